This design comes from an exercise in tuning for small area and a short achievable clock period on the open sky130 flow, not from production work. In this exercise RTL edits were held to simulation tests only and were not proved equivalent to the original. Order is by start time. A run may have started before the one above it ended, and the first run may already hold edits. Not every run is shown, and edits may drop behaviour that the tests do not exercise. The flow treats the clock pin as an ideal source, which a real chip does not have. Power is estimated from default activity; no workload was simulated.

$ cat run.sh
#!/bin/bash
# synth_recipe.tcl (not shown) runs the flow's synth.tcl, then flattens the netlist and writes it again
# the make line also repeats each setting of config.mk as NAME=value (left out here)
make -C /OpenROAD-flow-scripts/flow DESIGN_CONFIG=/design/flow/config.mk WORK_HOME=/design/flow/orfs CLKGATE_MAP_FILE= SYNTH_SCRIPT=/design/flow/synth_recipe.tcl finish
$ cat config.mk
export PLATFORM = sky130hd
export DESIGN_NAME = fetch_linebuffer_mp
export DESIGN_NICKNAME = fetch_linebuffer_mp
export VERILOG_FILES = /design/flow/design.v
export SDC_FILE = /design/flow/constraint.sdc
export NUM_CORES = 4
export LEC_CHECK = 0
export CAP_MARGIN = 20
export CORE_MARGIN = 2
export CORE_UTILIZATION = 40
export SETUP_SLACK_MARGIN = 0.5
export SLEW_MARGIN = 20
$ cat constraint.sdc
create_clock -name core_clock -period 7.0 [get_ports {clk}]
set_input_delay 1.4000 -clock core_clock [delete_from_list [all_inputs] [get_ports {clk}]]
set_output_delay 1.4000 -clock core_clock [all_outputs]
set_load 0.01 [all_outputs]
$ cat design.v
package types;
    localparam int LB_TAG_BITS = 27;
    typedef enum logic [1:0] {
        IDLE  = 2'd0,
        BUSY  = 2'd1,
        DRAIN = 2'd2
    } lb_state_t;
endpackage
module lb_port_lookup
#(
    parameter int NUM_ENTRIES = 4,
    parameter int LINE_BITS   = 256,
    parameter int WIDX        = 3
) (
    input  logic [NUM_ENTRIES*types::LB_TAG_BITS-1:0] tags,
    input  logic [NUM_ENTRIES-1:0]             valid,
    input  logic [NUM_ENTRIES*LINE_BITS-1:0]   data,
    input  logic [types::LB_TAG_BITS-1:0]             line_tag,
    input  logic [WIDX-1:0]                    word_idx,
    output logic                               hit,
    output logic [NUM_ENTRIES-1:0]             hit_vec,
    output logic [31:0]                        word
);
    logic [LINE_BITS-1:0] line_sel;
    generate
        for (genvar gi = 0; gi < NUM_ENTRIES; gi++) begin : g_cmp
            assign hit_vec[gi] = valid[gi] &&
                (tags[gi*types::LB_TAG_BITS +: types::LB_TAG_BITS] == line_tag);
        end
    endgenerate
    assign hit = |hit_vec;
    always_comb begin
        line_sel = '0;
        for (int e = 0; e < NUM_ENTRIES; e++) begin
            if (hit_vec[e]) begin
                line_sel = line_sel | data[e*LINE_BITS +: LINE_BITS];
            end
        end
    end
    assign word = line_sel[{word_idx, 5'b00000} +: 32];
endmodule
module fetch_linebuffer_mp
#(
    parameter int NUM_ENTRIES = 4,
    parameter int NUM_PORTS   = 2,
    parameter int LINE_BITS   = 256
) (
    input  logic                       clk,
    input  logic                       rst,
    input  logic [NUM_PORTS*32-1:0]    fetch_addr,
    input  logic [NUM_PORTS*4-1:0]     fetch_rmask,
    output logic [NUM_PORTS*32-1:0]    fetch_rdata,
    output logic [NUM_PORTS-1:0]       fetch_resp,
    input  logic                       invalidate,
    output logic [31:0]                cache_addr,
    output logic [3:0]                 cache_rmask,
    input  logic [LINE_BITS-1:0]       cache_rdata_line,
    input  logic                       cache_resp
);
    localparam int WORDS    = LINE_BITS / 32;
    localparam int WIDX     = (WORDS > 1) ? $clog2(WORDS) : 1;
    localparam int PTR_BITS = (NUM_ENTRIES > 1) ? $clog2(NUM_ENTRIES) : 1;
    types::lb_state_t                 state_reg;
    logic [types::LB_TAG_BITS-1:0]    req_tag_reg;
    logic [PTR_BITS-1:0]       rr_ptr_reg;
    logic [NUM_ENTRIES-1:0]    valid_reg;
    logic [types::LB_TAG_BITS-1:0]    tag_reg  [NUM_ENTRIES];
    logic [LINE_BITS-1:0]      data_reg [NUM_ENTRIES];
    logic [NUM_ENTRIES*types::LB_TAG_BITS-1:0] tags_flat;
    logic [NUM_ENTRIES*LINE_BITS-1:0]   data_flat;
    logic [NUM_PORTS-1:0]      active;
    logic [NUM_PORTS-1:0]      lk_hit;
    logic [NUM_PORTS-1:0]      miss;
    logic [NUM_PORTS-1:0]      bypass;
    logic [NUM_ENTRIES-1:0]    port_vec [NUM_PORTS];
    logic [31:0]               lk_word  [NUM_PORTS];
    logic                      any_miss;
    logic [types::LB_TAG_BITS-1:0]    miss_tag;
    logic                      has_invalid;
    logic [PTR_BITS-1:0]       victim;
    logic                      fill_en;
    generate
        for (genvar gi = 0; gi < NUM_ENTRIES; gi++) begin : g_flat
            assign tags_flat[gi*types::LB_TAG_BITS +: types::LB_TAG_BITS] = tag_reg[gi];
            assign data_flat[gi*LINE_BITS +: LINE_BITS]     = data_reg[gi];
        end
        for (genvar gi = 0; gi < NUM_PORTS; gi++) begin : g_port
            logic [types::LB_TAG_BITS-1:0] port_tag;
            logic [WIDX-1:0]        word_idx;
            assign port_tag = fetch_addr[gi*32+5 +: types::LB_TAG_BITS];
            assign word_idx = fetch_addr[gi*32+2 +: WIDX];
            assign active[gi] = |fetch_rmask[gi*4 +: 4];
            lb_port_lookup #(
                .NUM_ENTRIES (NUM_ENTRIES),
                .LINE_BITS   (LINE_BITS),
                .WIDX        (WIDX)
            ) u_lookup (
                .tags     (tags_flat),
                .valid    (valid_reg),
                .data     (data_flat),
                .line_tag (port_tag),
                .word_idx (word_idx),
                .hit      (lk_hit[gi]),
                .hit_vec  (port_vec[gi]),
                .word     (lk_word[gi])
            );
            assign miss[gi]   = active[gi] && !(|port_vec[gi]);
            assign bypass[gi] = active[gi] && cache_resp && (state_reg == types::BUSY) &&
                                (req_tag_reg == port_tag);
            assign fetch_resp[gi] = !invalidate && ((active[gi] && lk_hit[gi]) || bypass[gi]);
            assign fetch_rdata[gi*32 +: 32] = lk_hit[gi] ? lk_word[gi] :
                cache_rdata_line[{word_idx, 5'b00000} +: 32];
        end
    endgenerate
    always_comb begin
        any_miss = 1'b0;
        miss_tag = '0;
        for (int p = NUM_PORTS - 1; p >= 0; p--) begin
            if (miss[p]) begin
                any_miss = 1'b1;
                miss_tag = fetch_addr[p*32+5 +: types::LB_TAG_BITS];
            end
        end
    end
    always_comb begin
        has_invalid = 1'b0;
        victim      = rr_ptr_reg;
        for (int e = NUM_ENTRIES - 1; e >= 0; e--) begin
            if (!valid_reg[e]) begin
                has_invalid = 1'b1;
                victim      = PTR_BITS'(e);
            end
        end
    end
    assign fill_en = (state_reg == types::BUSY) && cache_resp && !invalidate;
    always_ff @(posedge clk) begin
        if (rst) begin
            state_reg   <= types::IDLE;
            req_tag_reg <= '0;
            rr_ptr_reg  <= '0;
            valid_reg   <= '0;
            cache_addr  <= '0;
            cache_rmask <= 4'h0;
        end else begin
            case (state_reg)
                types::IDLE: begin
                    if (!invalidate && any_miss) begin
                        state_reg   <= types::BUSY;
                        req_tag_reg <= miss_tag;
                        cache_addr  <= {miss_tag, 5'b00000};
                        cache_rmask <= 4'hF;
                    end
                end
                types::BUSY: begin
                    if (cache_resp) begin
                        state_reg   <= types::IDLE;
                        cache_addr  <= '0;
                        cache_rmask <= 4'h0;
                    end else if (invalidate) begin
                        state_reg   <= types::DRAIN;
                    end
                end
                types::DRAIN: begin
                    if (cache_resp) begin
                        state_reg   <= types::IDLE;
                        cache_addr  <= '0;
                        cache_rmask <= 4'h0;
                    end
                end
                default: begin
                    state_reg   <= types::IDLE;
                    cache_addr  <= '0;
                    cache_rmask <= 4'h0;
                end
            endcase
            if (fill_en) begin
                valid_reg[victim] <= 1'b1;
                if (!has_invalid) begin
                    rr_ptr_reg <= (rr_ptr_reg == PTR_BITS'(NUM_ENTRIES - 1)) ?
                                  '0 : rr_ptr_reg + 1'b1;
                end
            end
            if (invalidate) begin
                valid_reg <= '0;
            end
        end
    end
    always_ff @(posedge clk) begin
        if (fill_en) begin
            tag_reg[victim]  <= req_tag_reg;
            data_reg[victim] <= cache_rdata_line;
        end
    end
endmodule
==> results of run 1 <==
## power by group
part	total, mW	internal, mW	switching (mW)
clock	7.04	3.97	3.07
combinational	1.51	0.632	0.876
sequential	7.99	7.90	0.0817
## synth_stat cells, drive strengths merged (8+ instances only)
master	instances	area (sq um)
clkbuf	243	912
xor2	90	788
nand2	315	1180
a31oi	35	219
nand4	95	601
a211o	18	158
a31o	9	78.8
a32oi	15	131
a211oi	36	270
o22ai	92	576
nand3	174	871
nor3	100	517
o21ai	8	40.0
a22o	8	70.1
buf	172	886
a21oi	519	2620
dfxtp	63	1260
edfxtp	1132	34000
nor4b	12	105
or3	46	288
mux2i	8	80.1
and4	11	96.3
nand4b	10	87.6
a22oi	576	4320
inv	8	30.0
a222oi	266	2660
nor2	69	264
or4	10	75.1
o2bb2ai	27	236
xnor2	180	1580
o221ai	14	123
nor4	98	658
## metal layers
layer / wire length, um / track usage (%) / part of all wire (%) / vias to the layer above
li1: - / - / - / 20100
met3: 34000 / 8.68 / 14 / 721
met4: 12700 / 17.0 / 5.2 / 44
met1: 88100 / 43.0 / 36 / 24200
met2: 108000 / 48.5 / 44 / 4284
met5: 265 / 0 / 0.11 / -
## worst register-to-register path, delay by kind of cell (launching register included)
kind / cells / cell delay (ns)
AOI/OAI and AO/OA: 2 / 0.48
buffers and inverters: 6 / 1.34
DFF: 1 / 0.47
xor gates and xnor gates: 1 / 0.26
and+or+nand+nor: 6 / 1.37
## cells by family (layout without fill, tap and decap cells)
| logic type | Yosys count | after routing | synth area share [%] |
|---|---|---|---|
| multiplexers | 8 | 8 | 0.142 |
| flip-flops | 1195 | 1195 | 62.7 |
| adder cells (fa/ha/maj) | 4 | 4 | 0.0890 |
| other | 1 | 41 | 0.00667 |
| AO/OA/AOI/OAI | 1649 | 1649 | 20.9 |
| AND/OR/NAND/NOR | 965 | 970 | 8.73 |
| XOR/XNOR | 270 | 270 | 4.21 |
| buffers and inverters | 423 | 1220 | 3.25 |
## placed cells by master (no fill, tap or decap), types with 13 or more instances in the layout
cell	count
a211o_1	15
a211oi_1	35
a21oi_1	509
a222oi_1	266
a22oi_1	573
a31oi_1	33
a32oi_1	15
buf_12	109
buf_16	23
buf_4	358
buf_6	24
bufbuf_16	16
clkbuf_1	27
clkbuf_16	145
clkdlybuf4s50_1	346
clkinv_1	18
clkinv_2	31
dfxtp_1	63
diode_2	36
dlygate4sd2_1	47
dlymetal6s2s_1	24
edfxtp_1	1132
nand2_1	311
nand3_1	167
nand4_1	94
nor2_1	51
nor2_4	14
nor3_1	86
nor3_2	13
nor4_1	78
nor4_2	13
o221ai_1	13
o22ai_1	90
o2bb2ai_1	27
or3_1	33
xnor2_1	110
xnor2_2	61
xor2_1	87
## worst min-delay path by stage
| stage | slack [ns] | depth (start not counted) | start | endpoint |
|---|---|---|---|---|
| global placement | 0.44 | 1 | cache_addr[13] | cache_addr[13] |
| floorplan | 0.49 | 2 | rr_ptr_reg[1] | rr_ptr_reg[1] |
| CTS | 0.46 | 1 | cache_addr[14] | cache_addr[14] |
| global route | 0.49 | 1 | cache_addr[12] | cache_addr[12] |
| detailed placement | 0.45 | 1 | cache_addr[14] | cache_addr[14] |
| finish | 0.46 | 1 | cache_addr[14] | cache_addr[14] |
## area by class of cell
type                       instances  area [sq um]
antenna                           36          90.1
clock buffer                     165          3530
clock inverter                    81           782
fill                           11700         66300
inverter                           8          30.0
multi-input combinational       2906         20400
sequential                      1195         35300
tap                             1876          2350
timing repair buffer             966         10800
## stage by stage
step	hold slack (ns)	std cells	setup TNS, ns
final	0.461	7233	0
after global routing	0.486	7225	0
after CTS	0.465	7163	0
after detailed placement	0.446	6878	-4.41
after global placement	0.443	6878	-3.18
after floorplan	0.491	4519	0
## repair_timing
action,4_1_cts,5_1_grt
setup endpoints to repair,65,61
setup buffers,18,25
resized for setup,255,97
gates cloned,21,9
pin swaps,32,27
==> reports/results.txt, run 1 <==
crit path kind -> in -> out
drt first pass iters -> 11
first-pass GRT wire length -> 335000 um
cell count along the critical path -> 17
Syn-to-layout area delta -> 30.3%
Clock Skew -> 0.0283 ns
Setup-failing EPs final -> 0
number of global-route vias before repair -> 46.6k
most frequent CP cell -> buf_12
Mapped Area -> 56200 sq um
Peak VDD IR -> 0.000202 V
CP top delay family -> buffers and inverters
clk latency of the worst-skew pair -> 0.79 ns
TritonCTS clock tree -> built
nets -> 5548
residual DRC count -> 0
share of layout cells above drive strength 1 -> 18.1%
num rows -> 137
crit path buf inv count -> 8
largest net degree at the start of global routing -> 138
Slew HR -> 25.5%
crit path to -> fetch_rdata[62]
drt total wl -> 243000 um
Seq cells post-synth -> 1195
max-cap check violation count -> 0
Design Power -> 16.5 mW
gpl congestion -> 0.915
clk buf depth -> 3
PwrDens -> 226 nW/um^2
Post-Place Cell Area -> 66100 sq um
CORE AREA -> 140000 sq um
CTS root buf -> clkbuf_16
async set-reset flop share out of synthesis -> 0%
Crit. End Element -> output pin
Setup crit start kind -> input port
Die Y -> 379 um
Syn Area/Cell -> 12.5 sq um
vias -> 49.4k
vias per cell -> 6.83
outcome -> timing/DRC/antenna clean
cell area after layout -> 73300 sq um
clock buffer count from CTS -> 135
YS warnings -> 4
WP data required -> 5.60 ns
Post-Route Utilization -> 52.5%
clock transition at the registers of the reported paths -> 0.06 ns
Sink Count -> 1195
main flop type after synthesis -> edfxtp_1
antenna violations before repair -> 65
Worst Hold Class -> reg -> reg
slowest stage delay, CP -> 0.58 ns
pins over their slew limit -> 0
initial drt markers -> 8787
R2R setup slack -> 2.98 ns
minimum clock period -> 6.61 ns
max FFs per register -> 1024
Crit Path Max Fanout -> 15
routed length per placed instance -> 33.6 um
Final WS setup -> 0.390 ns
CTS Hold Buffers Added -> 0
reg2reg end -> req_tag_reg[18]
Final Hold Violating Endpoints -> 0
CP max stage cell -> clkdlybuf4s50_1
setup slack at placement -> -0.317 ns
Yosys cell types -> 65
initial core utilization -> 40.3%
Tcrit/Tclk final -> 94.4%
number of synthesized flops with an enable pin -> 1132
grt total ovfl -> 0
Die Area -> 144000 sq um
I/O Buffers -> 424
worst r2r src -> tag_reg[0][25]
RSZ-0062 raised after global routing -> yes
leak pwr -> 23.7 nW
Worst Path Arrival -> 5.21 ns
antenna viol nets, final -> 0
hpwl dp -> 153000 um
GRT Total Usage -> 32.4%
die width -> 379 um
Cells after Synth -> 4515
I/O pin total -> 434
post-synthesis sequential area ratio -> 62.7%
R2R cell count -> 15
Slew @ Worst Pin -> 1.12 ns
fmax -> 0.151 GHz
critical path cell sequence -> clkdlybuf4s50_1 > buf_12 > xnor2_4 > nand4_1 > nor4_2 > and4_4 > buf_4 > buf_12 > buf_12 > buf_16 > a222oi_1 > nand2_1 > o22ai_1 > nor3_1 > buf_4 > a211o_1 > clkdlybuf4s50_1
crit path from -> fetch_addr[58]
# H-tree levels -> 4
==> inputs of run 2 (changes only) <==
--- a/config.mk
+++ b/config.mk
@@ -8,5 +8,5 @@
 export CAP_MARGIN = 20
 export CORE_MARGIN = 2
 export CORE_UTILIZATION = 40
-export SETUP_SLACK_MARGIN = 0.5
+export SETUP_SLACK_MARGIN = 3
 export SLEW_MARGIN = 20
==> reports/results.txt, run 2 <==
outcome -> timing/DRC/antenna clean
CP top delay family -> simple AND/OR/NAND/NOR gates
area fraction of the dominant cell type after synthesis -> 60.5% (unchanged)
Worst Path Arrival -> 4.65 ns (-0.56 ns)
Mapped Area -> 56200 sq um (unchanged)
hpwl dp -> 155000 um (+0.90%)
leak pwr -> 25.9 nW (+9.2%)
Cells after Synth -> 4515 (unchanged)
RSZ-0062 raised after global routing -> yes
total placed cells including tap cells -> 6886 (+0.12%)
CTS root buf -> clkbuf_16
share of layout cells above drive strength 1 -> 29.1% (+11 points)
Post-Route Utilization -> 56.5% (+4.0 points)
die width -> 379 um (unchanged)
highest-count cells in the layout ignoring fill and taps -> edfxtp_1, a22oi_1, a21oi_1, buf_4, nand2_1
CP max stage cell -> or4_4
Setup-failing EPs final -> 0 (unchanged)
Worst Hold Class -> reg -> reg
Clock Skew -> 0.0299 ns (+0.00168 ns)
Tcrit/Tclk final -> 86.4% (-8.0 points)
PwrDens -> 209 nW/um^2 (-7.5%)
num rows -> 137 (unchanged)
max-cap check violation count -> 0 (unchanged)
critical path cell sequence -> buf_6 > buf_6 > xnor2_4 > nand4_1 > or4_4 > nor4_4 > buf_12 > or4_4 > buf_12 > buf_16 > nor2_4 > buf_12 > buf_8 > a22oi_2 > nand4_1 > or3_4 > buf_6
routed length per placed instance -> 34.7 um (+3.1%)
Syn Area/Cell -> 12.5 sq um (unchanged)
Crit Path Max Fanout -> 4 (-11)
clock buffer count from CTS -> 135 (unchanged)
clk buf depth -> 3 (unchanged)
most common library cells after synthesis -> edfxtp_1, a22oi_1, a21oi_1
commonest non-fill, non-tap cell in the layout -> edfxtp_1
vias -> 51.3k (+3.8%)
I/O Buffers -> 424 (unchanged)
main flop type after synthesis -> edfxtp_1
initial core utilization -> 40.3% (unchanged)
clock transition at the registers of the reported paths -> 0.06 ns (about the same)
drt first pass iters -> 12 (+1)
drt total wl -> 260000 um (+6.7%)
Die Y -> 379 um (unchanged)
slowest stage delay, CP -> 0.54 ns (-0.04 ns)
async set-reset flop share out of synthesis -> 0% (unchanged)
top-count cell post-synth -> edfxtp_1
Seq cells post-synth -> 1195 (unchanged)
post-synth top area cell -> edfxtp_1
Sink Count -> 1195 (unchanged)
TritonCTS clock tree -> built
fmax -> 0.165 GHz (+9.2%)
antenna viol nets, final -> 0 (unchanged)
synth top area cells -> edfxtp_1, a22oi_1, a222oi_1, a21oi_1, xnor2_1
I/O pin total -> 434 (unchanged)
Yosys cell types -> 65 (unchanged)
# H-tree levels -> 4 (unchanged)
max FFs per register -> 1024 (unchanged)
crit path kind -> in -> out
Die Area -> 144000 sq um (unchanged)
gpl congestion -> 0.969 (+6.0%)
largest net degree at the start of global routing -> 139 (+0.72%)
setup TNS -> 0 ns (unchanged)
number of global-route vias before repair -> 47.9k (+2.8%)
GRT Total Usage -> 33.8% (+1.4 points)
Final Hold Violating Endpoints -> 0 (unchanged)
WP data required -> 5.60 ns (about the same)
grt total ovfl -> 0 (unchanged)
minimum clock period -> 6.05 ns (-0.560 ns)
residual DRC count -> 0 (unchanged)
Slew @ Worst Pin -> 1.20 ns (+0.0854 ns)
post-synthesis sequential area ratio -> 62.7% (unchanged)
antenna violations before repair -> 66 (+1.5%)
number of synthesized flops with an enable pin -> 1132 (unchanged)
pins over their slew limit -> 0 (unchanged)
clk latency of the worst-skew pair -> 0.80 ns (about the same)
first-pass GRT wire length -> 349000 um (+4.0%)
YS warnings -> 4 (unchanged)
Syn-to-layout area delta -> 40.3%
Crit. End Element -> output pin
crit path buf inv count -> 8 (unchanged)
Slew HR -> 19.1% (-6.4 points)
non-filler cells, final -> 7491 (+3.6%)
Peak VDD IR -> 0.000243 V (+20%)
initial drt markers -> 8961 (+2.0%)
nets -> 5809 (+4.7%)
vias per cell -> 6.85 (+0.26%)
WHS -> 0.461 ns (+0.000222 ns)
Setup crit start kind -> input port
CORE AREA -> 140000 sq um (unchanged)
run 2: cell counts after synthesis:
Identical to the previous run, type by type.
run 2: worst register-to-register path, stage by stage (launching register included):
cell      delay [ns]
edfxtp_1        0.54
xnor2_4         0.22
nand4_1         0.11
or4_4           0.57
nor4_4          0.21
buf_12          0.19
or4_4           0.18
buf_12          0.12
buf_4           0.11
buf_6           0.13
nor2_4          0.08
buf_12          0.19
nor3_4          0.19
buf_4           0.17
buf_6           0.21
a22oi_1         0.14
a211oi_1        0.25
run 2: cell type report:
class / count / area [sq um]
Antenna cell: 36 / 90.1
Clock buffer: 174 / 3620
Clock inverter: 69 / 523
Fill cell: 11200 / 60600
Inverter: 8 / 30.0
Multi-Input combinational cell: 2907 / 22800
Sequential cell: 1195 / 35300
Tap cell: 1876 / 2350
Timing Repair Buffer: 1226 / 14200
run 2: final timing paths:
path                                  endpoint  slack, ns           start  depth (start not counted)
worst min-delay path            cache_addr[13]       0.46  cache_addr[13]                          1
worst max-delay path            fetch_rdata[9]       0.95  fetch_addr[10]                         17
worst min register to register  cache_addr[13]       0.46  cache_addr[13]                          1
worst max register to register  req_tag_reg[6]       3.32  tag_reg[0][16]                         16
run 2: kinds of logic after synthesis:
kind of cell             after synthesis  share of synthesized area, %
AND/OR/NAND/NOR                      965                          8.73
multiplexers                           8                         0.142
adder cells (fa/ha/maj)                4                        0.0890
buffers and inverters                423                          3.25
AO/OA/AOI/OAI                       1649                          20.9
flip-flops                          1195                          62.7
XOR/XNOR                             270                          4.21
other                                  1                       0.00667
run 2: metrics by stage:
| step | cell area (sq um) | power [mW] | setup WS [ns] |
|---|---|---|---|
| 2_1_floorplan | 56300 | 8.63 | 0.419 |
| 3_3_place_gp | 66000 | 9.53 | -0.420 |
| 3_5_place_dp | 66000 | 9.53 | -0.431 |
| 4_1_cts | 74700 | 16.3 | 0.996 |
| 5_1_grt | 78900 | 16.8 | 0.900 |
| 6_report | 78900 | 16.5 | 0.950 |
run 2: power by group:
group	switching, mW	internal (mW)
registers	0.0833	7.90
logic	0.969	0.728
clock network	3.03	3.75
total	4.08	12.4
run 2: routing by layer:
metal	GRT usage (%)	up-vias	share of wire (%)
li1	-	20700	-
met2	49.8	4520	43
met1	44.6	25100	35
met4	18.8	44	6.8
met3	10.1	909	14
met5	0	-	0.11
run 2: repair_timing:
action,CTS,global route
resized for setup,800,568
gates cloned,40,24
pin swaps,215,330
setup buffers,138,124
setup endpoints to repair,121,120
hold buffers,0,0
==> inputs of run 3 (changes only) <==
==> design.v (replaced) <==
package types;
    localparam int LB_TAG_BITS = 27;
endpackage
module lb_port_lookup
#(
    parameter int NUM_ENTRIES = 4,
    parameter int LINE_BITS   = 256,
    parameter int WIDX        = 3
) (
    input  logic [NUM_ENTRIES*types::LB_TAG_BITS-1:0] tags,
    input  logic [NUM_ENTRIES-1:0]             valid,
    input  logic [NUM_ENTRIES*LINE_BITS-1:0]   data,
    input  logic [types::LB_TAG_BITS-1:0]      req_tag,
    input  logic                               req_live,
    input  logic [LINE_BITS-1:0]               fill_line,
    input  logic [types::LB_TAG_BITS-1:0]      line_tag,
    input  logic [WIDX-1:0]                    word_idx,
    output logic                               hit,
    output logic                               req_match,
    output logic [31:0]                        word
);
    localparam int WORDS = LINE_BITS / 32;
    logic [NUM_ENTRIES-1:0] hit_vec;
    logic [WORDS-1:0]       wdec;
    for (genvar e = 0; e < NUM_ENTRIES; e++) begin : g_cmp
        assign hit_vec[e] = valid[e] &&
            (tags[e*types::LB_TAG_BITS +: types::LB_TAG_BITS] == line_tag);
    end
    assign hit       = |hit_vec;
    assign req_match = req_live && (req_tag == line_tag);
    for (genvar w = 0; w < WORDS; w++) begin : g_dec
        assign wdec[w] = (word_idx == WIDX'(w));
    end
    logic [31:0] ent_word [NUM_ENTRIES];
    logic [31:0] fill_word;
    always_comb begin
        for (int e = 0; e < NUM_ENTRIES; e++) begin
            ent_word[e] = '0;
            for (int w = 0; w < WORDS; w++)
                ent_word[e] = ent_word[e] |
                    ({32{wdec[w]}} & data[e*LINE_BITS + w*32 +: 32]);
        end
        fill_word = '0;
        for (int w = 0; w < WORDS; w++)
            fill_word = fill_word | ({32{wdec[w]}} & fill_line[w*32 +: 32]);
    end
    always_comb begin
        word = {32{req_match}} & fill_word;
        for (int e = 0; e < NUM_ENTRIES; e++)
            word = word | ({32{hit_vec[e]}} & ent_word[e]);
    end
endmodule
module fetch_linebuffer_mp
#(
    parameter int NUM_ENTRIES = 4,
    parameter int NUM_PORTS   = 2,
    parameter int LINE_BITS   = 256
) (
    input  logic                       clk,
    input  logic                       rst,
    input  logic [NUM_PORTS*32-1:0]    fetch_addr,
    input  logic [NUM_PORTS*4-1:0]     fetch_rmask,
    output logic [NUM_PORTS*32-1:0]    fetch_rdata,
    output logic [NUM_PORTS-1:0]       fetch_resp,
    input  logic                       invalidate,
    output logic [31:0]                cache_addr,
    output logic [3:0]                 cache_rmask,
    input  logic [LINE_BITS-1:0]       cache_rdata_line,
    input  logic                       cache_resp
);
    localparam int TB       = types::LB_TAG_BITS;
    localparam int WORDS    = LINE_BITS / 32;
    localparam int WIDX     = (WORDS > 1) ? $clog2(WORDS) : 1;
    localparam int PTR_BITS = (NUM_ENTRIES > 1) ? $clog2(NUM_ENTRIES) : 1;
    logic                      busy_reg;
    logic                      live_reg;
    logic [TB-1:0]             req_tag_reg;
    logic [PTR_BITS-1:0]       rr_ptr_reg;
    logic [NUM_ENTRIES-1:0]    valid_reg;
    logic [NUM_ENTRIES*TB-1:0]        tag_reg;
    logic [NUM_ENTRIES*LINE_BITS-1:0] data_reg;
    logic [NUM_PORTS-1:0]      active;
    logic [NUM_PORTS-1:0]      hit;
    logic [NUM_PORTS-1:0]      req_match;
    logic [TB-1:0]             port_tag [NUM_PORTS];
    assign cache_addr  = {req_tag_reg, 5'b00000};
    assign cache_rmask = {4{busy_reg}};
    for (genvar p = 0; p < NUM_PORTS; p++) begin : g_port
        assign port_tag[p] = fetch_addr[p*32+5 +: TB];
        assign active[p]   = |fetch_rmask[p*4 +: 4];
        lb_port_lookup #(
            .NUM_ENTRIES (NUM_ENTRIES),
            .LINE_BITS   (LINE_BITS),
            .WIDX        (WIDX)
        ) u_lookup (
            .tags      (tag_reg),
            .valid     (valid_reg),
            .data      (data_reg),
            .req_tag   (req_tag_reg),
            .req_live  (busy_reg & live_reg),
            .fill_line (cache_rdata_line),
            .line_tag  (port_tag[p]),
            .word_idx  (fetch_addr[p*32+2 +: WIDX]),
            .hit       (hit[p]),
            .req_match (req_match[p]),
            .word      (fetch_rdata[p*32 +: 32])
        );
        assign fetch_resp[p] = !invalidate && active[p] &&
                               (hit[p] || (req_match[p] && cache_resp));
    end
    logic [NUM_PORTS-1:0] miss;
    logic                 any_miss;
    logic [TB-1:0]        miss_tag;
    assign miss = active & ~hit;
    always_comb begin
        any_miss = 1'b0;
        miss_tag = port_tag[NUM_PORTS-1];
        for (int p = NUM_PORTS - 1; p >= 0; p--) begin
            if (miss[p]) begin
                any_miss = 1'b1;
                miss_tag = port_tag[p];
            end
        end
    end
    logic                   has_invalid;
    logic [NUM_ENTRIES-1:0] victim_oh;
    always_comb begin
        has_invalid = 1'b0;
        victim_oh   = '0;
        for (int e = 0; e < NUM_ENTRIES; e++) begin
            if (!valid_reg[e] && !has_invalid) begin
                has_invalid  = 1'b1;
                victim_oh[e] = 1'b1;
            end
        end
        if (!has_invalid) victim_oh[rr_ptr_reg] = 1'b1;
    end
    logic                   fill_en;
    logic [NUM_ENTRIES-1:0] we;
    assign fill_en = busy_reg && live_reg && cache_resp && !invalidate;
    assign we      = victim_oh & {NUM_ENTRIES{fill_en}};
    always_ff @(posedge clk) begin
        if (rst) begin
            busy_reg   <= 1'b0;
            live_reg   <= 1'b0;
            rr_ptr_reg <= '0;
            valid_reg  <= '0;
        end else begin
            if (busy_reg) begin
                busy_reg <= !cache_resp;
                live_reg <= live_reg && !invalidate;
            end else begin
                busy_reg <= !invalidate && any_miss;
                live_reg <= 1'b1;
            end
            if (fill_en && !has_invalid) rr_ptr_reg <= rr_ptr_reg + 1'b1;
            if (invalidate) valid_reg <= '0;
            else            valid_reg <= valid_reg | we;
        end
    end
    always_ff @(posedge clk) begin
        if (!busy_reg) req_tag_reg <= miss_tag;
    end
    always_ff @(posedge clk) begin
        for (int e = 0; e < NUM_ENTRIES; e++) begin
            if (we[e]) begin
                tag_reg[e*TB +: TB]               <= req_tag_reg;
                data_reg[e*LINE_BITS +: LINE_BITS] <= cache_rdata_line;
            end
        end
    end
endmodule
==> flow/run.sh (new file) <==
#!/bin/bash
# Standard synthesis and layout, except: the slow OR4 and NOR4 cells are kept out of
# mapping, port buffers are small plain buffers that timing repair may
# resize, clock sinks are gathered into larger clusters without dummy loads,
# and timing repair is pushed harder.
DU="sky130_fd_sc_hd__probe_p_8 sky130_fd_sc_hd__probec_p_8 sky130_fd_sc_hd__lpflow_bleeder_1 sky130_fd_sc_hd__lpflow_clkbufkapwr_1 sky130_fd_sc_hd__lpflow_clkbufkapwr_16 sky130_fd_sc_hd__lpflow_clkbufkapwr_2 sky130_fd_sc_hd__lpflow_clkbufkapwr_4 sky130_fd_sc_hd__lpflow_clkbufkapwr_8 sky130_fd_sc_hd__lpflow_clkinvkapwr_1 sky130_fd_sc_hd__lpflow_clkinvkapwr_16 sky130_fd_sc_hd__lpflow_clkinvkapwr_2 sky130_fd_sc_hd__lpflow_clkinvkapwr_4 sky130_fd_sc_hd__lpflow_clkinvkapwr_8 sky130_fd_sc_hd__lpflow_decapkapwr_12 sky130_fd_sc_hd__lpflow_decapkapwr_3 sky130_fd_sc_hd__lpflow_decapkapwr_4 sky130_fd_sc_hd__lpflow_decapkapwr_6 sky130_fd_sc_hd__lpflow_decapkapwr_8 sky130_fd_sc_hd__lpflow_inputiso0n_1 sky130_fd_sc_hd__lpflow_inputiso0p_1 sky130_fd_sc_hd__lpflow_inputiso1n_1 sky130_fd_sc_hd__lpflow_inputiso1p_1 sky130_fd_sc_hd__lpflow_inputisolatch_1 sky130_fd_sc_hd__lpflow_isobufsrc_1 sky130_fd_sc_hd__lpflow_isobufsrc_16 sky130_fd_sc_hd__lpflow_isobufsrc_2 sky130_fd_sc_hd__lpflow_isobufsrc_4 sky130_fd_sc_hd__lpflow_isobufsrc_8 sky130_fd_sc_hd__lpflow_isobufsrckapwr_16 sky130_fd_sc_hd__lpflow_lsbuf_lh_hl_isowell_tap_1 sky130_fd_sc_hd__lpflow_lsbuf_lh_hl_isowell_tap_2 sky130_fd_sc_hd__lpflow_lsbuf_lh_hl_isowell_tap_4 sky130_fd_sc_hd__lpflow_lsbuf_lh_isowell_4 sky130_fd_sc_hd__lpflow_lsbuf_lh_isowell_tap_1 sky130_fd_sc_hd__lpflow_lsbuf_lh_isowell_tap_2 sky130_fd_sc_hd__lpflow_lsbuf_lh_isowell_tap_4"
DU="$DU sky130_fd_sc_hd__or4_1 sky130_fd_sc_hd__or4_2 sky130_fd_sc_hd__or4_4"
DU="$DU sky130_fd_sc_hd__or4b_1 sky130_fd_sc_hd__or4b_2 sky130_fd_sc_hd__or4b_4"
DU="$DU sky130_fd_sc_hd__or4bb_1 sky130_fd_sc_hd__or4bb_2 sky130_fd_sc_hd__or4bb_4"
DU="$DU sky130_fd_sc_hd__nor4_1 sky130_fd_sc_hd__nor4_2 sky130_fd_sc_hd__nor4_4"
DU="$DU sky130_fd_sc_hd__nor4b_1 sky130_fd_sc_hd__nor4b_2 sky130_fd_sc_hd__nor4b_4"
DU="$DU sky130_fd_sc_hd__nor4bb_1 sky130_fd_sc_hd__nor4bb_2 sky130_fd_sc_hd__nor4bb_4"
CTS="-sink_clustering_enable -repair_clock_nets -dont_use_dummy_load"
CTS="$CTS -sink_clustering_size 24 -sink_clustering_max_diameter 60"
bash standard.sh "DONT_USE_CELLS=$DU" MATCH_CELL_FOOTPRINT=0 \
  "BUFFER_PORTS_ARGS=-buffer_cell sky130_fd_sc_hd__buf_1" \
  CORE_UTILIZATION=45 "CTS_ARGS=$CTS" \
  SETUP_SLACK_MARGIN=2 finish > standard.log 2>&1
==> standard.sh (new file) <==
#!/bin/bash
# synth_recipe.tcl (not shown) runs the flow's synth.tcl, then flattens the netlist and writes it again
# the make line also repeats each setting of config.mk as NAME=value (left out here)
make -C /OpenROAD-flow-scripts/flow DESIGN_CONFIG=/design/flow/config.mk WORK_HOME=/design/flow/orfs CLKGATE_MAP_FILE= SYNTH_SCRIPT=/design/flow/synth_recipe.tcl "${@:-finish}"
--- a/config.mk
+++ b/config.mk
@@ -8,5 +8,5 @@
 export CAP_MARGIN = 20
 export CORE_MARGIN = 2
 export CORE_UTILIZATION = 40
-export SETUP_SLACK_MARGIN = 3
+export SETUP_SLACK_MARGIN = 0.5
 export SLEW_MARGIN = 20
removed: run.sh
==> reports/results.txt, run 3 <==
outcome -> timing/DRC/antenna clean
clk buf depth -> 3 (unchanged)
met2 WL -> 92800 um (-17%)
PwrDens -> 230 nW/um^2 (+10%)
WP data required -> 5.60 ns (about the same)
clock transition at the registers of the reported paths -> 0.08 ns (+0.02 ns)
Seq cells post-synth -> 1167 (-2.3%)
met1 wire length -> 78600 um (-14%)
CTS Hold Buffers Added -> 0 (unchanged)
highest-count cells in the layout ignoring fill and taps -> edfxtp_1, a22oi_1, buf_1, xnor2_1, nand4_1
vias per cell -> 7.38 (+7.7%)
total placed cells including tap cells -> 5498 (-20%)
initial drt markers -> 6565 (-27%)
nets -> 4510 (-22%)
Clock Skew -> 0.0516 ns (+0.0216 ns)
first-pass GRT wire length -> 294000 um (-16%)
cell area after layout -> 61600 sq um (-22%)
reg2reg end -> data_reg[621]
Die Area -> 122000 sq um (-15%)
fmax -> 0.199 GHz (+20%)
initial core utilization -> 45.3% (+5.1 points)
grt total ovfl -> 0 (unchanged)
WHS -> 0.471 ns (+0.0101 ns)
Final WS setup -> 1.97 ns (+1.02 ns)
drt total wl -> 211000 um (-19%)
crit path to -> fetch_rdata[53]
Setup crit start kind -> input port
Yosys cell types -> 40 (-38%)
Crit. End Element -> output pin
Tcrit/Tclk final -> 71.9% (-15 points)
worst r2r src -> busy_reg
Syn Area/Cell -> 14.0 sq um (+12%)
crit path from -> fetch_addr[36]
vias -> 42.2k (-18%)
async set-reset flop share out of synthesis -> 0% (unchanged)
YS warnings -> 5 (+1)
non-filler cells, final -> 5722 (-24%)
met3 wire length -> 28100 um (-25%)
Sink Count -> 1167 (-2.3%)
Setup-failing EPs final -> 0 (unchanged)
GRT Total Usage -> 33.4% (-0.45 points)
synth top area cells -> edfxtp_1, a22oi_1, xnor2_1, nand4_1, a221oi_1
TritonCTS clock tree -> built
I/O pin total -> 434 (unchanged)
post-synth top area cell -> edfxtp_1
post-synthesis sequential area ratio -> 65.4% (+2.7 points)
residual DRC count -> 0 (unchanged)
max FFs per register -> 1024 (unchanged)
setup slack at placement -> 1.23 ns (+1.66 ns)
antenna viol nets, final -> 0 (unchanged)
critical path cell sequence -> clkbuf_4 > nor3b_4 > buf_12 > buf_16 > a22oi_1 > a31oi_1 > nor3_2 > nand2_1 > buf_1
routed length per placed instance -> 36.9 um (+6.4%)
Worst Path Arrival -> 3.63 ns (-1.02 ns)
pins over their slew limit -> 0 (unchanged)
Slew @ Worst Pin -> 1.26 ns (+0.0530 ns)
share of layout cells above drive strength 1 -> 11.7% (-17 points)
hpwl dp -> 111000 um (-28%)
minimum clock period -> 5.03 ns (-1.02 ns)
Mapped Area -> 53500 sq um (-4.9%)
top-count cell post-synth -> edfxtp_1
I/O Buffers -> 424 (unchanged)
RSZ-0062 raised after global routing -> yes
num rows -> 126 (-8.0%)
gpl congestion -> 0.919 (-5.2%)
Crit Path Max Fanout -> 51 (+47)
Design Power -> 14.1 mW (-14%)
clock buffer count from CTS -> 108 (-20%)
Worst Hold Class -> reg -> reg
drt first pass iters -> 7 (-5)
number of global-route vias before repair -> 40.2k (-16%)
setup TNS -> 0 ns (unchanged)
commonest non-fill, non-tap cell in the layout -> edfxtp_1
die width -> 349 um (-8.0%)
# H-tree levels -> 3 (-1)
Slew HR -> 16.3% (-2.8 points)
R2R cell count -> 6 (-10)
R2R setup slack -> 3.80 ns (+0.48 ns)
Syn-to-layout area delta -> 15.1%
filler cell count -> 9951 (-11%)
CTS root buf -> clkbuf_16
clk latency of the worst-skew pair -> 0.75 ns (-0.05 ns)
max-cap check violation count -> 0 (unchanged)
antenna violations before repair -> 37 (-44%)
CORE AREA -> 118000 sq um (-15%)
Die Y -> 349 um (-8.0%)
number of synthesized flops with an enable pin -> 1159 (+2.4%)
leak pwr -> 18.3 nW (-29%)
Post-Place Cell Area -> 56900 sq um (-14%)
CP max stage cell -> nor3b_4
main flop type after synthesis -> edfxtp_1
Final Hold Violating Endpoints -> 0 (unchanged)
most common library cells after synthesis -> edfxtp_1, a22oi_1, clkbuf_1
largest net degree at the start of global routing -> 165 (+19%)
Peak VDD IR -> 0.000199 V (-18%)
Top Metal Used -> met5
area fraction of the dominant cell type after synthesis -> 65.1% (+4.6 points)
crit path kind -> in -> out
slowest stage delay, CP -> 0.40 ns (-0.14 ns)
Cells after Synth -> 3824 (-15%)
Post-Route Utilization -> 52.2% (-4.3 points)
-- run 3: cell count changes in the layout (fill, tap and decap cells not counted), moves of 233 or more --
| cell | previous run | this run |
|---|---|---|
| buf_4 | 431 | 98 |
| a21oi_1 | 453 | 3 |
| clkdlybuf4s50_1 | 301 | 0 |
| nand2_1 | 303 | 70 |
| buf_1 | 0 | 366 |
| a22oi_1 | 501 | 991 |
| a222oi_1 | 266 | 32 |
-- run 3: area by class of cell --
class	count	area, sq um	area share [%]
repair buffers	605	4100	6.66
well taps	1536	1920	3.12
diodes	14	35.0	0.0569
flip-flops and latches	1167	35000	56.8
inverters	6	22.5	0.0366
multi-input cells	2286	17800	28.9
clock buffers	108	2700	4.39
-- run 3: worst min path at each step --
stage                to  depth (start not counted)      from  slack, ns
6_report       live_reg                          2  live_reg       0.47
5_1_grt        live_reg                          2  live_reg       0.51
4_1_cts        live_reg                          2  live_reg       0.47
3_5_place_dp   live_reg                          2  live_reg       0.46
3_3_place_gp   live_reg                          2  live_reg       0.46
2_1_floorplan  live_reg                          2  live_reg       0.44
-- run 3: routing by layer --
| metal | global-route usage, % | up-vias |
|---|---|---|
| li1 | - | 16900 |
| met1 | 45.3 | 21000 |
| met2 | 49.9 | 3562 |
| met3 | 9.51 | 694 |
| met4 | 15.2 | 52 |
| met5 | 0 | - |
-- run 3: cell families after synthesis --
family,count (synthesis),share of synthesized area [%]
AOI/OAI and AO/OA,1518,21.8
xor gates and xnor gates,271,4.45
adders and majority gates,4,0.0936
buffers and inverters,391,3.01
DFF,1167,65.4
muxes,27,0.709
other,1,0.00701
and+or+nand+nor,445,4.52
-- run 3: timing repair --
item / 4_1_cts / 5_1_grt
gates cloned: 20 / 2
setup buffers: 68 / 12
setup endpoints to repair: 66 / 63
pin swaps: 26 / 6
gates resized for setup: 142 / 80
-- run 3: power breakdown --
group | internal, mW | switching (mW) | leakage, nW
clock | 2.69 | 2.44 | 1.33
sequential | 7.73 | 0.0535 | 10.5
combinational | 0.399 | 0.818 | 6.42
total | 10.8 | 3.31 | 18.3
-- run 3: worst max-delay path: cells and delay by family --
family                 cells  cell delay [ns]
AOI/OAI and AO/OA          2             0.45
and+or+nand+nor            3             0.63
buffers and inverters      4             0.97
==> inputs of run 4 (changes only) <==
--- a/flow/run.sh
+++ b/flow/run.sh
@@ -2,7 +2,7 @@
 # Standard synthesis and layout, except: the slow OR4 and NOR4 cells are kept out of
 # mapping, port buffers are small plain buffers that timing repair may
 # resize, clock sinks are gathered into larger clusters without dummy loads,
-# and timing repair is pushed harder.
+# and timing repair is pushed harder on the worst path (flow/post_cts.tcl).
 DU="sky130_fd_sc_hd__probe_p_8 sky130_fd_sc_hd__probec_p_8 sky130_fd_sc_hd__lpflow_bleeder_1 sky130_fd_sc_hd__lpflow_clkbufkapwr_1 sky130_fd_sc_hd__lpflow_clkbufkapwr_16 sky130_fd_sc_hd__lpflow_clkbufkapwr_2 sky130_fd_sc_hd__lpflow_clkbufkapwr_4 sky130_fd_sc_hd__lpflow_clkbufkapwr_8 sky130_fd_sc_hd__lpflow_clkinvkapwr_1 sky130_fd_sc_hd__lpflow_clkinvkapwr_16 sky130_fd_sc_hd__lpflow_clkinvkapwr_2 sky130_fd_sc_hd__lpflow_clkinvkapwr_4 sky130_fd_sc_hd__lpflow_clkinvkapwr_8 sky130_fd_sc_hd__lpflow_decapkapwr_12 sky130_fd_sc_hd__lpflow_decapkapwr_3 sky130_fd_sc_hd__lpflow_decapkapwr_4 sky130_fd_sc_hd__lpflow_decapkapwr_6 sky130_fd_sc_hd__lpflow_decapkapwr_8 sky130_fd_sc_hd__lpflow_inputiso0n_1 sky130_fd_sc_hd__lpflow_inputiso0p_1 sky130_fd_sc_hd__lpflow_inputiso1n_1 sky130_fd_sc_hd__lpflow_inputiso1p_1 sky130_fd_sc_hd__lpflow_inputisolatch_1 sky130_fd_sc_hd__lpflow_isobufsrc_1 sky130_fd_sc_hd__lpflow_isobufsrc_16 sky130_fd_sc_hd__lpflow_isobufsrc_2 sky130_fd_sc_hd__lpflow_isobufsrc_4 sky130_fd_sc_hd__lpflow_isobufsrc_8 sky130_fd_sc_hd__lpflow_isobufsrckapwr_16 sky130_fd_sc_hd__lpflow_lsbuf_lh_hl_isowell_tap_1 sky130_fd_sc_hd__lpflow_lsbuf_lh_hl_isowell_tap_2 sky130_fd_sc_hd__lpflow_lsbuf_lh_hl_isowell_tap_4 sky130_fd_sc_hd__lpflow_lsbuf_lh_isowell_4 sky130_fd_sc_hd__lpflow_lsbuf_lh_isowell_tap_1 sky130_fd_sc_hd__lpflow_lsbuf_lh_isowell_tap_2 sky130_fd_sc_hd__lpflow_lsbuf_lh_isowell_tap_4"
 DU="$DU sky130_fd_sc_hd__or4_1 sky130_fd_sc_hd__or4_2 sky130_fd_sc_hd__or4_4"
 DU="$DU sky130_fd_sc_hd__or4b_1 sky130_fd_sc_hd__or4b_2 sky130_fd_sc_hd__or4b_4"
@@ -12,7 +12,8 @@
 DU="$DU sky130_fd_sc_hd__nor4bb_1 sky130_fd_sc_hd__nor4bb_2 sky130_fd_sc_hd__nor4bb_4"
 CTS="-sink_clustering_enable -repair_clock_nets -dont_use_dummy_load"
 CTS="$CTS -sink_clustering_size 24 -sink_clustering_max_diameter 60"
-bash standard.sh "DONT_USE_CELLS=$DU" MATCH_CELL_FOOTPRINT=0 \
+bash standard.sh "DONT_USE_CELLS=$DU" TNS_END_PERCENT=0 \
+  "POST_CTS_TCL=$(pwd)/flow/post_cts.tcl" MATCH_CELL_FOOTPRINT=0 \
   "BUFFER_PORTS_ARGS=-buffer_cell sky130_fd_sc_hd__buf_1" \
   CORE_UTILIZATION=45 "CTS_ARGS=$CTS" \
-  SETUP_SLACK_MARGIN=2 finish > standard.log 2>&1
+  SETUP_SLACK_MARGIN=3 finish > standard.log 2>&1
==> flow/post_cts.tcl (new file) <==
estimate_parasitics -placement
for {set i 0} {$i < 2} {incr i} {
  repair_timing -setup -setup_margin $::env(SETUP_SLACK_MARGIN) -repair_tns 0 \
    -sequence "unbuffer,sizeup,swap,buffer,clone,split" -verbose
}
detailed_placement
check_placement -verbose
==> reports/results.txt, run 4 <==
antenna viol nets, final -> 0 (unchanged)
num rows -> 126 (unchanged)
Tcrit/Tclk final -> 68.5% (-3.4 points)
nets -> 4553 (+0.95%)
PwrDens -> 220 nW/um^2 (-4.0%)
die width -> 349 um (unchanged)
CORE AREA -> 118000 sq um (unchanged)
main flop type after synthesis -> edfxtp_1
Die Y -> 349 um (unchanged)
WP data required -> 5.60 ns (about the same)
Sink Count -> 1167 (unchanged)
cell area after layout -> 64000 sq um (+4.0%)
clk latency of the worst-skew pair -> 0.72 ns (-0.03 ns)
Mapped Area -> 53500 sq um (unchanged)
max FFs per register -> 1024 (unchanged)
commonest non-fill, non-tap cell in the layout -> edfxtp_1
top-count cell post-synth -> edfxtp_1
max-cap check violation count -> 0 (unchanged)
Setup crit start kind -> input port
vias -> 43.3k (+2.6%)
minimum clock period -> 4.80 ns (-0.235 ns)
largest net degree at the start of global routing -> 168 (+1.8%)
number of synthesized flops with an enable pin -> 1159 (unchanged)
post-synthesis sequential area ratio -> 65.4% (unchanged)
YS warnings -> 5 (unchanged)
highest-count cells in the layout ignoring fill and taps -> edfxtp_1, a22oi_1, buf_1, nand4_1, xnor2_1
vias per cell -> 7.49 (+1.6%)
TritonCTS clock tree -> built
Yosys cell types -> 40 (unchanged)
residual DRC count -> 0 (unchanged)
synth top area cells -> edfxtp_1, a22oi_1, xnor2_1, nand4_1, a221oi_1
antenna violations before repair -> 63 (+70%)
Die Area -> 122000 sq um (unchanged)
I/O pin total -> 434 (unchanged)
first-pass GRT wire length -> 306000 um (+4.2%)
Crit Path Max Fanout -> 54 (+5.9%)
fmax -> 0.208 GHz (+4.9%)
I/O Buffers -> 424 (unchanged)
hpwl dp -> 110000 um (-0.90%)
Syn Area/Cell -> 14.0 sq um (unchanged)
async set-reset flop share out of synthesis -> 0% (unchanged)
crit path kind -> in -> out
post-synth top area cell -> edfxtp_1
total placed cells including tap cells -> 5492 (-0.11%)
Slew HR -> 29.0% (+13 points)
area fraction of the dominant cell type after synthesis -> 65.1% (unchanged)
Clock Skew -> 0.0472 ns (-0.00437 ns)
initial core utilization -> 45.3% (unchanged)
most common library cells after synthesis -> edfxtp_1, a22oi_1, clkbuf_1
Peak VDD IR -> 0.000229 V (+15%)
Final Hold Violating Endpoints -> 0 (unchanged)
Slew @ Worst Pin -> 1.06 ns (-0.191 ns)
initial drt markers -> 7823 (+19%)
Crit. End Element -> output pin
non-filler cells, final -> 5777 (+0.96%)
Worst Path Arrival -> 3.40 ns (-0.23 ns)
Post-Place Cell Area -> 56800 sq um (-0.19%)
Setup-failing EPs final -> 0 (unchanged)
setup TNS -> 0 ns (unchanged)
leak pwr -> 19.4 nW (+6.2%)
clock transition at the registers of the reported paths -> 0.05 ns (-0.03 ns)
RSZ-0062 raised after global routing -> yes
grt total ovfl -> 0 (unchanged)
Seq cells post-synth -> 1167 (unchanged)
GRT Total Usage -> 35.1% (+1.7 points)
routed length per placed instance -> 38.1 um (+3.2%)
drt total wl -> 220000 um (+4.2%)
Syn-to-layout area delta -> 19.7%
Worst Hold Class -> reg -> reg
drt first pass iters -> 7 (unchanged)
gpl congestion -> 0.923 (+0.36%)
outcome -> timing/DRC/antenna clean
Cells after Synth -> 3824 (unchanged)
pins over their slew limit -> 0 (unchanged)
number of global-route vias before repair -> 41.1k (+2.1%)
share of layout cells above drive strength 1 -> 17.0% (+5.3 points)
-- run 4: cell counts after synthesis --
No cell type changed its count.
-- run 4: critical path, stage by stage --
cell and delay (ns):
buf_6 0.16, and3b_4 0.29, buf_12 0.23, a22oi_1 0.26
nand4_1 0.14, a222oi_1 0.42, nand2_1 0.21, buf_2 0.19
-- run 4: logic make-up (layout without fill, tap and decap cells) --
| family | after synthesis | in the layout | synth area share, % |
|---|---|---|---|
| xor gates and xnor gates | 271 | 271 | 4.45 |
| muxes | 27 | 27 | 0.709 |
| buffers and inverters | 391 | 768 | 3.01 |
| other | 1 | 31 | 0.00701 |
| DFF | 1167 | 1167 | 65.4 |
| adders and majority gates | 4 | 4 | 0.0936 |
| and+or+nand+nor | 445 | 455 | 4.52 |
| AOI/OAI and AO/OA | 1518 | 1518 | 21.8 |
-- run 4: final cells by class --
type,count,area (sq um)
Antenna cell,26,65.1
Clock buffer,103,2580
Fill cell,9545,53900
Inverter,6,22.5
Multi-Input combinational cell,2280,18900
Sequential cell,1167,35000
Tap cell,1536,1920
Timing Repair Buffer,659,5560
-- run 4: worst paths after layout --
| check | depth (start not counted) | slack [ns] | start | to |
|---|---|---|---|---|
| worst max-delay path | 8 | 2.20 | fetch_addr[4] | fetch_rdata[0] |
| worst min-delay path | 2 | 0.48 | live_reg | live_reg |
| worst max register to register | 6 | 3.73 | busy_reg | data_reg[721] |
| worst min register to register | 2 | 0.48 | live_reg | live_reg |
-- run 4: per-layer routing --
| layer | up-vias | routed length (um) | GRT usage [%] |
|---|---|---|---|
| met2 | 3932 | 94300 | 50.8 |
| li1 | 17000 | - | - |
| met3 | 843 | 32600 | 11.4 |
| met5 | - | 394 | 0 |
| met1 | 21500 | 80500 | 47.7 |
| met4 | 66 | 12000 | 17.1 |
-- run 4: per-stage QoR --
step / utilization, % / hold slack (ns) / power (mW) / setup slack [ns]
5_1_grt: 54.3 / 0.503 / 14.4 / 2.21
2_1_floorplan: - / 0.439 / 8.52 / -0.131
3_5_place_dp: 48.2 / 0.474 / 9.03 / 1.11
3_3_place_gp: 48.2 / 0.456 / 9.02 / 1.11
6_report: 54.3 / 0.477 / 14.1 / 2.20
-- run 4: power by group --
part | internal [mW] | leakage [nW] | total [mW] | switching [mW]
Clock | 2.57 | 1.27 | 4.99 | 2.42
Sequential | 7.73 | 10.5 | 7.78 | 0.0536
Combinational | 0.464 | 7.61 | 1.34 | 0.871
Total | 10.8 | 19.4 | 14.1 | 3.35
==> inputs of run 5 (changes only) <==
==> flow/run.sh (replaced) <==
#!/bin/bash
# Standard synthesis and layout, except: the slow OR4 and NOR4 cells are kept out of
# mapping, port buffers are small plain buffers that timing repair may
# resize, clock sinks are gathered into larger clusters without dummy loads,
# and timing repair is pushed harder.
DU="sky130_fd_sc_hd__probe_p_8 sky130_fd_sc_hd__probec_p_8 sky130_fd_sc_hd__lpflow_bleeder_1 sky130_fd_sc_hd__lpflow_clkbufkapwr_1 sky130_fd_sc_hd__lpflow_clkbufkapwr_16 sky130_fd_sc_hd__lpflow_clkbufkapwr_2 sky130_fd_sc_hd__lpflow_clkbufkapwr_4 sky130_fd_sc_hd__lpflow_clkbufkapwr_8 sky130_fd_sc_hd__lpflow_clkinvkapwr_1 sky130_fd_sc_hd__lpflow_clkinvkapwr_16 sky130_fd_sc_hd__lpflow_clkinvkapwr_2 sky130_fd_sc_hd__lpflow_clkinvkapwr_4 sky130_fd_sc_hd__lpflow_clkinvkapwr_8 sky130_fd_sc_hd__lpflow_decapkapwr_12 sky130_fd_sc_hd__lpflow_decapkapwr_3 sky130_fd_sc_hd__lpflow_decapkapwr_4 sky130_fd_sc_hd__lpflow_decapkapwr_6 sky130_fd_sc_hd__lpflow_decapkapwr_8 sky130_fd_sc_hd__lpflow_inputiso0n_1 sky130_fd_sc_hd__lpflow_inputiso0p_1 sky130_fd_sc_hd__lpflow_inputiso1n_1 sky130_fd_sc_hd__lpflow_inputiso1p_1 sky130_fd_sc_hd__lpflow_inputisolatch_1 sky130_fd_sc_hd__lpflow_isobufsrc_1 sky130_fd_sc_hd__lpflow_isobufsrc_16 sky130_fd_sc_hd__lpflow_isobufsrc_2 sky130_fd_sc_hd__lpflow_isobufsrc_4 sky130_fd_sc_hd__lpflow_isobufsrc_8 sky130_fd_sc_hd__lpflow_isobufsrckapwr_16 sky130_fd_sc_hd__lpflow_lsbuf_lh_hl_isowell_tap_1 sky130_fd_sc_hd__lpflow_lsbuf_lh_hl_isowell_tap_2 sky130_fd_sc_hd__lpflow_lsbuf_lh_hl_isowell_tap_4 sky130_fd_sc_hd__lpflow_lsbuf_lh_isowell_4 sky130_fd_sc_hd__lpflow_lsbuf_lh_isowell_tap_1 sky130_fd_sc_hd__lpflow_lsbuf_lh_isowell_tap_2 sky130_fd_sc_hd__lpflow_lsbuf_lh_isowell_tap_4"
DU="$DU sky130_fd_sc_hd__or4_1 sky130_fd_sc_hd__or4_2 sky130_fd_sc_hd__or4_4"
DU="$DU sky130_fd_sc_hd__or4b_1 sky130_fd_sc_hd__or4b_2 sky130_fd_sc_hd__or4b_4"
DU="$DU sky130_fd_sc_hd__or4bb_1 sky130_fd_sc_hd__or4bb_2 sky130_fd_sc_hd__or4bb_4"
DU="$DU sky130_fd_sc_hd__nor4_1 sky130_fd_sc_hd__nor4_2 sky130_fd_sc_hd__nor4_4"
DU="$DU sky130_fd_sc_hd__nor4b_1 sky130_fd_sc_hd__nor4b_2 sky130_fd_sc_hd__nor4b_4"
DU="$DU sky130_fd_sc_hd__nor4bb_1 sky130_fd_sc_hd__nor4bb_2 sky130_fd_sc_hd__nor4bb_4"
CTS="-sink_clustering_enable -repair_clock_nets -dont_use_dummy_load"
CTS="$CTS -sink_clustering_size 30 -sink_clustering_max_diameter 65"
bash standard.sh "DONT_USE_CELLS=$DU" MATCH_CELL_FOOTPRINT=0 \
  "BUFFER_PORTS_ARGS=-buffer_cell sky130_fd_sc_hd__buf_1" \
  CORE_UTILIZATION=60 "CTS_ARGS=$CTS" \
  SETUP_SLACK_MARGIN=2 finish > standard.log 2>&1
removed: flow/post_cts.tcl
==> reports/results.txt, run 5 <==
R2R cell count -> 8 (+2)
drt first pass iters -> 10 (+3)
Post-Route Utilization -> 67.5% (+13 points)
I/O Buffers -> 424 (unchanged)
Sink Count -> 1167 (unchanged)
CP top delay family -> simple AND/OR/NAND/NOR gates
WP data required -> 5.60 ns (about the same)
pins over their slew limit -> 0 (unchanged)
non-filler cells, final -> 5292 (-8.4%)
most common library cells after synthesis -> edfxtp_1, a22oi_1, clkbuf_1
PwrDens -> 219 nW/um^2 (-0.64%)
Final WS setup -> 1.91 ns (-0.296 ns)
post-synthesis sequential area ratio -> 65.4% (unchanged)
routed length per placed instance -> 37.7 um (-0.83%)
Slew @ Worst Pin -> 1.05 ns (-0.0179 ns)
synth top area cells -> edfxtp_1, a22oi_1, xnor2_1, nand4_1, a221oi_1
area fraction of the dominant cell type after synthesis -> 65.1% (unchanged)
num rows -> 109 (-13%)
number of synthesized flops with an enable pin -> 1159 (unchanged)
antenna viol nets, final -> 0 (unchanged)
Slew HR -> 30.2% (+1.2 points)
Yosys cell types -> 40 (unchanged)
cell count along the critical path -> 10 (+2)
largest net degree at the start of global routing -> 176 (+4.8%)
slowest stage delay, CP -> 0.32 ns (-0.10 ns)
CP max stage cell -> nor2_2
gpl congestion -> 0.963 (+4.4%)
filler cell count -> 6221 (-35%)
Clock Skew -> 0.0458 ns (-0.00136 ns)
Tcrit/Tclk final -> 72.8% (+4.2 points)
first-pass GRT wire length -> 281000 um (-8.1%)
YS warnings -> 5 (unchanged)
Setup crit start kind -> input port
vias per cell -> 8.01 (+6.9%)
crit path from -> fetch_addr[38]
leak pwr -> 17.6 nW (-9.4%)
Post-Place Cell Area -> 56300 sq um (-0.81%)
nets -> 4440 (-2.5%)
total placed cells including tap cells -> 5119 (-6.8%)
grt total ovfl -> 0 (unchanged)
Worst Path Arrival -> 3.69 ns (+0.29 ns)
Peak VDD IR -> 0.000221 V (-3.2%)
main flop type after synthesis -> edfxtp_1
max FFs per register -> 1024 (unchanged)
clk buf depth -> 3
highest-count cells in the layout ignoring fill and taps -> edfxtp_1, a22oi_1, buf_1, xnor2_1, nand4_1
RSZ-0062 raised after global routing -> no
clock transition at the registers of the reported paths -> 0.07 ns (+0.02 ns)
clock buffer count from CTS -> 74
Crit Path Max Fanout -> 16 (-70%)
Syn-to-layout area delta -> 11.5%
top-count cell post-synth -> edfxtp_1
antenna violations before repair -> 43 (-32%)
area taken by multi-input logic gates -> 17500 sq um (-7.3%)
TritonCTS clock tree -> built
Syn Area/Cell -> 14.0 sq um (unchanged)
WHS -> 0.477 ns (+0.0000690 ns)
FF+latch area -> 35000 sq um (unchanged)
Die Y -> 303 um (-13%)
outcome -> timing/DRC/antenna clean
Worst Min Path Start -> live_reg
reg2reg end -> data_reg[17]
Cells after Synth -> 3824 (unchanged)
Worst Hold Class -> reg -> reg
share of layout cells above drive strength 1 -> 9.58% (-7.4 points)
minimum clock period -> 5.09 ns (+0.296 ns)
cell area after layout -> 59600 sq um (-6.8%)
commonest non-fill, non-tap cell in the layout -> edfxtp_1
Crit. End Element -> output pin
I/O pin total -> 434 (unchanged)
drt total wl -> 200000 um (-9.2%)
initial drt markers -> 7467 (-4.6%)
setup slack at placement -> 1.09 ns (-0.0233 ns)
hpwl dp -> 108000 um (-1.6%)
max-cap check violation count -> 0 (unchanged)
crit path buf inv count -> 3 (unchanged)
crit path to -> fetch_rdata[58]
# H-tree levels -> 3
critical path cell sequence -> clkbuf_2 > xnor2_1 > nand4_1 > nor2_2 > nand3_4 > buf_4 > a31oi_2 > nor3_1 > nand2_1 > buf_1
number of global-route vias before repair -> 41.7k (+1.5%)
worst r2r src -> busy_reg
post-synth top area cell -> edfxtp_1
initial core utilization -> 60.5% (+15 points)
R2R setup slack -> 3.63 ns (-0.10 ns)
async set-reset flop share out of synthesis -> 0% (unchanged)
Mapped Area -> 53500 sq um (unchanged)
fmax -> 0.196 GHz (-5.8%)
Die Area -> 91500 sq um (-25%)
residual DRC count -> 0 (unchanged)
Final Hold Violating Endpoints -> 0 (unchanged)
GRT Total Usage -> 42.3% (+7.2 points)
die width -> 303 um (-13%)
Seq cells post-synth -> 1167 (unchanged)
clk latency of the worst-skew pair -> 0.69 ns (-0.03 ns)
CTS Hold Buffers Added -> 0
CTS root buf -> clkbuf_16
Setup-failing EPs final -> 0 (unchanged)
vias -> 42.4k (-2.0%)
crit path kind -> in -> out
CORE AREA -> 88400 sq um (-25%)
-- run 5: cell counts after synthesis --
Identical to the previous run, type by type.
-- run 5: cell type report --
type,count,area share [%]
diodes,25,0.105
clock buffers,74,3.11
flip-flops and latches,1167,58.6
inverters,6,0.0378
well taps,1165,2.44
repair buffers,574,6.31
multi-input cells,2281,29.4
-- run 5: layer usage --
metal,wire [um],vias up,track usage (%)
met5,310,-,0
met3,30100,990,12.6
met2,89400,4234,63.7
met1,65900,20400,54.7
met4,14000,44,25.0
li1,-,16700,-
-- run 5: what timing repair did --
action | CTS | global route
gates cloned | 14 | 4
setup endpoints to repair | 66 | 62
resized for setup | 112 | 63
pin swaps | 25 | 14
setup buffers | 46 | 8
-- run 5: how the worst min path moves through the flow --
stage | depth (start not counted) | to
after floorplan | 2 | live_reg
after global placement | 2 | live_reg
after detailed placement | 2 | live_reg
after CTS | 2 | live_reg
after global routing | 2 | live_reg
final | 2 | live_reg
-- run 5: stage by stage --
step | setup TNS [ns] | total power, mW
finish | 0 | 13.1
global route | 0 | 13.3
CTS | 0 | 13.0
detailed placement | 0 | 9.02
global placement | 0 | 9.00
floorplan | -37.17 | 8.52
-- run 5: worst min-delay path, stage by stage, from the launching register on --
cell and delay (ns):
dfxtp_1 0.31, nand2b_1 0.06, a21oi_1 0.06
-- run 5: where the power goes --
part,total [mW],switching (mW),internal [mW]
sequential,7.78,0.0557,7.72
combinational,1.20,0.806,0.391
clock,4.09,2.21,1.88
-- run 5: cells by family (layout without fill, tap and decap cells) --
kind of cell / after synthesis / after routing / share of synthesized area, %
AO/OA/AOI/OAI: 1518 / 1518 / 21.8
flip-flops: 1167 / 1167 / 65.4
AND/OR/NAND/NOR: 445 / 456 / 4.52
buffers and inverters: 391 / 654 / 3.01
XOR/XNOR: 271 / 271 / 4.45
multiplexers: 27 / 27 / 0.709
adder cells (fa/ha/maj): 4 / 4 / 0.0936
other: 1 / 30 / 0.00701
==> inputs of run 6 (changes only) <==
--- a/flow/run.sh
+++ b/flow/run.sh
@@ -12,7 +12,7 @@
 DU="$DU sky130_fd_sc_hd__nor4bb_1 sky130_fd_sc_hd__nor4bb_2 sky130_fd_sc_hd__nor4bb_4"
 CTS="-sink_clustering_enable -repair_clock_nets -dont_use_dummy_load"
 CTS="$CTS -sink_clustering_size 30 -sink_clustering_max_diameter 65"
-bash standard.sh "DONT_USE_CELLS=$DU" MATCH_CELL_FOOTPRINT=0 \
+bash standard.sh "DONT_USE_CELLS=$DU" TNS_END_PERCENT=0 MATCH_CELL_FOOTPRINT=0 \
   "BUFFER_PORTS_ARGS=-buffer_cell sky130_fd_sc_hd__buf_1" \
   CORE_UTILIZATION=60 "CTS_ARGS=$CTS" \
-  SETUP_SLACK_MARGIN=2 finish > standard.log 2>&1
+  SETUP_SLACK_MARGIN=2.5 finish > standard.log 2>&1
==> reports/results.txt, run 6 <==
Seq cells post-synth -> 1167 (unchanged)
R2R setup slack -> 3.76 ns (+0.13 ns)
Cells after Synth -> 3824 (unchanged)
Clock Skew -> 0.0547 ns (+0.00890 ns)
Yosys cell types -> 40 (unchanged)
GRT Total Usage -> 45.4% (+3.1 points)
Die Area -> 91500 sq um (unchanged)
gpl congestion -> 0.931 (-3.3%)
most frequent CP cell -> clkbuf_2
I/O Buffers -> 424 (unchanged)
Slew @ Worst Pin -> 1.12 ns (+0.0703 ns)
PwrDens -> 213 nW/um^2 (-2.6%)
residual DRC count -> 0 (unchanged)
crit path buf inv count -> 4 (+1)
Post-Route Utilization -> 70.0% (+2.5 points)
clock buffer count from CTS -> 74 (unchanged)
Peak VDD IR -> 0.000261 V (+18%)
antenna viol nets, final -> 0 (unchanged)
num rows -> 109 (unchanged)
commonest non-fill, non-tap cell in the layout -> edfxtp_1
crit path kind -> in -> out
leak pwr -> 18.7 nW (+6.3%)
first-pass GRT wire length -> 298000 um (+5.8%)
minimum clock period -> 4.89 ns (-0.209 ns)
CORE AREA -> 88400 sq um (unchanged)
YS warnings -> 5 (unchanged)
TritonCTS clock tree -> built
RSZ-0062 raised after global routing -> yes
Worst Hold Class -> reg -> reg
top-count cell post-synth -> edfxtp_1
grt total ovfl -> 0 (unchanged)
Die Y -> 303 um (unchanged)
worst r2r src -> busy_reg
post-synthesis sequential area ratio -> 65.4% (unchanged)
Syn-to-layout area delta -> 15.7%
pins over their slew limit -> 0 (unchanged)
vias -> 43.6k (+2.8%)
setup slack at placement -> 1.20 ns (+0.117 ns)
Syn Area/Cell -> 14.0 sq um (unchanged)
most common library cells after synthesis -> edfxtp_1, a22oi_1, clkbuf_1
Slew HR -> 25.5% (-4.7 points)
crit path from -> fetch_addr[56]
Setup crit start kind -> input port
clock transition at the registers of the reported paths -> 0.06 ns (about the same)
Crit Path Max Fanout -> 6 (-10)
Worst Min Path Start -> live_reg
Final WS setup -> 2.11 ns (+0.209 ns)
critical path cell sequence -> clkbuf_2 > xnor2_1 > nand4_1 > nor2_1 > nand3_4 > buf_12 > clkbuf_16 > a31oi_1 > nor3_1 > nand2_1 > clkbuf_2
I/O pin total -> 434 (unchanged)
Setup-failing EPs final -> 0 (unchanged)
outcome -> timing/DRC/antenna clean
area fraction of the dominant cell type after synthesis -> 65.1% (unchanged)
clk buf depth -> 3 (unchanged)
Worst Path Arrival -> 3.49 ns (-0.20 ns)
nets -> 4499 (+1.3%)
Crit. End Element -> output pin
share of layout cells above drive strength 1 -> 14.5% (+4.9 points)
synth top area cells -> edfxtp_1, a22oi_1, xnor2_1, nand4_1, a221oi_1
WHS -> 0.488 ns (+0.0109 ns)
routed length per placed instance -> 40.2 um (+6.6%)
highest-count cells in the layout ignoring fill and taps -> edfxtp_1, a22oi_1, buf_1, nand4_1, xnor2_1
antenna violations before repair -> 48 (+12%)
async set-reset flop share out of synthesis -> 0% (unchanged)
max FFs per register -> 1024 (unchanged)
number of global-route vias before repair -> 41.9k (+0.41%)
Final Hold Violating Endpoints -> 0 (unchanged)
hold depth -> 2 (unchanged)
vias per cell -> 8.13 (+1.4%)
slowest stage delay, CP -> 0.38 ns (+0.06 ns)
drt first pass iters -> 13 (+3)
CTS root buf -> clkbuf_16
initial core utilization -> 60.5% (unchanged)
hpwl dp -> 105000 um (-2.7%)
Mapped Area -> 53500 sq um (unchanged)
die width -> 303 um (unchanged)
initial drt markers -> 7892 (+5.7%)
CP max stage cell -> xnor2_1
main flop type after synthesis -> edfxtp_1
clk latency of the worst-skew pair -> 0.68 ns (about the same)
setup TNS -> 0 ns (unchanged)
max-cap check violation count -> 0 (unchanged)
drt total wl -> 216000 um (+8.0%)
WHS Endpoint -> live_reg
fmax -> 0.205 GHz (+4.3%)
WP data required -> 5.60 ns (about the same)
CP top delay family -> simple AND/OR/NAND/NOR gates
number of synthesized flops with an enable pin -> 1159 (unchanged)
reg2reg end -> data_reg[561]
# H-tree levels -> 3 (unchanged)
largest net degree at the start of global routing -> 172 (-2.3%)
Tcrit/Tclk final -> 69.8% (-3.0 points)
post-synth top area cell -> edfxtp_1
Design Power -> 13.2 mW (+0.98%)
filler cell count -> 5945 (-4.4%)
R2R cell count -> 6 (-2)
Sink Count -> 1167 (unchanged)
[run 6: cell count changes in the layout (fill, tap and decap cells not counted), sizes merged]
cell and change:
and3 -1, buf +68, clkbuf -8, diode +11
nand3 +1, and3b -1
[run 6: final cells by class]
| class | count | area (sq um) | area share (%) |
|---|---|---|---|
| Sequential cell | 1167 | 35000 | 56.5 |
| Multi-Input combinational cell | 2280 | 18500 | 30.0 |
| Timing Repair Buffer | 634 | 4930 | 7.98 |
| Clock buffer | 74 | 1850 | 2.99 |
| Tap cell | 1165 | 1460 | 2.36 |
| Antenna cell | 36 | 90.1 | 0.146 |
| Inverter | 6 | 22.5 | 0.0364 |
[run 6: cell families after synthesis]
family	Yosys count	synth area share [%]
flops	1167	65.4
simple gates	445	4.52
buf+inv	391	3.01
xor+xnor	271	4.45
compound gates	1518	21.8
fa+ha+maj	4	0.0936
other cells	1	0.00701
mux	27	0.709
[run 6: how the worst max path moves through the flow]
| stage | endpoint | slack [ns] | cells after the start |
|---|---|---|---|
| floorplan | data_reg[1000] | -0.13 | 4 |
| global placement | fetch_rdata[36] | 1.19 | 10 |
| detailed placement | fetch_rdata[58] | 1.20 | 10 |
| CTS | fetch_rdata[32] | 2.26 | 10 |
| global route | fetch_rdata[32] | 2.11 | 11 |
| finish | fetch_rdata[61] | 2.11 | 11 |
[run 6: tightest hold or removal path: cells and delay by family, from the launching register on]
| kind | cells | cell delay (ns) |
|---|---|---|
| AOI/OAI and AO/OA | 1 | 0.06 |
| DFF | 1 | 0.31 |
| and+or+nand+nor | 1 | 0.06 |
[run 6: layer usage]
metal / part of all wire, % / GRT usage (%)
met3: 17 / 14.8
met2: 43 / 65.8
met5: 0.12 / 0.207
met4: 8.2 / 30.5
met1: 32 / 58.7
[run 6: stage by stage]
| step | instances | area [sq um] |
|---|---|---|
| final | 5362 | 61800 |
| after global routing | 5345 | 61800 |
| after CTS | 5310 | 60800 |
| after detailed placement | 5111 | 56200 |
| after global placement | 5111 | 56200 |
| after floorplan | 3828 | 53500 |
[run 6: power breakdown]
part	switching (mW)	internal, mW
clock network	2.21	1.88
registers	0.0579	7.72
logic	0.874	0.446
[run 6: what timing repair did]
item                                    4_1_cts  5_1_grt
setup buffers                                88        6
cloned                                       37        9
hold endpoints to repair                      0        0
hold buffers                                  0        0
endpoints found under the setup margin       66       66
resized for setup                           370      147
pin swaps                                    79       51
==> inputs of run 7 (changes only) <==
--- a/flow/run.sh
+++ b/flow/run.sh
@@ -2,7 +2,8 @@
 # Standard synthesis and layout, except: the slow OR4 and NOR4 cells are kept out of
 # mapping, port buffers are small plain buffers that timing repair may
 # resize, clock sinks are gathered into larger clusters without dummy loads,
-# and timing repair is pushed harder.
+# and timing repair is pushed harder, with a last sizing pass on the worst
+# path after clock tree synthesis (flow/post_cts.tcl).
 DU="sky130_fd_sc_hd__probe_p_8 sky130_fd_sc_hd__probec_p_8 sky130_fd_sc_hd__lpflow_bleeder_1 sky130_fd_sc_hd__lpflow_clkbufkapwr_1 sky130_fd_sc_hd__lpflow_clkbufkapwr_16 sky130_fd_sc_hd__lpflow_clkbufkapwr_2 sky130_fd_sc_hd__lpflow_clkbufkapwr_4 sky130_fd_sc_hd__lpflow_clkbufkapwr_8 sky130_fd_sc_hd__lpflow_clkinvkapwr_1 sky130_fd_sc_hd__lpflow_clkinvkapwr_16 sky130_fd_sc_hd__lpflow_clkinvkapwr_2 sky130_fd_sc_hd__lpflow_clkinvkapwr_4 sky130_fd_sc_hd__lpflow_clkinvkapwr_8 sky130_fd_sc_hd__lpflow_decapkapwr_12 sky130_fd_sc_hd__lpflow_decapkapwr_3 sky130_fd_sc_hd__lpflow_decapkapwr_4 sky130_fd_sc_hd__lpflow_decapkapwr_6 sky130_fd_sc_hd__lpflow_decapkapwr_8 sky130_fd_sc_hd__lpflow_inputiso0n_1 sky130_fd_sc_hd__lpflow_inputiso0p_1 sky130_fd_sc_hd__lpflow_inputiso1n_1 sky130_fd_sc_hd__lpflow_inputiso1p_1 sky130_fd_sc_hd__lpflow_inputisolatch_1 sky130_fd_sc_hd__lpflow_isobufsrc_1 sky130_fd_sc_hd__lpflow_isobufsrc_16 sky130_fd_sc_hd__lpflow_isobufsrc_2 sky130_fd_sc_hd__lpflow_isobufsrc_4 sky130_fd_sc_hd__lpflow_isobufsrc_8 sky130_fd_sc_hd__lpflow_isobufsrckapwr_16 sky130_fd_sc_hd__lpflow_lsbuf_lh_hl_isowell_tap_1 sky130_fd_sc_hd__lpflow_lsbuf_lh_hl_isowell_tap_2 sky130_fd_sc_hd__lpflow_lsbuf_lh_hl_isowell_tap_4 sky130_fd_sc_hd__lpflow_lsbuf_lh_isowell_4 sky130_fd_sc_hd__lpflow_lsbuf_lh_isowell_tap_1 sky130_fd_sc_hd__lpflow_lsbuf_lh_isowell_tap_2 sky130_fd_sc_hd__lpflow_lsbuf_lh_isowell_tap_4"
 DU="$DU sky130_fd_sc_hd__or4_1 sky130_fd_sc_hd__or4_2 sky130_fd_sc_hd__or4_4"
 DU="$DU sky130_fd_sc_hd__or4b_1 sky130_fd_sc_hd__or4b_2 sky130_fd_sc_hd__or4b_4"
@@ -12,7 +13,7 @@
 DU="$DU sky130_fd_sc_hd__nor4bb_1 sky130_fd_sc_hd__nor4bb_2 sky130_fd_sc_hd__nor4bb_4"
 CTS="-sink_clustering_enable -repair_clock_nets -dont_use_dummy_load"
 CTS="$CTS -sink_clustering_size 30 -sink_clustering_max_diameter 65"
-bash standard.sh "DONT_USE_CELLS=$DU" TNS_END_PERCENT=0 MATCH_CELL_FOOTPRINT=0 \
+bash standard.sh "DONT_USE_CELLS=$DU" "POST_CTS_TCL=$(pwd)/flow/post_cts.tcl" MATCH_CELL_FOOTPRINT=0 \
   "BUFFER_PORTS_ARGS=-buffer_cell sky130_fd_sc_hd__buf_1" \
   CORE_UTILIZATION=60 "CTS_ARGS=$CTS" \
-  SETUP_SLACK_MARGIN=2.5 finish > standard.log 2>&1
+  SETUP_SLACK_MARGIN=2 finish > standard.log 2>&1
==> flow/post_cts.tcl (new file) <==
estimate_parasitics -placement
repair_timing -setup -setup_margin $::env(SETUP_SLACK_MARGIN) -repair_tns 0 \
  -sequence "sizeup,swap" -verbose
detailed_placement
check_placement -verbose
==> reports/results.txt, run 7 <==
minimum clock period -> 5.04 ns (+0.158 ns)
Crit. End Element -> output pin
vias -> 42.3k (-3.0%)
initial drt markers -> 7200 (-8.8%)
Setup-failing EPs final -> 0 (unchanged)
FF+latch area -> 35000 sq um (unchanged)
highest-count cells in the layout ignoring fill and taps -> edfxtp_1, a22oi_1, buf_1, xnor2_1, nand4_1
main flop type after synthesis -> edfxtp_1
Final WS setup -> 1.96 ns (-0.158 ns)
first-pass GRT wire length -> 281000 um (-5.5%)
residual DRC count -> 0 (unchanged)
crit path kind -> in -> out
clk latency of the worst-skew pair -> 0.69 ns (about the same)
Final Hold Violating Endpoints -> 0 (unchanged)
most common library cells after synthesis -> edfxtp_1, a22oi_1, clkbuf_1
Slew @ Worst Pin -> 1.13 ns (+0.0134 ns)
area fraction of the dominant cell type after synthesis -> 65.1% (unchanged)
I/O pin total -> 434 (unchanged)
Peak VDD IR -> 0.000222 V (-15%)
Yosys cell types -> 40 (unchanged)
hpwl dp -> 108000 um (+2.8%)
Cells after Synth -> 3824 (unchanged)
YS warnings -> 5 (unchanged)
GRT Total Usage -> 42.3% (-3.2 points)
Worst Path Arrival -> 3.64 ns (+0.15 ns)
Slew HR -> 24.6% (-0.89 points)
num rows -> 109 (unchanged)
max-cap check violation count -> 0 (unchanged)
Design Power -> 13.1 mW (-0.97%)
Die Area -> 91500 sq um (unchanged)
leak pwr -> 17.6 nW (-6.0%)
filler cell count -> 6220 (+4.6%)
number of synthesized flops with an enable pin -> 1159 (unchanged)
initial core utilization -> 60.5% (unchanged)
fmax -> 0.198 GHz (-3.1%)
die width -> 303 um (unchanged)
drt total wl -> 200000 um (-7.4%)
antenna viol nets, final -> 0 (unchanged)
Mapped Area -> 53500 sq um (unchanged)
routed length per placed instance -> 37.8 um (-6.2%)
synth top area cells -> edfxtp_1, a22oi_1, xnor2_1, nand4_1, a221oi_1
WP data required -> 5.60 ns (about the same)
setup slack at placement -> 1.09 ns (-0.117 ns)
grt total ovfl -> 0 (unchanged)
number of global-route vias before repair -> 41.7k (-0.30%)
Setup crit start kind -> input port
share of layout cells above drive strength 1 -> 9.51% (-5.0 points)
drt first pass iters -> 12 (-1)
max FFs per register -> 1024 (unchanged)
largest net degree at the start of global routing -> 176 (+2.3%)
Die Y -> 303 um (unchanged)
antenna violations before repair -> 42 (-13%)
WHS -> 0.475 ns (-0.0122 ns)
cell area after layout -> 59600 sq um (-3.6%)
async set-reset flop share out of synthesis -> 0% (unchanged)
Syn-to-layout area delta -> 11.4%
Worst Hold Class -> reg -> reg
vias per cell -> 7.99 (-1.7%)
CORE AREA -> 88400 sq um (unchanged)
commonest non-fill, non-tap cell in the layout -> edfxtp_1
PwrDens -> 219 nW/um^2 (+2.8%)
Post-Route Utilization -> 67.4% (-2.6 points)
pins over their slew limit -> 0 (unchanged)
gpl congestion -> 0.963 (+3.5%)
I/O Buffers -> 424 (unchanged)
Tcrit/Tclk final -> 72.1% (+2.3 points)
post-synth top area cell -> edfxtp_1
Seq cells post-synth -> 1167 (unchanged)
Syn Area/Cell -> 14.0 sq um (unchanged)
clock transition at the registers of the reported paths -> 0.07 ns (about the same)
post-synthesis sequential area ratio -> 65.4% (unchanged)
Sink Count -> 1167 (unchanged)
Post-Place Cell Area -> 56300 sq um (+0.18%)
Clock Skew -> 0.0438 ns (-0.0109 ns)
Crit Path Max Fanout -> 9 (+3)
RSZ-0062 raised after global routing -> yes
outcome -> timing/DRC/antenna clean
top-count cell post-synth -> edfxtp_1
area taken by multi-input logic gates -> 17500 sq um (-5.5%)
TritonCTS clock tree -> built
nets -> 4439 (-1.3%)
run 7: critical path, cell delays in order:
cell and delay [ns]:
clkbuf_4 0.20, xnor2_4 0.22, nand4_1 0.28, nor3_4 0.30
buf_12 0.16, nand3_4 0.16, buf_12 0.22, a31oi_1 0.26
nor3_1 0.14, nand2_1 0.11, buf_1 0.16
run 7: cell type report:
class	instances	share of cell area, %
antenna	25	0.105
inverter	6	0.0378
sequential	1167	58.7
clock buffer	74	3.11
timing repair buffer	573	6.25
multi-input combinational	2281	29.4
tap	1165	2.45
run 7: cell families after synthesis:
group | after synthesis | synth area share [%]
and+or+nand+nor | 445 | 4.52
buffers and inverters | 391 | 3.01
adders and majority gates | 4 | 0.0936
muxes | 27 | 0.709
DFF | 1167 | 65.4
other | 1 | 0.00701
AOI/OAI and AO/OA | 1518 | 21.8
xor gates and xnor gates | 271 | 4.45
run 7: per-stage QoR:
step	TNS [ns]	cells
final	0	5291
after global routing	0	5282
after detailed placement	0	5119
after global placement	0	5119
after floorplan	-37.17	3828
run 7: power by group:
part	total [mW]	switching [mW]	internal [mW]
combinational	1.20	0.806	0.390
sequential	7.78	0.0551	7.72
clock	4.09	2.21	1.88
run 7: routing by layer:
layer,wire [um],global-route usage (%),vias up
li1,-,-,16800
met1,66400,54.5,20400
met2,89600,63.9,4092
met3,29900,12.6,974
met4,13600,24.9,38
met5,264,0,-
run 7: path summary, 6_finish.rpt:
path / cells past startpoint / startpoint / slack [ns] / endpoint
worst max-delay path: 11 / fetch_addr[63] / 1.96 / fetch_rdata[55]
worst min-delay path: 2 / live_reg / 0.48 / live_reg
worst max register to register: 8 / busy_reg / 3.62 / data_reg[16]
worst min register to register: 2 / live_reg / 0.48 / live_reg
==> inputs of run 8 (changes only) <==
--- a/flow/run.sh
+++ b/flow/run.sh
@@ -1,5 +1,5 @@
 #!/bin/bash
-# Standard synthesis and layout, except: the slow OR4 and NOR4 cells are kept out of
+# Standard synthesis and layout, except: the slow OR4, NOR4 and AOI222 cells are kept out of
 # mapping, port buffers are small plain buffers that timing repair may
 # resize, clock sinks are gathered into larger clusters without dummy loads,
 # and timing repair is pushed harder, with a last sizing pass on the worst
@@ -11,6 +11,7 @@
 DU="$DU sky130_fd_sc_hd__nor4_1 sky130_fd_sc_hd__nor4_2 sky130_fd_sc_hd__nor4_4"
 DU="$DU sky130_fd_sc_hd__nor4b_1 sky130_fd_sc_hd__nor4b_2 sky130_fd_sc_hd__nor4b_4"
 DU="$DU sky130_fd_sc_hd__nor4bb_1 sky130_fd_sc_hd__nor4bb_2 sky130_fd_sc_hd__nor4bb_4"
+DU="$DU sky130_fd_sc_hd__a222oi_1"
 CTS="-sink_clustering_enable -repair_clock_nets -dont_use_dummy_load"
 CTS="$CTS -sink_clustering_size 30 -sink_clustering_max_diameter 65"
 bash standard.sh "DONT_USE_CELLS=$DU" "POST_CTS_TCL=$(pwd)/flow/post_cts.tcl" MATCH_CELL_FOOTPRINT=0 \
==> reports/results.txt, run 8 <==
FF+latch area -> 35000 sq um (unchanged)
GRT Max-Usage Layer -> met2
initial core utilization -> 60.6% (+0.086 points)
number of global-route vias before repair -> 41.8k (+0.13%)
Setup crit start kind -> input port
Clock Skew -> 0.0651 ns (+0.0213 ns)
share of layout cells above drive strength 1 -> 9.98% (+0.47 points)
TritonCTS clock tree -> built
Slew @ Worst Pin -> 1.12 ns (-0.00550 ns)
Clk pwr share -> 30.9% (-0.4 points)
filler cell count -> 6275 (+0.88%)
area share of fa/ha/maj cells after synthesis -> 0.0935% (-0.00013 points)
XOR/XNOR Fraction of Synth Area -> 4.45% (-0.0063 points)
Final Hold Violating Endpoints -> 0 (unchanged)
PwrDens -> 217 nW/um^2 (-0.90%)
commonest non-fill, non-tap cell in the layout -> edfxtp_1
Tcrit/Tclk final -> 71.7% (-0.39 points)
Post-Route Utilization -> 67.7% (+0.26 points)
async set-reset flop share out of synthesis -> 0% (unchanged)
area fraction of the dominant cell type after synthesis -> 65.0% (-0.093 points)
Setup-failing EPs final -> 0 (unchanged)
Mapped Area -> 53500 sq um (+0.14%)
Die Area -> 91600 sq um (+0.14%)
setup slack at placement -> 1.20 ns (+0.115 ns)
Syn Area/Cell -> 13.9 sq um (-0.69%)
residual DRC count -> 0 (unchanged)
max FFs per register -> 1024 (unchanged)
die width -> 303 um (about the same)
drt total wl -> 196000 um (-2.0%)
internal power -> 9.95 mW (-0.36%)
leak pwr -> 17.6 nW (+0.24%)
antenna violations before repair -> 41 (-2.4%)
Yosys cell types -> 39 (-2.5%)
largest family of logic cells by synthesized area -> compound AO/OA/AOI/OAI gates
simple-gate portion of the synthesized area -> 4.82% (+0.30 points)
Post-Place Cell Area -> 56500 sq um (+0.38%)
GRT Total Usage -> 41.6% (-0.69 points)
drt first pass iters -> 10 (-2)
multiplexer share of the synthesized area -> 0.708% (-0.0010 points)
post-synthesis sequential area ratio -> 65.3% (-0.093 points)
clk latency of the worst-skew pair -> 0.66 ns (-0.03 ns)
grt total ovfl -> 0 (unchanged)
Slew HR -> 25.0% (+0.37 points)
Crit Path Max Fanout -> 12 (+3)
synth top area cells -> edfxtp_1, a22oi_1, xnor2_1, nand4_1, a221oi_1
gpl congestion -> 0.897 (-6.8%)
nets -> 4488 (+1.1%)
main flop type after synthesis -> edfxtp_1
Flop pwr share -> 59.8% (+0.3 points)
outcome -> timing/DRC/antenna clean
GR Util met3 -> 14.1% (+1.4 points)
cell area after layout -> 59800 sq um (+0.38%)
Crit. End Element -> output pin
fmax -> 0.199 GHz (+0.54%)
Peak VDD IR -> 0.000220 V (-1.0%)
hpwl dp -> 109000 um (+0.50%)
vias per cell -> 7.96 (-0.34%)
total placed cells including tap cells -> 5162 (+0.84%)
Cells after Synth -> 3856 (+0.84%)
minimum clock period -> 5.02 ns (-0.0272 ns)
met1 Track Usage GR -> 55.2% (+0.70 points)
Syn-to-layout area delta -> 11.7%
first-pass GRT wire length -> 278000 um (-1.1%)
routed length per placed instance -> 36.7 um (-2.9%)
Sink Count -> 1167 (unchanged)
I/O pin total -> 434 (unchanged)
Sw Pwr -> 3.04 mW (-1.1%)
max-cap check violation count -> 0 (unchanged)
Logic pwr share -> 9.3% (about the same)
post-synth top area cell -> edfxtp_1
YS warnings -> 5 (unchanged)
Die Y -> 303 um (about the same)
I/O Buffers -> 424 (unchanged)
highest-count cells in the layout ignoring fill and taps -> edfxtp_1, a22oi_1, buf_1, xnor2_1, nand4_1
largest net degree at the start of global routing -> 153 (-13%)
pins over their slew limit -> 0 (unchanged)
area taken by multi-input logic gates -> 17700 sq um (+0.86%)
WHS -> 0.474 ns (-0.00166 ns)
num rows -> 109 (unchanged)
clock transition at the registers of the reported paths -> 0.05 ns (-0.02 ns)
initial drt markers -> 7194 (-0.083%)
antenna viol nets, final -> 0 (unchanged)
Worst Hold Class -> reg -> reg
number of synthesized flops with an enable pin -> 1159 (unchanged)
most common library cells after synthesis -> edfxtp_1, a22oi_1, clkbuf_1
setup TNS -> 0 ns (unchanged)
Switching Fraction -> 23.4% (-0.13 points)
RSZ-0062 raised after global routing -> yes
Final WS setup -> 1.98 ns (+0.0272 ns)
crit path kind -> in -> out
Design Power -> 13.0 mW (-0.53%)
top-count cell post-synth -> edfxtp_1
Seq cells post-synth -> 1167 (unchanged)
vias -> 42.5k (+0.60%)
compound-cell area share of the yosys netlist -> 21.6% (-0.18 points)
Worst Path Arrival -> 3.62 ns (-0.02 ns)
non-filler cells, final -> 5341 (+0.95%)
WP data required -> 5.60 ns (about the same)
CORE AREA -> 88400 sq um (unchanged)
GR Layer Usage met2 -> 61.3% (-2.5 points)
==> run 8: cell type report <==
cell class / count / area share, %
Multi-Input combinational cell: 2312 / 29.5
Clock buffer: 72 / 3.01
Tap cell: 1165 / 2.44
Antenna cell: 26 / 0.109
Inverter: 6 / 0.0377
Sequential cell: 1167 / 58.5
Timing Repair Buffer: 593 / 6.43
==> run 8: power groups by stage <==
stage / combinational [mW] / clock [mW] / sequential (mW)
floorplan: 0.596 / 0 / 7.93
global placement: 1.07 / 0 / 7.93
detailed placement: 1.09 / 0 / 7.93
global route: 1.25 / 4.24 / 7.78
finish: 1.20 / 4.01 / 7.78
==> run 8: worst max-delay path: stages <==
cell and delay [ns]:
clkbuf_2 0.20, xnor2_2 0.27, nand4_1 0.28, nor3_2 0.35, nand3_4 0.16, buf_6 0.23, a31oi_1 0.29, nor3_1 0.12
nand2_1 0.11, buf_1 0.17
==> run 8: worst paths after layout <==
path,to,from,slack (ns),depth (start not counted)
setup reg to reg,data_reg[204],busy_reg,3.56,8
setup / recovery,fetch_rdata[55],fetch_addr[62],1.98,10
hold reg to reg,live_reg,live_reg,0.47,2
hold / removal,live_reg,live_reg,0.47,2
==> run 8: metal layers <==
layer	part of all wire, %	up-vias	wire, um
li1	-	16800	-
met4	5.9	44	11600
met5	0.16	-	319
met2	44	4134	85900
met1	34	20500	66400
met3	16	988	31600
==> run 8: cells by family (layout without fill, tap and decap cells) <==
family | count (synthesis) | count (layout)
AOI/OAI and AO/OA | 1518 | 1518
xor gates and xnor gates | 271 | 271
adders and majority gates | 4 | 4
buffers and inverters | 391 | 671
DFF | 1167 | 1167
muxes | 27 | 27
other | 1 | 31
and+or+nand+nor | 477 | 487
==> inputs of run 9 (changes only) <==
--- a/design.v
+++ b/design.v
@@ -1,53 +1,18 @@
 package types;
     localparam int LB_TAG_BITS = 27;
 endpackage
-module lb_port_lookup
+module lb_word_pick
 #(
-    parameter int NUM_ENTRIES = 4,
-    parameter int LINE_BITS   = 256,
-    parameter int WIDX        = 3
+    parameter int NUM_SRC = 5
 ) (
-    input  logic [NUM_ENTRIES*types::LB_TAG_BITS-1:0] tags,
-    input  logic [NUM_ENTRIES-1:0]             valid,
-    input  logic [NUM_ENTRIES*LINE_BITS-1:0]   data,
-    input  logic [types::LB_TAG_BITS-1:0]      req_tag,
-    input  logic                               req_live,
-    input  logic [LINE_BITS-1:0]               fill_line,
-    input  logic [types::LB_TAG_BITS-1:0]      line_tag,
-    input  logic [WIDX-1:0]                    word_idx,
-    output logic                               hit,
-    output logic                               req_match,
-    output logic [31:0]                        word
+    input  logic [NUM_SRC-1:0]    sel,
+    input  logic [NUM_SRC*32-1:0] words,
+    output logic [31:0]           word
 );
-    localparam int WORDS = LINE_BITS / 32;
-    logic [NUM_ENTRIES-1:0] hit_vec;
-    logic [WORDS-1:0]       wdec;
-    for (genvar e = 0; e < NUM_ENTRIES; e++) begin : g_cmp
-        assign hit_vec[e] = valid[e] &&
-            (tags[e*types::LB_TAG_BITS +: types::LB_TAG_BITS] == line_tag);
-    end
-    assign hit       = |hit_vec;
-    assign req_match = req_live && (req_tag == line_tag);
-    for (genvar w = 0; w < WORDS; w++) begin : g_dec
-        assign wdec[w] = (word_idx == WIDX'(w));
-    end
-    logic [31:0] ent_word [NUM_ENTRIES];
-    logic [31:0] fill_word;
     always_comb begin
-        for (int e = 0; e < NUM_ENTRIES; e++) begin
-            ent_word[e] = '0;
-            for (int w = 0; w < WORDS; w++)
-                ent_word[e] = ent_word[e] |
-                    ({32{wdec[w]}} & data[e*LINE_BITS + w*32 +: 32]);
-        end
-        fill_word = '0;
-        for (int w = 0; w < WORDS; w++)
-            fill_word = fill_word | ({32{wdec[w]}} & fill_line[w*32 +: 32]);
-    end
-    always_comb begin
-        word = {32{req_match}} & fill_word;
-        for (int e = 0; e < NUM_ENTRIES; e++)
-            word = word | ({32{hit_vec[e]}} & ent_word[e]);
+        word = '0;
+        for (int i = 0; i < NUM_SRC; i++)
+            word = word | ({32{sel[i]}} & words[i*32 +: 32]);
     end
 endmodule
 module fetch_linebuffer_mp
@@ -88,22 +53,37 @@
     for (genvar p = 0; p < NUM_PORTS; p++) begin : g_port
         assign port_tag[p] = fetch_addr[p*32+5 +: TB];
         assign active[p]   = |fetch_rmask[p*4 +: 4];
-        lb_port_lookup #(
-            .NUM_ENTRIES (NUM_ENTRIES),
-            .LINE_BITS   (LINE_BITS),
-            .WIDX        (WIDX)
-        ) u_lookup (
-            .tags      (tag_reg),
-            .valid     (valid_reg),
-            .data      (data_reg),
-            .req_tag   (req_tag_reg),
-            .req_live  (busy_reg & live_reg),
-            .fill_line (cache_rdata_line),
-            .line_tag  (port_tag[p]),
-            .word_idx  (fetch_addr[p*32+2 +: WIDX]),
-            .hit       (hit[p]),
-            .req_match (req_match[p]),
-            .word      (fetch_rdata[p*32 +: 32])
+        logic [NUM_ENTRIES-1:0] hit_vec;
+        logic                   req_match_p;
+        logic [WORDS-1:0]       wdec;
+        logic [WIDX-1:0]        word_idx;
+        assign word_idx = fetch_addr[p*32+2 +: WIDX];
+        for (genvar e = 0; e < NUM_ENTRIES; e++) begin : g_cmp
+            assign hit_vec[e] = valid_reg[e] && (tag_reg[e*TB +: TB] == port_tag[p]);
+        end
+        assign hit[p] = |hit_vec;
+        assign req_match_p  = busy_reg && live_reg && (req_tag_reg == port_tag[p]);
+        assign req_match[p] = req_match_p;
+        for (genvar w = 0; w < WORDS; w++) begin : g_dec
+            assign wdec[w] = (word_idx == WIDX'(w));
+        end
+        logic [(NUM_ENTRIES+1)*32-1:0] words;
+        always_comb begin
+            words = '0;
+            for (int e = 0; e < NUM_ENTRIES; e++)
+                for (int w = 0; w < WORDS; w++)
+                    words[e*32 +: 32] = words[e*32 +: 32] |
+                        ({32{wdec[w]}} & data_reg[e*LINE_BITS + w*32 +: 32]);
+            for (int w = 0; w < WORDS; w++)
+                words[NUM_ENTRIES*32 +: 32] = words[NUM_ENTRIES*32 +: 32] |
+                    ({32{wdec[w]}} & cache_rdata_line[w*32 +: 32]);
+        end
+        lb_word_pick #(
+            .NUM_SRC (NUM_ENTRIES + 1)
+        ) u_pick (
+            .sel   ({req_match_p, hit_vec}),
+            .words (words),
+            .word  (fetch_rdata[p*32 +: 32])
         );
         assign fetch_resp[p] = !invalidate && active[p] &&
                                (hit[p] || (req_match[p] && cache_resp));
--- a/flow/run.sh
+++ b/flow/run.sh
@@ -1,5 +1,6 @@
 #!/bin/bash
-# Standard synthesis and layout, except: the slow OR4, NOR4 and AOI222 cells are kept out of
+# Standard synthesis and layout, except: the final word select (lb_word_pick)
+# is mapped on its own before the design is flattened, the slow OR4 and NOR4 cells are kept out of
 # mapping, port buffers are small plain buffers that timing repair may
 # resize, clock sinks are gathered into larger clusters without dummy loads,
 # and timing repair is pushed harder, with a last sizing pass on the worst
@@ -11,10 +12,9 @@
 DU="$DU sky130_fd_sc_hd__nor4_1 sky130_fd_sc_hd__nor4_2 sky130_fd_sc_hd__nor4_4"
 DU="$DU sky130_fd_sc_hd__nor4b_1 sky130_fd_sc_hd__nor4b_2 sky130_fd_sc_hd__nor4b_4"
 DU="$DU sky130_fd_sc_hd__nor4bb_1 sky130_fd_sc_hd__nor4bb_2 sky130_fd_sc_hd__nor4bb_4"
-DU="$DU sky130_fd_sc_hd__a222oi_1"
 CTS="-sink_clustering_enable -repair_clock_nets -dont_use_dummy_load"
 CTS="$CTS -sink_clustering_size 30 -sink_clustering_max_diameter 65"
-bash standard.sh "DONT_USE_CELLS=$DU" "POST_CTS_TCL=$(pwd)/flow/post_cts.tcl" MATCH_CELL_FOOTPRINT=0 \
+bash standard.sh "DONT_USE_CELLS=$DU" SYNTH_HIERARCHICAL=1 SYNTH_MINIMUM_KEEP_SIZE=0 "POST_CTS_TCL=$(pwd)/flow/post_cts.tcl" MATCH_CELL_FOOTPRINT=0 \
   "BUFFER_PORTS_ARGS=-buffer_cell sky130_fd_sc_hd__buf_1" \
   CORE_UTILIZATION=60 "CTS_ARGS=$CTS" \
-  SETUP_SLACK_MARGIN=2 finish > standard.log 2>&1
+  SETUP_SLACK_MARGIN=2.8 finish > standard.log 2>&1
==> reports/results.txt, run 9 <==
post-synthesis sequential area ratio -> 65.3% (about the same)
I/O pin total -> 434 (unchanged)
TritonCTS clock tree -> built
Slew HR -> 22.5% (-2.5 points)
minimum clock period -> 4.69 ns (-0.326 ns)
Die Area -> 91600 sq um (about the same)
reg2reg end -> data_reg[732]
highest-count cells in the layout ignoring fill and taps -> a22oi_1, edfxtp_1, nand4_1, buf_1, xnor2_1
cell area after layout -> 64100 sq um (+7.2%)
die width -> 303 um (about the same)
antenna viol nets, final -> 0 (unchanged)
Cells after Synth -> 3822 (-0.88%)
initial drt markers -> 9360 (+30%)
clk latency of the worst-skew pair -> 0.67 ns (about the same)
crit path kind -> in -> out
pins over their slew limit -> 0 (unchanged)
drt first pass iters -> 10 (unchanged)
main flop type after synthesis -> edfxtp_1
leak pwr -> 19.7 nW (+12%)
num rows -> 109 (unchanged)
commonest non-fill, non-tap cell in the layout -> a22oi_1
Worst Min Path Start -> live_reg
total placed cells including tap cells -> 5132 (-0.58%)
Setup-failing EPs final -> 0 (unchanged)
fmax -> 0.213 GHz (+6.9%)
Mapped Area -> 53500 sq um (about the same)
WP data required -> 5.60 ns (about the same)
Crit Path Max Fanout -> 13 (+1)
vias -> 44.8k (+5.3%)
max-cap check violation count -> 0 (unchanged)
most common library cells after synthesis -> a22oi_1, edfxtp_1, nand4_1
initial core utilization -> 60.6% (about the same)
async set-reset flop share out of synthesis -> 0% (unchanged)
outcome -> timing/DRC/antenna clean
Worst Hold Class -> reg -> reg
setup slack at placement -> 1.21 ns (+0.00900 ns)
Clock Skew -> 0.0494 ns (-0.0157 ns)
RSZ-0062 raised after global routing -> yes
residual DRC count -> 0 (unchanged)
area taken by multi-input logic gates -> 18700 sq um (+5.8%)
gpl congestion -> 0.987 (+10%)
R2R cell count -> 7 (-1)
Worst Path Arrival -> 3.29 ns (-0.33 ns)
Sink Count -> 1167 (unchanged)
Slew @ Worst Pin -> 1.16 ns (+0.0371 ns)
YS warnings -> 9 (+4)
vias per cell -> 8.24 (+3.6%)
Die Y -> 303 um (about the same)
Crit. End Element -> output pin
I/O Buffers -> 424 (unchanged)
drt total wl -> 221000 um (+13%)
PwrDens -> 208 nW/um^2 (-4.3%)
Syn-to-layout area delta -> 19.8%
CORE AREA -> 88400 sq um (unchanged)
Post-Place Cell Area -> 56200 sq um (-0.65%)
GRT Total Usage -> 45.3% (+3.7 points)
first-pass GRT wire length -> 297000 um (+6.8%)
Design Power -> 13.3 mW (+2.6%)
synth top area cells -> edfxtp_1, a22oi_1, nand4_1, xnor2_1, clkbuf_1
Seq cells post-synth -> 1167 (unchanged)
hold depth -> 2 (unchanged)
hpwl dp -> 111000 um (+2.0%)
Final WS setup -> 2.31 ns (+0.326 ns)
Yosys cell types -> 37 (-5.1%)
WHS -> 0.490 ns (+0.0157 ns)
non-filler cells, final -> 5432 (+1.7%)
clock transition at the registers of the reported paths -> 0.08 ns (+0.03 ns)
grt total ovfl -> 0 (unchanged)
Tcrit/Tclk final -> 67.0% (-4.7 points)
worst r2r src -> busy_reg
Setup crit start kind -> input port
FF+latch area -> 35000 sq um (unchanged)
nets -> 4575 (+1.9%)
Peak VDD IR -> 0.000240 V (+9.5%)
top-count cell post-synth -> a22oi_1
number of global-route vias before repair -> 41.7k (-0.23%)
area fraction of the dominant cell type after synthesis -> 65.0% (about the same)
share of layout cells above drive strength 1 -> 18.3% (+8.3 points)
max FFs per register -> 1024 (unchanged)
Final Hold Violating Endpoints -> 0 (unchanged)
antenna violations before repair -> 41 (unchanged)
largest net degree at the start of global routing -> 185 (+21%)
post-synth top area cell -> edfxtp_1
number of synthesized flops with an enable pin -> 1159 (unchanged)
filler cell count -> 5620 (-10%)
WHS Endpoint -> live_reg
R2R setup slack -> 3.52 ns (-0.04 ns)
Syn Area/Cell -> 14.0 sq um (+0.87%)
routed length per placed instance -> 40.8 um (+11%)
==> run 9: stage by stage <==
stage          util [%]  TNS, ns
2_1_floorplan         -   -37.17
3_3_place_gp       63.6        0
3_5_place_dp       63.6        0
5_1_grt            72.5        0
6_report           72.6        0
==> run 9: cells by family (layout without fill, tap and decap cells) <==
kind of cell               count (synthesis)  count (layout)  synth area share [%]
AOI/OAI and AO/OA                       1422            1422                  20.2
xor gates and xnor gates                 271             271                  4.43
adders and majority gates                  4               4                0.0935
buffers and inverters                    391             792                  3.36
DFF                                     1167            1167                  65.3
muxes                                     27              27                 0.708
other                                      1              35               0.00700
and+or+nand+nor                          539             549                  5.89
==> run 9: worst max-delay path by stage <==
stage | start | end
after global placement | fetch_addr[6] | fetch_rdata[18]
after detailed placement | fetch_addr[6] | fetch_rdata[18]
after global routing | fetch_addr[15] | fetch_rdata[25]
final | fetch_addr[35] | fetch_rdata[33]
after floorplan | invalidate | data_reg[1000]
==> run 9: cell type report <==
type	instances	share of cell area, %
diodes	30	0.117
clock buffers	73	2.85
inverters	13	0.324
multi-input cells	2278	29.1
flip-flops and latches	1167	54.5
well taps	1165	2.27
repair buffers	703	10.7
repair inverters	3	0.0897
==> run 9: worst max-delay path: stages <==
cell	delay, ns
clkbuf_16	0.14
nand2_4	0.11
nor2_4	0.07
buf_12	0.15
buf_4	0.22
a22oi_2	0.20
nand4_1	0.14
a222oi_1	0.54
nand2_1	0.14
buf_1	0.16
==> run 9: power breakdown <==
group	internal [mW]	switching, mW
registers	7.72	0.0613
clock network	1.85	2.20
logic	0.534	0.958
==> run 9: layer usage <==
metal / up-vias / wire (um) / track usage, %
met5: - / 276 / 0
met2: 5060 / 93100 / 65.2
met1: 21500 / 71800 / 60.9
met3: 1135 / 41300 / 17.1
li1: 17100 / - / -
met4: 36 / 15100 / 22.2
==> inputs of run 10 (changes only) <==
--- a/flow/run.sh
+++ b/flow/run.sh
@@ -17,4 +17,4 @@
 bash standard.sh "DONT_USE_CELLS=$DU" SYNTH_HIERARCHICAL=1 SYNTH_MINIMUM_KEEP_SIZE=0 "POST_CTS_TCL=$(pwd)/flow/post_cts.tcl" MATCH_CELL_FOOTPRINT=0 \
   "BUFFER_PORTS_ARGS=-buffer_cell sky130_fd_sc_hd__buf_1" \
   CORE_UTILIZATION=60 "CTS_ARGS=$CTS" \
-  SETUP_SLACK_MARGIN=2.8 finish > standard.log 2>&1
+  SETUP_SLACK_MARGIN=2.4 finish > standard.log 2>&1
==> reports/results.txt, run 10 <==
WP data required -> 5.60 ns (about the same)
GRT Total Usage -> 44.3% (-1.0 points)
Crit. End Element -> output pin
gpl congestion -> 0.987 (unchanged)
vias -> 44.1k (-1.5%)
Syn Area/Cell -> 14.0 sq um (unchanged)
Worst Min Path Start -> live_reg
crit path kind -> in -> out
Clock Skew -> 0.0587 ns (+0.00922 ns)
Setup crit start kind -> input port
largest net degree at the start of global routing -> 185 (unchanged)
vias per cell -> 8.17 (-0.90%)
drt first pass iters -> 13 (+3)
area taken by multi-input logic gates -> 18600 sq um (-0.58%)
post-synthesis sequential area ratio -> 65.3% (unchanged)
async set-reset flop share out of synthesis -> 0% (unchanged)
YS warnings -> 9 (unchanged)
Tcrit/Tclk final -> 67.4% (+0.39 points)
num rows -> 109 (unchanged)
die width -> 303 um (unchanged)
minimum clock period -> 4.72 ns (+0.0272 ns)
hpwl dp -> 111000 um (unchanged)
initial drt markers -> 9570 (+2.2%)
post-synth top area cell -> edfxtp_1
number of global-route vias before repair -> 41.1k (-1.4%)
first-pass GRT wire length -> 291000 um (-2.0%)
residual DRC count -> 0 (unchanged)
antenna viol nets, final -> 0 (unchanged)
Slew @ Worst Pin -> 1.11 ns (-0.0533 ns)
top-count cell post-synth -> a22oi_1
pins over their slew limit -> 0 (unchanged)
highest-count cells in the layout ignoring fill and taps -> a22oi_1, edfxtp_1, nand4_1, buf_1, xnor2_1
antenna violations before repair -> 31 (-24%)
Cells after Synth -> 3822 (unchanged)
main flop type after synthesis -> edfxtp_1
fmax -> 0.212 GHz (-0.58%)
Seq cells post-synth -> 1167 (unchanged)
Worst Hold Class -> reg -> reg
number of synthesized flops with an enable pin -> 1159 (unchanged)
FF+latch area -> 35000 sq um (unchanged)
Worst Path Arrival -> 3.32 ns (+0.03 ns)
Crit Path Max Fanout -> 76 (+63)
CP max stage cell -> a222oi_1
max FFs per register -> 1024 (unchanged)
slowest stage delay, CP -> 0.45 ns (-0.09 ns)
clock transition at the registers of the reported paths -> 0.08 ns (about the same)
initial core utilization -> 60.6% (unchanged)
Yosys cell types -> 37 (unchanged)
R2R setup slack -> 3.54 ns (+0.02 ns)
max-cap check violation count -> 0 (unchanged)
nets -> 4548 (-0.59%)
drt total wl -> 221000 um (-0.35%)
total placed cells including tap cells -> 5132 (unchanged)
routed length per placed instance -> 40.9 um (+0.22%)
CORE AREA -> 88400 sq um (unchanged)
critical path cell sequence -> buf_12 > nand2_1 > nor2_4 > buf_12 > a22oi_1 > nand4_1 > a222oi_1 > nand2_2 > buf_6
most common library cells after synthesis -> a22oi_1, edfxtp_1, nand4_1
leak pwr -> 19.5 nW (-1.3%)
RSZ-0062 raised after global routing -> yes
Syn-to-layout area delta -> 18.5%
filler cell count -> 5713 (+1.7%)
outcome -> timing/DRC/antenna clean
WHS Endpoint -> live_reg
hold depth -> 2 (unchanged)
setup slack at placement -> 1.21 ns (unchanged)
I/O pin total -> 434 (unchanged)
most frequent CP cell -> buf_12
TritonCTS clock tree -> built
area fraction of the dominant cell type after synthesis -> 65.0% (unchanged)
Mapped Area -> 53500 sq um (unchanged)
Post-Route Utilization -> 71.8% (-0.76 points)
commonest non-fill, non-tap cell in the layout -> a22oi_1
Die Y -> 303 um (unchanged)
clk latency of the worst-skew pair -> 0.67 ns (about the same)
PwrDens -> 210 nW/um^2 (+0.89%)
synth top area cells -> edfxtp_1, a22oi_1, nand4_1, xnor2_1, clkbuf_1
worst r2r src -> busy_reg
I/O Buffers -> 424 (unchanged)
Final Hold Violating Endpoints -> 0 (unchanged)
Setup-failing EPs final -> 0 (unchanged)
Peak VDD IR -> 0.000241 V (+0.25%)
R2R cell count -> 7 (unchanged)
Sink Count -> 1167 (unchanged)
Final WS setup -> 2.28 ns (-0.0272 ns)
share of layout cells above drive strength 1 -> 17.0% (-1.3 points)
Die Area -> 91600 sq um (unchanged)
non-filler cells, final -> 5401 (-0.57%)
Slew HR -> 26.1% (+3.6 points)
reg2reg end -> data_reg[732]
grt total ovfl -> 0 (unchanged)
[run 10: cell counts after synthesis]
No cell type changed its count.
[run 10: per-stage QoR]
| step | hold WS, ns | power (mW) | TNS, ns | cell area (sq um) |
|---|---|---|---|---|
| 6_report | 0.484 | 13.3 | 0 | 63500 |
| 5_1_grt | 0.511 | 13.6 | 0 | 63400 |
| 3_5_place_dp | 0.475 | 9.06 | 0 | 56200 |
| 3_3_place_gp | 0.459 | 9.04 | 0 | 56200 |
| 2_1_floorplan | 0.439 | 8.55 | -37.17 | 53600 |
[run 10: worst max path at each step]
stage                   startpoint              end  slack (ns)  depth (start not counted)
floorplan               invalidate   data_reg[1000]       -0.13                          4
global placement     fetch_addr[6]  fetch_rdata[18]        1.23                         10
detailed placement   fetch_addr[6]  fetch_rdata[18]        1.21                         10
global route        fetch_addr[21]  fetch_rdata[25]        2.30                         10
finish               fetch_addr[3]   fetch_rdata[4]        2.28                          9
[run 10: cell type report]
| class | count | area share (%) |
|---|---|---|
| Sequential cell | 1167 | 55.1 |
| Multi-Input combinational cell | 2277 | 29.3 |
| Timing Repair Buffer | 678 | 10.0 |
| Clock buffer | 73 | 2.88 |
| Tap cell | 1165 | 2.30 |
| Inverter | 13 | 0.315 |
| Antenna cell | 26 | 0.103 |
| Timing Repair inverter | 2 | 0.0434 |
[run 10: routing by layer]
layer / routed length (um) / part of all wire [%] / global-route usage (%) / vias up
met5: 223 / 0.10 / 0 / -
met4: 14700 / 6.7 / 22.0 / 26
met3: 41700 / 19 / 16.1 / 1005
met2: 92500 / 42 / 63.8 / 4804
met1: 71600 / 32 / 59.7 / 21300
li1: - / - / - / 17000
[run 10: cell families (layout without fill, tap and decap cells)]
kind of cell               after synthesis  after routing  synth area share [%]
and+or+nand+nor                        539            548                  5.89
buffers and inverters                  391            766                  3.36
adders and majority gates                4              4                0.0935
xor gates and xnor gates               271            271                  4.43
muxes                                   27             27                 0.708
AOI/OAI and AO/OA                     1422           1422                  20.2
other                                    1             31               0.00700
DFF                                   1167           1167                  65.3
[run 10: critical path, delay by kind of cell]
kind / cells / cell delay, ns
compound gates: 2 / 0.71
simple gates: 4 / 0.53
buf+inv: 3 / 0.50
[run 10: power by group]
group	total, mW	internal (mW)	leakage [nW]	switching [mW]
sequential	7.78	7.72	10.5	0.0616
clock	4.05	1.85	0.900	2.20
combinational	1.48	0.525	8.07	0.954
total	13.3	10.1	19.5	3.21
==> inputs of run 11 (changes only) <==
--- a/flow/run.sh
+++ b/flow/run.sh
@@ -17,4 +17,4 @@
 bash standard.sh "DONT_USE_CELLS=$DU" SYNTH_HIERARCHICAL=1 SYNTH_MINIMUM_KEEP_SIZE=0 "POST_CTS_TCL=$(pwd)/flow/post_cts.tcl" MATCH_CELL_FOOTPRINT=0 \
   "BUFFER_PORTS_ARGS=-buffer_cell sky130_fd_sc_hd__buf_1" \
   CORE_UTILIZATION=60 "CTS_ARGS=$CTS" \
-  SETUP_SLACK_MARGIN=2.4 finish > standard.log 2>&1
+  SETUP_SLACK_MARGIN=2 finish > standard.log 2>&1
==> reports/results.txt, run 11 <==
Seq cells post-synth -> 1167 (unchanged)
synth top area cells -> edfxtp_1, a22oi_1, nand4_1, xnor2_1, clkbuf_1
largest net degree at the start of global routing -> 185 (unchanged)
Slew @ Worst Pin -> 1.15 ns (+0.0443 ns)
I/O pin total -> 434 (unchanged)
Peak VDD IR -> 0.000241 V (about the same)
area fraction of the dominant cell type after synthesis -> 65.0% (unchanged)
Die Y -> 303 um (unchanged)
hold depth -> 2 (unchanged)
leak pwr -> 17.4 nW (-11%)
share of layout cells above drive strength 1 -> 8.52% (-8.5 points)
highest-count cells in the layout ignoring fill and taps -> a22oi_1, edfxtp_1, nand4_1, buf_1, xnor2_1
Crit. End Element -> output pin
Setup crit start kind -> input port
top-count cell post-synth -> a22oi_1
Tcrit/Tclk final -> 71.9% (+4.5 points)
reg2reg end -> data_reg[732]
Final Hold Violating Endpoints -> 0 (unchanged)
Die Area -> 91600 sq um (unchanged)
crit path kind -> in -> out
WHS Endpoint -> live_reg
I/O Buffers -> 424 (unchanged)
Setup-failing EPs final -> 0 (unchanged)
antenna violations before repair -> 30 (-3.2%)
hpwl dp -> 111000 um (unchanged)
Slew HR -> 23.1% (-3.0 points)
number of global-route vias before repair -> 40.8k (-0.63%)
Yosys cell types -> 37 (unchanged)
multiplexer share of the synthesized area -> 0.708% (unchanged)
cell area after layout -> 59000 sq um (-7.0%)
number of synthesized flops with an enable pin -> 1159 (unchanged)
Crit Path Max Fanout -> 17 (-78%)
die width -> 303 um (unchanged)
Post-Route Utilization -> 66.8% (-5.1 points)
Worst Min Path Start -> live_reg
Clock Skew -> 0.0509 ns (-0.00772 ns)
R2R setup slack -> 3.57 ns (+0.03 ns)
Cells after Synth -> 3822 (unchanged)
outcome -> timing/DRC/antenna clean
clk latency of the worst-skew pair -> 0.67 ns (about the same)
TritonCTS clock tree -> built
first-pass GRT wire length -> 272000 um (-6.5%)
Sink Count -> 1167 (unchanged)
residual DRC count -> 0 (unchanged)
initial drt markers -> 7929 (-17%)
async set-reset flop share out of synthesis -> 0% (unchanged)
largest family of logic cells by synthesized area -> compound AO/OA/AOI/OAI gates
vias per cell -> 7.93 (-2.9%)
pins over their slew limit -> 0 (unchanged)
Mapped Area -> 53500 sq um (unchanged)
simple-gate portion of the synthesized area -> 5.89% (unchanged)
post-synth top area cell -> edfxtp_1
nets -> 4413 (-3.0%)
max FFs per register -> 1024 (unchanged)
Worst Hold Class -> reg -> reg
Worst Path Arrival -> 3.63 ns (+0.31 ns)
WHS -> 0.485 ns (+0.000631 ns)
minimum clock period -> 5.03 ns (+0.314 ns)
initial core utilization -> 60.6% (unchanged)
most common library cells after synthesis -> a22oi_1, edfxtp_1, nand4_1
YS warnings -> 9 (unchanged)
GRT Total Usage -> 40.6% (-3.6 points)
R2R cell count -> 7 (unchanged)
area share of fa/ha/maj cells after synthesis -> 0.0935% (unchanged)
Post-Place Cell Area -> 56200 sq um (unchanged)
worst r2r src -> busy_reg
CORE AREA -> 88400 sq um (unchanged)
routed length per placed instance -> 36.7 um (-10%)
main flop type after synthesis -> edfxtp_1
WP data required -> 5.60 ns (about the same)
vias -> 41.7k (-5.4%)
num rows -> 109 (unchanged)
max-cap check violation count -> 0 (unchanged)
grt total ovfl -> 0 (unchanged)
gpl congestion -> 0.987 (unchanged)
antenna viol nets, final -> 0 (unchanged)
drt first pass iters -> 10 (-3)
drt total wl -> 193000 um (-12%)
RSZ-0062 raised after global routing -> yes
Syn-to-layout area delta -> 10.2%
compound-cell area share of the yosys netlist -> 20.2% (unchanged)
PwrDens -> 221 nW/um^2 (+5.2%)
XOR/XNOR Fraction of Synth Area -> 4.43% (unchanged)
post-synthesis sequential area ratio -> 65.3% (unchanged)
clock transition at the registers of the reported paths -> 0.08 ns (about the same)
commonest non-fill, non-tap cell in the layout -> a22oi_1
Syn Area/Cell -> 14.0 sq um (unchanged)
fmax -> 0.199 GHz (-6.2%)
-- run 11: cells by family (layout without fill, tap and decap cells) --
group                      Yosys count  after routing
xor gates and xnor gates           271            271
and+or+nand+nor                    539            547
DFF                               1167           1167
other                                1             28
buffers and inverters              391            632
adders and majority gates            4              4
AOI/OAI and AO/OA                 1422           1422
muxes                               27             27
-- run 11: worst max path at each step --
| stage | slack, ns | cells after the start | to | startpoint |
|---|---|---|---|---|
| global placement | 1.23 | 10 | fetch_rdata[18] | fetch_addr[6] |
| detailed placement | 1.21 | 10 | fetch_rdata[18] | fetch_addr[6] |
| floorplan | -0.13 | 4 | data_reg[1000] | invalidate |
| finish | 1.97 | 10 | fetch_rdata[4] | fetch_addr[27] |
| global route | 1.94 | 10 | fetch_rdata[53] | fetch_addr[40] |
-- run 11: power breakdown --
part / internal [mW] / switching [mW]
Combinational: 0.391 / 0.832
Sequential: 7.72 / 0.0549
Clock: 1.85 / 2.16
-- run 11: layout make-up --
class / instances / area (sq um)
multi-input cells: 2276 / 17200
clock buffers: 73 / 1830
well taps: 1165 / 1460
fillers: 6238 / 29400
diodes: 23 / 57.6
flip-flops and latches: 1167 / 35000
inverters: 13 / 181
repair buffers: 546 / 3270
-- run 11: critical path: stages --
cell and delay (ns):
clkbuf_2 0.20, xnor2_1 0.21, nand4_1 0.21, nor3_2 0.30, nand3_2 0.17, bufinv_16 0.33
buf_12 0.25, a222oi_1 0.15, nand2_1 0.19, buf_1 0.18
-- run 11: metrics by stage --
stage               TNS, ns  power (mW)  setup WS, ns  instances
floorplan            -37.17        8.55        -0.131       3826
global placement          0        9.04          1.23       5132
detailed placement        0        9.06          1.21       5132
global route              0        13.3          1.94       5254
finish                    0        13.0          1.97       5263
-- run 11: layer usage --
metal	vias up	global-route usage, %	routed length (um)
li1	16700	-	-
met1	20200	55.4	67900
met2	4063	60.0	85800
met3	778	11.7	29900
met4	24	20.2	9480
met5	-	0	169
==> inputs of run 12 (changes only) <==
--- a/flow/run.sh
+++ b/flow/run.sh
@@ -13,8 +13,8 @@
 DU="$DU sky130_fd_sc_hd__nor4b_1 sky130_fd_sc_hd__nor4b_2 sky130_fd_sc_hd__nor4b_4"
 DU="$DU sky130_fd_sc_hd__nor4bb_1 sky130_fd_sc_hd__nor4bb_2 sky130_fd_sc_hd__nor4bb_4"
 CTS="-sink_clustering_enable -repair_clock_nets -dont_use_dummy_load"
-CTS="$CTS -sink_clustering_size 30 -sink_clustering_max_diameter 65"
+CTS="$CTS -sink_clustering_size 30 -sink_clustering_max_diameter 55"
 bash standard.sh "DONT_USE_CELLS=$DU" SYNTH_HIERARCHICAL=1 SYNTH_MINIMUM_KEEP_SIZE=0 "POST_CTS_TCL=$(pwd)/flow/post_cts.tcl" MATCH_CELL_FOOTPRINT=0 \
   "BUFFER_PORTS_ARGS=-buffer_cell sky130_fd_sc_hd__buf_1" \
-  CORE_UTILIZATION=60 "CTS_ARGS=$CTS" \
+  CORE_UTILIZATION=70 "CTS_ARGS=$CTS" \
   SETUP_SLACK_MARGIN=2 finish > standard.log 2>&1
==> reports/results.txt, run 12 <==
RSZ-0062 raised after global routing -> no
outcome -> timing/DRC/antenna clean
Crit Path Max Fanout -> 15 (-2)
nets -> 4428 (+0.34%)
post-synthesis sequential area ratio -> 65.3% (unchanged)
pins over their slew limit -> 0 (unchanged)
Crit. End Element -> output pin
die width -> 281 um (-7.3%)
max FFs per register -> 1024 (unchanged)
Tcrit/Tclk final -> 72.5% (+0.59 points)
WP data required -> 5.60 ns (about the same)
clock transition at the registers of the reported paths -> 0.05 ns (-0.03 ns)
Seq cells post-synth -> 1167 (unchanged)
residual DRC count -> 0 (unchanged)
initial core utilization -> 70.6% (+10 points)
YS warnings -> 9 (unchanged)
minimum clock period -> 5.07 ns (+0.0410 ns)
Syn-to-layout area delta -> 10.6%
slowest stage delay, CP -> 0.35 ns (+0.02 ns)
hold depth -> 2 (unchanged)
Worst Hold Class -> reg -> reg
crit path kind -> in -> out
WHS Endpoint -> live_reg
Sink Count -> 1167 (unchanged)
GRT Max-Usage Layer -> met2
hpwl dp -> 106000 um (-4.7%)
synth top area cells -> edfxtp_1, a22oi_1, nand4_1, xnor2_1, clkbuf_1
highest-count cells in the layout ignoring fill and taps -> a22oi_1, edfxtp_1, nand4_1, buf_1, xnor2_1
cell area after layout -> 59200 sq um (+0.37%)
initial drt markers -> 9506 (+20%)
Yosys cell types -> 37 (unchanged)
gpl congestion -> 0.983 (-0.43%)
GR Util met3 -> 15.4% (+3.6 points)
vias -> 43.2k (+3.5%)
CP max stage cell -> bufinv_16
Worst Path Arrival -> 3.67 ns (+0.04 ns)
largest net degree at the start of global routing -> 190 (+2.7%)
drt total wl -> 188000 um (-2.5%)
Peak VDD IR -> 0.000220 V (-8.9%)
Slew @ Worst Pin -> 1.11 ns (-0.0419 ns)
area taken by multi-input logic gates -> 17200 sq um (-0.36%)
grt total ovfl -> 0 (unchanged)
Syn Area/Cell -> 14.0 sq um (unchanged)
Die Y -> 281 um (-7.3%)
Mapped Area -> 53500 sq um (unchanged)
Final WS setup -> 1.93 ns (-0.0410 ns)
antenna violations before repair -> 48 (+60%)
crit path buf inv count -> 4 (unchanged)
Slew HR -> 25.9% (+2.8 points)
routed length per placed instance -> 37.0 um (+0.68%)
async set-reset flop share out of synthesis -> 0% (unchanged)
first-pass GRT wire length -> 267000 um (-1.8%)
I/O pin total -> 434 (unchanged)
antenna viol nets, final -> 0 (unchanged)
vias per cell -> 8.47 (+6.9%)
post-synth top area cell -> edfxtp_1
area fraction of the dominant cell type after synthesis -> 65.0% (unchanged)
TritonCTS clock tree -> built
setup slack at placement -> 1.38 ns (+0.166 ns)
share of layout cells above drive strength 1 -> 8.90% (+0.38 points)
GRT Total Usage -> 46.2% (+5.6 points)
filler cell count -> 4398 (-29%)
most common library cells after synthesis -> a22oi_1, edfxtp_1, nand4_1
reg2reg end -> data_reg[64]
CP top delay family -> buffers and inverters
critical path cell sequence -> clkbuf_2 > xnor2_1 > nand4_1 > nor3_2 > nand3_1 > bufinv_16 > buf_6 > a22oi_1 > nand2_1 > buf_1
worst r2r src -> busy_reg
commonest non-fill, non-tap cell in the layout -> a22oi_1
Worst Min Path Start -> live_reg
num rows -> 101 (-7.3%)
I/O Buffers -> 424 (unchanged)
Final Hold Violating Endpoints -> 0 (unchanged)
top-count cell post-synth -> a22oi_1
Setup crit start kind -> input port
Cells after Synth -> 3822 (unchanged)
GR Layer Usage met2 -> 66.6% (+6.6 points)
number of synthesized flops with an enable pin -> 1159 (unchanged)
drt first pass iters -> 12 (+2)
Clock Skew -> 0.0726 ns (+0.0216 ns)
CORE AREA -> 75800 sq um (-14%)
Setup-failing EPs final -> 0 (unchanged)
R2R cell count -> 7 (unchanged)
Post-Place Cell Area -> 56000 sq um (-0.40%)
Die Area -> 78700 sq um (-14%)
met1 Track Usage GR -> 62.4% (+6.9 points)
clk latency of the worst-skew pair -> 0.70 ns (+0.03 ns)
FF+latch area -> 35000 sq um (unchanged)
PwrDens -> 227 nW/um^2 (+2.8%)
max-cap check violation count -> 0 (unchanged)
main flop type after synthesis -> edfxtp_1
number of global-route vias before repair -> 42.2k (+3.3%)
leak pwr -> 17.6 nW (+1.2%)
fmax -> 0.197 GHz (-0.81%)
R2R setup slack -> 3.60 ns (+0.03 ns)
[run 12: changes by cell type in the layout (fill, tap and decap cells not counted), moves of 3 or more]
cell	before	now
and3_2	4	1
buf_1	363	360
buf_12	38	45
buf_6	15	11
buf_8	6	3
clkbuf_16	76	90
clkbuf_2	54	59
diode_2	23	27
nand3_1	7	10
nand3_2	4	1
[run 12: cell families (layout without fill, tap and decap cells)]
group | after synthesis | after routing | synth area share [%]
AOI/OAI and AO/OA | 1422 | 1422 | 20.2
xor gates and xnor gates | 271 | 271 | 4.43
adders and majority gates | 4 | 4 | 0.0935
buffers and inverters | 391 | 651 | 3.36
DFF | 1167 | 1167 | 65.3
muxes | 27 | 27 | 0.708
other | 1 | 32 | 0.00700
and+or+nand+nor | 539 | 543 | 5.89
[run 12: area by class of cell]
type                       instances  area share [%]
clock buffer                      87            3.68
timing repair buffer             551            5.73
inverter                          13           0.366
tap                              978            2.07
sequential                      1167            59.0
multi-input combinational       2272            29.0
antenna                           27           0.114
[run 12: tightest hold or removal path: cells and delay by family, from the launching register on]
kind	cells	cell delay [ns]
flops	1	0.30
simple gates	1	0.06
compound gates	1	0.06
[run 12: metal layers]
layer	wire, um	up-vias
met5	206	-
met4	12800	34
met3	33500	1215
met2	81700	4949
met1	60100	20300
li1	-	16700
[run 12: how the worst max path moves through the flow]
stage                   start         endpoint  slack (ns)  depth (start not counted)
6_report       fetch_addr[43]  fetch_rdata[45]        1.93                         10
2_1_floorplan      invalidate   data_reg[1000]       -0.13                          4
3_3_place_gp   fetch_addr[63]  fetch_rdata[62]        1.37                         10
3_5_place_dp   fetch_addr[13]   fetch_rdata[8]        1.38                         10
5_1_grt        fetch_addr[61]  fetch_rdata[40]        1.98                         10
[run 12: stage by stage]
step	util (%)	instances	power (mW)	hold WS (ns)	TNS [ns]
finish	78.1	5095	13.4	0.471	0
global route	78.1	5091	13.7	0.523	0
detailed placement	73.8	4940	9.04	0.462	0
global placement	73.8	4939	9.01	0.455	0
floorplan	-	3826	8.55	0.439	-37.17
[run 12: report_power, final]
part | total [mW] | internal [mW] | switching, mW
clock | 4.43 | 2.19 | 2.24
combinational | 1.22 | 0.393 | 0.824
sequential | 7.78 | 7.73 | 0.0517
total | 13.4 | 10.3 | 3.12
==> inputs of run 13 (changes only) <==
--- a/flow/run.sh
+++ b/flow/run.sh
@@ -13,8 +13,8 @@
 DU="$DU sky130_fd_sc_hd__nor4b_1 sky130_fd_sc_hd__nor4b_2 sky130_fd_sc_hd__nor4b_4"
 DU="$DU sky130_fd_sc_hd__nor4bb_1 sky130_fd_sc_hd__nor4bb_2 sky130_fd_sc_hd__nor4bb_4"
 CTS="-sink_clustering_enable -repair_clock_nets -dont_use_dummy_load"
-CTS="$CTS -sink_clustering_size 30 -sink_clustering_max_diameter 55"
+CTS="$CTS -sink_clustering_size 20 -sink_clustering_max_diameter 50 -buf_list sky130_fd_sc_hd__clkbuf_8"
 bash standard.sh "DONT_USE_CELLS=$DU" SYNTH_HIERARCHICAL=1 SYNTH_MINIMUM_KEEP_SIZE=0 "POST_CTS_TCL=$(pwd)/flow/post_cts.tcl" MATCH_CELL_FOOTPRINT=0 \
   "BUFFER_PORTS_ARGS=-buffer_cell sky130_fd_sc_hd__buf_1" \
-  CORE_UTILIZATION=70 "CTS_ARGS=$CTS" \
+  CORE_UTILIZATION=60 "CTS_ARGS=$CTS" \
   SETUP_SLACK_MARGIN=2 finish > standard.log 2>&1
==> reports/results.txt, run 13 <==
minimum clock period -> 5.05 ns (-0.0181 ns)
antenna violations before repair -> 28 (-42%)
crit path kind -> in -> out
Die Y -> 303 um (+7.9%)
grt total ovfl -> 0 (unchanged)
WP data required -> 5.60 ns (about the same)
WHS -> 0.483 ns (+0.0120 ns)
num rows -> 109 (+7.9%)
I/O pin total -> 434 (unchanged)
async set-reset flop share out of synthesis -> 0% (unchanged)
slowest stage delay, CP -> 0.36 ns (about the same)
Mapped Area -> 53500 sq um (unchanged)
GRT Total Usage -> 40.9% (-5.3 points)
cell area after layout -> 58800 sq um (-0.63%)
XOR/XNOR Fraction of Synth Area -> 4.43% (unchanged)
Die Area -> 91600 sq um (+16%)
max-cap check violation count -> 0 (unchanged)
Peak VDD IR -> 0.000176 V (-20%)
RSZ-0062 raised after global routing -> yes
leak pwr -> 17.4 nW (-1.3%)
area fraction of the dominant cell type after synthesis -> 65.0% (unchanged)
fmax -> 0.198 GHz (+0.36%)
nets -> 4460 (+0.72%)
CORE AREA -> 88400 sq um (+17%)
initial drt markers -> 7918 (-17%)
TritonCTS clock tree -> built
most common library cells after synthesis -> a22oi_1, edfxtp_1, nand4_1
largest family of logic cells by synthesized area -> compound AO/OA/AOI/OAI gates
clk latency of the worst-skew pair -> 0.84 ns (+0.14 ns)
Tcrit/Tclk final -> 72.2% (-0.26 points)
pins over their slew limit -> 0 (unchanged)
PwrDens -> 216 nW/um^2 (-4.7%)
post-synthesis sequential area ratio -> 65.3% (unchanged)
critical path cell sequence -> clkbuf_2 > xnor2_1 > nand4_1 > nor2_1 > nand3_2 > bufinv_16 > buf_12 > a222oi_1 > nand2_1 > buf_1
initial core utilization -> 60.6% (-10 points)
vias per cell -> 7.89 (-6.9%)
hpwl dp -> 111000 um (+4.9%)
first-pass GRT wire length -> 273000 um (+2.3%)
compound-cell area share of the yosys netlist -> 20.2% (unchanged)
Yosys cell types -> 37 (unchanged)
commonest non-fill, non-tap cell in the layout -> a22oi_1
number of synthesized flops with an enable pin -> 1159 (unchanged)
non-filler cells, final -> 5306 (+4.1%)
Final WS setup -> 1.95 ns (+0.0181 ns)
simple-gate portion of the synthesized area -> 5.89% (unchanged)
setup slack at placement -> 1.21 ns (-0.166 ns)
Sink Count -> 1167 (unchanged)
Slew HR -> 24.2% (-1.8 points)
I/O Buffers -> 424 (unchanged)
Final Hold Violating Endpoints -> 0 (unchanged)
largest net degree at the start of global routing -> 185 (-2.6%)
post-synth top area cell -> edfxtp_1
die width -> 303 um (+7.9%)
Worst Hold Class -> reg -> reg
Worst Path Arrival -> 3.65 ns (-0.02 ns)
drt first pass iters -> 13 (+1)
antenna viol nets, final -> 0 (unchanged)
top-count cell post-synth -> a22oi_1
Syn Area/Cell -> 14.0 sq um (unchanged)
multiplexer share of the synthesized area -> 0.708% (unchanged)
total placed cells including tap cells -> 5132 (+3.9%)
routed length per placed instance -> 36.6 um (-1.0%)
max FFs per register -> 1024 (unchanged)
residual DRC count -> 0 (unchanged)
Cells after Synth -> 3822 (unchanged)
Crit. End Element -> output pin
drt total wl -> 194000 um (+3.1%)
Syn-to-layout area delta -> 9.91%
clock transition at the registers of the reported paths -> 0.06 ns (about the same)
R2R setup slack -> 3.57 ns (-0.03 ns)
area share of fa/ha/maj cells after synthesis -> 0.0935% (unchanged)
Seq cells post-synth -> 1167 (unchanged)
Setup crit start kind -> input port
main flop type after synthesis -> edfxtp_1
share of layout cells above drive strength 1 -> 9.61% (+0.71 points)
Post-Place Cell Area -> 56200 sq um (+0.40%)
CP top delay family -> buffers and inverters
Crit Path Max Fanout -> 17 (+2)
setup TNS -> 0 ns (unchanged)
vias -> 41.9k (-3.0%)
Slew @ Worst Pin -> 1.14 ns (+0.0264 ns)
gpl congestion -> 0.987 (+0.43%)
outcome -> timing/DRC/antenna clean
synth top area cells -> edfxtp_1, a22oi_1, nand4_1, xnor2_1, clkbuf_1
highest-count cells in the layout ignoring fill and taps -> a22oi_1, edfxtp_1, nand4_1, buf_1, xnor2_1
CP max stage cell -> xnor2_1
YS warnings -> 9 (unchanged)
Clock Skew -> 0.0960 ns (+0.0235 ns)
Design Power -> 12.7 mW (-5.3%)
number of global-route vias before repair -> 41.1k (-2.6%)
Post-Route Utilization -> 66.6% (-12 points)
crit path buf inv count -> 4 (unchanged)
Setup-failing EPs final -> 0 (unchanged)
## run 13: cell counts after synthesis
No cell type changed its count.
## run 13: cell type report
| class | count | area [sq um] |
|---|---|---|
| Fill cell | 6287 | 29500 |
| Clock buffer | 120 | 1650 |
| Multi-Input combinational cell | 2277 | 17300 |
| Antenna cell | 19 | 47.5 |
| Inverter | 13 | 181 |
| Tap cell | 1165 | 1460 |
| Timing Repair Buffer | 545 | 3270 |
| Sequential cell | 1167 | 35000 |
## run 13: final timing paths
path                  start  depth (start not counted)        endpoint
max reg2reg        busy_reg                          8   data_reg[244]
max          fetch_addr[17]                         10  fetch_rdata[4]
min reg2reg        live_reg                          2        live_reg
min                live_reg                          2        live_reg
## run 13: routing by layer
metal	share of wire (%)	up-vias	wire length, um	GRT usage, %
met5	0.11	-	207	0.311
met1	35	20300	68000	55.7
met2	44	4035	85900	60.2
met3	15	813	29600	11.9
li1	-	16700	-	-
met4	5.3	28	10400	21.2
## run 13: worst min-delay path, cell delays in order (launching register included)
cell and delay (ns):
dfxtp_1 0.30, nand2b_1 0.07, a21oi_1 0.06
## run 13: cell families (layout without fill, tap and decap cells)
kind of cell,count (synthesis),count (layout)
xor+xnor,271,271
buf+inv,391,678
compound gates,1422,1422
simple gates,539,548
mux,27,27
fa+ha+maj,4,4
other cells,1,24
flops,1167,1167
## run 13: report_power, final
part / leakage [nW] / switching (mW) / internal (mW)
Combinational: 6.00 / 0.833 / 0.390
Sequential: 10.5 / 0.0550 / 7.73
Clock: 0.863 / 2.20 / 1.51
==> inputs of run 14 (changes only) <==
--- a/flow/run.sh
+++ b/flow/run.sh
@@ -1,6 +1,6 @@
 #!/bin/bash
 # Standard synthesis and layout, except: the final word select (lb_word_pick)
-# is mapped on its own before the design is flattened, the slow OR4 and NOR4 cells are kept out of
+# is mapped on its own before the design is flattened, the slow OR4, NOR4 and AOI222 cells are kept out of
 # mapping, port buffers are small plain buffers that timing repair may
 # resize, clock sinks are gathered into larger clusters without dummy loads,
 # and timing repair is pushed harder, with a last sizing pass on the worst
@@ -12,8 +12,9 @@
 DU="$DU sky130_fd_sc_hd__nor4_1 sky130_fd_sc_hd__nor4_2 sky130_fd_sc_hd__nor4_4"
 DU="$DU sky130_fd_sc_hd__nor4b_1 sky130_fd_sc_hd__nor4b_2 sky130_fd_sc_hd__nor4b_4"
 DU="$DU sky130_fd_sc_hd__nor4bb_1 sky130_fd_sc_hd__nor4bb_2 sky130_fd_sc_hd__nor4bb_4"
+DU="$DU sky130_fd_sc_hd__a222oi_1"
 CTS="-sink_clustering_enable -repair_clock_nets -dont_use_dummy_load"
-CTS="$CTS -sink_clustering_size 20 -sink_clustering_max_diameter 50 -buf_list sky130_fd_sc_hd__clkbuf_8"
+CTS="$CTS -sink_clustering_size 30 -sink_clustering_max_diameter 65"
 bash standard.sh "DONT_USE_CELLS=$DU" SYNTH_HIERARCHICAL=1 SYNTH_MINIMUM_KEEP_SIZE=0 "POST_CTS_TCL=$(pwd)/flow/post_cts.tcl" MATCH_CELL_FOOTPRINT=0 \
   "BUFFER_PORTS_ARGS=-buffer_cell sky130_fd_sc_hd__buf_1" \
   CORE_UTILIZATION=60 "CTS_ARGS=$CTS" \
==> reports/results.txt, run 14 <==
outcome -> timing/DRC/antenna clean
Setup crit start kind -> input port
Peak VDD IR -> 0.000236 V (+34%)
GR Layer Usage met2 -> 62.9% (+2.7 points)
Worst Hold Class -> reg -> reg
Die Area -> 92100 sq um (+0.48%)
Sink Count -> 1167 (unchanged)
leak pwr -> 17.4 nW (about the same)
Syn Area/Cell -> 13.8 sq um (-1.2%)
cell area after layout -> 59300 sq um (+0.73%)
initial drt markers -> 7610 (-3.9%)
vias per cell -> 7.92 (+0.36%)
drt total wl -> 197000 um (+1.5%)
Worst Path Arrival -> 3.62 ns (-0.03 ns)
Post-Route Utilization -> 66.9% (+0.28 points)
slowest stage delay, CP -> 1.05 ns (+0.69 ns)
GRT Max-Usage Layer -> met2
Syn-to-layout area delta -> 10.2%
worst r2r src -> busy_reg
antenna viol nets, final -> 0 (unchanged)
Clock Skew -> 0.0624 ns (-0.0336 ns)
I/O pin total -> 434 (unchanged)
PwrDens -> 219 nW/um^2 (+1.3%)
Post-Place Cell Area -> 56300 sq um (+0.29%)
Mapped Area -> 53800 sq um (+0.49%)
highest-count cells in the layout ignoring fill and taps -> a22oi_1, edfxtp_1, nand4_1, buf_1, xnor2_1
routed length per placed instance -> 36.9 um (+0.71%)
CP max stage cell -> and3b_1
crit path buf inv count -> 2 (-2)
Tcrit/Tclk final -> 71.8% (-0.44 points)
number of global-route vias before repair -> 42.1k (+2.6%)
RSZ-0062 raised after global routing -> yes
pins over their slew limit -> 0 (unchanged)
nets -> 4494 (+0.76%)
area taken by multi-input logic gates -> 17300 sq um (+0.17%)
fmax -> 0.199 GHz (+0.62%)
initial core utilization -> 60.7% (+0.11 points)
most common library cells after synthesis -> a22oi_1, edfxtp_1, nand4_1
area fraction of the dominant cell type after synthesis -> 64.7% (-0.31 points)
Seq cells post-synth -> 1167 (unchanged)
Crit. End Element -> output pin
R2R cell count -> 7 (-1)
max FFs per register -> 1024 (unchanged)
YS warnings -> 9 (unchanged)
Slew HR -> 18.2% (-6.0 points)
commonest non-fill, non-tap cell in the layout -> a22oi_1
GRT Total Usage -> 41.2% (+0.26 points)
main flop type after synthesis -> edfxtp_1
drt first pass iters -> 7 (-6)
post-synthesis sequential area ratio -> 65.0% (-0.32 points)
max-cap check violation count -> 0 (unchanged)
WP data required -> 5.60 ns (about the same)
residual DRC count -> 0 (unchanged)
gpl congestion -> 0.950 (-3.7%)
Cells after Synth -> 3886 (+1.7%)
Design Power -> 13.0 mW (+2.0%)
grt total ovfl -> 0 (unchanged)
clk latency of the worst-skew pair -> 0.67 ns (-0.17 ns)
critical path cell sequence -> buf_2 > and3b_1 > a22oi_1 > nand4_1 > a22oi_1 > nand3_1 > buf_1
CORE AREA -> 88600 sq um (+0.31%)
synth top area cells -> edfxtp_1, a22oi_1, nand4_1, xnor2_1, clkbuf_1
R2R setup slack -> 3.70 ns (+0.13 ns)
Yosys cell types -> 37 (unchanged)
GR Util met3 -> 10.5% (-1.3 points)
antenna violations before repair -> 37 (+32%)
Slew @ Worst Pin -> 1.23 ns (+0.0897 ns)
post-synth top area cell -> edfxtp_1
first-pass GRT wire length -> 277000 um (+1.3%)
num rows -> 109 (unchanged)
crit path to -> fetch_rdata[29]
share of layout cells above drive strength 1 -> 8.78% (-0.82 points)
clock transition at the registers of the reported paths -> 0.07 ns (about the same)
WHS -> 0.479 ns (-0.00465 ns)
die width -> 303 um (+0.24%)
CP top delay family -> simple AND/OR/NAND/NOR gates
crit path kind -> in -> out
top-count cell post-synth -> a22oi_1
crit path from -> fetch_addr[4]
reg2reg end -> data_reg[908]
TritonCTS clock tree -> built
Final Hold Violating Endpoints -> 0 (unchanged)
Die Y -> 303 um (+0.24%)
minimum clock period -> 5.02 ns (-0.0310 ns)
hpwl dp -> 109000 um (-2.1%)
Crit Path Max Fanout -> 16 (-1)
async set-reset flop share out of synthesis -> 0% (unchanged)
largest net degree at the start of global routing -> 169 (-8.6%)
met1 Track Usage GR -> 54.1% (-1.6 points)
I/O Buffers -> 424 (unchanged)
Setup-failing EPs final -> 0 (unchanged)
FF+latch area -> 35000 sq um (unchanged)
most frequent CP cell -> a22oi_1
vias -> 42.4k (+1.2%)
number of synthesized flops with an enable pin -> 1159 (unchanged)
filler cell count -> 6347 (+0.95%)
cell count along the critical path -> 7 (-3)
[run 14: how the worst min path moves through the flow]
stage             start        to  slack [ns]  cells past startpoint
2_1_floorplan  live_reg  live_reg        0.44                      2
3_3_place_gp   live_reg  live_reg        0.45                      2
3_5_place_dp   live_reg  live_reg        0.47                      2
5_1_grt        live_reg  live_reg        0.52                      2
6_report       live_reg  live_reg        0.48                      2
[run 14: final cells by class]
class,instances,share of cell area [%]
multi-input cells,2337,29.2
inverters,13,0.249
clock buffers,71,3.00
well taps,1165,2.46
repair buffers,568,6.00
diodes,28,0.118
flip-flops and latches,1167,59.0
[run 14: worst register-to-register path: cells and delay by family, from the launching register on]
family	cells	cell delay, ns
DFF	1	0.43
buffers and inverters	2	1.26
AOI/OAI and AO/OA	1	0.24
and+or+nand+nor	4	1.00
[run 14: power breakdown]
part           switching, mW  internal (mW)
Combinational          0.836          0.396
Sequential            0.0539           7.72
Clock                   2.16           1.81
[run 14: cells by family after synthesis]
logic type      after synthesis  share of synthesized area, %
fa+ha+maj                     4                        0.0930
compound gates             1422                          19.8
other cells                   1                       0.00697
flops                      1167                          65.0
buf+inv                     391                          3.51
xor+xnor                    271                          4.41
mux                          27                         0.705
simple gates                603                          6.46
[run 14: per-layer routing]
layer	up-vias	wire [um]
li1	16800	-
met1	20500	66800
met2	4118	88600
met3	892	29300
met4	24	12200
met5	-	162
[run 14: metrics by stage]
| step | setup slack (ns) | setup TNS (ns) | instances |
|---|---|---|---|
| floorplan | -0.131 | -37.17 | 3890 |
| global placement | 1.33 | 0 | 5192 |
| detailed placement | 1.36 | 0 | 5192 |
| global route | 1.97 | 0 | 5340 |
| finish | 1.98 | 0 | 5349 |
==> inputs of run 15 (changes only) <==
--- a/flow/run.sh
+++ b/flow/run.sh
@@ -1,6 +1,6 @@
 #!/bin/bash
 # Standard synthesis and layout, except: the final word select (lb_word_pick)
-# is mapped on its own before the design is flattened, the slow OR4, NOR4 and AOI222 cells are kept out of
+# is mapped on its own before the design is flattened, the slow OR4 and NOR4 cells are kept out of
 # mapping, port buffers are small plain buffers that timing repair may
 # resize, clock sinks are gathered into larger clusters without dummy loads,
 # and timing repair is pushed harder, with a last sizing pass on the worst
@@ -12,10 +12,9 @@
 DU="$DU sky130_fd_sc_hd__nor4_1 sky130_fd_sc_hd__nor4_2 sky130_fd_sc_hd__nor4_4"
 DU="$DU sky130_fd_sc_hd__nor4b_1 sky130_fd_sc_hd__nor4b_2 sky130_fd_sc_hd__nor4b_4"
 DU="$DU sky130_fd_sc_hd__nor4bb_1 sky130_fd_sc_hd__nor4bb_2 sky130_fd_sc_hd__nor4bb_4"
-DU="$DU sky130_fd_sc_hd__a222oi_1"
 CTS="-sink_clustering_enable -repair_clock_nets -dont_use_dummy_load"
 CTS="$CTS -sink_clustering_size 30 -sink_clustering_max_diameter 65"
 bash standard.sh "DONT_USE_CELLS=$DU" SYNTH_HIERARCHICAL=1 SYNTH_MINIMUM_KEEP_SIZE=0 "POST_CTS_TCL=$(pwd)/flow/post_cts.tcl" MATCH_CELL_FOOTPRINT=0 \
   "BUFFER_PORTS_ARGS=-buffer_cell sky130_fd_sc_hd__buf_1" \
   CORE_UTILIZATION=60 "CTS_ARGS=$CTS" \
-  SETUP_SLACK_MARGIN=2 finish > standard.log 2>&1
+  SETUP_SLACK_MARGIN=2.2 finish > standard.log 2>&1
==> reports/results.txt, run 15 <==
initial drt markers -> 8276 (+8.8%)
crit path kind -> in -> out
minimum clock period -> 4.86 ns (-0.164 ns)
grt total ovfl -> 0 (unchanged)
Worst Path Arrival -> 3.46 ns (-0.16 ns)
gpl congestion -> 0.987 (+3.9%)
crit path from -> fetch_addr[6]
Design Power -> 13.1 mW (+0.70%)
GRT Total Usage -> 41.6% (+0.41 points)
worst r2r src -> busy_reg
Syn-to-layout area delta -> 12.1%
commonest non-fill, non-tap cell in the layout -> a22oi_1
post-synth top area cell -> edfxtp_1
R2R cell count -> 7 (unchanged)
RSZ-0062 raised after global routing -> yes
Post-Place Cell Area -> 56200 sq um (-0.29%)
routed length per placed instance -> 37.2 um (+0.94%)
Die Y -> 303 um (-0.24%)
PwrDens -> 218 nW/um^2 (-0.51%)
total placed cells including tap cells -> 5132 (-1.2%)
top-count cell post-synth -> a22oi_1
reg2reg end -> data_reg[732]
CP top delay family -> simple AND/OR/NAND/NOR gates
antenna violations before repair -> 35 (-5.4%)
critical path cell sequence -> buf_2 > xnor2_2 > nand4_1 > nor3_4 > nand3_2 > clkinv_4 > buf_12 > a22oi_1 > nand2_1 > buf_2
cell area after layout -> 60000 sq um (+1.2%)
max-cap check violation count -> 0 (unchanged)
post-synthesis sequential area ratio -> 65.3% (+0.32 points)
number of synthesized flops with an enable pin -> 1159 (unchanged)
highest-count cells in the layout ignoring fill and taps -> a22oi_1, edfxtp_1, nand4_1, buf_1, xnor2_1
drt first pass iters -> 10 (+3)
Yosys cell types -> 37 (unchanged)
vias per cell -> 7.96 (+0.47%)
die width -> 303 um (-0.24%)
TritonCTS clock tree -> built
Final Hold Violating Endpoints -> 0 (unchanged)
Worst Hold Class -> reg -> reg
max FFs per register -> 1024 (unchanged)
residual DRC count -> 0 (unchanged)
Syn Area/Cell -> 14.0 sq um (+1.2%)
share of layout cells above drive strength 1 -> 10.8% (+2.0 points)
number of global-route vias before repair -> 40.9k (-2.9%)
slowest stage delay, CP -> 0.33 ns (-0.72 ns)
vias -> 42.1k (-0.53%)
pins over their slew limit -> 0 (unchanged)
Tcrit/Tclk final -> 69.4% (-2.3 points)
largest net degree at the start of global routing -> 185 (+9.5%)
async set-reset flop share out of synthesis -> 0% (unchanged)
Switching Fraction -> 23.5% (+0.026 points)
Setup crit start kind -> input port
internal power -> 9.99 mW (+0.67%)
initial core utilization -> 60.6% (-0.11 points)
R2R setup slack -> 3.55 ns (-0.15 ns)
fmax -> 0.206 GHz (+3.4%)
area fraction of the dominant cell type after synthesis -> 65.0% (+0.31 points)
clock transition at the registers of the reported paths -> 0.08 ns (about the same)
Slew HR -> 22.2% (+4.0 points)
outcome -> timing/DRC/antenna clean
Sw Pwr -> 3.07 mW (+0.81%)
synth top area cells -> edfxtp_1, a22oi_1, nand4_1, xnor2_1, clkbuf_1
hpwl dp -> 111000 um (+2.1%)
most common library cells after synthesis -> a22oi_1, edfxtp_1, nand4_1
Sink Count -> 1167 (unchanged)
nets -> 4442 (-1.2%)
Cells after Synth -> 3822 (-1.6%)
Die Area -> 91600 sq um (-0.48%)
non-filler cells, final -> 5296 (-0.99%)
YS warnings -> 9 (unchanged)
I/O pin total -> 434 (unchanged)
most frequent CP cell -> buf_2
Logic pwr share -> 9.7% (+0.2 points)
Slew @ Worst Pin -> 1.17 ns (-0.0605 ns)
Clk pwr share -> 30.8% (+0.2 points)
crit path to -> fetch_rdata[4]
crit path buf inv count -> 4 (+2)
leak pwr -> 17.9 nW (+3.0%)
main flop type after synthesis -> edfxtp_1
Crit. End Element -> output pin
Flop pwr share -> 59.5% (-0.4 points)
clk latency of the worst-skew pair -> 0.67 ns (about the same)
drt total wl -> 197000 um (about the same)
I/O Buffers -> 424 (unchanged)
Crit Path Max Fanout -> 12 (-4)
Seq cells post-synth -> 1167 (unchanged)
WP data required -> 5.60 ns (about the same)
cell count along the critical path -> 10 (+3)
first-pass GRT wire length -> 277000 um (about the same)
Peak VDD IR -> 0.000238 V (+0.71%)
Setup-failing EPs final -> 0 (unchanged)
Clock Skew -> 0.0492 ns (-0.0133 ns)
CP max stage cell -> nand4_1
antenna viol nets, final -> 0 (unchanged)
CORE AREA -> 88400 sq um (-0.31%)
num rows -> 109 (unchanged)
Mapped Area -> 53500 sq um (-0.48%)
-- run 15: changes by cell type after synthesis, sizes merged --
cell	change
a222oi	+64
a22oi	-64
nand3	-64
-- run 15: area by class of cell --
cell class / instances / area, sq um
fill: 6156 / 28400
timing repair buffer: 574 / 3860
antenna: 27 / 67.6
inverter: 13 / 195
tap: 1165 / 1460
timing repair inverter: 1 / 8.76
multi-input combinational: 2276 / 17600
sequential: 1167 / 35000
clock buffer: 73 / 1830
-- run 15: metal layers --
metal / track usage (%) / part of all wire, %
met3: 13.0 / 16
met4: 21.0 / 4.6
met1: 56.6 / 34
met5: 0 / 0.085
met2: 60.7 / 45
-- run 15: power groups by stage --
stage	logic (mW)	registers, mW	clock network [mW]
2_1_floorplan	0.622	7.93	0
3_3_place_gp	1.10	7.93	0
3_5_place_dp	1.13	7.93	0
5_1_grt	1.30	7.78	4.27
6_report	1.26	7.78	4.02
-- run 15: worst reg2reg max path, cell delays in order (launching register included) --
cell and delay, ns:
dfxtp_1 0.44, and2_1 0.37, and3b_1 0.26, and2_4 0.18, nand2_1 0.08, a21oi_4 0.21
buf_4 0.58, buf_4 0.86
-- run 15: through the flow --
stage / setup slack, ns / hold WS, ns / utilization (%) / TNS (ns)
final: 2.14 / 0.486 / 67.9 / 0
after global routing: 2.17 / 0.511 / 67.9 / 0
after detailed placement: 1.21 / 0.475 / 63.6 / 0
after global placement: 1.23 / 0.459 / 63.6 / 0
after floorplan: -0.131 / 0.439 / - / -37.17
-- run 15: cells by family after synthesis --
logic type      after synthesis  synth area share [%]
fa+ha+maj                     4                0.0935
xor+xnor                    271                  4.43
buf+inv                     391                  3.36
simple gates                539                  5.89
mux                          27                 0.708
compound gates             1422                  20.2
flops                      1167                  65.3
other cells                   1               0.00700
-- run 15: how the worst min path moves through the flow --
| stage | start | end | slack (ns) | depth (start not counted) |
|---|---|---|---|---|
| 2_1_floorplan | live_reg | live_reg | 0.44 | 2 |
| 3_3_place_gp | live_reg | live_reg | 0.46 | 2 |
| 3_5_place_dp | live_reg | live_reg | 0.48 | 2 |
| 5_1_grt | live_reg | live_reg | 0.51 | 2 |
| 6_report | live_reg | live_reg | 0.49 | 2 |
==> inputs of run 16 (changes only) <==
--- a/flow/run.sh
+++ b/flow/run.sh
@@ -1,6 +1,6 @@
 #!/bin/bash
 # Standard synthesis and layout, except: the final word select (lb_word_pick)
-# is mapped on its own before the design is flattened, the slow OR4 and NOR4 cells are kept out of
+# is mapped on its own before the design is flattened, the slow OR4, NOR4 and AOI222 cells are kept out of
 # mapping, port buffers are small plain buffers that timing repair may
 # resize, clock sinks are gathered into larger clusters without dummy loads,
 # and timing repair is pushed harder, with a last sizing pass on the worst
@@ -12,6 +12,7 @@
 DU="$DU sky130_fd_sc_hd__nor4_1 sky130_fd_sc_hd__nor4_2 sky130_fd_sc_hd__nor4_4"
 DU="$DU sky130_fd_sc_hd__nor4b_1 sky130_fd_sc_hd__nor4b_2 sky130_fd_sc_hd__nor4b_4"
 DU="$DU sky130_fd_sc_hd__nor4bb_1 sky130_fd_sc_hd__nor4bb_2 sky130_fd_sc_hd__nor4bb_4"
+DU="$DU sky130_fd_sc_hd__a222oi_1"
 CTS="-sink_clustering_enable -repair_clock_nets -dont_use_dummy_load"
 CTS="$CTS -sink_clustering_size 30 -sink_clustering_max_diameter 65"
 bash standard.sh "DONT_USE_CELLS=$DU" SYNTH_HIERARCHICAL=1 SYNTH_MINIMUM_KEEP_SIZE=0 "POST_CTS_TCL=$(pwd)/flow/post_cts.tcl" MATCH_CELL_FOOTPRINT=0 \
==> reports/results.txt, run 16 <==
outcome -> timing/DRC/antenna clean
post-synthesis sequential area ratio -> 65.0% (-0.32 points)
Seq cells post-synth -> 1167 (unchanged)
setup slack at placement -> 1.36 ns (+0.145 ns)
max-cap check violation count -> 0 (unchanged)
routed length per placed instance -> 37.6 um (+1.2%)
Slew HR -> 25.8% (+3.6 points)
Post-Place Cell Area -> 56300 sq um (+0.29%)
Worst Path Arrival -> 3.46 ns (about the same)
Die Y -> 303 um (+0.24%)
I/O pin total -> 434 (unchanged)
Final Hold Violating Endpoints -> 0 (unchanged)
number of synthesized flops with an enable pin -> 1159 (unchanged)
Slew @ Worst Pin -> 1.11 ns (-0.0538 ns)
Final WS setup -> 2.14 ns (+0.00135 ns)
area taken by multi-input logic gates -> 17600 sq um (-0.16%)
Worst Hold Class -> reg -> reg
initial drt markers -> 7752 (-6.3%)
Crit. End Element -> output pin
Syn Area/Cell -> 13.8 sq um (-1.2%)
clk latency of the worst-skew pair -> 0.67 ns (about the same)
post-synth top area cell -> edfxtp_1
grt total ovfl -> 0 (unchanged)
first-pass GRT wire length -> 284000 um (+2.7%)
non-filler cells, final -> 5368 (+1.4%)
Die Area -> 92100 sq um (+0.48%)
Setup-failing EPs final -> 0 (unchanged)
highest-count cells in the layout ignoring fill and taps -> a22oi_1, edfxtp_1, nand4_1, buf_1, xnor2_1
Sink Count -> 1167 (unchanged)
Post-Route Utilization -> 67.7% (-0.18 points)
Setup crit start kind -> input port
RSZ-0062 raised after global routing -> yes
gpl congestion -> 0.950 (-3.7%)
most common library cells after synthesis -> a22oi_1, edfxtp_1, nand4_1
main flop type after synthesis -> edfxtp_1
vias -> 43.0k (+2.1%)
total placed cells including tap cells -> 5192 (+1.2%)
Mapped Area -> 53800 sq um (+0.49%)
filler cell count -> 6238 (+1.3%)
drt first pass iters -> 9 (-1)
async set-reset flop share out of synthesis -> 0% (unchanged)
synth top area cells -> edfxtp_1, a22oi_1, nand4_1, xnor2_1, clkbuf_1
clock transition at the registers of the reported paths -> 0.07 ns (about the same)
minimum clock period -> 4.86 ns (-0.00135 ns)
FF+latch area -> 35000 sq um (unchanged)
cell area after layout -> 60000 sq um (about the same)
CP max stage cell -> xnor2_1
Syn-to-layout area delta -> 11.6%
WHS -> 0.480 ns (-0.00643 ns)
YS warnings -> 9 (unchanged)
Design Power -> 13.0 mW (-0.42%)
residual DRC count -> 0 (unchanged)
slowest stage delay, CP -> 0.34 ns (about the same)
R2R setup slack -> 3.67 ns (+0.12 ns)
critical path cell sequence -> clkbuf_2 > xnor2_1 > nand4_1 > nor2_2 > nand3_2 > clkinv_4 > buf_12 > a22oi_1 > nand3_1 > buf_1
initial core utilization -> 60.7% (+0.11 points)
leak pwr -> 17.8 nW (-0.79%)
CORE AREA -> 88600 sq um (+0.31%)
vias per cell -> 8.01 (+0.69%)
share of layout cells above drive strength 1 -> 10.3% (-0.42 points)
drt total wl -> 202000 um (+2.5%)
antenna violations before repair -> 40 (+14%)
pins over their slew limit -> 0 (unchanged)
Tcrit/Tclk final -> 69.4% (about the same)
TritonCTS clock tree -> built
die width -> 303 um (+0.24%)
PwrDens -> 217 nW/um^2 (-0.47%)
largest net degree at the start of global routing -> 169 (-8.6%)
fmax -> 0.206 GHz (about the same)
crit path kind -> in -> out
commonest non-fill, non-tap cell in the layout -> a22oi_1
num rows -> 109 (unchanged)
antenna viol nets, final -> 0 (unchanged)
number of global-route vias before repair -> 42.4k (+3.7%)
Cells after Synth -> 3886 (+1.7%)
GRT Total Usage -> 42.6% (+1.0 points)
hpwl dp -> 109000 um (-2.1%)
I/O Buffers -> 424 (unchanged)
Yosys cell types -> 37 (unchanged)
Crit Path Max Fanout -> 20 (+8)
Peak VDD IR -> 0.000237 V (-0.39%)
area fraction of the dominant cell type after synthesis -> 64.7% (-0.31 points)
Clock Skew -> 0.0568 ns (+0.00759 ns)
top-count cell post-synth -> a22oi_1
setup TNS -> 0 ns (unchanged)
max FFs per register -> 1024 (unchanged)
WP data required -> 5.60 ns (about the same)
nets -> 4513 (+1.6%)
-- run 16: cells by family (layout without fill, tap and decap cells) --
kind of cell,Yosys count,in the layout,synth area share (%)
adders and majority gates,4,4,0.0930
other,1,33,0.00697
AOI/OAI and AO/OA,1422,1422,19.8
DFF,1167,1167,65.0
and+or+nand+nor,603,609,6.46
buffers and inverters,391,670,3.51
muxes,27,27,0.705
xor gates and xnor gates,271,271,4.41
-- run 16: power breakdown --
group / switching, mW / internal (mW) / total [mW]
registers: 0.0548 / 7.72 / 7.78
logic: 0.853 / 0.411 / 1.26
clock network: 2.16 / 1.81 / 3.97
-- run 16: layer usage --
metal  track usage, %  wire (um)  up-vias
met5            0.466        214        -
met4             26.0      13800       26
met3             12.3      30600      994
met2             63.5      89400     4352
met1             55.6      68000    20800
li1                 -          -    16900
-- run 16: layout make-up --
type	instances	share of cell area (%)
inverters	13	0.254
flip-flops and latches	1167	58.3
well taps	1165	2.43
multi-input cells	2338	29.3
clock buffers	71	2.96
repair buffers	586	6.70
diodes	28	0.117
-- run 16: worst paths after layout --
path             startpoint               to  cells past startpoint
max          fetch_addr[24]  fetch_rdata[21]                     10
min                live_reg         live_reg                      2
max reg2reg        busy_reg    data_reg[908]                      7
min reg2reg        live_reg         live_reg                      2
-- run 16: worst max-delay path: cells and delay by family --
kind,cells,cell delay [ns]
xor gates and xnor gates,1,0.34
AOI/OAI and AO/OA,1,0.21
and+or+nand+nor,4,0.68
buffers and inverters,4,0.79

-- afterwards: timing with drivers on the ports --
The results above use ideal ports. As a check the final layouts listed here were re-extracted and re-timed, cells and wires unchanged.
Step 1 assumes that a clkbuf_16 drives the clock port and a buf_2 every other input.
Step 2 adds t to the input delays and takes it off the output delays; t is the mean of the earliest and latest rising clock arrival at the registers after step 1. Input paths then give back, and output paths get back, about the clock's delay inside the block.
Three values: ideal, step 1, step 2; two values: the first two.
run | t (ns) | setup slack, ns | clock arrival spread, ns | slew at the worst register clock pin (ns)
run 1 | 0.873 | 0.390 / 0.356 / 0.356 | 0.051 / 0.051 | 0.06 / 0.06
run 2 | 0.869 | 0.950 / 0.919 / 0.919 | 0.033 / 0.033 | 0.07 / 0.07
run 3 | 0.790 | 1.967 / 1.936 / 1.936 | 0.072 / 0.071 | 0.08 / 0.08
run 4 | 0.784 | 2.202 / 2.150 / 2.150 | 0.069 / 0.070 | 0.09 / 0.09
run 5 | 0.726 | 1.905 / 1.873 / 1.873 | 0.060 / 0.059 | 0.10 / 0.10
run 6 | 0.722 | 2.115 / 2.092 / 2.092 | 0.059 / 0.059 | 0.11 / 0.11
run 7 | 0.728 | 1.956 / 1.933 / 1.933 | 0.059 / 0.060 | 0.11 / 0.11
run 8 | 0.705 | 1.984 / 1.957 / 1.957 | 0.065 / 0.065 | 0.11 / 0.11
run 9 | 0.713 | 2.309 / 2.149 / 2.149 | 0.065 / 0.065 | 0.11 / 0.11
run 10 | 0.712 | 2.282 / 2.144 / 2.144 | 0.069 / 0.069 | 0.11 / 0.11
run 11 | 0.703 | 1.968 / 1.933 / 1.933 | 0.072 / 0.072 | 0.10 / 0.10
run 12 | 0.731 | 1.927 / 1.904 / 1.904 | 0.079 / 0.080 | 0.09 / 0.09
run 13 | 0.861 | 1.945 / 1.914 / 1.914 | 0.097 / 0.097 | 0.11 / 0.11
run 14 | 0.716 | 1.976 / 1.941 / 1.941 | 0.063 / 0.063 | 0.10 / 0.10
run 15 | 0.707 | 2.141 / 2.120 / 2.120 | 0.067 / 0.067 | 0.10 / 0.10
run 16 | 0.720 | 2.142 / 2.113 / 2.113 | 0.058 / 0.057 | 0.10 / 0.10
After both steps setup and hold are still met in every run listed. The setup slack of run 9, which loses most, moves by -0.160 ns with the drivers and by -0.160 ns with both steps.
